What follows belongs to an exercise in optimizing a design on an open flow for a short achievable clock period and few clock cycles; a production flow would make more cautious choices. RTL that was checked went through simulation tests only; none was proved equivalent to the original. Runs are listed by start time; runs that overlapped did not see each other's results, and the first one shown may already differ from the original design. Not every run is shown, and edits may drop behaviour that the tests do not exercise. The RTL of run 1 was laid out without a check of its function. Power and IR drop assume default switching activity.

==> flow/design.v <==
package cpu_pkg;
    localparam int xlen = 32;
    localparam int reg_addr_width = 5;
    localparam int data_words = 64;
    localparam int data_index_width = $clog2(data_words);
    localparam logic [6:0] op_reg_arith = 7'b0110011;
    localparam logic [6:0] op_imm_arith = 7'b0010011;
    localparam logic [6:0] op_load = 7'b0000011;
    localparam logic [6:0] op_store = 7'b0100011;
    localparam logic [6:0] op_lui = 7'b0110111;
    localparam logic [6:0] op_jal = 7'b1101111;
    localparam logic [2:0] f3_add_sub = 3'b000;
    localparam logic [2:0] f3_slt = 3'b010;
    localparam logic [2:0] f3_xor = 3'b100;
    localparam logic [2:0] f3_or = 3'b110;
    localparam logic [2:0] f3_and = 3'b111;
    localparam logic [2:0] f3_word = 3'b010;  
    localparam int sel_add = 0;  
    localparam int sel_sub = 1;
    localparam int sel_slt = 2;
    localparam int sel_xor = 3;
    localparam int sel_or = 4;
    localparam int sel_and = 5;
    localparam int sel_load = 6;
    localparam int sel_width = 7;
endpackage
`timescale 1ns/10ps
module stage_register #(
    parameter int width = 1
) (
    input  logic clk,
    input  logic rst,
    input  logic valid_in,
    input  logic [width-1:0] payload_in,
    output logic valid_out,
    output logic [width-1:0] payload_out
);
    always_ff @(posedge clk) begin
        if (!rst) valid_out <= 1'b0;
        else valid_out <= valid_in;
    end
    always_ff @(posedge clk) begin
        if (valid_in) payload_out <= payload_in;
    end
endmodule
`timescale 1ns/10ps
import cpu_pkg::*;
module register_file (
    input  logic clk,
    input  logic rst,
    input  logic [reg_addr_width-1:0] read_addr_1,
    input  logic [reg_addr_width-1:0] read_addr_2,
    output logic [xlen-1:0] read_data_1,
    output logic [xlen-1:0] read_data_2,
    input  logic [(2**reg_addr_width)-1:1] write_enable,  
    input  logic [xlen-1:0] write_data
);
    logic [xlen-1:0] regs [1:(2**reg_addr_width)-1];  
    always_ff @(posedge clk) begin
        if (!rst) begin
            for (int i = 1; i < 2**reg_addr_width; i++) begin
                regs[i] <= '0;
            end
        end else begin
            for (int i = 1; i < 2**reg_addr_width; i++) begin
                if (write_enable[i]) regs[i] <= write_data;
            end
        end
    end
    assign read_data_1 = (read_addr_1 == '0) ? '0 : regs[read_addr_1];
    assign read_data_2 = (read_addr_2 == '0) ? '0 : regs[read_addr_2];
endmodule
`timescale 1ns/10ps
import cpu_pkg::*;
module fetch_stage (
    input  logic clk,
    input  logic rst,
    input  logic stall,
    output logic [xlen-1:0] instr_addr,
    input  logic [xlen-1:0] instr_data,
    output logic [xlen-1:0] fetch_link,    
    output logic [xlen-1:0] fetch_instr,
    output logic fetch_valid
);
    logic [xlen-1:0] pc;
    logic [xlen-1:0] pc_plus4;
    logic [xlen-1:0] target;
    logic [xlen-1:0] pc_next;
    logic is_jal;
    logic [xlen-1:0] imm_j;
    assign instr_addr = pc;
    assign pc_plus4 = pc + xlen'(4);
    assign is_jal = instr_data[6:0] == op_jal;
    assign imm_j = {{12{instr_data[31]}}, instr_data[19:12], instr_data[20],
                    instr_data[30:21], 1'b0};
    assign target = pc + imm_j;
    assign pc_next = is_jal ? target : pc_plus4;
    always_ff @(posedge clk) begin
        if (!rst) begin
            pc <= '0;
            fetch_valid <= 1'b0;
        end else if (!stall) begin
            pc <= pc_next;
            fetch_valid <= 1'b1;
        end
    end
    always_ff @(posedge clk) begin
        if (!stall) begin
            fetch_instr <= instr_data;
            fetch_link <= pc_plus4;
        end
    end
endmodule
`timescale 1ns/10ps
import cpu_pkg::*;
module decode_stage (
    input  logic [xlen-1:0] fetch_link,
    input  logic [xlen-1:0] fetch_instr,
    input  logic fetch_valid,
    output logic [reg_addr_width-1:0] read_addr_1,
    output logic [reg_addr_width-1:0] read_addr_2,
    input  logic [xlen-1:0] read_data_1,
    input  logic [xlen-1:0] read_data_2,
    input  logic ex_write,
    input  logic [reg_addr_width-1:0] ex_rd,
    input  logic [xlen-1:0] ex_result,    
    input  logic [7:0] ex_result_fast,    
    input  logic ex_slow,                 
    input  logic wb_write,
    input  logic [reg_addr_width-1:0] wb_rd,
    input  logic [xlen-1:0] wb_data,
    output logic [xlen-1:0] operand_a,
    output logic [xlen-1:0] operand_b,
    output logic [data_index_width-1:0] data_index,
    output logic [sel_width-1:0] sel,
    output logic write,
    output logic store,
    output logic [reg_addr_width-1:0] rd,
    output logic stall    
);
    logic a_from_ex;
    logic b_from_ex;
    logic [6:0] opcode;
    logic [2:0] funct3;
    logic is_reg;
    logic is_imm;
    logic is_load;
    logic is_store;
    logic is_lui;
    logic is_jal;
    logic arith_legal;
    logic b_from_reg;
    logic a_zero;
    logic [xlen-1:0] imm_i;
    logic [xlen-1:0] imm_u;
    logic [xlen-1:0] a_base;
    logic [xlen-1:0] b_reg;
    logic [xlen-1:0] b_base;
    assign opcode = fetch_instr[6:0];
    assign funct3 = fetch_instr[14:12];
    assign rd = fetch_instr[11:7];
    assign read_addr_1 = fetch_instr[19:15];
    assign read_addr_2 = fetch_instr[24:20];
    assign imm_i = {{20{fetch_instr[31]}}, fetch_instr[31:20]};
    assign imm_u = {fetch_instr[31:12], 12'b0};
    assign is_reg = opcode == op_reg_arith;
    assign is_imm = opcode == op_imm_arith;
    assign is_load = opcode == op_load && funct3 == f3_word;
    assign is_store = opcode == op_store && funct3 == f3_word;
    assign is_lui = opcode == op_lui;
    assign is_jal = opcode == op_jal;
    assign arith_legal = funct3 == f3_add_sub || funct3 == f3_slt || funct3 == f3_xor
                         || funct3 == f3_or || funct3 == f3_and;
    assign stall = fetch_valid && (is_load || is_store) && a_from_ex && ex_slow;
    assign write = fetch_valid && !stall && rd != '0
                   && (((is_reg || is_imm) && arith_legal) || is_load || is_lui || is_jal);
    assign store = fetch_valid && !stall && is_store;
    always_comb begin
        sel = '0;
        if (is_load) begin
            sel[sel_load] = 1'b1;
        end else if (is_lui || is_jal) begin
            sel[sel_add] = 1'b1;
        end else begin
            case (funct3)
                f3_add_sub: begin
                    if (is_reg && fetch_instr[30]) sel[sel_sub] = 1'b1;
                    else sel[sel_add] = 1'b1;
                end
                f3_slt: sel[sel_slt] = 1'b1;
                f3_xor: sel[sel_xor] = 1'b1;
                f3_or: sel[sel_or] = 1'b1;
                default: sel[sel_and] = 1'b1;
            endcase
        end
    end
    logic [7:0] offset;
    logic [7:0] base;
    logic [7:0] address;
    assign offset = is_store ? {fetch_instr[27:25], fetch_instr[11:7]} : fetch_instr[27:20];
    assign a_zero = is_lui || is_jal;
    assign a_from_ex = ex_write && ex_rd == read_addr_1 && !a_zero;
    always_comb begin
        if (a_zero || read_addr_1 == '0) a_base = '0;
        else if (wb_write && wb_rd == read_addr_1) a_base = wb_data;
        else a_base = read_data_1;
    end
    assign operand_a = a_from_ex ? ex_result : a_base;
    assign base = a_from_ex ? ex_result_fast : a_base[7:0];
    assign address = base + offset;
    assign data_index = address[7:2];
    assign b_from_reg = is_reg || is_store;
    assign b_from_ex = ex_write && ex_rd == read_addr_2 && b_from_reg;
    always_comb begin
        if (read_addr_2 == '0) b_reg = '0;
        else if (wb_write && wb_rd == read_addr_2) b_reg = wb_data;
        else b_reg = read_data_2;
        if (b_from_reg) b_base = b_reg;
        else if (is_lui) b_base = imm_u;
        else if (is_jal) b_base = fetch_link;
        else b_base = imm_i;
    end
    assign operand_b = b_from_ex ? ex_result : b_base;
endmodule
`timescale 1ns/10ps
import cpu_pkg::*;
module execute_stage (
    input  logic [xlen-1:0] operand_a,
    input  logic [xlen-1:0] operand_b,
    input  logic [sel_width-1:0] sel,
    input  logic [xlen-1:0] load_data,
    output logic [xlen-1:0] store_data,
    output logic [xlen-1:0] result,
    output logic [7:0] result_fast,    
    output logic slow
);
    logic [xlen-1:0] a;
    logic [xlen-1:0] b;
    logic [xlen-1:0] sum;
    logic [xlen-1:0] diff;
    logic less;
    assign a = operand_a;
    assign b = operand_b;
    assign sum = a + b;
    assign diff = a - b;
    assign less = (a[xlen-1] != b[xlen-1]) ? a[xlen-1] : diff[xlen-1];
    assign store_data = b;
    assign result = ({xlen{sel[sel_add]}} & sum)
                  | ({xlen{sel[sel_sub]}} & diff)
                  | ({xlen{sel[sel_slt]}} & {{(xlen-1){1'b0}}, less})
                  | ({xlen{sel[sel_xor]}} & (a ^ b))
                  | ({xlen{sel[sel_or]}} & (a | b))
                  | ({xlen{sel[sel_and]}} & (a & b))
                  | ({xlen{sel[sel_load]}} & load_data);
    assign result_fast = ({8{sel[sel_add]}} & sum[7:0])
                       | ({8{sel[sel_sub]}} & diff[7:0])
                       | ({8{sel[sel_xor]}} & (a[7:0] ^ b[7:0]))
                       | ({8{sel[sel_or]}} & (a[7:0] | b[7:0]))
                       | ({8{sel[sel_and]}} & (a[7:0] & b[7:0]));
    assign slow = sel[sel_load] || sel[sel_slt];
endmodule
`timescale 1ns/10ps
import cpu_pkg::*;
module memory_stage (
    input  logic clk,
    input  logic [data_index_width-1:0] index,
    input  logic store,
    input  logic [xlen-1:0] store_data,
    output logic [xlen-1:0] load_data
);
    logic [xlen-1:0] ram [data_words];
    always_ff @(posedge clk) begin
        if (store) begin
            ram[index] <= store_data;
        end
    end
    assign load_data = ram[index];
endmodule
`timescale 1ns/10ps
import cpu_pkg::*;
module five_stage_cpu (
    input  logic clk,
    input  logic rst,
    output logic [xlen-1:0] instr_addr,
    input  logic [xlen-1:0] instr_data,
    output logic retire_valid,
    output logic [reg_addr_width-1:0] retire_rd,
    output logic [xlen-1:0] retire_data
);
    logic [xlen-1:0] fetch_link;
    logic [xlen-1:0] fetch_instr;
    logic fetch_valid;
    logic [reg_addr_width-1:0] read_addr_1;
    logic [reg_addr_width-1:0] read_addr_2;
    logic [xlen-1:0] read_data_1;
    logic [xlen-1:0] read_data_2;
    logic [xlen-1:0] d_operand_a;
    logic [xlen-1:0] d_operand_b;
    logic [data_index_width-1:0] d_index;
    logic [sel_width-1:0] d_sel;
    logic d_write;
    logic d_store;
    logic [reg_addr_width-1:0] d_rd;
    logic stall;
    logic [xlen-1:0] ex_operand_a;
    logic [xlen-1:0] ex_operand_b;
    logic [sel_width-1:0] ex_sel;
    logic ex_write;
    logic ex_store;
    logic [reg_addr_width-1:0] ex_rd;
    logic [xlen-1:0] store_data;
    logic [data_index_width-1:0] data_index;
    logic [xlen-1:0] load_data;
    logic [xlen-1:0] ex_result;
    logic [7:0] ex_result_fast;
    logic ex_slow;
    fetch_stage fetch_stage (
        .clk ( clk ),
        .rst ( rst ),
        .stall ( stall ),
        .instr_addr ( instr_addr ),
        .instr_data ( instr_data ),
        .fetch_link ( fetch_link ),
        .fetch_instr ( fetch_instr ),
        .fetch_valid ( fetch_valid )
    );
    decode_stage decode_stage (
        .fetch_link ( fetch_link ),
        .fetch_instr ( fetch_instr ),
        .fetch_valid ( fetch_valid ),
        .read_addr_1 ( read_addr_1 ),
        .read_addr_2 ( read_addr_2 ),
        .read_data_1 ( read_data_1 ),
        .read_data_2 ( read_data_2 ),
        .ex_write ( ex_write ),
        .ex_rd ( ex_rd ),
        .ex_result ( ex_result ),
        .ex_result_fast ( ex_result_fast ),
        .ex_slow ( ex_slow ),
        .wb_write ( retire_valid ),
        .wb_rd ( retire_rd ),
        .wb_data ( retire_data ),
        .operand_a ( d_operand_a ),
        .operand_b ( d_operand_b ),
        .data_index ( d_index ),
        .sel ( d_sel ),
        .write ( d_write ),
        .store ( d_store ),
        .rd ( d_rd ),
        .stall ( stall )
    );
    register_file register_file (
        .clk ( clk ),
        .rst ( rst ),
        .read_addr_1 ( read_addr_1 ),
        .read_addr_2 ( read_addr_2 ),
        .read_data_1 ( read_data_1 ),
        .read_data_2 ( read_data_2 ),
        .write_enable ( wb_enable ),
        .write_data ( retire_data )
    );
    logic [(2**reg_addr_width)-1:1] wb_enable;
    always_ff @(posedge clk) begin
        for (int i = 1; i < 2**reg_addr_width; i++) begin
            wb_enable[i] <= rst && ex_write && ex_rd == reg_addr_width'(i);
        end
    end
    always_ff @(posedge clk) begin
        if (!rst) begin
            ex_write <= 1'b0;
            ex_store <= 1'b0;
        end else begin
            ex_write <= d_write;
            ex_store <= d_store;
        end
    end
    always_ff @(posedge clk) begin
        ex_operand_a <= d_operand_a;
        ex_operand_b <= d_operand_b;
        data_index <= d_index;
        ex_sel <= d_sel;
        ex_rd <= d_rd;
    end
    execute_stage execute_stage (
        .operand_a ( ex_operand_a ),
        .operand_b ( ex_operand_b ),
        .sel ( ex_sel ),
        .store_data ( store_data ),
        .load_data ( load_data ),
        .result ( ex_result ),
        .result_fast ( ex_result_fast ),
        .slow ( ex_slow )
    );
    memory_stage memory_stage (
        .clk ( clk ),
        .index ( data_index ),
        .store ( ex_store ),
        .store_data ( store_data ),
        .load_data ( load_data )
    );
    stage_register #(.width(reg_addr_width + xlen)) writeback_register (
        .clk ( clk ),
        .rst ( rst ),
        .valid_in ( ex_write ),
        .payload_in ( {ex_rd, ex_result} ),
        .valid_out ( retire_valid ),
        .payload_out ( {retire_rd, retire_data} )
    );
endmodule
==> flow/flow/run.sh <==
#!/bin/bash
# The standard layout (standard.sh), with Yosys's full-adder extraction turned
# off so that ABC maps the adders itself.
set -euo pipefail
bash standard.sh ADDER_MAP_FILE= finish > flow.log 2>&1
==> flow/standard.sh <==
#!/bin/bash
# synth_recipe.tcl (not shown) runs the flow's synth.tcl, then flattens the netlist and writes it again
# the make line also repeats each setting of config.mk as NAME=value (left out here)
make -C /OpenROAD-flow-scripts/flow DESIGN_CONFIG=/design/flow/config.mk WORK_HOME=/design/flow/orfs CLKGATE_MAP_FILE= SYNTH_SCRIPT=/design/flow/synth_recipe.tcl "${@:-finish}"
==> flow/config.mk <==
export PLATFORM = sky130hd
export DESIGN_NAME = five_stage_cpu
export DESIGN_NICKNAME = five_stage_cpu
export VERILOG_FILES = /design/flow/design.v
export SDC_FILE = /design/flow/constraint.sdc
export NUM_CORES = 4
export LEC_CHECK = 0
export CAP_MARGIN = 20
export CORE_MARGIN = 2
export CORE_UTILIZATION = 40
export PLACE_DENSITY = 0.6
export SETUP_SLACK_MARGIN = 3.2
export SLEW_MARGIN = 20
==> flow/constraint.sdc <==
create_clock -name core_clock -period 6.0 [get_ports {clk}]
set_input_delay 1.2000 -clock core_clock [delete_from_list [all_inputs] [get_ports {clk}]]
set_output_delay 1.2000 -clock core_clock [all_outputs]
set_load 0.01 [all_outputs]
==> flow_summary.json, run 1 <==
{
  "ys_ff_latch": 3288,
  "timing.fmax_ghz": 0.2508,
  "area_growth_pct": 27.69,
  "p_leak_uw": 0.05694,
  "ant_nets": 0,
  "insertion_delay_ns": 0.98,
  "multi_input_area_mm2": 0.05183,
  "clkTransAtPathRegs_ns": 0.07,
  "regArea_mm2": 0.08764,
  "synth-edff-count": 2148,
  "synthMuxAreaShare_pct": 7.730,
  "cp_slowest_cell": "or4_4",
  "synth_comb_area_leader": "compound AO/OA/AOI/OAI gates",
  "drt-pass1-iter-count": 17,
  "synth_ff_type": "edfxtp_1",
  "yosys.area_share.simple_pct": 7.873,
  "ys_top_cells_by_area": "edfxtp_1 48%, dfxtp_1 17%, mux2i_1 7.6%, a22oi_1 6.9%, nor2_1 3.8%",
  "yosysTopAreaCell": "edfxtp_1",
  "arrival_ns": 4.85,
  "synth-compound-area-share_pct": 15.31,
  "crit_path_frequent_cell": "maj3_2",
  "endpoint_kind": "flop",
  "dieArea_mm2": 0.3436,
  "hold_ws_ns": 0.4667,
  "rows": 213,
  "gp_congestion": 0.9705,
  "syn_inst": 10860,
  "critPathBufInv": 2,
  "drt_iter0_drc": 20210,
  "grt_pass1_wl_um": 878400,
  "gr-total-overflow": 0,
  "root_buffer": "clkbuf_16",
  "netlist_area_mm2": 0.1356,
  "layout-drive-gt1-share_pct": 25.31,
  "cts_tree": "built",
  "ir_drop_uv": 296.5,
  "viasPerCell": 6.785,
  "core_area_mm2": 0.3371,
  "wl_per_cell_um": 40.13,
  "drc": 0,
  "cp_max_fo": 8,
  "cts_buffer_depth": 4,
  "grtUsageTotal_pct": 36.86,
  "reg2reg_from": "fetch_stage.fetch_instr[19]",
  "rsz0062_at_grt": "yes",
  "grt_pass1_vias": 103100,
  "cts_sinks": 3288,
  "wl_um": 661100,
  "crit_chain": "buf_6 > nor2b_4 > buf_8 > and3_4 > a2111oi_4 > nand3_2 > or4_4 > a31oi_4 > o21a_2 > maj3_4 > a21oi_4 > maj3_2 > maj3_2 > maj3_2 > xnor2_2",
  "yosysTopAreaCellShare_pct": 47.57,
  "finalHoldViolCount": 0,
  "min-delay-start": "fetch_stage.fetch_instr[9]",
  "fin_area_mm2": 0.1731,
  "die_h_um": 586.2,
  "min_period_ns": 3.987,
  "cts_buffers": 344,
  "port_buffers": 102,
  "synth_xor_area_share_pct": 1.253,
  "max_slew_margin_pct": 8.677,
  "power_density_mw_per_mm2": 294.5,
  "dpl.hpwl_um": 354300,
  "synthDistinctLibCells": 97,
  "synth_warnings": 39,
  "num-fill-cells": 28070,
  "final.setup.tns_ns": 0,
  "ys_async_sr_fraction_pct": 0,
  "grt_max_degree": 110,
  "grt_antenna_before_repair": 54,
  "status": "complete, no violations",
  "h-tree-depth": 5,
  "synth.avg_cell_area_um2": 12.48,
  "io-pin-count": 104,
  "vias": 111800,
  "hold_class": "reg -> reg",
  "critPathKind": "reg -> reg",
  "skew_ns": 0.08369,
  "fin_crit_sh_pct": 66.46,
  "nNetsFinal": 11700,
  "yosysSeqAreaShare_pct": 64.41,
  "drv_cap": 0,
  "synth_adder_area_share_pct": 0.4190,
  "dpl-instance-area_mm2": 0.1440,
  "slowest_delay_ns": 0.64,
  "start_util_pct": 40.22,
  "slew_viol_final": 0,
  "worstSetupStartpoint": "fetch_stage.fetch_instr[19]",
  "die_w_um": 586.2,
  "critPathTopFamily": "adder cells",
  "setup_violations": 0,
  "worst_slew_pin_slew_ns": 1.332,
  "startpoint_type": "flop",
  "crit_required_ns": 6.86
}
[path summary, 6_finish.rpt]
check / to / slack [ns] / cells past startpoint
setup / recovery: data_index[5] / 2.01 / 15
hold / removal: ex_rd[2] / 0.47 / 0
setup reg to reg: data_index[5] / 2.01 / 15
hold reg to reg: ex_rd[2] / 0.47 / 0
[power breakdown]
group	internal [µW]	switching (µW)
Combinational	1690	3390
Sequential	24100	131
Clock	12300	9280
[cell usage in the layout, fill, tap and decap left out, types with 102 or more instances in the layout]
cell type  count
dfxtp_1     1019
clkbuf_16    368
xnor2_1      106
a31oi_1      102
nand3_1      127
a221oi_2     105
buf_6        166
a22o_1       296
nor2_4       149
nand4_1      169
mux2i_1     1023
buf_4        847
a221oi_1     187
nor2_1      1223
buf_12       180
a22oi_1     1189
edfxtp_1    2148
a21oi_1      203
nand2_1      289
[cell usage after synthesis, types with 122 or more instances]
cell type  count
clkbuf_1     780
a22oi_1     1242
nor2_1      1365
buf_1        185
a22o_1       297
a21oi_1      288
xnor2_1      125
dfxtp_1     1140
a221oi_1     339
nand2_1      339
edfxtp_1    2148
mux2i_1     1023
a31oi_1      219
nand3_1      158
nor3_1       122
nand4_1      169
[routing by layer]
metal | vias to the layer above | global-route usage (%) | share of wire (%)
li1 | 43760 | - | -
met3 | 2867 | 12.60 | 14
met1 | 55470 | 44.57 | 34
met2 | 9655 | 53.60 | 42
met4 | 38 | 29.18 | 10
met5 | - | 0.4763 | 0.088
[metrics by stage]
stage	std cells	total power [µW]	setup WS, ns	util [%]
detailed placement	14940	28060	1.257	42.71
global placement	14940	28040	1.241	42.67
global route	16460	51860	1.983	51.34
finish	16480	50980	2.013	51.35
floorplan	10860	26400	2.380	-
CTS	16270	50420	1.932	50.19
[cells by family (layout without fill, tap and decap cells)]
| group | Yosys count | after routing |
|---|---|---|
| compound gates | 2799 | 2799 |
| xor+xnor | 194 | 194 |
| fa+ha+maj | 56 | 56 |
| buf+inv | 1060 | 2111 |
| flops | 3288 | 3288 |
| mux | 1044 | 1044 |
| other cells | 1 | 23 |
| simple gates | 2419 | 2445 |
[final cells by class]
class,count,share of cell area (%)
antenna,22,0.03180
clock buffer,465,5.490
sequential,3288,50.62
inverter,67,0.1641
timing repair buffer,1422,9.533
clock inverter,157,0.9525
multi-input combinational,6539,29.94
tap,4515,3.263
[what timing repair did]
action,in CTS,in global routing
hold buffers,0,0
pin swaps,387,279
setup buffers,610,170
resized for setup,1647,417
setup endpoints to repair,2256,609
cloned,90,16
[registers in the layout, indices dropped and copies added (netlist names), 5 cells and up]
name / flops
fetch_stage.fetch_instr: 32
ex_rd: 5
ex_operand_a: 32
writeback_register.payload_out: 37
ex_operand_b: 32
fetch_stage.pc: 31
ex_sel: 7
wb_enable: 31
data_index: 6
memory_stage.ram: 2048
fetch_stage.fetch_link: 31
register_file.regs: 992
==> run 2, diff against run 1 <==
==> flow/design.v (replaced) <==
package cpu_pkg;
    localparam int xlen = 32;
    localparam int reg_addr_width = 5;
    localparam int data_words = 64;
    localparam int data_index_width = $clog2(data_words);
    localparam logic [6:0] op_reg_arith = 7'b0110011;
    localparam logic [6:0] op_imm_arith = 7'b0010011;
    localparam logic [6:0] op_load = 7'b0000011;
    localparam logic [6:0] op_store = 7'b0100011;
    localparam logic [6:0] op_lui = 7'b0110111;
    localparam logic [6:0] op_jal = 7'b1101111;
    localparam logic [2:0] f3_add_sub = 3'b000;
    localparam logic [2:0] f3_slt = 3'b010;
    localparam logic [2:0] f3_xor = 3'b100;
    localparam logic [2:0] f3_or = 3'b110;
    localparam logic [2:0] f3_and = 3'b111;
    localparam logic [2:0] f3_word = 3'b010;  
    localparam int sel_add = 0;  
    localparam int sel_sub = 1;
    localparam int sel_slt = 2;
    localparam int sel_xor = 3;
    localparam int sel_or = 4;
    localparam int sel_and = 5;
    localparam int sel_load = 6;
    localparam int sel_width = 7;
endpackage
`timescale 1ns/10ps
module stage_register #(
    parameter int width = 1
) (
    input  logic clk,
    input  logic rst,
    input  logic valid_in,
    input  logic [width-1:0] payload_in,
    output logic valid_out,
    output logic [width-1:0] payload_out
);
    always_ff @(posedge clk) begin
        if (!rst) valid_out <= 1'b0;
        else valid_out <= valid_in;
    end
    always_ff @(posedge clk) begin
        payload_out <= payload_in;
    end
endmodule
`timescale 1ns/10ps
import cpu_pkg::*;
module register_file (
    input  logic clk,
    input  logic rst,
    input  logic [31:0] read_sel_1,
    input  logic [31:0] read_sel_2,
    output logic [xlen-1:0] read_data_1,
    output logic [xlen-1:0] read_data_2,
    input  logic [(2**reg_addr_width)-1:1] write_enable,  
    input  logic [xlen-1:0] write_data
);
    logic [xlen-1:0] regs [1:(2**reg_addr_width)-1];  
    always_ff @(posedge clk) begin
        if (!rst) begin
            for (int i = 1; i < 2**reg_addr_width; i++) begin
                regs[i] <= '0;
            end
        end else begin
            for (int i = 1; i < 2**reg_addr_width; i++) begin
                if (write_enable[i]) regs[i] <= write_data;
            end
        end
    end
    always_comb begin
        read_data_1 = '0;
        read_data_2 = '0;
        for (int i = 1; i < 2**reg_addr_width; i++) begin
            read_data_1 = read_data_1 | ({xlen{read_sel_1[i]}} & regs[i]);
            read_data_2 = read_data_2 | ({xlen{read_sel_2[i]}} & regs[i]);
        end
    end
endmodule
`timescale 1ns/10ps
import cpu_pkg::*;
module fetch_stage (
    input  logic clk,
    input  logic rst,
    input  logic stall,
    input  logic d_write,
    input  logic [reg_addr_width-1:0] d_rd,
    input  logic d_a_from_ex,
    input  logic d_b_from_ex,
    input  logic ex_write,
    input  logic [reg_addr_width-1:0] ex_rd,
    output logic [xlen-1:0] instr_addr,
    input  logic [xlen-1:0] instr_data,
    output logic [xlen-1:0] fetch_link,    
    output logic [xlen-1:0] fetch_instr,
    output logic [31:0] fetch_rs1_sel,     
    output logic [31:0] fetch_rs2_sel,     
    output logic fetch_a_from_ex,
    output logic fetch_a_from_wb,
    output logic fetch_b_from_ex,
    output logic fetch_b_from_wb,
    output logic [7:0] fetch_offset,       
    output logic fetch_mem,                
    output logic fetch_valid
);
    logic [xlen-1:0] pc;
    logic [xlen-1:0] pc_plus4;
    logic [xlen-1:0] target;
    logic [xlen-1:0] pc_next;
    logic is_jal;
    logic [xlen-1:0] imm_j;
    logic [6:0] opcode;
    logic uses_rs1;
    logic uses_rs2;
    logic [reg_addr_width-1:0] rs1;
    logic [reg_addr_width-1:0] rs2;
    assign instr_addr = pc;
    assign pc_plus4 = pc + xlen'(4);
    assign opcode = instr_data[6:0];
    assign is_jal = opcode == op_jal;
    assign imm_j = {{12{instr_data[31]}}, instr_data[19:12], instr_data[20],
                    instr_data[30:21], 1'b0};
    assign target = pc + imm_j;
    assign pc_next = is_jal ? target : pc_plus4;
    assign uses_rs1 = opcode != op_lui && opcode != op_jal;
    assign uses_rs2 = opcode == op_reg_arith || opcode == op_store;
    assign rs1 = instr_data[19:15];
    assign rs2 = instr_data[24:20];
    always_ff @(posedge clk) begin
        if (!rst) begin
            pc <= '0;
            fetch_valid <= 1'b0;
        end else if (!stall) begin
            pc <= pc_next;
            fetch_valid <= 1'b1;
        end
    end
    always_ff @(posedge clk) begin
        if (!stall) begin
            fetch_a_from_ex <= uses_rs1 && d_write && d_rd == rs1;
            fetch_a_from_wb <= uses_rs1 && ex_write && ex_rd == rs1;
            fetch_b_from_ex <= uses_rs2 && d_write && d_rd == rs2;
            fetch_b_from_wb <= uses_rs2 && ex_write && ex_rd == rs2;
        end else begin
            fetch_a_from_ex <= 1'b0;
            fetch_a_from_wb <= d_a_from_ex;
            fetch_b_from_ex <= 1'b0;
            fetch_b_from_wb <= d_b_from_ex;
        end
    end
    always_ff @(posedge clk) begin
        if (!stall) begin
            fetch_instr <= instr_data;
            fetch_mem <= (opcode == op_load || opcode == op_store) && instr_data[14:12] == f3_word;
            fetch_offset <= opcode == op_store ? {instr_data[27:25], instr_data[11:7]}
                                               : instr_data[27:20];
            fetch_link <= pc_plus4;
            for (int i = 0; i < 32; i++) begin
                fetch_rs1_sel[i] <= uses_rs1 && i != 0 && instr_data[19:15] == 5'(i);
                fetch_rs2_sel[i] <= uses_rs2 && i != 0 && instr_data[24:20] == 5'(i);
            end
        end
    end
endmodule
`timescale 1ns/10ps
import cpu_pkg::*;
module decode_stage (
    input  logic [xlen-1:0] fetch_link,
    input  logic [xlen-1:0] fetch_instr,
    input  logic [31:0] fetch_rs1_sel,
    input  logic [31:0] fetch_rs2_sel,
    input  logic fetch_valid,
    input  logic [7:0] fetch_offset,
    input  logic fetch_mem,
    input  logic fetch_a_from_ex,
    input  logic fetch_a_from_wb,
    input  logic fetch_b_from_ex,
    input  logic fetch_b_from_wb,
    input  logic [xlen-1:0] read_data_1,
    input  logic [xlen-1:0] read_data_2,
    input  logic [xlen-1:0] ex_sum,
    input  logic [xlen-1:0] ex_diff,
    input  logic [xlen-1:0] ex_rest,
    input  logic [sel_width-1:0] ex_sel,
    input  logic [7:0] ex_result_fast,    
    input  logic ex_slow,                 
    input  logic [xlen-1:0] wb_data,
    output logic [xlen-1:0] operand_a,
    output logic [xlen-1:0] operand_b,
    output logic [data_words-1:0] word_sel,
    output logic [sel_width-1:0] sel,
    output logic write,
    output logic store,
    output logic [reg_addr_width-1:0] rd,
    output logic stall,    
    output logic a_from_ex,
    output logic b_from_ex
);
    logic [6:0] opcode;
    logic [2:0] funct3;
    logic [reg_addr_width-1:0] rs1;
    logic [reg_addr_width-1:0] rs2;
    logic is_reg;
    logic is_imm;
    logic is_load;
    logic is_store;
    logic is_lui;
    logic is_jal;
    logic arith_legal;
    logic b_from_reg;
    logic a_zero;
    logic [xlen-1:0] imm_i;
    logic [xlen-1:0] imm_u;
    logic a_from_wb;
    logic b_from_wb;
    logic [xlen-1:0] a_base;
    logic [xlen-1:0] b_base;
    logic [7:0] offset;
    logic [7:0] base;
    logic [7:0] address;
    assign opcode = fetch_instr[6:0];
    assign funct3 = fetch_instr[14:12];
    assign rd = fetch_instr[11:7];
    assign rs1 = fetch_instr[19:15];
    assign rs2 = fetch_instr[24:20];
    assign imm_i = {{20{fetch_instr[31]}}, fetch_instr[31:20]};
    assign imm_u = {fetch_instr[31:12], 12'b0};
    assign is_reg = opcode == op_reg_arith;
    assign is_imm = opcode == op_imm_arith;
    assign is_load = opcode == op_load && funct3 == f3_word;
    assign is_store = opcode == op_store && funct3 == f3_word;
    assign is_lui = opcode == op_lui;
    assign is_jal = opcode == op_jal;
    assign arith_legal = funct3 == f3_add_sub || funct3 == f3_slt || funct3 == f3_xor
                         || funct3 == f3_or || funct3 == f3_and;
    assign stall = fetch_valid && fetch_mem && a_from_ex && ex_slow;
    assign write = fetch_valid && !stall && rd != '0
                   && (((is_reg || is_imm) && arith_legal) || is_load || is_lui || is_jal);
    assign store = fetch_valid && !stall && is_store;
    always_comb begin
        sel = '0;
        if (is_load) begin
            sel[sel_load] = 1'b1;
        end else if (is_lui || is_jal) begin
            sel[sel_add] = 1'b1;
        end else begin
            case (funct3)
                f3_add_sub: begin
                    if (is_reg && fetch_instr[30]) sel[sel_sub] = 1'b1;
                    else sel[sel_add] = 1'b1;
                end
                f3_slt: sel[sel_slt] = 1'b1;
                f3_xor: sel[sel_xor] = 1'b1;
                f3_or: sel[sel_or] = 1'b1;
                default: sel[sel_and] = 1'b1;
            endcase
        end
    end
    assign a_zero = is_lui || is_jal;
    assign a_from_ex = fetch_a_from_ex;
    assign a_from_wb = fetch_a_from_wb;
    assign a_base = a_from_wb ? wb_data : read_data_1;
    logic a_sum;
    logic a_diff;
    logic a_rest;
    assign a_sum = a_from_ex && ex_sel[sel_add];
    assign a_diff = a_from_ex && ex_sel[sel_sub];
    assign a_rest = a_from_ex && !ex_sel[sel_add] && !ex_sel[sel_sub];
    assign operand_a = ({xlen{a_sum}} & ex_sum) | ({xlen{a_diff}} & ex_diff)
                     | ({xlen{a_rest}} & ex_rest) | ({xlen{!a_from_ex}} & a_base);
    assign offset = fetch_offset;
    assign base = a_from_ex ? ex_result_fast : a_base[7:0];
    assign address = base + offset;
    always_comb begin
        for (int i = 0; i < data_words; i++) begin
            word_sel[i] = address[7:2] == data_index_width'(i);
        end
    end
    assign b_from_reg = is_reg || is_store;
    assign b_from_ex = fetch_b_from_ex;
    assign b_from_wb = fetch_b_from_wb;
    always_comb begin
        if (b_from_reg) b_base = b_from_wb ? wb_data : read_data_2;
        else if (is_lui) b_base = imm_u;
        else if (is_jal) b_base = fetch_link;
        else b_base = imm_i;
    end
    logic b_sum;
    logic b_diff;
    logic b_rest;
    assign b_sum = b_from_ex && ex_sel[sel_add];
    assign b_diff = b_from_ex && ex_sel[sel_sub];
    assign b_rest = b_from_ex && !ex_sel[sel_add] && !ex_sel[sel_sub];
    assign operand_b = ({xlen{b_sum}} & ex_sum) | ({xlen{b_diff}} & ex_diff)
                     | ({xlen{b_rest}} & ex_rest) | ({xlen{!b_from_ex}} & b_base);
endmodule
`timescale 1ns/10ps
import cpu_pkg::*;
module execute_stage (
    input  logic [xlen-1:0] operand_a,
    input  logic [xlen-1:0] operand_b,
    input  logic [sel_width-1:0] sel,
    input  logic [xlen-1:0] load_data,
    output logic [xlen-1:0] result,
    output logic [xlen-1:0] sum,
    output logic [xlen-1:0] diff,
    output logic [xlen-1:0] rest,
    output logic [7:0] result_fast,    
    output logic slow
);
    logic [xlen-1:0] a;
    logic [xlen-1:0] b;
    logic less;
    assign a = operand_a;
    assign b = operand_b;
    assign sum = a + b;
    assign diff = a - b;
    assign less = (a[xlen-1] != b[xlen-1]) ? a[xlen-1] : diff[xlen-1];
    assign rest = ({xlen{sel[sel_slt]}} & {{(xlen-1){1'b0}}, less})
                | ({xlen{sel[sel_xor]}} & (a ^ b))
                  | ({xlen{sel[sel_or]}} & (a | b))
                  | ({xlen{sel[sel_and]}} & (a & b))
                  | ({xlen{sel[sel_load]}} & load_data);
    assign result = ({xlen{sel[sel_add]}} & sum) | ({xlen{sel[sel_sub]}} & diff) | rest;
    assign result_fast = ({8{sel[sel_add]}} & sum[7:0])
                       | ({8{sel[sel_sub]}} & diff[7:0])
                       | ({8{sel[sel_xor]}} & (a[7:0] ^ b[7:0]))
                       | ({8{sel[sel_or]}} & (a[7:0] | b[7:0]))
                       | ({8{sel[sel_and]}} & (a[7:0] & b[7:0]));
    assign slow = sel[sel_load] || sel[sel_slt];
endmodule
`timescale 1ns/10ps
import cpu_pkg::*;
module memory_stage (
    input  logic clk,
    input  logic [data_words-1:0] word_sel,
    input  logic store,
    input  logic [xlen-1:0] store_data,
    output logic [xlen-1:0] load_data
);
    logic [xlen-1:0] ram [data_words];
    always_ff @(posedge clk) begin
        for (int i = 0; i < data_words; i++) begin
            if (store && word_sel[i]) ram[i] <= store_data;
        end
    end
    always_comb begin
        load_data = '0;
        for (int i = 0; i < data_words; i++) begin
            load_data = load_data | ({xlen{word_sel[i]}} & ram[i]);
        end
    end
endmodule
`timescale 1ns/10ps
import cpu_pkg::*;
module five_stage_cpu (
    input  logic clk,
    input  logic rst,
    output logic [xlen-1:0] instr_addr,
    input  logic [xlen-1:0] instr_data,
    output logic retire_valid,
    output logic [reg_addr_width-1:0] retire_rd,
    output logic [xlen-1:0] retire_data
);
    logic [xlen-1:0] fetch_link;
    logic [xlen-1:0] fetch_instr;
    logic [31:0] fetch_rs1_sel;
    logic [31:0] fetch_rs2_sel;
    logic fetch_valid;
    logic [7:0] fetch_offset;
    logic fetch_mem;
    logic fetch_a_from_ex;
    logic fetch_a_from_wb;
    logic fetch_b_from_ex;
    logic fetch_b_from_wb;
    logic stall;
    logic d_a_from_ex;
    logic d_b_from_ex;
    logic [xlen-1:0] read_data_1;
    logic [xlen-1:0] read_data_2;
    logic [xlen-1:0] d_operand_a;
    logic [xlen-1:0] d_operand_b;
    logic [data_words-1:0] d_word_sel;
    logic [sel_width-1:0] d_sel;
    logic d_write;
    logic d_store;
    logic [reg_addr_width-1:0] d_rd;
    logic [xlen-1:0] ex_operand_a;
    logic [xlen-1:0] ex_operand_b;
    logic [data_words-1:0] ex_word_sel;
    logic [sel_width-1:0] ex_sel;
    logic ex_write;
    logic ex_store;
    logic [reg_addr_width-1:0] ex_rd;
    logic [xlen-1:0] ex_store_data;   
    logic [xlen-1:0] load_data;
    logic [xlen-1:0] ex_result;
    logic [xlen-1:0] ex_sum;
    logic [xlen-1:0] ex_diff;
    logic [xlen-1:0] ex_rest;
    logic [7:0] ex_result_fast;
    logic ex_slow;
    logic [(2**reg_addr_width)-1:1] wb_enable;
    logic [xlen-1:0] wb_data;
    fetch_stage fetch_stage (
        .clk ( clk ),
        .rst ( rst ),
        .stall ( stall ),
        .d_write ( d_write ),
        .d_rd ( d_rd ),
        .d_a_from_ex ( d_a_from_ex ),
        .d_b_from_ex ( d_b_from_ex ),
        .ex_write ( ex_write ),
        .ex_rd ( ex_rd ),
        .instr_addr ( instr_addr ),
        .instr_data ( instr_data ),
        .fetch_link ( fetch_link ),
        .fetch_instr ( fetch_instr ),
        .fetch_rs1_sel ( fetch_rs1_sel ),
        .fetch_rs2_sel ( fetch_rs2_sel ),
        .fetch_a_from_ex ( fetch_a_from_ex ),
        .fetch_a_from_wb ( fetch_a_from_wb ),
        .fetch_b_from_ex ( fetch_b_from_ex ),
        .fetch_b_from_wb ( fetch_b_from_wb ),
        .fetch_offset ( fetch_offset ),
        .fetch_mem ( fetch_mem ),
        .fetch_valid ( fetch_valid )
    );
    decode_stage decode_stage (
        .fetch_link ( fetch_link ),
        .fetch_instr ( fetch_instr ),
        .fetch_rs1_sel ( fetch_rs1_sel ),
        .fetch_rs2_sel ( fetch_rs2_sel ),
        .fetch_valid ( fetch_valid ),
        .fetch_offset ( fetch_offset ),
        .fetch_mem ( fetch_mem ),
        .fetch_a_from_ex ( fetch_a_from_ex ),
        .fetch_a_from_wb ( fetch_a_from_wb ),
        .fetch_b_from_ex ( fetch_b_from_ex ),
        .fetch_b_from_wb ( fetch_b_from_wb ),
        .read_data_1 ( read_data_1 ),
        .read_data_2 ( read_data_2 ),
        .ex_sum ( ex_sum ),
        .ex_diff ( ex_diff ),
        .ex_rest ( ex_rest ),
        .ex_sel ( ex_sel ),
        .ex_result_fast ( ex_result_fast ),
        .ex_slow ( ex_slow ),
        .wb_data ( wb_data ),
        .operand_a ( d_operand_a ),
        .operand_b ( d_operand_b ),
        .word_sel ( d_word_sel ),
        .sel ( d_sel ),
        .write ( d_write ),
        .store ( d_store ),
        .rd ( d_rd ),
        .stall ( stall ),
        .a_from_ex ( d_a_from_ex ),
        .b_from_ex ( d_b_from_ex )
    );
    register_file register_file (
        .clk ( clk ),
        .rst ( rst ),
        .read_sel_1 ( fetch_rs1_sel ),
        .read_sel_2 ( fetch_rs2_sel ),
        .read_data_1 ( read_data_1 ),
        .read_data_2 ( read_data_2 ),
        .write_enable ( wb_enable ),
        .write_data ( wb_data )
    );
    always_ff @(posedge clk) begin
        if (!rst) begin
            ex_write <= 1'b0;
            ex_store <= 1'b0;
        end else begin
            ex_write <= d_write;
            ex_store <= d_store;
        end
    end
    always_ff @(posedge clk) begin
        ex_operand_a <= d_operand_a;
        ex_operand_b <= d_operand_b;
        ex_word_sel <= d_word_sel;
        ex_sel <= d_sel;
        ex_rd <= d_rd;
        if (d_store) ex_store_data <= d_operand_b;
    end
    execute_stage execute_stage (
        .operand_a ( ex_operand_a ),
        .operand_b ( ex_operand_b ),
        .sel ( ex_sel ),
        .load_data ( load_data ),
        .result ( ex_result ),
        .sum ( ex_sum ),
        .diff ( ex_diff ),
        .rest ( ex_rest ),
        .result_fast ( ex_result_fast ),
        .slow ( ex_slow )
    );
    memory_stage memory_stage (
        .clk ( clk ),
        .word_sel ( ex_word_sel ),
        .store ( ex_store ),
        .store_data ( ex_store_data ),
        .load_data ( load_data )
    );
    always_ff @(posedge clk) begin
        for (int i = 1; i < 2**reg_addr_width; i++) begin
            wb_enable[i] <= rst && ex_write && ex_rd == reg_addr_width'(i);
        end
        if (ex_write) wb_data <= ex_result;
    end
    stage_register #(.width(reg_addr_width + xlen)) writeback_register (
        .clk ( clk ),
        .rst ( rst ),
        .valid_in ( ex_write ),
        .payload_in ( {ex_rd, ex_result} ),
        .valid_out ( retire_valid ),
        .payload_out ( {retire_rd, retire_data} )
    );
endmodule
==> flow/flow/run.sh (replaced) <==
#!/bin/bash
# The standard layout (standard.sh) with two synthesis changes: Yosys's
# full-adder extraction is off, so ABC maps the adders itself, and the slow
# complex cells (stacked 3- and 4-input gates, majority) are added to the
# platform's don't-use list, so neither ABC nor the resizer uses them.
set -euo pipefail
base="sky130_fd_sc_hd__lpflow_bleeder_1 sky130_fd_sc_hd__lpflow_clkbufkapwr_1 sky130_fd_sc_hd__lpflow_clkbufkapwr_16 sky130_fd_sc_hd__lpflow_clkbufkapwr_2 sky130_fd_sc_hd__lpflow_clkbufkapwr_4 sky130_fd_sc_hd__lpflow_clkbufkapwr_8 sky130_fd_sc_hd__lpflow_clkinvkapwr_1 sky130_fd_sc_hd__lpflow_clkinvkapwr_16 sky130_fd_sc_hd__lpflow_clkinvkapwr_2 sky130_fd_sc_hd__lpflow_clkinvkapwr_4 sky130_fd_sc_hd__lpflow_clkinvkapwr_8 sky130_fd_sc_hd__lpflow_decapkapwr_12 sky130_fd_sc_hd__lpflow_decapkapwr_3 sky130_fd_sc_hd__lpflow_decapkapwr_4 sky130_fd_sc_hd__lpflow_decapkapwr_6 sky130_fd_sc_hd__lpflow_decapkapwr_8 sky130_fd_sc_hd__lpflow_inputiso0n_1 sky130_fd_sc_hd__lpflow_inputiso0p_1 sky130_fd_sc_hd__lpflow_inputiso1n_1 sky130_fd_sc_hd__lpflow_inputiso1p_1 sky130_fd_sc_hd__lpflow_inputisolatch_1 sky130_fd_sc_hd__lpflow_isobufsrc_1 sky130_fd_sc_hd__lpflow_isobufsrc_16 sky130_fd_sc_hd__lpflow_isobufsrc_2 sky130_fd_sc_hd__lpflow_isobufsrc_4 sky130_fd_sc_hd__lpflow_isobufsrc_8 sky130_fd_sc_hd__lpflow_isobufsrckapwr_16 sky130_fd_sc_hd__lpflow_lsbuf_lh_hl_isowell_tap_1 sky130_fd_sc_hd__lpflow_lsbuf_lh_hl_isowell_tap_2 sky130_fd_sc_hd__lpflow_lsbuf_lh_hl_isowell_tap_4 sky130_fd_sc_hd__lpflow_lsbuf_lh_isowell_4 sky130_fd_sc_hd__lpflow_lsbuf_lh_isowell_tap_1 sky130_fd_sc_hd__lpflow_lsbuf_lh_isowell_tap_2 sky130_fd_sc_hd__lpflow_lsbuf_lh_isowell_tap_4 sky130_fd_sc_hd__probe_p_8 sky130_fd_sc_hd__probec_p_8 "
slow="sky130_fd_sc_hd__a2111o_1 sky130_fd_sc_hd__a2111o_2 sky130_fd_sc_hd__a2111o_4 sky130_fd_sc_hd__a2111oi_0 sky130_fd_sc_hd__a2111oi_1 sky130_fd_sc_hd__a2111oi_2 sky130_fd_sc_hd__a2111oi_4 sky130_fd_sc_hd__a221o_1 sky130_fd_sc_hd__a221o_2 sky130_fd_sc_hd__a221o_4 sky130_fd_sc_hd__a221oi_1 sky130_fd_sc_hd__a221oi_2 sky130_fd_sc_hd__a221oi_4 sky130_fd_sc_hd__a222oi_1 sky130_fd_sc_hd__a311o_1 sky130_fd_sc_hd__a311o_2 sky130_fd_sc_hd__a311o_4 sky130_fd_sc_hd__a311oi_1 sky130_fd_sc_hd__a311oi_2 sky130_fd_sc_hd__a311oi_4 sky130_fd_sc_hd__a31o_1 sky130_fd_sc_hd__a31o_2 sky130_fd_sc_hd__a31o_4 sky130_fd_sc_hd__a31oi_1 sky130_fd_sc_hd__a31oi_2 sky130_fd_sc_hd__a31oi_4 sky130_fd_sc_hd__a32o_1 sky130_fd_sc_hd__a32o_2 sky130_fd_sc_hd__a32o_4 sky130_fd_sc_hd__a32oi_1 sky130_fd_sc_hd__a32oi_2 sky130_fd_sc_hd__a32oi_4 sky130_fd_sc_hd__a41o_1 sky130_fd_sc_hd__a41o_2 sky130_fd_sc_hd__a41o_4 sky130_fd_sc_hd__a41oi_1 sky130_fd_sc_hd__a41oi_2 sky130_fd_sc_hd__a41oi_4 sky130_fd_sc_hd__and4_1 sky130_fd_sc_hd__and4_2 sky130_fd_sc_hd__and4_4 sky130_fd_sc_hd__and4b_1 sky130_fd_sc_hd__and4b_2 sky130_fd_sc_hd__and4b_4 sky130_fd_sc_hd__and4bb_1 sky130_fd_sc_hd__and4bb_2 sky130_fd_sc_hd__and4bb_4 sky130_fd_sc_hd__maj3_1 sky130_fd_sc_hd__maj3_2 sky130_fd_sc_hd__maj3_4 sky130_fd_sc_hd__nand4_1 sky130_fd_sc_hd__nand4_2 sky130_fd_sc_hd__nand4_4 sky130_fd_sc_hd__nand4b_1 sky130_fd_sc_hd__nand4b_2 sky130_fd_sc_hd__nand4b_4 sky130_fd_sc_hd__nand4bb_1 sky130_fd_sc_hd__nand4bb_2 sky130_fd_sc_hd__nand4bb_4 sky130_fd_sc_hd__nor3_1 sky130_fd_sc_hd__nor3_2 sky130_fd_sc_hd__nor3_4 sky130_fd_sc_hd__nor3b_1 sky130_fd_sc_hd__nor3b_2 sky130_fd_sc_hd__nor3b_4 sky130_fd_sc_hd__nor4_1 sky130_fd_sc_hd__nor4_2 sky130_fd_sc_hd__nor4_4 sky130_fd_sc_hd__nor4b_1 sky130_fd_sc_hd__nor4b_2 sky130_fd_sc_hd__nor4b_4 sky130_fd_sc_hd__nor4bb_1 sky130_fd_sc_hd__nor4bb_2 sky130_fd_sc_hd__nor4bb_4 sky130_fd_sc_hd__o2111a_1 sky130_fd_sc_hd__o2111a_2 sky130_fd_sc_hd__o2111a_4 sky130_fd_sc_hd__o2111ai_1 sky130_fd_sc_hd__o2111ai_2 sky130_fd_sc_hd__o2111ai_4 sky130_fd_sc_hd__o221a_1 sky130_fd_sc_hd__o221a_2 sky130_fd_sc_hd__o221a_4 sky130_fd_sc_hd__o221ai_1 sky130_fd_sc_hd__o221ai_2 sky130_fd_sc_hd__o221ai_4 sky130_fd_sc_hd__o311a_1 sky130_fd_sc_hd__o311a_2 sky130_fd_sc_hd__o311a_4 sky130_fd_sc_hd__o311ai_0 sky130_fd_sc_hd__o311ai_1 sky130_fd_sc_hd__o311ai_2 sky130_fd_sc_hd__o311ai_4 sky130_fd_sc_hd__o31a_1 sky130_fd_sc_hd__o31a_2 sky130_fd_sc_hd__o31a_4 sky130_fd_sc_hd__o31ai_1 sky130_fd_sc_hd__o31ai_2 sky130_fd_sc_hd__o31ai_4 sky130_fd_sc_hd__o32a_1 sky130_fd_sc_hd__o32a_2 sky130_fd_sc_hd__o32a_4 sky130_fd_sc_hd__o32ai_1 sky130_fd_sc_hd__o32ai_2 sky130_fd_sc_hd__o32ai_4 sky130_fd_sc_hd__o41a_1 sky130_fd_sc_hd__o41a_2 sky130_fd_sc_hd__o41a_4 sky130_fd_sc_hd__o41ai_1 sky130_fd_sc_hd__o41ai_2 sky130_fd_sc_hd__o41ai_4 sky130_fd_sc_hd__or3_1 sky130_fd_sc_hd__or3_2 sky130_fd_sc_hd__or3_4 sky130_fd_sc_hd__or3b_1 sky130_fd_sc_hd__or3b_2 sky130_fd_sc_hd__or3b_4 sky130_fd_sc_hd__or4_1 sky130_fd_sc_hd__or4_2 sky130_fd_sc_hd__or4_4 sky130_fd_sc_hd__or4b_1 sky130_fd_sc_hd__or4b_2 sky130_fd_sc_hd__or4b_4 sky130_fd_sc_hd__or4bb_1 sky130_fd_sc_hd__or4bb_2 sky130_fd_sc_hd__or4bb_4 "
bash standard.sh ADDER_MAP_FILE= "DONT_USE_CELLS=$base $slow" finish > flow.log 2>&1
--- a/flow/config.mk
+++ b/flow/config.mk
@@ -7,7 +7,7 @@
 export LEC_CHECK = 0
 export CAP_MARGIN = 20
 export CORE_MARGIN = 2
-export CORE_UTILIZATION = 40
-export PLACE_DENSITY = 0.6
-export SETUP_SLACK_MARGIN = 3.2
+export CORE_UTILIZATION = 30
+export PLACE_DENSITY = 0.5
+export SETUP_SLACK_MARGIN = 3.4
 export SLEW_MARGIN = 20
==> flow_summary.json, run 2 <==
{
  "skew_ns": 0.07441,
  "p_leak_uw": 0.05805,
  "synth_warnings": 8,
  "yosysTopAreaCell": "edfxtp_1",
  "ys_top_cells_by_area": "edfxtp_1 46%, dfxtp_1 17%, a22oi_1 7.5%, mux2i_1 7.0%, nor2b_1 4.4%",
  "core_area_mm2": 0.4827,
  "holdBufCountCts": 0,
  "synth_commonest_cells": "2243 x edfxtp_1, 1447 x a22oi_1, 1239 x dfxtp_1",
  "viasPerCell": 6.007,
  "rows": 255,
  "max_slew_margin_pct": 13.02,
  "rsz0062_at_grt": "yes",
  "clkTransAtPathRegs_ns": 0.07,
  "netlist_area_mm2": 0.1456,
  "ir_drop_uv": 256.7,
  "grt_max_degree": 240,
  "crit_chain": "buf_12 > a22o_1 > a211oi_2 > and3_1 > nand2_2 > o21ai_2 > buf_6 > o21ai_4 > buf_4 > a21oi_4 > o21ai_4 > and3_4 > a21oi_4 > buf_6 > and3_4 > a211oi_4 > buf_6 > buf_12 > a211oi_2",
  "dpl-instance-area_mm2": 0.1554,
  "wl_um": 739000,
  "ys_ff_latch": 3482,
  "cp_slowest_cell": "edfxtp_1",
  "cts_sinks": 3482,
  "critPathTopFamily": "compound AO/OA/AOI/OAI gates",
  "port_buffers": 102,
  "synthDistinctLibCells": 56,
  "synth.avg_cell_area_um2": 12.13,
  "arrival_ns": 4.40,
  "yosysSeqAreaShare_pct": 63.31,
  "cts_buffers": 360,
  "reg_top3": "memory_stage.ram: 2048 flops, register_file.regs: 992 flops, ex_word_sel: 64 flops",
  "cp_max_fo": 8,
  "critPathKind": "reg -> reg",
  "syn_inst": 12000,
  "start_util_pct": 30.16,
  "finalHoldViolCount": 0,
  "layout-drive-gt1-share_pct": 17.83,
  "worst_slew_pin_slew_ns": 1.305,
  "largest_reg_flops": 2048,
  "cts_buffer_depth": 4,
  "gp_congestion": 0.8932,
  "grt_antenna_before_repair": 45,
  "endpoint_kind": "flop",
  "slowest_delay_ns": 0.46,
  "min_to": "register_file.regs[29][30]",
  "grt_pass1_wl_um": 970400,
  "h-tree-depth": 5,
  "fin_crit_sh_pct": 57.74,
  "holdPathStages": 2,
  "finalWorstSetupSlack_ns": 2.536,
  "power_density_mw_per_mm2": 288.4,
  "utilization_pct": 36.32,
  "ant_nets": 0,
  "setup_violations": 0,
  "vias": 114900,
  "drv_cap": 0,
  "status": "complete, no violations",
  "cts_tree": "built",
  "dieArea_mm2": 0.4908,
  "grt_pass1_vias": 104800,
  "yosysTopAreaCellShare_pct": 46.27,
  "hold_class": "reg -> reg",
  "area_growth_pct": 20.44,
  "final.setup.tns_ns": 0,
  "timing.fmax_ghz": 0.2887,
  "place_ws_ns": 1.235,
  "die_w_um": 700.6,
  "min-delay-start": "register_file.regs[29][30]",
  "dpl.hpwl_um": 409500,
  "gr-total-overflow": 0,
  "root_buffer": "clkbuf_16",
  "drt_iter0_drc": 19120,
  "drc": 0,
  "r2r_slack_ns": 2.54,
  "slew_viol_final": 0,
  "r2r_end": "ex_word_sel[28]",
  "rr_worst_depth": 19,
  "insertion_delay_ns": 1.03,
  "final_common_cell": "edfxtp_1",
  "ys_async_sr_fraction_pct": 0,
  "critPathBufInv": 6,
  "reg2reg_from": "fetch_stage.fetch_rs1_sel[14]",
  "post-synth-top-count-cell": "edfxtp_1",
  "min_period_ns": 3.464,
  "layout_common_cells": "2243 x edfxtp_1, 1427 x a22oi_1, 1033 x dfxtp_1, 1018 x nor2b_1, 1008 x mux2i_1",
  "fin_area_mm2": 0.1753,
  "io-pin-count": 104,
  "nNetsFinal": 12410,
  "wl_per_cell_um": 38.65,
  "die_h_um": 700.6,
  "synth_ff_type": "edfxtp_1",
  "crit_required_ns": 6.93,
  "drt-pass1-iter-count": 9,
  "startpoint_type": "flop",
  "regMostFlops": "memory_stage.ram",
  "synth-edff-count": 2243,
  "grtUsageTotal_pct": 28.84,
  "crit_path_frequent_cell": "buf_6"
}
## run 2: cell types whose count changed in the layout (fill, tap and decap cells not counted), sizes merged, moves of 220 or more
cell,delta
nand2,+400
a22o,+276
buf,-381
a31oi,-220
nand3,+326
a221oi,-340
nor2b,+1003
nor2,-475
## run 2: per-layer routing
| layer | vias up | share of wire, % | track usage (%) |
|---|---|---|---|
| met5 | - | 0.021 | 0 |
| met3 | 2234 | 12 | 7.209 |
| met1 | 58530 | 38 | 37.20 |
| met2 | 8576 | 44 | 44.18 |
| met4 | 26 | 6.7 | 16.17 |
| li1 | 45500 | - | - |
## run 2: timing repair
item / in CTS / in global routing
setup endpoints to repair: 1377 / 318
setup buffers: 333 / 111
pin swaps: 129 / 98
resized for setup: 1128 / 255
gates cloned: 15 / 0
## run 2: stage by stage
step                      total power [µW]  cells  hold WS [ns]
after floorplan                      26610  12000        0.3258
after global placement               27410  17970        0.5247
after detailed placement             27410  17980        0.5287
after CTS                            50390  18980        0.5387
after global routing                 51480  19110        0.5552
final                                50560  19120        0.5403
## run 2: cells by family (layout without fill, tap and decap cells)
kind of cell,after synthesis,count (layout),share of synthesized area [%]
flops,3482,3482,63.31
simple gates,3439,3445,11.57
compound gates,2880,2880,14.46
mux,1023,1023,7.041
buf+inv,1011,1680,2.644
xor+xnor,161,161,0.9738
other cells,1,25,0.002576
## run 2: layout make-up
cell class	count	area, µm²
Sequential cell	3482	92780
Clock buffer	468	9982
Timing Repair Buffer	968	9990
Antenna cell	24	60.06
Clock inverter	192	1834
Inverter	52	217.7
Tap cell	6425	8039
Multi-Input combinational cell	7510	52420
Fill cell	47130	307400
## run 2: worst max path at each step
stage	start	to	slack (ns)	cells after the start
2_1_floorplan	instr_data[22]	fetch_stage.pc[26]	2.08	14
3_3_place_gp	instr_data[21]	fetch_stage.pc[22]	1.06	16
3_5_place_dp	instr_data[21]	fetch_stage.pc[26]	1.23	16
4_1_cts	fetch_stage.fetch_rs1_sel[14]	ex_word_sel[30]	2.64	18
5_1_grt	ex_operand_b[2]	ex_word_sel[28]	2.48	18
6_report	fetch_stage.fetch_rs1_sel[14]	ex_word_sel[28]	2.54	19
## run 2: worst reg2reg max path: stages, from the launching register on
cell and delay [ns]:
edfxtp_1 0.46, buf_12 0.17, a22o_1 0.23, a211oi_2 0.13
and3_1 0.19, nand2_2 0.10, o21ai_2 0.20, buf_6 0.16
o21ai_4 0.10, buf_4 0.16, a21oi_4 0.16, o21ai_4 0.12
and3_4 0.21, a21oi_4 0.17, buf_6 0.12, and3_4 0.18
a211oi_4 0.05, buf_6 0.17, buf_12 0.14, a211oi_2 0.18
## run 2: report_power, final
| part | internal [µW] | switching (µW) |
|---|---|---|
| logic | 646 | 1210 |
| registers | 25200 | 179 |
| clock network | 13100 | 10200 |
| total | 39000 | 11600 |
Testbench counts for the RTL of run 2, summed over its fixed seeds: cycles 16,169.
==> run 3, diff against run 2 <==
--- a/flow/design.v
+++ b/flow/design.v
@@ -147,17 +147,26 @@
             fetch_b_from_wb <= d_b_from_ex;
         end
     end
+    logic [xlen-1:0] word;
+    logic [6:0] word_opcode;
+    logic word_uses_rs1;
+    logic word_uses_rs2;
+    assign word = stall ? fetch_instr : instr_data;
+    assign word_opcode = word[6:0];
+    assign word_uses_rs1 = word_opcode != op_lui && word_opcode != op_jal;
+    assign word_uses_rs2 = word_opcode == op_reg_arith || word_opcode == op_store;
+    always_ff @(posedge clk) begin
+        fetch_mem <= (word_opcode == op_load || word_opcode == op_store) && word[14:12] == f3_word;
+        fetch_offset <= word_opcode == op_store ? {word[27:25], word[11:7]} : word[27:20];
+        for (int i = 0; i < 32; i++) begin
+            fetch_rs1_sel[i] <= word_uses_rs1 && i != 0 && word[19:15] == 5'(i);
+            fetch_rs2_sel[i] <= word_uses_rs2 && i != 0 && word[24:20] == 5'(i);
+        end
+    end
     always_ff @(posedge clk) begin
         if (!stall) begin
             fetch_instr <= instr_data;
-            fetch_mem <= (opcode == op_load || opcode == op_store) && instr_data[14:12] == f3_word;
-            fetch_offset <= opcode == op_store ? {instr_data[27:25], instr_data[11:7]}
-                                               : instr_data[27:20];
             fetch_link <= pc_plus4;
-            for (int i = 0; i < 32; i++) begin
-                fetch_rs1_sel[i] <= uses_rs1 && i != 0 && instr_data[19:15] == 5'(i);
-                fetch_rs2_sel[i] <= uses_rs2 && i != 0 && instr_data[24:20] == 5'(i);
-            end
         end
     end
 endmodule
@@ -186,7 +195,8 @@
     input  logic [xlen-1:0] wb_data,
     output logic [xlen-1:0] operand_a,
     output logic [xlen-1:0] operand_b,
-    output logic [data_words-1:0] word_sel,
+    output logic [7:0] word_sel_hi,    
+    output logic [7:0] word_sel_lo,    
     output logic [sel_width-1:0] sel,
     output logic write,
     output logic store,
@@ -271,8 +281,9 @@
     assign base = a_from_ex ? ex_result_fast : a_base[7:0];
     assign address = base + offset;
     always_comb begin
-        for (int i = 0; i < data_words; i++) begin
-            word_sel[i] = address[7:2] == data_index_width'(i);
+        for (int i = 0; i < 8; i++) begin
+            word_sel_hi[i] = address[7:5] == 3'(i);
+            word_sel_lo[i] = address[4:2] == 3'(i);
         end
     end
     assign b_from_reg = is_reg || is_store;
@@ -332,7 +343,8 @@
 import cpu_pkg::*;
 module memory_stage (
     input  logic clk,
-    input  logic [data_words-1:0] word_sel,
+    input  logic [7:0] sel_hi,
+    input  logic [7:0] sel_lo,
     input  logic store,
     input  logic [xlen-1:0] store_data,
     output logic [xlen-1:0] load_data
@@ -340,13 +352,18 @@
     logic [xlen-1:0] ram [data_words];
     always_ff @(posedge clk) begin
         for (int i = 0; i < data_words; i++) begin
-            if (store && word_sel[i]) ram[i] <= store_data;
+            if (store && sel_hi[i / 8] && sel_lo[i % 8]) ram[i] <= store_data;
         end
     end
+    logic [xlen-1:0] group [8];
     always_comb begin
         load_data = '0;
-        for (int i = 0; i < data_words; i++) begin
-            load_data = load_data | ({xlen{word_sel[i]}} & ram[i]);
+        for (int h = 0; h < 8; h++) begin
+            group[h] = '0;
+            for (int l = 0; l < 8; l++) begin
+                group[h] = group[h] | ({xlen{sel_lo[l]}} & ram[8 * h + l]);
+            end
+            load_data = load_data | ({xlen{sel_hi[h]}} & group[h]);
         end
     end
 endmodule
@@ -379,14 +396,16 @@
     logic [xlen-1:0] read_data_2;
     logic [xlen-1:0] d_operand_a;
     logic [xlen-1:0] d_operand_b;
-    logic [data_words-1:0] d_word_sel;
+    logic [7:0] d_word_sel_hi;
+    logic [7:0] d_word_sel_lo;
     logic [sel_width-1:0] d_sel;
     logic d_write;
     logic d_store;
     logic [reg_addr_width-1:0] d_rd;
     logic [xlen-1:0] ex_operand_a;
     logic [xlen-1:0] ex_operand_b;
-    logic [data_words-1:0] ex_word_sel;
+    logic [7:0] ex_word_sel_hi;
+    logic [7:0] ex_word_sel_lo;
     logic [sel_width-1:0] ex_sel;
     logic ex_write;
     logic ex_store;
@@ -448,7 +467,8 @@
         .wb_data ( wb_data ),
         .operand_a ( d_operand_a ),
         .operand_b ( d_operand_b ),
-        .word_sel ( d_word_sel ),
+        .word_sel_hi ( d_word_sel_hi ),
+        .word_sel_lo ( d_word_sel_lo ),
         .sel ( d_sel ),
         .write ( d_write ),
         .store ( d_store ),
@@ -479,7 +499,8 @@
     always_ff @(posedge clk) begin
         ex_operand_a <= d_operand_a;
         ex_operand_b <= d_operand_b;
-        ex_word_sel <= d_word_sel;
+        ex_word_sel_hi <= d_word_sel_hi;
+        ex_word_sel_lo <= d_word_sel_lo;
         ex_sel <= d_sel;
         ex_rd <= d_rd;
         if (d_store) ex_store_data <= d_operand_b;
@@ -498,7 +519,8 @@
     );
     memory_stage memory_stage (
         .clk ( clk ),
-        .word_sel ( ex_word_sel ),
+        .sel_hi ( ex_word_sel_hi ),
+        .sel_lo ( ex_word_sel_lo ),
         .store ( ex_store ),
         .store_data ( ex_store_data ),
         .load_data ( load_data )
==> flow_summary.json, run 3 <==
{
  "grt_antenna_before_repair": 31,
  "area_growth_pct": 21.51,
  "drv_cap": 0,
  "wl_per_cell_um": 33.14,
  "die_w_um": 692.0,
  "ys_ff_latch": 3434,
  "slew_viol_final": 0,
  "grt_pass1_vias": 101500,
  "ir_drop_uv": 267.1,
  "synth-edff-count": 2150,
  "max_slew_margin_pct": 13.37,
  "syn_inst": 12200,
  "die_h_um": 692.0,
  "crit_required_ns": 6.86,
  "synth.avg_cell_area_um2": 11.64,
  "h-tree-depth": 5,
  "hold_ws_ns": 0.4311,
  "drt_iter0_drc": 15420,
  "final_common_cell": "edfxtp_1",
  "final.setup.tns_ns": 0,
  "cts_sinks": 3434,
  "r2r_end": "ex_word_sel_hi[4]",
  "core_area_mm2": 0.4714,
  "critPathKind": "reg -> reg",
  "holdBufCountCts": 0,
  "min_period_ns": 3.234,
  "place_ws_ns": 1.605,
  "min-delay-start": "fetch_stage.fetch_instr[11]",
  "grtUsageTotal_pct": 25.06,
  "arrival_ns": 4.10,
  "synth_commonest_cells": "2150 x edfxtp_1, 1787 x a22oi_1, 1679 x nor2_1",
  "regMostFlops": "memory_stage.ram",
  "cts_buffers": 365,
  "finalWorstSetupSlack_ns": 2.766,
  "startpoint_type": "flop",
  "ant_nets": 0,
  "ys_top_cells_by_area": "edfxtp_1 45%, dfxtp_1 18%, a22oi_1 9.4%, mux2i_1 7.2%, nor2_1 4.4%",
  "port_buffers": 102,
  "yosysTopAreaCell": "edfxtp_1",
  "worst_slew_pin_slew_ns": 1.286,
  "insertion_delay_ns": 1.02,
  "synth_ff_type": "edfxtp_1",
  "min_to": "ex_rd[4]",
  "endpoint_kind": "flop",
  "reg2reg_from": "fetch_stage.fetch_rs1_sel[26]",
  "root_buffer": "clkbuf_16",
  "cts_tree": "built",
  "gr-total-overflow": 0,
  "gp_congestion": 0.8926,
  "r2r_slack_ns": 2.77,
  "clkTransAtPathRegs_ns": 0.06,
  "rr_worst_depth": 13,
  "finalHoldViolCount": 0,
  "ys_async_sr_fraction_pct": 0,
  "viasPerCell": 5.758,
  "vias": 109700,
  "drt-pass1-iter-count": 7,
  "timing.fmax_ghz": 0.3092,
  "start_util_pct": 30.13,
  "yosysTopAreaCellShare_pct": 45.46,
  "netlist_area_mm2": 0.1420,
  "cp_max_fo": 17,
  "holdPathStages": 0,
  "power_density_mw_per_mm2": 287.9,
  "utilization_pct": 36.61,
  "rows": 252,
  "layout_common_cells": "2150 x edfxtp_1, 1711 x a22oi_1, 1605 x nor2_1, 1096 x nand2_1, 1052 x dfxtp_1",
  "synthDistinctLibCells": 78,
  "hold_class": "reg -> reg",
  "p_leak_uw": 0.05921,
  "nNetsFinal": 12550,
  "reg_top3": "memory_stage.ram: 2048 flops, register_file.regs: 992 flops, writeback_register.payload_out: 37 flops",
  "grt_max_degree": 113,
  "dpl.hpwl_um": 351200,
  "dieArea_mm2": 0.4789,
  "synth_warnings": 9,
  "io-pin-count": 104,
  "wl_um": 631400,
  "total_power_uw": 49690,
  "largest_reg_flops": 2048,
  "post-synth-top-count-cell": "edfxtp_1",
  "cts_buffer_depth": 4,
  "setup_violations": 0,
  "layout-drive-gt1-share_pct": 19.27,
  "num-fill-cells": 45830,
  "rsz0062_at_grt": "yes",
  "status": "complete, no violations",
  "skew_ns": 0.07963,
  "fin_crit_sh_pct": 53.89,
  "grt_pass1_wl_um": 853900,
  "yosysSeqAreaShare_pct": 63.56,
  "drc": 0
}
[run 3: per-stage QoR]
step	cell area (µm²)	instances
detailed placement	150700	17900
CTS	170300	18940
global route	172500	19040
finish	172600	19050
global placement	150600	17890
floorplan	142400	12200
[run 3: what timing repair did]
item                       4_1_cts  5_1_grt
pin swaps                      287      213
gates resized for setup       1752      364
setup endpoints to repair     2473      772
cloned                          35        7
setup buffers                  340       89
[run 3: worst max path at each step]
stage                                        startpoint                 end  slack [ns]  cells after the start
final                     fetch_stage.fetch_rs1_sel[26]   ex_word_sel_hi[4]        2.77                     13
after global routing                    ex_operand_a[0]   ex_store_data[17]        2.61                     14
after CTS                               ex_operand_a[0]   ex_store_data[20]        2.85                     13
after detailed placement                 instr_data[22]  fetch_stage.pc[30]        1.61                     14
after global placement                   instr_data[15]  fetch_stage.pc[30]        1.58                     14
after floorplan                          instr_data[23]  fetch_stage.pc[30]        2.59                     14
[run 3: power by group]
| part | internal, µW | total, µW | switching, µW |
|---|---|---|---|
| clock | 12400 | 22200 | 9850 |
| combinational | 832 | 2470 | 1640 |
| sequential | 24800 | 25000 | 177 |
[run 3: metal layers]
| layer | part of all wire, % | vias to the layer above | global-route usage (%) |
|---|---|---|---|
| li1 | - | 45890 | - |
| met1 | 40 | 55800 | 33.04 |
| met2 | 45 | 6447 | 39.27 |
| met3 | 9.8 | 1554 | 5.210 |
| met4 | 5.7 | 14 | 11.95 |
| met5 | 0.019 | - | 0 |
[run 3: area by class of cell]
type	instances	area (µm²)	area share (%)
clock buffers	520	10220	5.924
repair inverters	1	8.758	0.005075
well taps	6223	7786	4.512
multi-input cells	7734	51910	30.08
diodes	14	35.03	0.02030
clock inverters	147	1150	0.6663
inverters	57	246.5	0.1428
flip-flops and latches	3434	90950	52.71
repair buffers	922	10250	5.941
[run 3: kinds of logic (layout without fill, tap and decap cells)]
family	count (synthesis)	in the layout	synth area share, %
AND/OR/NAND/NOR	3479	3483	10.04
XOR/XNOR	174	174	1.089
buffers and inverters	1037	1647	2.822
multiplexers	1035	1035	7.317
other	1	15	0.002641
AO/OA/AOI/OAI	3041	3041	15.17
flip-flops	3434	3434	63.56
[run 3: critical path, stage by stage, from the launching register on]
cell	delay (ns)
dfxtp_4	0.68
buf_8	0.37
a22o_1	0.19
nor2_1	0.06
nand3_1	0.06
nor2_1	0.05
nand3_1	0.14
o21ai_0	0.14
nand2_1	0.22
a21boi_4	0.35
xnor2_4	0.16
buf_12	0.14
buf_2	0.19
mux2_2	0.36
Testbench counts for the RTL of run 3, summed over its fixed seeds: cycles 16,169.
==> run 4, diff against run 3 <==
--- a/flow/design.v
+++ b/flow/design.v
@@ -52,6 +52,8 @@
     input  logic [31:0] read_sel_2,
     output logic [xlen-1:0] read_data_1,
     output logic [xlen-1:0] read_data_2,
+    input  logic [31:0] read_sel_base,      
+    output logic [7:0] read_data_base,
     input  logic [(2**reg_addr_width)-1:1] write_enable,  
     input  logic [xlen-1:0] write_data
 );
@@ -70,9 +72,11 @@
     always_comb begin
         read_data_1 = '0;
         read_data_2 = '0;
+        read_data_base = '0;
         for (int i = 1; i < 2**reg_addr_width; i++) begin
             read_data_1 = read_data_1 | ({xlen{read_sel_1[i]}} & regs[i]);
             read_data_2 = read_data_2 | ({xlen{read_sel_2[i]}} & regs[i]);
+            read_data_base = read_data_base | ({8{read_sel_base[i]}} & regs[i][7:0]);
         end
     end
 endmodule
@@ -100,6 +104,9 @@
     output logic fetch_b_from_wb,
     output logic [7:0] fetch_offset,       
     output logic fetch_mem,                
+    output logic [31:0] fetch_base_sel,
+    output logic fetch_base_from_ex,
+    output logic fetch_base_from_wb,
     output logic fetch_valid
 );
     logic [xlen-1:0] pc;
@@ -112,6 +119,7 @@
     logic uses_rs1;
     logic uses_rs2;
     logic [reg_addr_width-1:0] rs1;
+    logic is_mem;
     logic [reg_addr_width-1:0] rs2;
     assign instr_addr = pc;
     assign pc_plus4 = pc + xlen'(4);
@@ -124,6 +132,7 @@
     assign uses_rs1 = opcode != op_lui && opcode != op_jal;
     assign uses_rs2 = opcode == op_reg_arith || opcode == op_store;
     assign rs1 = instr_data[19:15];
+    assign is_mem = (opcode == op_load || opcode == op_store) && instr_data[14:12] == f3_word;
     assign rs2 = instr_data[24:20];
     always_ff @(posedge clk) begin
         if (!rst) begin
@@ -140,27 +149,34 @@
             fetch_a_from_wb <= uses_rs1 && ex_write && ex_rd == rs1;
             fetch_b_from_ex <= uses_rs2 && d_write && d_rd == rs2;
             fetch_b_from_wb <= uses_rs2 && ex_write && ex_rd == rs2;
+            fetch_base_from_ex <= is_mem && d_write && d_rd == rs1;
+            fetch_base_from_wb <= is_mem && ex_write && ex_rd == rs1;
         end else begin
             fetch_a_from_ex <= 1'b0;
             fetch_a_from_wb <= d_a_from_ex;
             fetch_b_from_ex <= 1'b0;
             fetch_b_from_wb <= d_b_from_ex;
+            fetch_base_from_ex <= 1'b0;
+            fetch_base_from_wb <= d_a_from_ex;
         end
     end
     logic [xlen-1:0] word;
     logic [6:0] word_opcode;
     logic word_uses_rs1;
     logic word_uses_rs2;
+    logic word_mem;
     assign word = stall ? fetch_instr : instr_data;
     assign word_opcode = word[6:0];
     assign word_uses_rs1 = word_opcode != op_lui && word_opcode != op_jal;
     assign word_uses_rs2 = word_opcode == op_reg_arith || word_opcode == op_store;
+    assign word_mem = (word_opcode == op_load || word_opcode == op_store) && word[14:12] == f3_word;
     always_ff @(posedge clk) begin
-        fetch_mem <= (word_opcode == op_load || word_opcode == op_store) && word[14:12] == f3_word;
+        fetch_mem <= word_mem;
         fetch_offset <= word_opcode == op_store ? {word[27:25], word[11:7]} : word[27:20];
         for (int i = 0; i < 32; i++) begin
             fetch_rs1_sel[i] <= word_uses_rs1 && i != 0 && word[19:15] == 5'(i);
             fetch_rs2_sel[i] <= word_uses_rs2 && i != 0 && word[24:20] == 5'(i);
+            fetch_base_sel[i] <= word_mem && i != 0 && word[19:15] == 5'(i);
         end
     end
     always_ff @(posedge clk) begin
@@ -180,6 +196,9 @@
     input  logic fetch_valid,
     input  logic [7:0] fetch_offset,
     input  logic fetch_mem,
+    input  logic fetch_base_from_ex,
+    input  logic fetch_base_from_wb,
+    input  logic [7:0] read_data_base,
     input  logic fetch_a_from_ex,
     input  logic fetch_a_from_wb,
     input  logic fetch_b_from_ex,
@@ -278,7 +297,8 @@
     assign operand_a = ({xlen{a_sum}} & ex_sum) | ({xlen{a_diff}} & ex_diff)
                      | ({xlen{a_rest}} & ex_rest) | ({xlen{!a_from_ex}} & a_base);
     assign offset = fetch_offset;
-    assign base = a_from_ex ? ex_result_fast : a_base[7:0];
+    assign base = fetch_base_from_ex ? ex_result_fast
+                : fetch_base_from_wb ? wb_data[7:0] : read_data_base;
     assign address = base + offset;
     always_comb begin
         for (int i = 0; i < 8; i++) begin
@@ -385,6 +405,10 @@
     logic fetch_valid;
     logic [7:0] fetch_offset;
     logic fetch_mem;
+    logic [31:0] fetch_base_sel;
+    logic fetch_base_from_ex;
+    logic fetch_base_from_wb;
+    logic [7:0] read_data_base;
     logic fetch_a_from_ex;
     logic fetch_a_from_wb;
     logic fetch_b_from_ex;
@@ -442,6 +466,9 @@
         .fetch_b_from_wb ( fetch_b_from_wb ),
         .fetch_offset ( fetch_offset ),
         .fetch_mem ( fetch_mem ),
+        .fetch_base_sel ( fetch_base_sel ),
+        .fetch_base_from_ex ( fetch_base_from_ex ),
+        .fetch_base_from_wb ( fetch_base_from_wb ),
         .fetch_valid ( fetch_valid )
     );
     decode_stage decode_stage (
@@ -452,6 +479,9 @@
         .fetch_valid ( fetch_valid ),
         .fetch_offset ( fetch_offset ),
         .fetch_mem ( fetch_mem ),
+        .fetch_base_from_ex ( fetch_base_from_ex ),
+        .fetch_base_from_wb ( fetch_base_from_wb ),
+        .read_data_base ( read_data_base ),
         .fetch_a_from_ex ( fetch_a_from_ex ),
         .fetch_a_from_wb ( fetch_a_from_wb ),
         .fetch_b_from_ex ( fetch_b_from_ex ),
@@ -484,6 +514,8 @@
         .read_sel_2 ( fetch_rs2_sel ),
         .read_data_1 ( read_data_1 ),
         .read_data_2 ( read_data_2 ),
+        .read_sel_base ( fetch_base_sel ),
+        .read_data_base ( read_data_base ),
         .write_enable ( wb_enable ),
         .write_data ( wb_data )
     );
@@ -503,7 +535,7 @@
         ex_word_sel_lo <= d_word_sel_lo;
         ex_sel <= d_sel;
         ex_rd <= d_rd;
-        if (d_store) ex_store_data <= d_operand_b;
+        ex_store_data <= {xlen{d_store}} & d_operand_b;
     end
     execute_stage execute_stage (
         .operand_a ( ex_operand_a ),
@@ -529,7 +561,7 @@
         for (int i = 1; i < 2**reg_addr_width; i++) begin
             wb_enable[i] <= rst && ex_write && ex_rd == reg_addr_width'(i);
         end
-        if (ex_write) wb_data <= ex_result;
+        wb_data <= {xlen{ex_write}} & ex_result;
     end
     stage_register #(.width(reg_addr_width + xlen)) writeback_register (
         .clk ( clk ),
==> flow/flow/run.sh (replaced) <==
#!/bin/bash
# The standard layout (standard.sh) with three synthesis changes:
# - Yosys's full-adder extraction is off, so ABC maps the adders itself;
# - ABC maps with the delay-oriented script in flow/abc_speed.script
#   (a copy of ORFS's scripts folder is made here with it in place);
# - the slow complex cells (stacked 3- and 4-input gates, majority) are added
#   to the platform's don't-use list, so neither ABC nor the resizer uses them.
# Registers are inferred before ABC runs, so they are the standard synthesis's.
set -euo pipefail
base="sky130_fd_sc_hd__lpflow_bleeder_1 sky130_fd_sc_hd__lpflow_clkbufkapwr_1 sky130_fd_sc_hd__lpflow_clkbufkapwr_16 sky130_fd_sc_hd__lpflow_clkbufkapwr_2 sky130_fd_sc_hd__lpflow_clkbufkapwr_4 sky130_fd_sc_hd__lpflow_clkbufkapwr_8 sky130_fd_sc_hd__lpflow_clkinvkapwr_1 sky130_fd_sc_hd__lpflow_clkinvkapwr_16 sky130_fd_sc_hd__lpflow_clkinvkapwr_2 sky130_fd_sc_hd__lpflow_clkinvkapwr_4 sky130_fd_sc_hd__lpflow_clkinvkapwr_8 sky130_fd_sc_hd__lpflow_decapkapwr_12 sky130_fd_sc_hd__lpflow_decapkapwr_3 sky130_fd_sc_hd__lpflow_decapkapwr_4 sky130_fd_sc_hd__lpflow_decapkapwr_6 sky130_fd_sc_hd__lpflow_decapkapwr_8 sky130_fd_sc_hd__lpflow_inputiso0n_1 sky130_fd_sc_hd__lpflow_inputiso0p_1 sky130_fd_sc_hd__lpflow_inputiso1n_1 sky130_fd_sc_hd__lpflow_inputiso1p_1 sky130_fd_sc_hd__lpflow_inputisolatch_1 sky130_fd_sc_hd__lpflow_isobufsrc_1 sky130_fd_sc_hd__lpflow_isobufsrc_16 sky130_fd_sc_hd__lpflow_isobufsrc_2 sky130_fd_sc_hd__lpflow_isobufsrc_4 sky130_fd_sc_hd__lpflow_isobufsrc_8 sky130_fd_sc_hd__lpflow_isobufsrckapwr_16 sky130_fd_sc_hd__lpflow_lsbuf_lh_hl_isowell_tap_1 sky130_fd_sc_hd__lpflow_lsbuf_lh_hl_isowell_tap_2 sky130_fd_sc_hd__lpflow_lsbuf_lh_hl_isowell_tap_4 sky130_fd_sc_hd__lpflow_lsbuf_lh_isowell_4 sky130_fd_sc_hd__lpflow_lsbuf_lh_isowell_tap_1 sky130_fd_sc_hd__lpflow_lsbuf_lh_isowell_tap_2 sky130_fd_sc_hd__lpflow_lsbuf_lh_isowell_tap_4 sky130_fd_sc_hd__probe_p_8 sky130_fd_sc_hd__probec_p_8 "
slow="sky130_fd_sc_hd__a2111o_1 sky130_fd_sc_hd__a2111o_2 sky130_fd_sc_hd__a2111o_4 sky130_fd_sc_hd__a2111oi_0 sky130_fd_sc_hd__a2111oi_1 sky130_fd_sc_hd__a2111oi_2 sky130_fd_sc_hd__a2111oi_4 sky130_fd_sc_hd__a221o_1 sky130_fd_sc_hd__a221o_2 sky130_fd_sc_hd__a221o_4 sky130_fd_sc_hd__a221oi_1 sky130_fd_sc_hd__a221oi_2 sky130_fd_sc_hd__a221oi_4 sky130_fd_sc_hd__a222oi_1 sky130_fd_sc_hd__a311o_1 sky130_fd_sc_hd__a311o_2 sky130_fd_sc_hd__a311o_4 sky130_fd_sc_hd__a311oi_1 sky130_fd_sc_hd__a311oi_2 sky130_fd_sc_hd__a311oi_4 sky130_fd_sc_hd__a31o_1 sky130_fd_sc_hd__a31o_2 sky130_fd_sc_hd__a31o_4 sky130_fd_sc_hd__a31oi_1 sky130_fd_sc_hd__a31oi_2 sky130_fd_sc_hd__a31oi_4 sky130_fd_sc_hd__a32o_1 sky130_fd_sc_hd__a32o_2 sky130_fd_sc_hd__a32o_4 sky130_fd_sc_hd__a32oi_1 sky130_fd_sc_hd__a32oi_2 sky130_fd_sc_hd__a32oi_4 sky130_fd_sc_hd__a41o_1 sky130_fd_sc_hd__a41o_2 sky130_fd_sc_hd__a41o_4 sky130_fd_sc_hd__a41oi_1 sky130_fd_sc_hd__a41oi_2 sky130_fd_sc_hd__a41oi_4 sky130_fd_sc_hd__and4_1 sky130_fd_sc_hd__and4_2 sky130_fd_sc_hd__and4_4 sky130_fd_sc_hd__and4b_1 sky130_fd_sc_hd__and4b_2 sky130_fd_sc_hd__and4b_4 sky130_fd_sc_hd__and4bb_1 sky130_fd_sc_hd__and4bb_2 sky130_fd_sc_hd__and4bb_4 sky130_fd_sc_hd__maj3_1 sky130_fd_sc_hd__maj3_2 sky130_fd_sc_hd__maj3_4 sky130_fd_sc_hd__nand4_1 sky130_fd_sc_hd__nand4_2 sky130_fd_sc_hd__nand4_4 sky130_fd_sc_hd__nand4b_1 sky130_fd_sc_hd__nand4b_2 sky130_fd_sc_hd__nand4b_4 sky130_fd_sc_hd__nand4bb_1 sky130_fd_sc_hd__nand4bb_2 sky130_fd_sc_hd__nand4bb_4 sky130_fd_sc_hd__nor3_1 sky130_fd_sc_hd__nor3_2 sky130_fd_sc_hd__nor3_4 sky130_fd_sc_hd__nor3b_1 sky130_fd_sc_hd__nor3b_2 sky130_fd_sc_hd__nor3b_4 sky130_fd_sc_hd__nor4_1 sky130_fd_sc_hd__nor4_2 sky130_fd_sc_hd__nor4_4 sky130_fd_sc_hd__nor4b_1 sky130_fd_sc_hd__nor4b_2 sky130_fd_sc_hd__nor4b_4 sky130_fd_sc_hd__nor4bb_1 sky130_fd_sc_hd__nor4bb_2 sky130_fd_sc_hd__nor4bb_4 sky130_fd_sc_hd__o2111a_1 sky130_fd_sc_hd__o2111a_2 sky130_fd_sc_hd__o2111a_4 sky130_fd_sc_hd__o2111ai_1 sky130_fd_sc_hd__o2111ai_2 sky130_fd_sc_hd__o2111ai_4 sky130_fd_sc_hd__o221a_1 sky130_fd_sc_hd__o221a_2 sky130_fd_sc_hd__o221a_4 sky130_fd_sc_hd__o221ai_1 sky130_fd_sc_hd__o221ai_2 sky130_fd_sc_hd__o221ai_4 sky130_fd_sc_hd__o311a_1 sky130_fd_sc_hd__o311a_2 sky130_fd_sc_hd__o311a_4 sky130_fd_sc_hd__o311ai_0 sky130_fd_sc_hd__o311ai_1 sky130_fd_sc_hd__o311ai_2 sky130_fd_sc_hd__o311ai_4 sky130_fd_sc_hd__o31a_1 sky130_fd_sc_hd__o31a_2 sky130_fd_sc_hd__o31a_4 sky130_fd_sc_hd__o31ai_1 sky130_fd_sc_hd__o31ai_2 sky130_fd_sc_hd__o31ai_4 sky130_fd_sc_hd__o32a_1 sky130_fd_sc_hd__o32a_2 sky130_fd_sc_hd__o32a_4 sky130_fd_sc_hd__o32ai_1 sky130_fd_sc_hd__o32ai_2 sky130_fd_sc_hd__o32ai_4 sky130_fd_sc_hd__o41a_1 sky130_fd_sc_hd__o41a_2 sky130_fd_sc_hd__o41a_4 sky130_fd_sc_hd__o41ai_1 sky130_fd_sc_hd__o41ai_2 sky130_fd_sc_hd__o41ai_4 sky130_fd_sc_hd__or3_1 sky130_fd_sc_hd__or3_2 sky130_fd_sc_hd__or3_4 sky130_fd_sc_hd__or3b_1 sky130_fd_sc_hd__or3b_2 sky130_fd_sc_hd__or3b_4 sky130_fd_sc_hd__or4_1 sky130_fd_sc_hd__or4_2 sky130_fd_sc_hd__or4_4 sky130_fd_sc_hd__or4b_1 sky130_fd_sc_hd__or4b_2 sky130_fd_sc_hd__or4b_4 sky130_fd_sc_hd__or4bb_1 sky130_fd_sc_hd__or4bb_2 sky130_fd_sc_hd__or4bb_4 "
rm -rf scripts_mod
cp -r "$FLOW_HOME/scripts" scripts_mod
cp flow/abc_speed.script scripts_mod/abc_speed.script
bash standard.sh ADDER_MAP_FILE= SCRIPTS_DIR="$PWD/scripts_mod" "DONT_USE_CELLS=$base $slow" finish > flow.log 2>&1
==> flow/flow/abc_speed.script (new file) <==
strash
dch -f
map -D 800
buffer -c
topo
stime -c
upsize -c
dnsize -c
==> flow_summary.json, run 4 <==
{
  "skew_ns": 0.05892,
  "fin_crit_sh_pct": 55.44,
  "area_growth_pct": 22.42,
  "cts_buffers": 359,
  "gr-total-overflow": 0,
  "post-synth-top-count-cell": "edfxtp_1",
  "grt_pass1_vias": 108800,
  "cts_buffer_depth": 4,
  "status": "complete, no violations",
  "ys_async_sr_fraction_pct": 0,
  "hold_class": "reg -> reg",
  "cp_slowest_cell": "nand3b_1",
  "holdBufCountCts": 0,
  "layout-drive-gt1-share_pct": 19.04,
  "core_area_mm2": 0.4815,
  "ir_drop_uv": 215.5,
  "min_period_ns": 3.326,
  "wl_um": 642700,
  "reg_top3": "memory_stage.ram: 2048 flops, register_file.regs: 992 flops, writeback_register.payload_out: 37 flops",
  "yosysSeqAreaShare_pct": 62.36,
  "grt_max_degree": 106,
  "drt_iter0_drc": 17320,
  "synth.avg_cell_area_um2": 10.55,
  "layout_common_cells": "2086 x edfxtp_1, 1705 x nor2_1, 1551 x nand2_1, 1399 x a22oi_1, 1177 x dfxtp_1",
  "synth_ff_type": "edfxtp_1",
  "synth-edff-count": 2086,
  "multi_input_area_mm2": 0.05322,
  "dpl.cell_count": 19680,
  "ys_top_cells_by_area": "edfxtp_1 43%, dfxtp_1 19%, a22oi_1 8.0%, a211oi_1 6.1%, nor2_1 5.0%",
  "setup_violations": 0,
  "dpl.hpwl_um": 387600,
  "synth_warnings": 9,
  "layoutNonFillerInstCount": 20810,
  "crit_chain": "buf_16 > buf_16 > a22oi_2 > nand2_1 > nor2_1 > a21oi_2 > nor2_4 > nand3_4 > nand3b_1 > a211oi_2 > buf_4 > nor2_4 > a21oi_2 > o211ai_1",
  "nNetsFinal": 14120,
  "cp_max_fo": 6,
  "startpoint_type": "flop",
  "io-pin-count": 104,
  "grt_antenna_before_repair": 41,
  "slowest_delay_ns": 0.57,
  "dieArea_mm2": 0.4882,
  "ant_nets": 0,
  "yosysTopAreaCellShare_pct": 43.27,
  "drv_cap": 0,
  "finalHoldViolCount": 0,
  "rsz0062_at_grt": "yes",
  "die_h_um": 698.7,
  "hold_ws_ns": 0.3979,
  "cts_tree": "built",
  "power_density_mw_per_mm2": 286.0,
  "syn_inst": 13720,
  "die_w_um": 698.7,
  "vias": 118500,
  "num-fill-cells": 47220,
  "final.setup.tns_ns": 0,
  "clkTransAtPathRegs_ns": 0.07,
  "netlist_area_mm2": 0.1448,
  "drt-pass1-iter-count": 8,
  "max_slew_margin_pct": 20.70,
  "drc": 0,
  "yosysTopAreaCell": "edfxtp_1",
  "finalWorstSetupSlack_ns": 2.674,
  "ys_ff_latch": 3467,
  "synth_commonest_cells": "2086 x edfxtp_1, 1912 x nor2_1, 1648 x nand2_1",
  "gp_congestion": 0.9961,
  "h-tree-depth": 5,
  "insertion_delay_ns": 1.02,
  "timing.fmax_ghz": 0.3006,
  "arrival_ns": 4.20,
  "root_buffer": "clkbuf_16",
  "port_buffers": 102,
  "synthDistinctLibCells": 57,
  "wl_per_cell_um": 30.89,
  "viasPerCell": 5.696,
  "utilization_pct": 36.81,
  "cts_sinks": 3467,
  "endpoint_kind": "flop",
  "regArea_mm2": 0.09081,
  "final_common_cell": "edfxtp_1",
  "p_leak_uw": 0.05614,
  "rows": 255,
  "slew_viol_final": 0,
  "crit_required_ns": 6.88,
  "worst_slew_pin_slew_ns": 1.189,
  "start_util_pct": 30.07,
  "grtUsageTotal_pct": 25.13,
  "grt_pass1_wl_um": 883200,
  "regMostFlops": "memory_stage.ram",
  "critPathKind": "reg -> reg",
  "largest_reg_flops": 2048,
  "place_ws_ns": 1.241
}
## run 4: cell types whose count changed after synthesis, moves of 101 or more
cell / change
a22oi_1: -237
a211oi_1: +1105
o21ai_0: +101
nand2_1: +421
inv_1: +562
nor2_1: +233
mux2i_1: -1016
a21oi_1: +252
nand3_1: +227
buf_2: +147
## run 4: final cells by class
| class | instances | share of cell area (%) |
|---|---|---|
| multi-input combinational | 8634 | 30.03 |
| timing repair inverter | 2 | 0.007765 |
| timing repair buffer | 996 | 6.257 |
| clock buffer | 473 | 5.569 |
| sequential | 3467 | 51.24 |
| antenna | 17 | 0.02400 |
| inverter | 623 | 1.393 |
| tap | 6425 | 4.536 |
| clock inverter | 168 | 0.9502 |
## run 4: what timing repair did
action	4_1_cts	5_1_grt
setup buffers	318	102
pin swaps	290	229
gates resized for setup	1625	521
cloned	36	7
setup endpoints to repair	2387	603
## run 4: final timing paths
path	to	start	slack [ns]	depth (start not counted)
max	ex_operand_a[22]	ex_word_sel_lo[0]	2.67	14
min	ex_rd[4]	fetch_stage.fetch_instr[11]	0.40	0
max reg2reg	ex_operand_a[22]	ex_word_sel_lo[0]	2.67	14
min reg2reg	ex_rd[4]	fetch_stage.fetch_instr[11]	0.40	0
## run 4: stage by stage
| step | total power [µW] | instance area [µm²] |
|---|---|---|
| floorplan | 26820 | 145000 |
| global placement | 27860 | 154000 |
| detailed placement | 27850 | 154100 |
| CTS | 50710 | 174300 |
| global route | 51950 | 177200 |
| finish | 50700 | 177200 |
## run 4: critical path, delay by kind of cell (launching register included)
family                 cells  cell delay [ns]
AOI/OAI and AO/OA          5             0.91
buffers and inverters      3             0.51
DFF                        1             0.39
and+or+nand+nor            6             1.38
## run 4: logic make-up (layout without fill, tap and decap cells)
kind of cell	Yosys count	count (layout)	synth area share (%)
compound gates	4262	4262	20.50
other cells	1	18	0.002590
xor+xnor	61	61	0.3690
simple gates	4304	4310	12.14
flops	3467	3467	62.36
buf+inv	1622	2262	4.623
## run 4: power breakdown
part / internal, µW / switching (µW) / total (µW)
Clock: 12700 / 9940 / 22600
Sequential: 25000 / 133 / 25100
Combinational: 1020 / 1940 / 2970
Total: 38700 / 12000 / 50700
## run 4: layer usage
metal  up-vias  part of all wire, %  GRT usage, %
met5         -                0.014             0
met4        14                  5.6         12.06
met3      1396                  9.3         4.773
met2      6596                   44         38.42
met1     59290                   41         34.21
li1      51220                    -             -
Testbench counts for the RTL of run 4, summed over its fixed seeds: cycles 16,169.
==> run 5, diff against run 4 <==
--- a/flow/design.v
+++ b/flow/design.v
@@ -211,11 +211,12 @@
     input  logic [sel_width-1:0] ex_sel,
     input  logic [7:0] ex_result_fast,    
     input  logic ex_slow,                 
+    input  logic ex_slt,                  
+    input  logic ex_less,                 
     input  logic [xlen-1:0] wb_data,
     output logic [xlen-1:0] operand_a,
     output logic [xlen-1:0] operand_b,
-    output logic [7:0] word_sel_hi,    
-    output logic [7:0] word_sel_lo,    
+    output logic [data_words-1:0] word_sel,    
     output logic [sel_width-1:0] sel,
     output logic write,
     output logic store,
@@ -299,11 +300,20 @@
     assign offset = fetch_offset;
     assign base = fetch_base_from_ex ? ex_result_fast
                 : fetch_base_from_wb ? wb_data[7:0] : read_data_base;
+    logic [7:0] address_plus1;
+    logic base_one;
     assign address = base + offset;
+    assign address_plus1 = offset + 8'd1;
+    assign base_one = fetch_base_from_ex && ex_slt && ex_less;
+    logic [7:0] word_sel_hi;    
+    logic [7:0] word_sel_lo;    
     always_comb begin
         for (int i = 0; i < 8; i++) begin
-            word_sel_hi[i] = address[7:5] == 3'(i);
-            word_sel_lo[i] = address[4:2] == 3'(i);
+            word_sel_hi[i] = base_one ? address_plus1[7:5] == 3'(i) : address[7:5] == 3'(i);
+            word_sel_lo[i] = base_one ? address_plus1[4:2] == 3'(i) : address[4:2] == 3'(i);
+        end
+        for (int i = 0; i < data_words; i++) begin
+            word_sel[i] = word_sel_hi[i / 8] && word_sel_lo[i % 8];
         end
     end
     assign b_from_reg = is_reg || is_store;
@@ -336,11 +346,12 @@
     output logic [xlen-1:0] diff,
     output logic [xlen-1:0] rest,
     output logic [7:0] result_fast,    
-    output logic slow
+    output logic slow,                 
+    output logic is_slt,
+    output logic less
 );
     logic [xlen-1:0] a;
     logic [xlen-1:0] b;
-    logic less;
     assign a = operand_a;
     assign b = operand_b;
     assign sum = a + b;
@@ -357,14 +368,14 @@
                        | ({8{sel[sel_xor]}} & (a[7:0] ^ b[7:0]))
                        | ({8{sel[sel_or]}} & (a[7:0] | b[7:0]))
                        | ({8{sel[sel_and]}} & (a[7:0] & b[7:0]));
-    assign slow = sel[sel_load] || sel[sel_slt];
+    assign slow = sel[sel_load];
+    assign is_slt = sel[sel_slt];
 endmodule
 `timescale 1ns/10ps
 import cpu_pkg::*;
 module memory_stage (
     input  logic clk,
-    input  logic [7:0] sel_hi,
-    input  logic [7:0] sel_lo,
+    input  logic [data_words-1:0] word_sel,
     input  logic store,
     input  logic [xlen-1:0] store_data,
     output logic [xlen-1:0] load_data
@@ -372,18 +383,13 @@
     logic [xlen-1:0] ram [data_words];
     always_ff @(posedge clk) begin
         for (int i = 0; i < data_words; i++) begin
-            if (store && sel_hi[i / 8] && sel_lo[i % 8]) ram[i] <= store_data;
+            if (store && word_sel[i]) ram[i] <= store_data;
         end
     end
-    logic [xlen-1:0] group [8];
     always_comb begin
         load_data = '0;
-        for (int h = 0; h < 8; h++) begin
-            group[h] = '0;
-            for (int l = 0; l < 8; l++) begin
-                group[h] = group[h] | ({xlen{sel_lo[l]}} & ram[8 * h + l]);
-            end
-            load_data = load_data | ({xlen{sel_hi[h]}} & group[h]);
+        for (int i = 0; i < data_words; i++) begin
+            load_data = load_data | ({xlen{word_sel[i]}} & ram[i]);
         end
     end
 endmodule
@@ -420,16 +426,14 @@
     logic [xlen-1:0] read_data_2;
     logic [xlen-1:0] d_operand_a;
     logic [xlen-1:0] d_operand_b;
-    logic [7:0] d_word_sel_hi;
-    logic [7:0] d_word_sel_lo;
+    logic [data_words-1:0] d_word_sel;
     logic [sel_width-1:0] d_sel;
     logic d_write;
     logic d_store;
     logic [reg_addr_width-1:0] d_rd;
     logic [xlen-1:0] ex_operand_a;
     logic [xlen-1:0] ex_operand_b;
-    logic [7:0] ex_word_sel_hi;
-    logic [7:0] ex_word_sel_lo;
+    logic [data_words-1:0] ex_word_sel;
     logic [sel_width-1:0] ex_sel;
     logic ex_write;
     logic ex_store;
@@ -442,6 +446,8 @@
     logic [xlen-1:0] ex_rest;
     logic [7:0] ex_result_fast;
     logic ex_slow;
+    logic ex_slt;
+    logic ex_less;
     logic [(2**reg_addr_width)-1:1] wb_enable;
     logic [xlen-1:0] wb_data;
     fetch_stage fetch_stage (
@@ -494,11 +500,12 @@
         .ex_sel ( ex_sel ),
         .ex_result_fast ( ex_result_fast ),
         .ex_slow ( ex_slow ),
+        .ex_slt ( ex_slt ),
+        .ex_less ( ex_less ),
         .wb_data ( wb_data ),
         .operand_a ( d_operand_a ),
         .operand_b ( d_operand_b ),
-        .word_sel_hi ( d_word_sel_hi ),
-        .word_sel_lo ( d_word_sel_lo ),
+        .word_sel ( d_word_sel ),
         .sel ( d_sel ),
         .write ( d_write ),
         .store ( d_store ),
@@ -531,8 +538,7 @@
     always_ff @(posedge clk) begin
         ex_operand_a <= d_operand_a;
         ex_operand_b <= d_operand_b;
-        ex_word_sel_hi <= d_word_sel_hi;
-        ex_word_sel_lo <= d_word_sel_lo;
+        ex_word_sel <= d_word_sel;
         ex_sel <= d_sel;
         ex_rd <= d_rd;
         ex_store_data <= {xlen{d_store}} & d_operand_b;
@@ -547,12 +553,13 @@
         .diff ( ex_diff ),
         .rest ( ex_rest ),
         .result_fast ( ex_result_fast ),
-        .slow ( ex_slow )
+        .slow ( ex_slow ),
+        .is_slt ( ex_slt ),
+        .less ( ex_less )
     );
     memory_stage memory_stage (
         .clk ( clk ),
-        .sel_hi ( ex_word_sel_hi ),
-        .sel_lo ( ex_word_sel_lo ),
+        .word_sel ( ex_word_sel ),
         .store ( ex_store ),
         .store_data ( ex_store_data ),
         .load_data ( load_data )
--- a/flow/config.mk
+++ b/flow/config.mk
@@ -7,7 +7,7 @@
 export LEC_CHECK = 0
 export CAP_MARGIN = 20
 export CORE_MARGIN = 2
-export CORE_UTILIZATION = 30
-export PLACE_DENSITY = 0.5
-export SETUP_SLACK_MARGIN = 3.4
+export CORE_UTILIZATION = 35
+export PLACE_DENSITY = 0.55
+export SETUP_SLACK_MARGIN = 3.5
 export SLEW_MARGIN = 20
==> flow_summary.json, run 5 <==
{
  "synth_commonest_cells": "2086 x edfxtp_1, 2036 x nor2_1, 1657 x nand2_1",
  "layoutNonFillerInstCount": 20080,
  "reg_top3": "memory_stage.ram: 2048 flops, register_file.regs: 992 flops, ex_word_sel: 64 flops",
  "gp_congestion": 0.9855,
  "ant_nets": 0,
  "synth_ff_type": "edfxtp_1",
  "ir_drop_uv": 245.1,
  "startpoint_type": "flop",
  "drt-pass1-iter-count": 7,
  "wl_um": 595300,
  "insertion_delay_ns": 0.99,
  "rows": 236,
  "io-pin-count": 104,
  "final_common_cell": "edfxtp_1",
  "finalHoldViolCount": 0,
  "gr-total-overflow": 0,
  "synth-edff-count": 2086,
  "yosysTopAreaCell": "edfxtp_1",
  "layout-drive-gt1-share_pct": 21.91,
  "vias": 115500,
  "cts_tree": "built",
  "drv_cap": 0,
  "syn_inst": 13940,
  "grt_pass1_wl_um": 828300,
  "die_h_um": 648.4,
  "grt_antenna_before_repair": 23,
  "post-synth-top-count-cell": "edfxtp_1",
  "p_leak_uw": 0.06233,
  "synthDistinctLibCells": 60,
  "root_buffer": "clkbuf_16",
  "power_density_mw_per_mm2": 281.2,
  "largest_reg_flops": 2048,
  "endpoint_kind": "flop",
  "grtUsageTotal_pct": 27.29,
  "finalWorstSetupSlack_ns": 2.780,
  "ys_async_sr_fraction_pct": 0,
  "fin_crit_sh_pct": 53.67,
  "worst_slew_pin_slew_ns": 1.288,
  "hold_class": "reg -> reg",
  "final.setup.tns_ns": 0,
  "grt_max_degree": 196,
  "dpl.hpwl_um": 376800,
  "yosysSeqAreaShare_pct": 62.79,
  "setup_violations": 0,
  "place_ws_ns": 1.480,
  "drt_iter0_drc": 14390,
  "status": "complete, no violations",
  "wl_per_cell_um": 29.65,
  "crit_chain": "buf_12 > nor2_4 > o22ai_4 > nand2_2 > nand2_2 > nand2_2 > nand3_4 > nand2_4 > a21oi_4 > o21ai_4 > nand2_4 > nand3_4 > buf_12 > buf_8 > a21oi_4 > buf_12 > nand3_4 > nor2_4",
  "cts_sinks": 3515,
  "slew_viol_final": 0,
  "start_util_pct": 35.15,
  "cts_buffers": 371,
  "holdBufCountCts": 0,
  "synth.avg_cell_area_um2": 10.42,
  "ys_ff_latch": 3515,
  "cts_buffer_depth": 4,
  "ys_top_cells_by_area": "edfxtp_1 43%, dfxtp_1 20%, a211oi_1 6.9%, nor2_1 5.3%, a22oi_1 5.2%",
  "area_growth_pct": 23.94,
  "regMostFlops": "memory_stage.ram",
  "max_slew_margin_pct": 13.73,
  "min_period_ns": 3.220,
  "synth_warnings": 8,
  "die_w_um": 648.4,
  "yosysTopAreaCellShare_pct": 43.11,
  "dpl.cell_count": 18930,
  "clkTransAtPathRegs_ns": 0.06,
  "critPathKind": "reg -> reg",
  "timing.fmax_ghz": 0.3105,
  "h-tree-depth": 5,
  "viasPerCell": 5.753,
  "skew_ns": 0.08270,
  "drc": 0,
  "cp_max_fo": 8,
  "layout_common_cells": "2086 x edfxtp_1, 1644 x nor2_1, 1514 x nand2_1, 1183 x dfxtp_1, 1171 x a211oi_1",
  "netlist_area_mm2": 0.1453,
  "crit_required_ns": 6.88,
  "arrival_ns": 4.10,
  "port_buffers": 102,
  "cp_slowest_cell": "dfxtp_4",
  "nNetsFinal": 14320,
  "grt_pass1_vias": 107700,
  "dieArea_mm2": 0.4204,
  "rsz0062_at_grt": "yes",
  "slowest_delay_ns": 0.36,
  "core_area_mm2": 0.4134
}
run 5: cell count changes after synthesis, sizes merged, moves of 113 or more:
cell / change
nand3: +119
inv: +194
a22oi: -540
a211oi: +161
a22o: +169
nor2: +113
o21ai: -126
clkbuf: +156
buf: -197
run 5: timing repair:
action / in CTS / in global routing
cloned: 24 / 4
resized for setup: 2320 / 518
endpoints found under the setup margin: 984 / 452
pin swaps: 500 / 326
setup buffers: 310 / 108
run 5: logic make-up after synthesis:
group	share of synthesized area, %
AND/OR/NAND/NOR	12.79
XOR/XNOR	0.4339
buffers and inverters	4.624
AO/OA/AOI/OAI	19.35
other	0.002581
flip-flops	62.79
run 5: path summary, 6_finish.rpt:
check / from / endpoint / slack (ns) / depth (start not counted)
setup reg to reg: ex_operand_a[1] / ex_word_sel[13] / 2.78 / 18
setup / recovery: ex_operand_a[1] / ex_word_sel[13] / 2.78 / 18
hold / removal: fetch_stage.fetch_instr[11] / ex_rd[4] / 0.37 / 0
hold reg to reg: fetch_stage.fetch_instr[11] / ex_rd[4] / 0.37 / 0
run 5: per-stage QoR:
| stage | util [%] | hold WS (ns) | instance area, µm² | power (µW) |
|---|---|---|---|---|
| floorplan | - | 0.3510 | 145800 | 26610 |
| global placement | 37.14 | 0.3583 | 153500 | 27340 |
| detailed placement | 37.17 | 0.3596 | 153700 | 27330 |
| CTS | 42.79 | 0.3685 | 176900 | 50760 |
| global route | 43.56 | 0.3834 | 180100 | 51860 |
| finish | 43.57 | 0.3664 | 180100 | 50660 |
run 5: cell type report:
cell class | count | area (µm²)
Clock inverter | 165 | 1707
Fill cell | 38840 | 233300
Inverter | 820 | 3288
Antenna cell | 16 | 40.04
Sequential cell | 3515 | 91850
Clock buffer | 509 | 10500
Tap cell | 5474 | 6849
Multi-Input combinational cell | 8649 | 55910
Timing Repair Buffer | 928 | 9980
run 5: metal layers:
| metal | vias to the layer above | track usage (%) | wire, µm |
|---|---|---|---|
| met1 | 57270 | 36.45 | 242200 |
| met4 | 8 | 14.02 | 35420 |
| met2 | 5611 | 42.70 | 268100 |
| li1 | 51330 | - | - |
| met3 | 1284 | 4.488 | 49540 |
| met5 | - | 0 | 52 |
run 5: critical path, delay by kind of cell, from the launching register on:
kind | cells | cell delay, ns
compound gates | 4 | 0.80
buf+inv | 4 | 0.58
flops | 1 | 0.36
simple gates | 10 | 1.33
run 5: power breakdown:
part           switching [µW]  total [µW]  internal [µW]
clock                    9910       23400          13500
combinational            1320        1890            573
sequential                103       25400          25300
Testbench counts for the RTL of run 5, summed over its fixed seeds: cycles 16,113.
==> run 6, diff against run 5 <==
--- a/flow/design.v
+++ b/flow/design.v
@@ -209,7 +209,8 @@
     input  logic [xlen-1:0] ex_diff,
     input  logic [xlen-1:0] ex_rest,
     input  logic [sel_width-1:0] ex_sel,
-    input  logic [7:0] ex_result_fast,    
+    input  logic [7:0] ex_a,              
+    input  logic [7:0] ex_b,
     input  logic ex_slow,                 
     input  logic ex_slt,                  
     input  logic ex_less,                 
@@ -298,11 +299,34 @@
     assign operand_a = ({xlen{a_sum}} & ex_sum) | ({xlen{a_diff}} & ex_diff)
                      | ({xlen{a_rest}} & ex_rest) | ({xlen{!a_from_ex}} & a_base);
     assign offset = fetch_offset;
-    assign base = fetch_base_from_ex ? ex_result_fast
-                : fetch_base_from_wb ? wb_data[7:0] : read_data_base;
+    logic [7:0] save_add;
+    logic [7:0] carry_add;
+    logic [7:0] b_inv;
+    logic [7:0] save_sub;
+    logic [7:0] carry_sub;
+    logic [7:0] logic_result;
+    logic [7:0] address_add;
+    logic [7:0] address_sub;
+    logic [7:0] address_logic;
+    logic [7:0] address_reg;
+    assign save_add = ex_a ^ ex_b ^ offset;
+    assign carry_add = {(ex_a[6:0] & ex_b[6:0]) | (ex_a[6:0] & offset[6:0]) | (ex_b[6:0] & offset[6:0]), 1'b0};
+    assign b_inv = ~ex_b;
+    assign save_sub = ex_a ^ b_inv ^ offset;
+    assign carry_sub = {(ex_a[6:0] & b_inv[6:0]) | (ex_a[6:0] & offset[6:0]) | (b_inv[6:0] & offset[6:0]), 1'b1};
+    assign logic_result = ({8{ex_sel[sel_xor]}} & (ex_a ^ ex_b))
+                        | ({8{ex_sel[sel_or]}} & (ex_a | ex_b))
+                        | ({8{ex_sel[sel_and]}} & (ex_a & ex_b));
+    assign address_add = save_add + carry_add;
+    assign address_sub = save_sub + carry_sub;
+    assign address_logic = logic_result + offset;
+    assign base = fetch_base_from_wb ? wb_data[7:0] : read_data_base;
+    assign address_reg = base + offset;
     logic [7:0] address_plus1;
     logic base_one;
-    assign address = base + offset;
+    assign address = !fetch_base_from_ex ? address_reg
+                   : ex_sel[sel_add] ? address_add
+                   : ex_sel[sel_sub] ? address_sub : address_logic;
     assign address_plus1 = offset + 8'd1;
     assign base_one = fetch_base_from_ex && ex_slt && ex_less;
     logic [7:0] word_sel_hi;    
@@ -345,7 +369,6 @@
     output logic [xlen-1:0] sum,
     output logic [xlen-1:0] diff,
     output logic [xlen-1:0] rest,
-    output logic [7:0] result_fast,    
     output logic slow,                 
     output logic is_slt,
     output logic less
@@ -359,15 +382,10 @@
     assign less = (a[xlen-1] != b[xlen-1]) ? a[xlen-1] : diff[xlen-1];
     assign rest = ({xlen{sel[sel_slt]}} & {{(xlen-1){1'b0}}, less})
                 | ({xlen{sel[sel_xor]}} & (a ^ b))
-                  | ({xlen{sel[sel_or]}} & (a | b))
-                  | ({xlen{sel[sel_and]}} & (a & b))
-                  | ({xlen{sel[sel_load]}} & load_data);
+                | ({xlen{sel[sel_or]}} & (a | b))
+                | ({xlen{sel[sel_and]}} & (a & b))
+                | ({xlen{sel[sel_load]}} & load_data);
     assign result = ({xlen{sel[sel_add]}} & sum) | ({xlen{sel[sel_sub]}} & diff) | rest;
-    assign result_fast = ({8{sel[sel_add]}} & sum[7:0])
-                       | ({8{sel[sel_sub]}} & diff[7:0])
-                       | ({8{sel[sel_xor]}} & (a[7:0] ^ b[7:0]))
-                       | ({8{sel[sel_or]}} & (a[7:0] | b[7:0]))
-                       | ({8{sel[sel_and]}} & (a[7:0] & b[7:0]));
     assign slow = sel[sel_load];
     assign is_slt = sel[sel_slt];
 endmodule
@@ -444,7 +462,6 @@
     logic [xlen-1:0] ex_sum;
     logic [xlen-1:0] ex_diff;
     logic [xlen-1:0] ex_rest;
-    logic [7:0] ex_result_fast;
     logic ex_slow;
     logic ex_slt;
     logic ex_less;
@@ -498,7 +515,8 @@
         .ex_diff ( ex_diff ),
         .ex_rest ( ex_rest ),
         .ex_sel ( ex_sel ),
-        .ex_result_fast ( ex_result_fast ),
+        .ex_a ( ex_operand_a[7:0] ),
+        .ex_b ( ex_operand_b[7:0] ),
         .ex_slow ( ex_slow ),
         .ex_slt ( ex_slt ),
         .ex_less ( ex_less ),
@@ -552,7 +570,6 @@
         .sum ( ex_sum ),
         .diff ( ex_diff ),
         .rest ( ex_rest ),
-        .result_fast ( ex_result_fast ),
         .slow ( ex_slow ),
         .is_slt ( ex_slt ),
         .less ( ex_less )
==> flow_summary.json, run 6 <==
{
  "grt_antenna_before_repair": 26,
  "drt-pass1-iter-count": 7,
  "layout-drive-gt1-share_pct": 23.31,
  "nNetsFinal": 14650,
  "start_util_pct": 35.12,
  "wl_um": 621200,
  "startpoint_type": "flop",
  "holdBufCountCts": 0,
  "cts_tree": "built",
  "final_common_cell": "edfxtp_1",
  "cts_buffers": 369,
  "min_period_ns": 3.038,
  "die_w_um": 650.3,
  "ys_ff_latch": 3515,
  "finalHoldViolCount": 0,
  "grtUsageTotal_pct": 27.91,
  "regMostFlops": "memory_stage.ram",
  "syn_inst": 14110,
  "core_area_mm2": 0.4163,
  "skew_ns": 0.08688,
  "synth_commonest_cells": "2086 x edfxtp_1, 1987 x nor2_1, 1726 x nand2_1",
  "synth-edff-count": 2086,
  "drt_iter0_drc": 15970,
  "power_density_mw_per_mm2": 277.1,
  "synth_ff_type": "edfxtp_1",
  "reg_top3": "memory_stage.ram: 2048 flops, register_file.regs: 992 flops, ex_word_sel: 64 flops",
  "dpl.hpwl_um": 387700,
  "synth.avg_cell_area_um2": 10.36,
  "root_buffer": "clkbuf_16",
  "yosysSeqAreaShare_pct": 62.41,
  "area_growth_pct": 25.19,
  "grt_max_degree": 169,
  "gr-total-overflow": 0,
  "yosysTopAreaCellShare_pct": 42.85,
  "layout_common_cells": "2086 x edfxtp_1, 1642 x nor2_1, 1585 x nand2_1, 1166 x a211oi_1, 1143 x dfxtp_1",
  "crit_required_ns": 6.90,
  "port_buffers": 102,
  "ys_async_sr_fraction_pct": 0,
  "gp_congestion": 1.001,
  "hold_class": "reg -> reg",
  "synthDistinctLibCells": 57,
  "rsz0062_at_grt": "yes",
  "io-pin-count": 104,
  "cp_max_fo": 8,
  "yosysTopAreaCell": "edfxtp_1",
  "arrival_ns": 3.94,
  "fin_crit_sh_pct": 50.63,
  "final.setup.tns_ns": 0,
  "grt_pass1_wl_um": 856600,
  "dieArea_mm2": 0.4229,
  "utilization_pct": 43.96,
  "grt_pass1_vias": 110800,
  "post-synth-top-count-cell": "edfxtp_1",
  "viasPerCell": 5.850,
  "hold_ws_ns": 0.3994,
  "netlist_area_mm2": 0.1462,
  "ant_nets": 0,
  "critPathKind": "reg -> reg",
  "insertion_delay_ns": 1.00,
  "rows": 237,
  "max_slew_margin_pct": 19.70,
  "drv_cap": 0,
  "synth_warnings": 8,
  "die_h_um": 650.3,
  "cts_buffer_depth": 4,
  "worst_slew_pin_slew_ns": 1.205,
  "h-tree-depth": 5,
  "timing.fmax_ghz": 0.3292,
  "cts_sinks": 3515,
  "largest_reg_flops": 2048,
  "vias": 119500,
  "endpoint_kind": "flop",
  "slew_viol_final": 0,
  "ir_drop_uv": 267.4,
  "wl_per_cell_um": 30.41,
  "setup_violations": 0,
  "p_leak_uw": 0.06404,
  "clkTransAtPathRegs_ns": 0.06,
  "ys_top_cells_by_area": "edfxtp_1 43%, dfxtp_1 20%, a211oi_1 7.0%, nor2_1 5.1%, a22oi_1 5.0%",
  "status": "complete, no violations",
  "drc": 0
}
run 6: cell types whose count changed in the layout (fill, tap and decap cells not counted), sizes merged, moves of 29 or more:
cell,change
buf,+156
nand2,+75
a22o,+29
nand3,+55
a22oi,-31
o21ai,+59
nor2,-48
run 6: final timing paths:
path | start | to | slack [ns] | depth (start not counted)
worst max-delay path | fetch_stage.fetch_base_sel[30] | ex_word_sel[23] | 2.96 | 17
worst min-delay path | fetch_stage.fetch_instr[7] | ex_rd[0] | 0.40 | 0
worst min register to register | fetch_stage.fetch_instr[7] | ex_rd[0] | 0.40 | 0
worst max register to register | fetch_stage.fetch_base_sel[30] | ex_word_sel[23] | 2.96 | 17
run 6: metal layers:
metal | track usage [%] | vias to the layer above | part of all wire (%)
met3 | 5.825 | 1568 | 9.6
li1 | - | 52330 | -
met5 | 0 | - | 0.047
met1 | 36.55 | 59090 | 39
met2 | 43.48 | 6489 | 45
met4 | 14.64 | 22 | 6.2
run 6: layout make-up:
cell class	count	area [µm²]
Clock inverter	179	1763
Timing Repair inverter	4	31.28
Inverter	812	3328
Clock buffer	494	10280
Sequential cell	3515	91970
Multi-Input combinational cell	8822	56820
Timing Repair Buffer	1092	11920
Tap cell	5497	6878
Fill cell	39240	233300
Antenna cell	13	32.53
run 6: worst max-delay path, cell delays in order, from the launching register on:
cell and delay (ns):
dfxtp_2 0.32, buf_8 0.14, a22oi_2 0.18, nand3_4 0.15, nor2_4 0.15, nand3_4 0.20
o211ai_4 0.29, buf_12 0.15, o21ai_4 0.07, a21oi_4 0.20, nand3_2 0.09, nand2_2 0.08
o22ai_4 0.10, buf_12 0.16, a21oi_4 0.14, buf_12 0.14, nand3_4 0.21, nor2_2 0.18
run 6: metrics by stage:
stage	cells	setup WS [ns]	instance area, µm²	power, µW
2_1_floorplan	14110	3.133	146500	26670
3_3_place_gp	19090	1.607	153900	27440
3_5_place_dp	19110	1.706	154300	27430
4_1_cts	20170	3.119	177200	50650
5_1_grt	20420	2.904	183000	51860
6_report	20430	2.962	183000	50710
run 6: cells by family after synthesis:
| kind of cell | Yosys count | synth area share, % |
|---|---|---|
| and+or+nand+nor | 4650 | 13.09 |
| AOI/OAI and AO/OA | 4089 | 19.42 |
| DFF | 3515 | 62.41 |
| buffers and inverters | 1771 | 4.592 |
| xor gates and xnor gates | 81 | 0.4852 |
| other | 1 | 0.002565 |
run 6: repair_timing:
| action | 4_1_cts | 5_1_grt |
|---|---|---|
| gates resized for setup | 2250 | 908 |
| gates cloned | 28 | 12 |
| setup endpoints to repair | 1656 | 667 |
| pin swaps | 421 | 513 |
| setup buffers | 360 | 218 |
run 6: power by group:
| part | internal [µW] | total (µW) | switching (µW) |
|---|---|---|---|
| Combinational | 644 | 2040 | 1400 |
| Clock | 13300 | 23300 | 9940 |
| Sequential | 25300 | 25400 | 117 |
Testbench counts for the RTL of run 6, summed over its fixed seeds: cycles 16,113.
==> run 7, diff against run 6 <==
--- a/flow/design.v
+++ b/flow/design.v
@@ -52,7 +52,7 @@
     input  logic [31:0] read_sel_2,
     output logic [xlen-1:0] read_data_1,
     output logic [xlen-1:0] read_data_2,
-    input  logic [31:0] read_sel_base,      
+    input  logic [31:0] read_sel_base,
     output logic [7:0] read_data_base,
     input  logic [(2**reg_addr_width)-1:1] write_enable,  
     input  logic [xlen-1:0] write_data
@@ -76,7 +76,8 @@
         for (int i = 1; i < 2**reg_addr_width; i++) begin
             read_data_1 = read_data_1 | ({xlen{read_sel_1[i]}} & regs[i]);
             read_data_2 = read_data_2 | ({xlen{read_sel_2[i]}} & regs[i]);
-            read_data_base = read_data_base | ({8{read_sel_base[i]}} & regs[i][7:0]);
+            read_data_base = read_data_base
+                           | ({8{read_sel_base[i]}} & (write_enable[i] ? write_data[7:0] : regs[i][7:0]));
         end
     end
 endmodule
@@ -104,7 +105,9 @@
     output logic fetch_b_from_wb,
     output logic [7:0] fetch_offset,       
     output logic fetch_mem,                
-    output logic [31:0] fetch_base_sel,
+    output logic [31:0] base_read_sel,
+    input  logic [7:0] base_read_data,
+    output logic [7:0] fetch_address,
     output logic fetch_base_from_ex,
     output logic fetch_base_from_wb,
     output logic fetch_valid
@@ -170,13 +173,20 @@
     assign word_uses_rs1 = word_opcode != op_lui && word_opcode != op_jal;
     assign word_uses_rs2 = word_opcode == op_reg_arith || word_opcode == op_store;
     assign word_mem = (word_opcode == op_load || word_opcode == op_store) && word[14:12] == f3_word;
+    logic [7:0] word_offset;
+    assign word_offset = word_opcode == op_store ? {word[27:25], word[11:7]} : word[27:20];
+    always_comb begin
+        for (int i = 0; i < 32; i++) begin
+            base_read_sel[i] = word_mem && i != 0 && word[19:15] == 5'(i);
+        end
+    end
     always_ff @(posedge clk) begin
         fetch_mem <= word_mem;
-        fetch_offset <= word_opcode == op_store ? {word[27:25], word[11:7]} : word[27:20];
+        fetch_offset <= word_offset;
+        fetch_address <= base_read_data + word_offset;
         for (int i = 0; i < 32; i++) begin
             fetch_rs1_sel[i] <= word_uses_rs1 && i != 0 && word[19:15] == 5'(i);
             fetch_rs2_sel[i] <= word_uses_rs2 && i != 0 && word[24:20] == 5'(i);
-            fetch_base_sel[i] <= word_mem && i != 0 && word[19:15] == 5'(i);
         end
     end
     always_ff @(posedge clk) begin
@@ -198,7 +208,7 @@
     input  logic fetch_mem,
     input  logic fetch_base_from_ex,
     input  logic fetch_base_from_wb,
-    input  logic [7:0] read_data_base,
+    input  logic [7:0] fetch_address,    
     input  logic fetch_a_from_ex,
     input  logic fetch_a_from_wb,
     input  logic fetch_b_from_ex,
@@ -208,6 +218,7 @@
     input  logic [xlen-1:0] ex_sum,
     input  logic [xlen-1:0] ex_diff,
     input  logic [xlen-1:0] ex_rest,
+    input  logic [xlen-1:0] ex_load_data,
     input  logic [sel_width-1:0] ex_sel,
     input  logic [7:0] ex_a,              
     input  logic [7:0] ex_b,
@@ -246,7 +257,6 @@
     logic [xlen-1:0] a_base;
     logic [xlen-1:0] b_base;
     logic [7:0] offset;
-    logic [7:0] base;
     logic [7:0] address;
     assign opcode = fetch_instr[6:0];
     assign funct3 = fetch_instr[14:12];
@@ -292,11 +302,14 @@
     assign a_base = a_from_wb ? wb_data : read_data_1;
     logic a_sum;
     logic a_diff;
+    logic a_load;
     logic a_rest;
     assign a_sum = a_from_ex && ex_sel[sel_add];
     assign a_diff = a_from_ex && ex_sel[sel_sub];
-    assign a_rest = a_from_ex && !ex_sel[sel_add] && !ex_sel[sel_sub];
+    assign a_load = a_from_ex && ex_sel[sel_load];
+    assign a_rest = a_from_ex && !ex_sel[sel_add] && !ex_sel[sel_sub] && !ex_sel[sel_load];
     assign operand_a = ({xlen{a_sum}} & ex_sum) | ({xlen{a_diff}} & ex_diff)
+                     | ({xlen{a_load}} & ex_load_data)
                      | ({xlen{a_rest}} & ex_rest) | ({xlen{!a_from_ex}} & a_base);
     assign offset = fetch_offset;
     logic [7:0] save_add;
@@ -320,8 +333,7 @@
     assign address_add = save_add + carry_add;
     assign address_sub = save_sub + carry_sub;
     assign address_logic = logic_result + offset;
-    assign base = fetch_base_from_wb ? wb_data[7:0] : read_data_base;
-    assign address_reg = base + offset;
+    assign address_reg = fetch_base_from_wb ? wb_data[7:0] + offset : fetch_address;
     logic [7:0] address_plus1;
     logic base_one;
     assign address = !fetch_base_from_ex ? address_reg
@@ -351,11 +363,14 @@
     end
     logic b_sum;
     logic b_diff;
+    logic b_load;
     logic b_rest;
     assign b_sum = b_from_ex && ex_sel[sel_add];
     assign b_diff = b_from_ex && ex_sel[sel_sub];
-    assign b_rest = b_from_ex && !ex_sel[sel_add] && !ex_sel[sel_sub];
+    assign b_load = b_from_ex && ex_sel[sel_load];
+    assign b_rest = b_from_ex && !ex_sel[sel_add] && !ex_sel[sel_sub] && !ex_sel[sel_load];
     assign operand_b = ({xlen{b_sum}} & ex_sum) | ({xlen{b_diff}} & ex_diff)
+                     | ({xlen{b_load}} & ex_load_data)
                      | ({xlen{b_rest}} & ex_rest) | ({xlen{!b_from_ex}} & b_base);
 endmodule
 `timescale 1ns/10ps
@@ -383,9 +398,9 @@
     assign rest = ({xlen{sel[sel_slt]}} & {{(xlen-1){1'b0}}, less})
                 | ({xlen{sel[sel_xor]}} & (a ^ b))
                 | ({xlen{sel[sel_or]}} & (a | b))
-                | ({xlen{sel[sel_and]}} & (a & b))
-                | ({xlen{sel[sel_load]}} & load_data);
-    assign result = ({xlen{sel[sel_add]}} & sum) | ({xlen{sel[sel_sub]}} & diff) | rest;
+                | ({xlen{sel[sel_and]}} & (a & b));
+    assign result = ({xlen{sel[sel_add]}} & sum) | ({xlen{sel[sel_sub]}} & diff)
+                  | ({xlen{sel[sel_load]}} & load_data) | rest;
     assign slow = sel[sel_load];
     assign is_slt = sel[sel_slt];
 endmodule
@@ -429,7 +444,8 @@
     logic fetch_valid;
     logic [7:0] fetch_offset;
     logic fetch_mem;
-    logic [31:0] fetch_base_sel;
+    logic [31:0] base_read_sel;
+    logic [7:0] fetch_address;
     logic fetch_base_from_ex;
     logic fetch_base_from_wb;
     logic [7:0] read_data_base;
@@ -489,7 +505,9 @@
         .fetch_b_from_wb ( fetch_b_from_wb ),
         .fetch_offset ( fetch_offset ),
         .fetch_mem ( fetch_mem ),
-        .fetch_base_sel ( fetch_base_sel ),
+        .base_read_sel ( base_read_sel ),
+        .base_read_data ( read_data_base ),
+        .fetch_address ( fetch_address ),
         .fetch_base_from_ex ( fetch_base_from_ex ),
         .fetch_base_from_wb ( fetch_base_from_wb ),
         .fetch_valid ( fetch_valid )
@@ -504,7 +522,7 @@
         .fetch_mem ( fetch_mem ),
         .fetch_base_from_ex ( fetch_base_from_ex ),
         .fetch_base_from_wb ( fetch_base_from_wb ),
-        .read_data_base ( read_data_base ),
+        .fetch_address ( fetch_address ),
         .fetch_a_from_ex ( fetch_a_from_ex ),
         .fetch_a_from_wb ( fetch_a_from_wb ),
         .fetch_b_from_ex ( fetch_b_from_ex ),
@@ -514,6 +532,7 @@
         .ex_sum ( ex_sum ),
         .ex_diff ( ex_diff ),
         .ex_rest ( ex_rest ),
+        .ex_load_data ( load_data ),
         .ex_sel ( ex_sel ),
         .ex_a ( ex_operand_a[7:0] ),
         .ex_b ( ex_operand_b[7:0] ),
@@ -539,7 +558,7 @@
         .read_sel_2 ( fetch_rs2_sel ),
         .read_data_1 ( read_data_1 ),
         .read_data_2 ( read_data_2 ),
-        .read_sel_base ( fetch_base_sel ),
+        .read_sel_base ( base_read_sel ),
         .read_data_base ( read_data_base ),
         .write_enable ( wb_enable ),
         .write_data ( wb_data )
--- a/flow/config.mk
+++ b/flow/config.mk
@@ -9,5 +9,5 @@
 export CORE_MARGIN = 2
 export CORE_UTILIZATION = 35
 export PLACE_DENSITY = 0.55
-export SETUP_SLACK_MARGIN = 3.5
+export SETUP_SLACK_MARGIN = 3.6
 export SLEW_MARGIN = 20
==> flow_summary.json, run 7 <==
{
  "status": "complete, no violations",
  "r2r_slack_ns": 2.57,
  "drc": 0,
  "startpoint_type": "flop",
  "ys_top_cells_by_area": "edfxtp_1 43%, dfxtp_1 19%, a211oi_1 5.8%, nor2_1 5.2%, a22oi_1 5.0%",
  "final.setup.tns_ns": 0,
  "h-tree-depth": 5,
  "finalHoldViolCount": 0,
  "gr-total-overflow": 0,
  "slew_viol_final": 0,
  "regArea_mm2": 0.09134,
  "cts_buffer_depth": 4,
  "yosysSeqAreaShare_pct": 61.86,
  "crit_chain": "buf_12 > nand3_4 > buf_6 > o21ai_4 > nand2_2 > nand3_2 > nor2_4 > buf_6 > buf_12 > buf_12 > nand3_4 > inv_2 > a22oi_1 > o21ai_1 > nor2_1 > nand2_1 > nand3b_1 > a21oi_2 > nand2_1 > nand3b_1 > nand3_1 > nand3_1 > nand2_1",
  "worst_slew_pin_slew_ns": 1.156,
  "netlist_area_mm2": 0.1466,
  "grtUsageMet2_pct": 43.06,
  "wl_um": 618600,
  "yosysTopAreaCellShare_pct": 42.65,
  "wl_per_cell_um": 29.45,
  "use_met3_pct": 5.276,
  "drt-pass1-iter-count": 7,
  "insertion_delay_ns": 1.00,
  "ys_async_sr_fraction_pct": 0,
  "synth_commonest_cells": "2083 x edfxtp_1, 2050 x nor2_1, 1815 x nand2_1",
  "largest_reg_flops": 2048,
  "grtUsageTotal_pct": 27.93,
  "viasPerCell": 5.746,
  "dpl.hpwl_um": 400300,
  "critPathKind": "reg -> reg",
  "max_slew_margin_pct": 22.92,
  "min_period_ns": 3.427,
  "yosysTopAreaCell": "edfxtp_1",
  "start_util_pct": 35.17,
  "skew_ns": 0.08713,
  "top_usage_layer": "met2",
  "reg_top3": "memory_stage.ram: 2048 flops, register_file.regs: 992 flops, ex_word_sel: 64 flops",
  "hold_class": "reg -> reg",
  "dieArea_mm2": 0.4242,
  "core_area_mm2": 0.4169,
  "r2r_end": "fetch_stage.fetch_address[7]",
  "utilization_pct": 44.70,
  "layoutNonFillerInstCount": 21010,
  "dpl.cell_count": 19550,
  "syn_inst": 14500,
  "num-fill-cells": 38970,
  "cts_buffers": 370,
  "port_buffers": 102,
  "p_leak_uw": 0.06545,
  "crit_required_ns": 6.84,
  "clkTransAtPathRegs_ns": 0.06,
  "cp_slowest_cell": "dfxtp_4",
  "grt_pass1_wl_um": 859800,
  "endpoint_kind": "flop",
  "hold_ws_ns": 0.4134,
  "regMostFlops": "memory_stage.ram",
  "arrival_ns": 4.27,
  "cp_max_fo": 7,
  "endpoint": "fetch_stage.fetch_address[7]",
  "synth.avg_cell_area_um2": 10.12,
  "holdBufCountCts": 0,
  "use_met1_pct": 37.34,
  "power_density_mw_per_mm2": 272.5,
  "cts_tree": "built",
  "grt_antenna_before_repair": 35,
  "rsz0062_at_grt": "yes",
  "ys_ff_latch": 3490,
  "worstSetupStartpoint": "fetch_stage.fetch_a_from_ex",
  "grt_pass1_vias": 112100,
  "grt_max_degree": 160,
  "slowest_delay_ns": 0.38,
  "synthDistinctLibCells": 52,
  "multi_input_area_mm2": 0.05843,
  "synth_warnings": 8,
  "rows": 237,
  "drt_iter0_drc": 15500,
  "layout_common_cells": "2083 x edfxtp_1, 1651 x nor2_1, 1573 x nand2_1, 1162 x dfxtp_1, 942 x a211oi_1",
  "timing.fmax_ghz": 0.2918,
  "final_common_cell": "edfxtp_1",
  "reg2reg_from": "fetch_stage.fetch_a_from_ex",
  "drv_cap": 0,
  "post-synth-top-count-cell": "edfxtp_1",
  "rr_worst_depth": 23,
  "synth-edff-count": 2083,
  "nNetsFinal": 15200,
  "cts_sinks": 3490,
  "fin_crit_sh_pct": 57.12,
  "vias": 120700,
  "root_buffer": "clkbuf_16",
  "setup_violations": 0,
  "ant_nets": 0,
  "io-pin-count": 104,
  "layout-drive-gt1-share_pct": 24.30,
  "die_w_um": 651.3,
  "ir_drop_uv": 252.8,
  "area_growth_pct": 27.08,
  "gp_congestion": 1.023,
  "die_h_um": 651.3,
  "synth_ff_type": "edfxtp_1"
}
[run 7: changes by cell type after synthesis, moves of 35 or more]
cell / change
inv_1: +263
o21ai_0: +221
and3_1: -35
nand2_1: +89
nand3_1: -91
nor2_1: +63
o22ai_1: +102
a211oi_1: -220
xor2_1: +49
a21oi_1: +49
a22o_1: -36
[run 7: critical path, delay by kind of cell, from the launching register on]
| kind | cells | cell delay [ns] |
|---|---|---|
| and+or+nand+nor | 13 | 1.48 |
| DFF | 1 | 0.38 |
| AOI/OAI and AO/OA | 4 | 0.68 |
| buffers and inverters | 6 | 0.73 |
[run 7: power by group]
part           switching [µW]  total (µW)  internal (µW)  leakage [µW]
sequential                122       25300          25100        0.0309
combinational            1560        2320            754        0.0286
clock                    9920       23200          13300       0.00593
[run 7: stage by stage]
step | setup WS [ns] | area (µm²) | total power [µW]
finish | 2.573 | 186400 | 50790
detailed placement | 1.090 | 155700 | 27410
global placement | 1.042 | 155500 | 27410
global route | 2.431 | 186300 | 51960
floorplan | 2.789 | 147600 | 26560
CTS | 2.703 | 181900 | 50750
[run 7: layer usage]
metal | up-vias | share of wire (%)
met5 | - | 0.010
met4 | 10 | 6.3
met3 | 1410 | 9.4
met2 | 6330 | 44
met1 | 59640 | 40
li1 | 53320 | -
[run 7: area by class of cell]
class | instances | area share (%)
diodes | 33 | 0.04431
clock buffers | 531 | 5.716
clock inverters | 148 | 0.7815
inverters | 1078 | 2.355
multi-input cells | 8973 | 31.35
flip-flops and latches | 3490 | 49.01
well taps | 5497 | 3.691
repair buffers | 1257 | 7.046
[run 7: worst min path at each step]
stage	slack (ns)	depth (start not counted)	start	endpoint
6_report	0.41	0	fetch_stage.fetch_instr[11]	ex_rd[4]
5_1_grt	0.43	0	fetch_stage.fetch_instr[11]	ex_rd[4]
4_1_cts	0.42	0	fetch_stage.fetch_instr[11]	ex_rd[4]
3_5_place_dp	0.40	0	fetch_stage.fetch_instr[10]	ex_rd[3]
3_3_place_gp	0.41	0	fetch_stage.fetch_instr[11]	ex_rd[4]
2_1_floorplan	0.36	0	fetch_stage.fetch_instr[11]	ex_rd[4]
[run 7: repair_timing]
item | CTS | global route
hold endpoints to repair | 0 | 0
pin swaps | 539 | 459
setup buffers | 496 | 208
setup endpoints to repair | 1214 | 778
gates cloned | 31 | 3
gates resized for setup | 2708 | 679
[run 7: kinds of logic after synthesis]
group	synth area share (%)
buf+inv	5.264
compound gates	19.19
xor+xnor	0.7696
other cells	0.002557
simple gates	12.91
flops	61.86
Testbench counts for the RTL of run 7, summed over its fixed seeds: cycles 16,113.
==> run 8, diff against run 7 <==
--- a/flow/design.v
+++ b/flow/design.v
@@ -174,16 +174,19 @@
     assign word_uses_rs2 = word_opcode == op_reg_arith || word_opcode == op_store;
     assign word_mem = (word_opcode == op_load || word_opcode == op_store) && word[14:12] == f3_word;
     logic [7:0] word_offset;
+    logic [7:0] fetched_offset;
     assign word_offset = word_opcode == op_store ? {word[27:25], word[11:7]} : word[27:20];
+    assign fetched_offset = opcode == op_store ? {instr_data[27:25], instr_data[11:7]}
+                                               : instr_data[27:20];
     always_comb begin
         for (int i = 0; i < 32; i++) begin
-            base_read_sel[i] = word_mem && i != 0 && word[19:15] == 5'(i);
+            base_read_sel[i] = is_mem && i != 0 && rs1 == 5'(i);
         end
     end
     always_ff @(posedge clk) begin
         fetch_mem <= word_mem;
         fetch_offset <= word_offset;
-        fetch_address <= base_read_data + word_offset;
+        fetch_address <= base_read_data + fetched_offset;
         for (int i = 0; i < 32; i++) begin
             fetch_rs1_sel[i] <= word_uses_rs1 && i != 0 && word[19:15] == 5'(i);
             fetch_rs2_sel[i] <= word_uses_rs2 && i != 0 && word[24:20] == 5'(i);
@@ -223,8 +226,6 @@
     input  logic [7:0] ex_a,              
     input  logic [7:0] ex_b,
     input  logic ex_slow,                 
-    input  logic ex_slt,                  
-    input  logic ex_less,                 
     input  logic [xlen-1:0] wb_data,
     output logic [xlen-1:0] operand_a,
     output logic [xlen-1:0] operand_b,
@@ -334,19 +335,15 @@
     assign address_sub = save_sub + carry_sub;
     assign address_logic = logic_result + offset;
     assign address_reg = fetch_base_from_wb ? wb_data[7:0] + offset : fetch_address;
-    logic [7:0] address_plus1;
-    logic base_one;
     assign address = !fetch_base_from_ex ? address_reg
                    : ex_sel[sel_add] ? address_add
                    : ex_sel[sel_sub] ? address_sub : address_logic;
-    assign address_plus1 = offset + 8'd1;
-    assign base_one = fetch_base_from_ex && ex_slt && ex_less;
     logic [7:0] word_sel_hi;    
     logic [7:0] word_sel_lo;    
     always_comb begin
         for (int i = 0; i < 8; i++) begin
-            word_sel_hi[i] = base_one ? address_plus1[7:5] == 3'(i) : address[7:5] == 3'(i);
-            word_sel_lo[i] = base_one ? address_plus1[4:2] == 3'(i) : address[4:2] == 3'(i);
+            word_sel_hi[i] = address[7:5] == 3'(i);
+            word_sel_lo[i] = address[4:2] == 3'(i);
         end
         for (int i = 0; i < data_words; i++) begin
             word_sel[i] = word_sel_hi[i / 8] && word_sel_lo[i % 8];
@@ -384,10 +381,9 @@
     output logic [xlen-1:0] sum,
     output logic [xlen-1:0] diff,
     output logic [xlen-1:0] rest,
-    output logic slow,                 
-    output logic is_slt,
-    output logic less
+    output logic slow                  
 );
+    logic less;
     logic [xlen-1:0] a;
     logic [xlen-1:0] b;
     assign a = operand_a;
@@ -401,8 +397,7 @@
                 | ({xlen{sel[sel_and]}} & (a & b));
     assign result = ({xlen{sel[sel_add]}} & sum) | ({xlen{sel[sel_sub]}} & diff)
                   | ({xlen{sel[sel_load]}} & load_data) | rest;
-    assign slow = sel[sel_load];
-    assign is_slt = sel[sel_slt];
+    assign slow = sel[sel_load] || sel[sel_slt];
 endmodule
 `timescale 1ns/10ps
 import cpu_pkg::*;
@@ -479,8 +474,6 @@
     logic [xlen-1:0] ex_diff;
     logic [xlen-1:0] ex_rest;
     logic ex_slow;
-    logic ex_slt;
-    logic ex_less;
     logic [(2**reg_addr_width)-1:1] wb_enable;
     logic [xlen-1:0] wb_data;
     fetch_stage fetch_stage (
@@ -537,8 +530,6 @@
         .ex_a ( ex_operand_a[7:0] ),
         .ex_b ( ex_operand_b[7:0] ),
         .ex_slow ( ex_slow ),
-        .ex_slt ( ex_slt ),
-        .ex_less ( ex_less ),
         .wb_data ( wb_data ),
         .operand_a ( d_operand_a ),
         .operand_b ( d_operand_b ),
@@ -589,9 +580,7 @@
         .sum ( ex_sum ),
         .diff ( ex_diff ),
         .rest ( ex_rest ),
-        .slow ( ex_slow ),
-        .is_slt ( ex_slt ),
-        .less ( ex_less )
+        .slow ( ex_slow )
     );
     memory_stage memory_stage (
         .clk ( clk ),
==> flow_summary.json, run 8 <==
{
  "finalHoldViolCount": 0,
  "dpl.hpwl_um": 445400,
  "startpoint_type": "flop",
  "grt_pass1_vias": 115500,
  "skew_ns": 0.09153,
  "hold_ws_ns": 0.4038,
  "max_slew_margin_pct": 19.27,
  "endpoint_kind": "flop",
  "area_growth_pct": 29.48,
  "vias": 124800,
  "viasPerCell": 5.835,
  "clkTransAtPathRegs_ns": 0.07,
  "crit_required_ns": 6.87,
  "core_area_mm2": 0.4202,
  "finalWorstSetupSlack_ns": 2.744,
  "cp_max_fo": 2,
  "drv_cap": 0,
  "wl_per_cell_um": 31.98,
  "critPathKind": "reg -> reg",
  "layout-drive-gt1-share_pct": 26.82,
  "cts_buffers": 379,
  "ys_top_cells_by_area": "edfxtp_1 42%, dfxtp_1 19%, a211oi_1 5.8%, nor2_1 5.2%, nand2_1 5.1%",
  "layout_common_cells": "2086 x edfxtp_1, 1737 x nand2_1, 1568 x nor2_1, 1147 x dfxtp_1, 887 x a211oi_1",
  "drt_iter0_drc": 16540,
  "ir_drop_uv": 390.8,
  "min_period_ns": 3.256,
  "multi_input_area_mm2": 0.06230,
  "gr-total-overflow": 0,
  "ys_async_sr_fraction_pct": 0,
  "insertion_delay_ns": 1.02,
  "cts_buffer_depth": 4,
  "rsz0062_at_grt": "yes",
  "die_h_um": 653.8,
  "dpl-instance-area_mm2": 0.1573,
  "port_buffers": 102,
  "final_common_cell": "edfxtp_1",
  "synth_commonest_cells": "2086 x edfxtp_1, 2060 x nor2_1, 1989 x nand2_1",
  "dieArea_mm2": 0.4275,
  "io-pin-count": 104,
  "seqPwrFrac_pct": 49.3,
  "wl_um": 684100,
  "drt-pass1-iter-count": 7,
  "post-synth-top-count-cell": "edfxtp_1",
  "fin_crit_sh_pct": 54.26,
  "synth.avg_cell_area_um2": 10.09,
  "grt_antenna_before_repair": 31,
  "switching_share_pct": 23.15,
  "slew_viol_final": 0,
  "timing.fmax_ghz": 0.3072,
  "grt_pass1_wl_um": 931600,
  "final.setup.tns_ns": 0,
  "holdBufCountCts": 0,
  "largest_reg_flops": 2048,
  "netlist_area_mm2": 0.1478,
  "gp_congestion": 1.075,
  "cts_sinks": 3490,
  "switching_power_uw": 11850,
  "rows": 238,
  "nNetsFinal": 15450,
  "power_density_mw_per_mm2": 267.6,
  "die_w_um": 653.8,
  "start_util_pct": 35.17,
  "comb_power_share_pct": 4.9,
  "ant_nets": 0,
  "place_ws_ns": 0.8483,
  "arrival_ns": 4.13,
  "grtUsageTotal_pct": 30.80,
  "total_power_uw": 51200,
  "regArea_mm2": 0.09150,
  "setup_violations": 0,
  "internal_power_uw": 39350,
  "synth_ff_type": "edfxtp_1",
  "h-tree-depth": 5,
  "reg_top3": "memory_stage.ram: 2048 flops, register_file.regs: 992 flops, ex_word_sel: 64 flops",
  "grt_max_degree": 188,
  "pwr-share-clk_pct": 45.8,
  "ys_ff_latch": 3490,
  "synth_warnings": 8,
  "synth-edff-count": 2086,
  "worst_slew_pin_slew_ns": 1.198,
  "yosysSeqAreaShare_pct": 61.40,
  "p_leak_uw": 0.06735,
  "regMostFlops": "memory_stage.ram",
  "root_buffer": "clkbuf_16",
  "drc": 0,
  "yosysTopAreaCell": "edfxtp_1",
  "fin_area_mm2": 0.1914,
  "cts_tree": "built",
  "num-fill-cells": 39060,
  "synthDistinctLibCells": 61,
  "syn_inst": 14640,
  "status": "complete, no violations",
  "yosysTopAreaCellShare_pct": 42.39,
  "hold_class": "reg -> reg"
}
[run 8: changes by cell type after synthesis, sizes merged, moves of 27 or more]
cell	previous run	this run
buf	133	163
o21ai	739	780
xor2	113	74
a21oi	647	620
a22oi	971	937
nand3	606	707
nand2	1818	2007
a22o	308	338
inv	1068	877
clkbuf	828	789
[run 8: area by class of cell]
| type | count | share of cell area (%) |
|---|---|---|
| flip-flops and latches | 3490 | 47.81 |
| multi-input cells | 9330 | 32.56 |
| repair buffers | 1327 | 7.558 |
| clock buffers | 534 | 5.596 |
| well taps | 5640 | 3.688 |
| inverters | 884 | 1.926 |
| clock inverters | 160 | 0.8226 |
| diodes | 29 | 0.03792 |
[run 8: timing repair]
item	4_1_cts	5_1_grt
setup buffers	546	163
pin swaps	709	529
gates cloned	46	10
setup endpoints to repair	2150	1044
gates resized for setup	3415	737
[run 8: routing by layer]
metal,part of all wire [%],vias up,GRT usage [%]
li1,-,54430,-
met1,38,61910,38.88
met2,44,6778,47.56
met3,8.7,1715,5.450
met4,9.2,6,22.28
met5,0.0056,-,0
[run 8: logic make-up (layout without fill, tap and decap cells)]
logic type / count (synthesis) / count (layout) / synth area share (%)
simple gates: 5006 / 5020 / 13.96
xor+xnor: 88 / 88 / 0.5215
compound gates: 4221 / 4221 / 19.38
other cells: 1 / 30 / 0.002537
flops: 3490 / 3490 / 61.40
buf+inv: 1836 / 2905 / 4.727
[run 8: through the flow]
step	util, %	std cells
after global placement	37.39	19900
after detailed placement	37.43	19900
after CTS	44.45	21190
final	45.54	21390
after global routing	45.53	21380
after floorplan	-	14640
[run 8: worst paths after layout]
check                                 from               end  slack [ns]  cells past startpoint
max          fetch_stage.fetch_rs2_sel[31]  ex_operand_b[24]        2.74                     14
min             fetch_stage.fetch_instr[9]          ex_rd[2]        0.40                      0
max reg2reg  fetch_stage.fetch_rs2_sel[31]  ex_operand_b[24]        2.74                     14
min reg2reg     fetch_stage.fetch_instr[9]          ex_rd[2]        0.40                      0
[run 8: power groups by stage]
stage / logic (µW) / registers (µW) / clock network [µW]
final: 2520 / 25200 / 23500
after CTS: 2280 / 25200 / 23600
after floorplan: 867 / 25700 / 0
after global placement: 1680 / 25800 / 0
after detailed placement: 1680 / 25800 / 0
after global routing: 2570 / 25200 / 24600
[run 8: worst max-delay path: stages (launching register included)]
cell       delay, ns
dfxtp_4         0.39
buf_12          0.15
a22oi_2         0.14
nand2_1         0.08
a21oi_2         0.11
o211ai_1        0.34
nor2_1          0.21
o211ai_1        0.38
o22ai_1         0.33
buf_6           0.23
nand2_4         0.07
a21oi_4         0.21
a2bb2oi_2       0.15
nand2_1         0.08
or2_4           0.22
Testbench counts for the RTL of run 8, summed over its fixed seeds: cycles 16,169.
==> run 9, diff against run 8 <==
--- a/flow/config.mk
+++ b/flow/config.mk
@@ -7,7 +7,7 @@
 export LEC_CHECK = 0
 export CAP_MARGIN = 20
 export CORE_MARGIN = 2
-export CORE_UTILIZATION = 35
-export PLACE_DENSITY = 0.55
-export SETUP_SLACK_MARGIN = 3.6
+export CORE_UTILIZATION = 30
+export PLACE_DENSITY = 0.5
+export SETUP_SLACK_MARGIN = 3.5
 export SLEW_MARGIN = 20
==> flow_summary.json, run 9 <==
{
  "post-synth-top-count-cell": "edfxtp_1",
  "switching_share_pct": 23.48,
  "viasPerCell": 5.585,
  "yosysSeqAreaShare_pct": 61.40,
  "max_slew_margin_pct": 20.66,
  "hold_class": "reg -> reg",
  "crit_required_ns": 6.90,
  "utilization_pct": 38.85,
  "ant_nets": 0,
  "dieArea_mm2": 0.4982,
  "yosysTopAreaCellShare_pct": 42.39,
  "gr-total-overflow": 0,
  "arrival_ns": 4.21,
  "setup_violations": 0,
  "yosysTopAreaCell": "edfxtp_1",
  "endpoint_kind": "flop",
  "h-tree-depth": 5,
  "port_buffers": 102,
  "cp_max_fo": 15,
  "startpoint_type": "flop",
  "cts_sinks": 3490,
  "timing.fmax_ghz": 0.3013,
  "grt_antenna_before_repair": 60,
  "status": "complete, no violations",
  "wl_per_cell_um": 32.12,
  "io-pin-count": 104,
  "synth.avg_cell_area_um2": 10.09,
  "skew_ns": 0.1070,
  "final.setup.tns_ns": 0,
  "comb_power_share_pct": 4.7,
  "internal_power_uw": 39360,
  "vias": 123800,
  "die_h_um": 705.9,
  "nNetsFinal": 15380,
  "grt_pass1_vias": 114200,
  "pwr-share-clk_pct": 46.2,
  "netlist_area_mm2": 0.1478,
  "multi_input_area_mm2": 0.06161,
  "reg_top3": "memory_stage.ram: 2048 flops, register_file.regs: 992 flops, ex_word_sel: 64 flops",
  "ys_ff_latch": 3490,
  "syn_inst": 14640,
  "num-fill-cells": 47730,
  "critPathKind": "reg -> reg",
  "regMostFlops": "memory_stage.ram",
  "synth-edff-count": 2086,
  "synth_commonest_cells": "2086 x edfxtp_1, 2060 x nor2_1, 1989 x nand2_1",
  "gp_congestion": 1.040,
  "fin_crit_sh_pct": 55.31,
  "ys_top_cells_by_area": "edfxtp_1 42%, dfxtp_1 19%, a211oi_1 5.8%, nor2_1 5.2%, nand2_1 5.1%",
  "drc": 0,
  "grt_pass1_wl_um": 958600,
  "die_w_um": 705.9,
  "grt_max_degree": 190,
  "slew_viol_final": 0,
  "worst_slew_pin_slew_ns": 1.189,
  "synthDistinctLibCells": 61,
  "p_leak_uw": 0.06662,
  "holdBufCountCts": 0,
  "cts_buffers": 387,
  "regArea_mm2": 0.09150,
  "finalHoldViolCount": 0,
  "synth_warnings": 8,
  "area_growth_pct": 28.92,
  "synth_ff_type": "edfxtp_1",
  "drt-pass1-iter-count": 8,
  "layout_common_cells": "2086 x edfxtp_1, 1769 x nand2_1, 1596 x nor2_1, 1151 x dfxtp_1, 893 x a211oi_1",
  "seqPwrFrac_pct": 49.1,
  "dpl.hpwl_um": 472700,
  "ir_drop_uv": 311.4,
  "rsz0062_at_grt": "yes",
  "drt_iter0_drc": 15650,
  "start_util_pct": 30.14,
  "ys_async_sr_fraction_pct": 0,
  "largest_reg_flops": 2048,
  "rows": 257,
  "switching_power_uw": 12070,
  "final_common_cell": "edfxtp_1",
  "core_area_mm2": 0.4904,
  "min_period_ns": 3.318,
  "cts_tree": "built",
  "cts_buffer_depth": 4,
  "clkTransAtPathRegs_ns": 0.06,
  "root_buffer": "clkbuf_16",
  "grtUsageTotal_pct": 27.24,
  "layout-drive-gt1-share_pct": 26.01,
  "power_density_mw_per_mm2": 270.0,
  "wl_um": 712200,
  "drv_cap": 0,
  "insertion_delay_ns": 1.03
}
==> run 9: cell count changes in the layout (fill, tap and decap cells not counted), moves of 16 or more <==
cell and delta:
a21oi_1 +21, nand2_4 -16, a22oi_2 -34, clkinv_2 +18
nor2_1 +28, clkinv_1 -22, buf_8 -16, buf_4 -17
a22oi_1 +34, buf_12 -21, nand2_1 +32, nor2_4 -24
o21ai_2 +23
==> run 9: kinds of logic after synthesis <==
kind of cell / Yosys count / share of synthesized area (%)
and+or+nand+nor: 5006 / 13.96
AOI/OAI and AO/OA: 4221 / 19.38
DFF: 3490 / 61.40
buffers and inverters: 1836 / 4.727
xor gates and xnor gates: 88 / 0.5215
other: 1 / 0.002537
==> run 9: area by class of cell <==
class,instances,area share (%)
sequential,3490,48.03
timing repair inverter,5,0.01904
antenna,34,0.04466
multi-input combinational,9326,32.34
clock inverter,166,0.8229
tap,6475,4.252
inverter,884,1.912
timing repair buffer,1255,6.886
clock buffer,537,5.697
==> run 9: critical path, stage by stage, from the launching register on <==
cell	delay (ns)
dfxtp_2	0.41
buf_8	0.21
a22oi_2	0.18
nand2_2	0.09
a21oi_2	0.12
o211ai_1	0.35
nor2_1	0.19
o211ai_1	0.35
o22ai_1	0.29
buf_6	0.22
nand2_4	0.07
a21oi_4	0.19
a2bb2oi_2	0.15
nand2_1	0.09
or2_4	0.23
==> run 9: stage by stage <==
stage	hold slack (ns)	setup WS [ns]	power, µW	instance area (µm²)	std cells
after floorplan	0.3637	2.965	26600	148500	14640
after global placement	0.3815	0.7006	27520	158200	20740
after detailed placement	0.3909	0.8087	27520	158300	20750
after CTS	0.4007	2.813	51420	184200	21890
after global routing	0.4086	2.800	52670	190500	22150
final	0.3979	2.682	51430	190500	22170
==> run 9: per-layer routing <==
metal / global-route usage, % / vias to the layer above / routed length, µm
met2: 42.06 / 5989 / 313500
met3: 5.334 / 1596 / 59480
met1: 34.85 / 61940 / 281800
li1: - / 54280 / -
met5: 0 / - / 122
met4: 17.68 / 20 / 57300
==> run 9: repair_timing <==
| action | 4_1_cts | 5_1_grt |
|---|---|---|
| endpoints found under the setup margin | 589 | 523 |
| pin swaps | 490 | 600 |
| gates resized for setup | 2823 | 1030 |
| setup buffers | 403 | 244 |
| gates cloned | 33 | 5 |
==> run 9: power by group through the flow <==
stage	sequential, µW	clock (µW)	combinational, µW
after floorplan	25700	0	865
after global placement	25800	0	1720
after detailed placement	25800	0	1720
after CTS	25200	24100	2130
after global routing	25200	24900	2500
final	25200	23800	2440
==> run 9: worst paths after layout <==
kind,startpoint,endpoint,slack [ns],cells after the start
worst min register to register,fetch_stage.fetch_instr[8],ex_rd[1],0.40,0
worst min-delay path,fetch_stage.fetch_instr[8],ex_rd[1],0.40,0
worst max-delay path,fetch_stage.fetch_rs2_sel[30],ex_operand_b[24],2.68,14
worst max register to register,fetch_stage.fetch_rs2_sel[30],ex_operand_b[24],2.68,14
==> run 10, diff against run 9 <==
==> flow/design.v: back to that of run 6 <==
--- a/flow/config.mk
+++ b/flow/config.mk
@@ -7,7 +7,7 @@
 export LEC_CHECK = 0
 export CAP_MARGIN = 20
 export CORE_MARGIN = 2
-export CORE_UTILIZATION = 30
-export PLACE_DENSITY = 0.5
-export SETUP_SLACK_MARGIN = 3.5
+export CORE_UTILIZATION = 35
+export PLACE_DENSITY = 0.55
+export SETUP_SLACK_MARGIN = 3.1
 export SLEW_MARGIN = 20
==> flow_summary.json, run 10 <==
{
  "status": "complete, no violations",
  "h-tree-depth": 5,
  "synth-edff-count": 2086,
  "fin_crit_sh_pct": 51.51,
  "dieArea_mm2": 0.4229,
  "ys_ff_latch": 3515,
  "drv_cap": 0,
  "vias": 116200,
  "gp_congestion": 1.021,
  "layout_common_cells": "2086 x edfxtp_1, 1771 x nor2_1, 1675 x nand2_1, 1229 x a211oi_1, 1189 x dfxtp_1",
  "max_slew_margin_pct": 11.56,
  "yosysTopAreaCellShare_pct": 42.85,
  "critPathBufInv": 2,
  "multi_input_area_mm2": 0.05259,
  "layout-drive-gt1-share_pct": 15.01,
  "synth_ff_type": "edfxtp_1",
  "setup_violations": 0,
  "nNetsFinal": 14200,
  "dpl-instance-area_mm2": 0.1543,
  "wl_per_cell_um": 29.71,
  "crit_path_frequent_cell": "nand3_4",
  "cp_slowest_cell": "dfxtp_4",
  "synth_warnings": 8,
  "finalHoldViolCount": 0,
  "grt_max_degree": 211,
  "yosysSeqAreaShare_pct": 62.41,
  "io-pin-count": 104,
  "wl_um": 593500,
  "timing.fmax_ghz": 0.3236,
  "crit_required_ns": 6.90,
  "worst_slew_pin_slew_ns": 1.327,
  "grt_antenna_before_repair": 30,
  "port_buffers": 102,
  "grtUsageTotal_pct": 26.86,
  "gr-total-overflow": 0,
  "min_period_ns": 3.090,
  "critPathTopFamily": "simple AND/OR/NAND/NOR gates",
  "hold_class": "reg -> reg",
  "yosysTopAreaCell": "edfxtp_1",
  "insertion_delay_ns": 1.00,
  "fin_area_mm2": 0.1725,
  "regArea_mm2": 0.09178,
  "skew_ns": 0.06956,
  "cts_buffer_depth": 4,
  "rsz0062_at_grt": "yes",
  "drt_iter0_drc": 16350,
  "startpoint_type": "flop",
  "num-fill-cells": 40060,
  "cts_sinks": 3515,
  "synth_commonest_cells": "2086 x edfxtp_1, 1987 x nor2_1, 1726 x nand2_1",
  "clkTransAtPathRegs_ns": 0.07,
  "p_leak_uw": 0.05958,
  "power_density_mw_per_mm2": 285.9,
  "grt_pass1_vias": 107600,
  "start_util_pct": 35.12,
  "post-synth-top-count-cell": "edfxtp_1",
  "dpl.hpwl_um": 386100,
  "ir_drop_uv": 266.5,
  "regMostFlops": "memory_stage.ram",
  "cp_max_fo": 8,
  "die_w_um": 650.3,
  "crit_chain": "buf_4 > a22oi_2 > and3_4 > nand3_4 > o211ai_1 > nand2_2 > nor2_4 > nand3_4 > a21oi_4 > o22ai_4 > a21oi_4 > buf_12 > nand3_4 > nor2_4",
  "cts_buffers": 365,
  "ys_top_cells_by_area": "edfxtp_1 43%, dfxtp_1 20%, a211oi_1 7.0%, nor2_1 5.1%, a22oi_1 5.0%",
  "final_common_cell": "edfxtp_1",
  "ant_nets": 0,
  "root_buffer": "clkbuf_16",
  "largest_reg_flops": 2048,
  "critPathKind": "reg -> reg",
  "synth.avg_cell_area_um2": 10.36,
  "ys_async_sr_fraction_pct": 0,
  "die_h_um": 650.3,
  "syn_inst": 14110,
  "final.setup.tns_ns": 0,
  "drc": 0,
  "netlist_area_mm2": 0.1462,
  "slowest_delay_ns": 0.40,
  "drt-pass1-iter-count": 7,
  "arrival_ns": 3.99,
  "viasPerCell": 5.819,
  "area_growth_pct": 17.99,
  "utilization_pct": 41.43,
  "slew_viol_final": 0,
  "endpoint_kind": "flop",
  "cts_tree": "built",
  "core_area_mm2": 0.4163,
  "synthDistinctLibCells": 57,
  "grt_pass1_wl_um": 826200,
  "reg_top3": "memory_stage.ram: 2048 flops, register_file.regs: 992 flops, ex_word_sel: 64 flops",
  "rows": 237
}
[run 10: cell count changes after synthesis, moves of 62 or more]
| cell | before | now |
|---|---|---|
| o22ai_1 | 188 | 83 |
| nor2_1 | 2060 | 1987 |
| inv_1 | 857 | 795 |
| a211oi_1 | 1136 | 1355 |
| o21ai_0 | 756 | 488 |
| nand2_1 | 1989 | 1726 |
[run 10: final timing paths]
kind                            startpoint               to  slack (ns)  cells after the start
min             fetch_stage.fetch_instr[7]         ex_rd[0]        0.40                      0
min reg2reg     fetch_stage.fetch_instr[7]         ex_rd[0]        0.40                      0
max reg2reg  fetch_stage.fetch_base_sel[5]  ex_word_sel[26]        2.91                     14
max          fetch_stage.fetch_base_sel[5]  ex_word_sel[26]        2.91                     14
[run 10: area by class of cell]
| cell class | count | share of cell area (%) |
|---|---|---|
| tap | 5497 | 3.987 |
| timing repair inverter | 1 | 0.004352 |
| inverter | 812 | 1.860 |
| sequential | 3515 | 53.20 |
| multi-input combinational | 8822 | 30.49 |
| clock inverter | 150 | 0.6854 |
| antenna | 13 | 0.01886 |
| clock buffer | 514 | 5.949 |
| timing repair buffer | 652 | 3.804 |
[run 10: stage by stage]
| stage | worst slack, ns | power [µW] | hold WS, ns | cells |
|---|---|---|---|---|
| finish | 2.910 | 49330 | 0.3968 | 19980 |
| global route | 2.922 | 50490 | 0.4042 | 19970 |
| CTS | 2.959 | 49410 | 0.3871 | 19860 |
| detailed placement | 1.780 | 27410 | 0.3836 | 19120 |
| global placement | 1.649 | 27420 | 0.3903 | 19100 |
| floorplan | 3.086 | 26660 | 0.3638 | 14110 |
[run 10: per-layer routing]
metal	global-route usage, %	vias to the layer above	share of wire, %
met5	0	-	0.013
met4	14.46	12	6.3
met3	5.066	1456	9.3
met2	41.95	6213	45
met1	35.29	57170	40
li1	-	51400	-
[run 10: where the power goes]
group	internal (µW)	switching, µW	total [µW]
registers	25300	119	25400
logic	453	1230	1680
clock network	12300	9880	22200
total	38100	11200	49300
[run 10: what timing repair did]
item,CTS,global route
cloned,3,1
setup endpoints to repair,359,272
hold buffers,0,0
setup buffers,72,81
pin swaps,100,174
gates resized for setup,968,503
[run 10: kinds of logic after synthesis]
kind of cell | share of synthesized area, %
compound gates | 19.42
xor+xnor | 0.4852
buf+inv | 4.592
flops | 62.41
other cells | 0.002565
simple gates | 13.09
Testbench counts for the RTL of run 10, summed over its fixed seeds: cycles 16,113.
==> run 11, diff against run 10 <==
==> flow/design.v: back to that of run 8 <==
==> flow_summary.json, run 11 <==
{
  "status": "complete, no violations",
  "regMostFlops": "memory_stage.ram",
  "layout-drive-gt1-share_pct": 17.08,
  "rows": 238,
  "fin_crit_sh_pct": 59.06,
  "viasPerCell": 5.774,
  "clkTransAtPathRegs_ns": 0.06,
  "yosysTopAreaCell": "edfxtp_1",
  "final.setup.tns_ns": 0,
  "ys_async_sr_fraction_pct": 0,
  "io-pin-count": 104,
  "slew_viol_final": 0,
  "wl_um": 673800,
  "startpoint_type": "flop",
  "h-tree-depth": 5,
  "r2r_end": "ex_store_data[16]",
  "synth_commonest_cells": "2086 x edfxtp_1, 2060 x nor2_1, 1989 x nand2_1",
  "grt_pass1_vias": 111300,
  "drv_cap": 0,
  "min_period_ns": 3.543,
  "gr-total-overflow": 0,
  "cts_buffers": 380,
  "rsz0062_at_grt": "yes",
  "core_area_mm2": 0.4202,
  "insertion_delay_ns": 1.01,
  "ys_top_cells_by_area": "edfxtp_1 42%, dfxtp_1 19%, a211oi_1 5.8%, nor2_1 5.2%, nand2_1 5.1%",
  "dpl.cell_count": 19910,
  "timing.fmax_ghz": 0.2822,
  "grt_pass1_wl_um": 912800,
  "drt-pass1-iter-count": 9,
  "grt_antenna_before_repair": 42,
  "yosysTopAreaCellShare_pct": 42.39,
  "cts_tree": "built",
  "final_common_cell": "edfxtp_1",
  "synth_warnings": 8,
  "ant_nets": 0,
  "post-synth-top-count-cell": "edfxtp_1",
  "reg_top3": "memory_stage.ram: 2048 flops, register_file.regs: 992 flops, ex_word_sel: 64 flops",
  "num-fill-cells": 40580,
  "layoutNonFillerInstCount": 20930,
  "min_to": "ex_rd[1]",
  "wl_per_cell_um": 32.20,
  "crit_path_frequent_cell": "nor2_1",
  "synth-edff-count": 2086,
  "port_buffers": 102,
  "max_slew_margin_pct": 23.19,
  "area_growth_pct": 20.56,
  "rr_worst_depth": 11,
  "utilization_pct": 42.40,
  "cp_slowest_cell": "a21oi_2",
  "yosysSeqAreaShare_pct": 61.40,
  "crit_chain": "buf_4 > a22oi_1 > nand2_1 > nor2_1 > nand3_1 > o22ai_2 > nand2_1 > a21oi_2 > o211ai_1 > nor2_1 > nor2_1",
  "skew_ns": 0.08889,
  "critPathKind": "reg -> reg",
  "min-delay-start": "fetch_stage.fetch_instr[8]",
  "place_ws_ns": 0.9754,
  "reg2reg_from": "fetch_stage.fetch_rs2_sel[1]",
  "ys_ff_latch": 3490,
  "worst_slew_pin_slew_ns": 1.152,
  "hold_class": "reg -> reg",
  "slowest_delay_ns": 0.55,
  "vias": 120800,
  "netlist_area_mm2": 0.1478,
  "power_density_mw_per_mm2": 285.5,
  "largest_reg_flops": 2048,
  "arrival_ns": 4.38,
  "grt_max_degree": 186,
  "drc": 0,
  "gp_congestion": 1.016,
  "holdPathStages": 0,
  "r2r_slack_ns": 2.46,
  "nNetsFinal": 14940,
  "crit_required_ns": 6.83,
  "cts_sinks": 3490,
  "synth_ff_type": "edfxtp_1",
  "die_h_um": 653.8,
  "root_buffer": "clkbuf_16",
  "layout_common_cells": "2086 x edfxtp_1, 1907 x nand2_1, 1785 x nor2_1, 1218 x dfxtp_1, 987 x a211oi_1",
  "grtUsageTotal_pct": 30.36,
  "finalWorstSetupSlack_ns": 2.457,
  "cp_max_fo": 12,
  "setup_violations": 0,
  "synthDistinctLibCells": 61,
  "die_w_um": 653.8,
  "p_leak_uw": 0.06223,
  "syn_inst": 14640,
  "drt_iter0_drc": 15010,
  "cts_buffer_depth": 4,
  "endpoint_kind": "flop",
  "synth.avg_cell_area_um2": 10.09,
  "ir_drop_uv": 261.5,
  "dieArea_mm2": 0.4275,
  "finalHoldViolCount": 0,
  "start_util_pct": 35.17,
  "dpl.hpwl_um": 456600
}
-- run 11: final cells by class --
class                      count  area (µm²)  area share (%)
clock inverter               167        1668          0.9361
timing repair buffer         829        8103           4.548
timing repair inverter         3       20.02         0.01124
tap                         5640        7057           3.961
antenna                       60       150.1         0.08427
sequential                  3490       91250           51.22
multi-input combinational   9322       55640           31.23
inverter                     884        3488           1.958
clock buffer                 531       10790           6.056
-- run 11: what timing repair did --
action | in CTS | in global routing
endpoints found under the setup margin | 388 | 276
hold buffers | 0 | 0
pin swaps | 158 | 194
cloned | 15 | 5
setup buffers | 131 | 93
resized for setup | 1234 | 588
-- run 11: stage by stage --
step           power, µW  hold slack (ns)  cell area (µm²)
2_1_floorplan      26580           0.3637           148000
3_3_place_gp       27470           0.3929           156900
3_5_place_dp       27470           0.3885           157000
4_1_cts            50950           0.3996           174900
5_1_grt            52030           0.4124           178100
6_report           50870           0.4097           178200
-- run 11: how the worst max path moves through the flow --
| stage | end | start | depth (start not counted) |
|---|---|---|---|
| finish | ex_store_data[16] | fetch_stage.fetch_rs2_sel[1] | 11 |
| global placement | fetch_stage.fetch_address[5] | instr_data[15] | 15 |
| floorplan | fetch_stage.fetch_address[6] | instr_data[1] | 16 |
| CTS | ex_operand_b[24] | fetch_stage.fetch_rs2_sel[31] | 14 |
| detailed placement | fetch_stage.fetch_address[5] | instr_data[15] | 15 |
| global route | ex_operand_b[24] | fetch_stage.fetch_rs2_sel[31] | 14 |
-- run 11: power by group --
part / total (µW) / internal [µW] / switching, µW
sequential: 25200 / 25100 / 108
combinational: 1960 / 501 / 1460
clock: 23700 / 13500 / 10100
-- run 11: kinds of logic (layout without fill, tap and decap cells) --
kind of cell | after synthesis | in the layout | share of synthesized area [%]
compound gates | 4221 | 4221 | 19.38
other cells | 1 | 61 | 0.002537
xor+xnor | 88 | 88 | 0.5215
buf+inv | 1836 | 2414 | 4.727
simple gates | 5006 | 5012 | 13.96
flops | 3490 | 3490 | 61.40
-- run 11: critical path: cells and delay by family, from the launching register on --
kind            cells  cell delay (ns)
buf+inv             1             0.23
compound gates      4             1.40
flops               1             0.41
simple gates        6             1.35
-- run 11: layer usage --
layer | wire length, µm | track usage, % | vias to the layer above
li1 | - | - | 53430
met3 | 55870 | 5.332 | 1370
met2 | 301200 | 47.09 | 5941
met4 | 53160 | 20.07 | 10
met5 | 73 | 0 | -
met1 | 263500 | 38.93 | 60080
Testbench counts for the RTL of run 11, summed over its fixed seeds: cycles 16,169.
==> run 12, diff against run 11 <==
==> flow/design.v: back to that of run 6 <==
--- a/flow/config.mk
+++ b/flow/config.mk
@@ -9,5 +9,5 @@
 export CORE_MARGIN = 2
 export CORE_UTILIZATION = 35
 export PLACE_DENSITY = 0.55
-export SETUP_SLACK_MARGIN = 3.1
+export SETUP_SLACK_MARGIN = 3.8
 export SLEW_MARGIN = 20
==> flow_summary.json, run 12 <==
{
  "regMostFlops": "memory_stage.ram",
  "ant_nets": 0,
  "cts_buffers": 365,
  "dpl-instance-area_mm2": 0.1548,
  "fin_crit_sh_pct": 51.78,
  "slowest_delay_ns": 0.45,
  "yosysTopAreaCell": "edfxtp_1",
  "h-tree-depth": 5,
  "final_common_cell": "edfxtp_1",
  "post-synth-top-count-cell": "edfxtp_1",
  "cp_max_fo": 8,
  "grtUsageTotal_pct": 28.04,
  "die_w_um": 650.3,
  "yosysTopAreaCellShare_pct": 42.85,
  "ys_async_sr_fraction_pct": 0,
  "fin_area_mm2": 0.1845,
  "slew_viol_final": 0,
  "ys_ff_latch": 3515,
  "endpoint_kind": "flop",
  "die_h_um": 650.3,
  "internal_power_uw": 38980,
  "yosysSeqAreaShare_pct": 62.41,
  "max_slew_margin_pct": 23.49,
  "dpl.hpwl_um": 385000,
  "power_density_mw_per_mm2": 273.1,
  "rr_worst_depth": 14,
  "ir_drop_uv": 352.1,
  "layout_common_cells": "2086 x edfxtp_1, 1613 x nor2_1, 1559 x nand2_1, 1172 x a211oi_1, 1158 x dfxtp_1",
  "reg_top3": "memory_stage.ram: 2048 flops, register_file.regs: 992 flops, ex_word_sel: 64 flops",
  "ys_top_cells_by_area": "edfxtp_1 43%, dfxtp_1 20%, a211oi_1 7.0%, nor2_1 5.1%, a22oi_1 5.0%",
  "synth_commonest_cells": "2086 x edfxtp_1, 1987 x nor2_1, 1726 x nand2_1",
  "start_util_pct": 35.12,
  "finalHoldViolCount": 0,
  "vias": 119900,
  "gp_congestion": 0.9790,
  "holdPathStages": 0,
  "critPathTopFamily": "simple AND/OR/NAND/NOR gates",
  "grt_max_degree": 122,
  "clkTransAtPathRegs_ns": 0.06,
  "port_buffers": 102,
  "seqPwrFrac_pct": 50.4,
  "rsz0062_at_grt": "yes",
  "skew_ns": 0.06853,
  "critPathKind": "reg -> reg",
  "wl_per_cell_um": 30.46,
  "synthDistinctLibCells": 57,
  "final.setup.tns_ns": 0,
  "min_period_ns": 3.107,
  "core_area_mm2": 0.4163,
  "crit_required_ns": 6.90,
  "timing.fmax_ghz": 0.3219,
  "cts_sinks": 3515,
  "layout-drive-gt1-share_pct": 24.07,
  "dieArea_mm2": 0.4229,
  "grt_antenna_before_repair": 17,
  "arrival_ns": 4.01,
  "cp_slowest_cell": "dfxtp_4",
  "utilization_pct": 44.31,
  "pwr-share-clk_pct": 45.4,
  "grt_pass1_wl_um": 860100,
  "area_growth_pct": 26.17,
  "cts_buffer_depth": 4,
  "syn_inst": 14110,
  "wl_um": 623600,
  "rows": 237,
  "drt_iter0_drc": 15940,
  "gr-total-overflow": 0,
  "total_power_uw": 50380,
  "insertion_delay_ns": 1.00,
  "io-pin-count": 104,
  "switching_power_uw": 11410,
  "drc": 0,
  "largest_reg_flops": 2048,
  "crit_chain": "clkinvlp_4 > buf_4 > o211a_1 > nand3_1 > o211ai_1 > nand2_1 > nand2_2 > o21ai_1 > nand3_1 > nand3_4 > nand3_4 > a21oi_4 > nand2_8 > nor2_4",
  "worst_slew_pin_slew_ns": 1.143,
  "synth.avg_cell_area_um2": 10.36,
  "critPathBufInv": 2,
  "synth_warnings": 8,
  "p_leak_uw": 0.06473,
  "grt_pass1_vias": 111100,
  "netlist_area_mm2": 0.1462,
  "cts_tree": "built",
  "synth-edff-count": 2086,
  "synth_ff_type": "edfxtp_1",
  "root_buffer": "clkbuf_16",
  "nNetsFinal": 14700,
  "drv_cap": 0,
  "status": "complete, no violations",
  "hold_class": "reg -> reg",
  "worst-path-stages": 14,
  "startpoint_type": "flop",
  "comb_power_share_pct": 4.1,
  "viasPerCell": 5.857,
  "drt-pass1-iter-count": 8,
  "switching_share_pct": 22.64,
  "setup_violations": 0
}
[run 12: cell count changes after synthesis, moves of 48 or more]
cell | before | now
a22oi_1 | 933 | 981
a211oi_1 | 1136 | 1355
nor2_1 | 2060 | 1987
o21ai_0 | 756 | 488
o22ai_1 | 188 | 83
nand2_1 | 1989 | 1726
inv_1 | 857 | 795
[run 12: repair_timing]
action,in CTS,in global routing
setup buffers,446,146
hold buffers,0,0
cloned,42,15
pin swaps,637,489
gates resized for setup,2626,664
endpoints found under the setup margin,2060,914
[run 12: metal layers]
metal	routed length, µm	GRT usage [%]	part of all wire (%)
met2	278200	43.67	45
met1	243300	36.27	39
met4	43030	15.92	6.9
met5	57	0	0.0091
met3	59080	5.837	9.5
[run 12: layout make-up]
class                           instances  area (µm²)
Timing Repair inverter                  2       15.01
Sequential cell                      3515       91950
Clock buffer                          504       10330
Inverter                              812        3377
Fill cell                           38940      231900
Antenna cell                           14       35.03
Timing Repair Buffer                 1139       12680
Clock inverter                        159        1506
Multi-Input combinational cell       8828       57690
Tap cell                             5497        6878
[run 12: power groups by stage]
stage / clock (µW) / sequential, µW / combinational [µW]
after floorplan: 0 / 25900 / 791
after global placement: 0 / 26000 / 1480
after detailed placement: 0 / 26000 / 1480
after CTS: 23000 / 25400 / 1910
after global routing: 24000 / 25400 / 2150
final: 22900 / 25400 / 2090
[run 12: worst reg2reg max path, cell delays in order, from the launching register on]
cell        delay, ns
dfxtp_4          0.45
clkinvlp_4       0.23
buf_4            0.19
o211a_1          0.20
nand3_1          0.14
o211ai_1         0.10
nand2_1          0.11
nand2_2          0.10
o21ai_1          0.23
nand3_1          0.18
nand3_4          0.17
nand3_4          0.15
a21oi_4          0.33
nand2_8          0.21
nor2_4           0.27
[run 12: per-stage QoR]
step                      hold WS, ns  instances  worst slack, ns
after floorplan                0.3638      14110            3.135
after global placement         0.4001      19130            1.697
after detailed placement       0.4004      19140            1.730
after CTS                      0.4118      20290            3.096
after global routing           0.4224      20460            2.900
final                          0.4194      20470            2.893
[run 12: logic make-up after synthesis]
logic type             count (synthesis)  share of synthesized area, %
buffers and inverters               1771                         4.592
flip-flops                          3515                         62.41
XOR/XNOR                              81                        0.4852
other                                  1                      0.002565
AND/OR/NAND/NOR                     4650                         13.09
AO/OA/AOI/OAI                       4089                         19.42
[run 12: worst paths after layout]
kind                                   from              end  slack [ns]
min reg2reg     fetch_stage.fetch_instr[10]         ex_rd[3]        0.42
max reg2reg  fetch_stage.fetch_base_sel[18]  ex_word_sel[25]        2.89
min             fetch_stage.fetch_instr[10]         ex_rd[3]        0.42
max          fetch_stage.fetch_base_sel[18]  ex_word_sel[25]        2.89
Testbench counts for the RTL of run 12, summed over its fixed seeds: cycles 16,113.

## what the ideal ports hide
In the flow no input, the clock included, has a driving cell. The finished layouts below were timed again as built, in two steps.
Step 1: set_driving_cell puts a clkbuf_16 on clk and a buf_2 on each other input, an assumption about the parent block.
Step 2 times the ports against the registers' clock, not the clock port: input delays grow and output delays shrink by t, the midpoint of the rising clock arrivals with the driver on.
Three values: no drivers, after step 1, after step 2; two values: the first two.
| run | t, ns | setup WS [ns] | worst setup path at the end | worst register clock-pin slew, ns | cell pins on the clock port's net |
|---|---|---|---|---|---|
| run 1 | 1.050 | 2.013 / 2.013 / 2.002 | input to register | 0.07 / 0.07 | 1 |
| run 2 | 1.110 | 2.536 / 2.536 / 1.822 | input to register | 0.07 / 0.07 | 1 |
| run 3 | 1.091 | 2.766 / 2.766 / 2.158 | input to register | 0.07 / 0.07 | 1 |
| run 4 | 1.094 | 2.674 / 2.674 / 2.428 | input to register | 0.08 / 0.08 | 1 |
| run 5 | 1.058 | 2.780 / 2.780 / 2.573 | input to register | 0.07 / 0.07 | 1 |
| run 6 | 1.067 | 2.962 / 2.962 / 2.517 | input to register | 0.07 / 0.07 | 1 |
| run 7 | 1.065 | 2.573 / 2.573 / 1.683 | input to register | 0.07 / 0.07 | 1 |
| run 8 | 1.086 | 2.744 / 2.744 / 1.836 | input to register | 0.07 / 0.07 | 1 |
| run 9 | 1.107 | 2.682 / 2.682 / 1.993 | input to register | 0.07 / 0.07 | 1 |
| run 10 | 1.070 | 2.910 / 2.910 / 2.220 | input to register | 0.07 / 0.07 | 1 |
| run 11 | 1.081 | 2.457 / 2.457 / 1.952 | input to register | 0.07 / 0.07 | 1 |
| run 12 | 1.084 | 2.893 / 2.893 / 2.537 | input to register | 0.07 / 0.07 | 1 |
After both steps setup and hold are still met in every run listed. For run 8, which loses most, drivers alone change the setup slack by 0.000 ns; drivers and shift together by -0.908 ns.
